From an optimization exercise on the open Yosys and OpenROAD flow, aimed at small area, a short achievable clock period and few clock cycles; shortcuts taken in it are not production practice.
At most, simulation tests tie the RTL to the original design; equivalence was not proved.
The runs stand in the order in which they began. Some may have run side by side, so a run need not build on the results above it, and the first need not be the original design.
Some runs may be left out. An edit can pass the tests and still lose a function that they never use.
Function not checked in runs 1 and 4 to 6: the RTL went through the layout flow alone.
No activity file was given, so power comes from the tool's default toggle rates.

### flow/run.sh
#!/bin/bash
# synth_recipe.tcl (not shown) runs the flow's synth.tcl, then flattens the netlist and writes it again
# the make line also repeats each setting of config.mk as NAME=value (left out here)
make -C /OpenROAD-flow-scripts/flow DESIGN_CONFIG=/design/flow/config.mk WORK_HOME=/design/flow/orfs CLKGATE_MAP_FILE= SYNTH_SCRIPT=/design/flow/synth_recipe.tcl finish
### flow/config.mk
export PLATFORM = sky130hd
export DESIGN_NAME = histTop
export DESIGN_NICKNAME = histTop
export VERILOG_FILES = /design/flow/design.v
export SDC_FILE = /design/flow/constraint.sdc
export NUM_CORES = 4
export LEC_CHECK = 0
export CAP_MARGIN = 20
export CORE_MARGIN = 2
export CORE_UTILIZATION = 40
export SLEW_MARGIN = 20
### flow/constraint.sdc
create_clock -name core_clock -period 4.2 [get_ports {clk}]
set_input_delay 0.8400 -clock core_clock [delete_from_list [all_inputs] [get_ports {clk}]]
set_output_delay 0.8400 -clock core_clock [all_outputs]
set_load 0.01 [all_outputs]
### flow/design.v
package histPkg;
    localparam int BIN_WIDTH = 6;
    localparam int COUNT_WIDTH = 8;
    localparam int HITS_PER_FRAME = 200;
endpackage
module histTop #(
    parameter int BIN_WIDTH = histPkg::BIN_WIDTH,
    parameter int COUNT_WIDTH = histPkg::COUNT_WIDTH,
    parameter int HITS_PER_FRAME = histPkg::HITS_PER_FRAME
) (
    input  logic                   clk,
    input  logic                   res,
    input  logic                   start,
    input  logic                   hitValid,
    input  logic [BIN_WIDTH-1:0]   hitBin,
    output logic                   busy,
    output logic                   collecting,
    output logic                   peakValid,
    output logic [BIN_WIDTH-1:0]   peakBin,
    output logic [COUNT_WIDTH-1:0] peakCount
);
    localparam int BINS = 2 ** BIN_WIDTH;
    localparam int HIT_COUNT_WIDTH = $clog2(HITS_PER_FRAME + 1);
    localparam logic [HIT_COUNT_WIDTH-1:0] LAST_HIT = HIT_COUNT_WIDTH'(HITS_PER_FRAME - 1);
    logic startAcc;
    logic hitAccept;
    logic lastHit;
    logic [HIT_COUNT_WIDTH-1:0] hitCount;
    logic clr;
    logic                 v1;
    logic                 last1;
    logic [BIN_WIDTH-1:0] bin1;
    logic                   v2;
    logic                   last2;
    logic [BIN_WIDTH-1:0]   bin2;
    logic [COUNT_WIDTH-1:0] cnt2;
    logic                   same2;
    logic [COUNT_WIDTH-1:0] fwdCnt;
    logic [COUNT_WIDTH-1:0] maxCntM1;
    logic [BIN_WIDTH-1:0]   maxBinN;
    logic [COUNT_WIDTH-1:0] cnt [BINS];
    logic [COUNT_WIDTH-1:0] oldCnt;
    logic [COUNT_WIDTH-1:0] newCnt;
    logic [COUNT_WIDTH-1:0] wrData;
    logic                   upd;
    logic                   done;
    assign startAcc = start && !busy;
    assign hitAccept = hitValid && collecting;
    assign lastHit = hitAccept && (hitCount == LAST_HIT);
    always_ff @(posedge clk or negedge res) begin
        if (!res) begin
            busy <= 1'b0;
            collecting <= 1'b0;
            peakValid <= 1'b0;
            peakBin <= '0;
            peakCount <= '0;
            hitCount <= '0;
            clr <= 1'b0;
            v1 <= 1'b0;
            last1 <= 1'b0;
            v2 <= 1'b0;
            last2 <= 1'b0;
        end else begin
            clr <= startAcc;
            v1 <= hitAccept;
            last1 <= lastHit;
            v2 <= v1;
            last2 <= last1;
            peakValid <= done;
            if (startAcc) begin
                busy <= 1'b1;
            end else if (done) begin
                busy <= 1'b0;
            end
            if (startAcc) begin
                collecting <= 1'b1;
            end else if (lastHit) begin
                collecting <= 1'b0;
            end
            if (startAcc) begin
                hitCount <= '0;
            end else if (hitAccept) begin
                hitCount <= hitCount + 1'b1;
            end
            if (done) begin
                peakBin <= upd ? bin2 : ~maxBinN;
                peakCount <= upd ? newCnt : maxCntM1 + 1'b1;
            end
        end
    end
    always_ff @(posedge clk) begin
        bin1 <= hitBin;
        bin2 <= bin1;
        cnt2 <= cnt[bin1];
        same2 <= v2 && (bin2 == bin1);
        fwdCnt <= newCnt;
    end
    assign oldCnt = same2 ? fwdCnt : cnt2;
    assign newCnt = oldCnt + 1'b1;
    assign upd = v2 && ({oldCnt, ~bin2} >= {maxCntM1, maxBinN});
    assign done = v2 && last2;
    assign wrData = clr ? '0 : newCnt;
    always_ff @(posedge clk) begin
        if (clr) begin
            maxCntM1 <= '0;
            maxBinN <= '0;
        end else if (upd) begin
            maxCntM1 <= oldCnt;
            maxBinN <= ~bin2;
        end
    end
    for (genvar b = 0; b < BINS; b++) begin : gBin
        always_ff @(posedge clk) begin
            if (clr || (v2 && (bin2 == BIN_WIDTH'(b)))) begin
                cnt[b] <= wrData;
            end
        end
    end
endmodule
==> flow_metrics.tcl, run 1 <==
set metrics [dict create \
    nets 1546 \
    grt_max_degree 87 \
    clk_latency_ns 0.67 \
    ys_ff_latch 585 \
    grt_pass1_wl_um 119000 \
    wl_per_cell_um 38.2 \
    p_per_area_nw_per_um2 567 \
    num_rows 86 \
    clockBufferDepth 3 \
    clkPwrFrac_pct 36.8 \
    ff_latch_area_um2 17000 \
    utilization_pct 47.3 \
    synth_edf_count 512 \
    dr_wl_met2_um 37800 \
    wl_met3_um 11100 \
    overflow 0 \
    cts_buffers 59 \
    hold_violations 0 \
    core_um2 55400 \
    p_seq_share_pct 50.3 \
    synthesis.instances 1409 \
    synth_area_per_cell_um2 16.0 \
    multiInputGateArea_um2 5320 \
    postRouteAntennaNets 0 \
    post-synth-top-count-cell "edfxtp_1" \
    routed_wl_um 88400 \
    viasPerCell 6.55 \
    crit_type "register to register" \
    cts_root_buffer "clkbuf_16" \
    power_switching_uw 4000 \
    n_antenna_cell 0 \
    setup_tns_ns 0 \
    synth-simple-area-share_pct 7.24 \
    startpoint_type "register" \
    top_layer_used "met4" \
    yosysSeqAreaShare_pct 75.5 \
    port_buffers 26 \
    grt_pass1_vias 14121 \
    power_frac_comb_pct 12.9 \
    tightest_slew_ns 1.23 \
    rsz0062_at_grt "false" \
    intPower_uw 10900 \
    final_max_slew_viol_count 0 \
    crit_arrival_ns 4.34 \
    grt_util_all_layers_pct 30.6 \
    cts_hold_buf 0 \
    fillCellCount 4766 \
    dieWidth_um 241 \
    drive_gt1_share_pct 12.9 \
    finalSetupViolCount 0 \
    worstPathCellList "nand2b_1 > nor2_1 > a22oi_1 > nand4_1 > or4_1 > o32a_1" \
    drv_cap 0 \
    dpl.hpwl_um 59800 \
    cts_tree "built" \
    syn_area_um2 22500 \
    p_leak_uw 0.00913 \
    netlist_top_cells_area "edfxtp_1 (68%), a22oi_1 (4.5%), dfxtp_1 (3.8%)" \
    yosys_warnings 2 \
    clkTransAtPathRegs_ns 0.07 \
    cts_setup_buffers 0 \
    clock_sinks 585 \
    ios 27 \
    synth-xor-area-share_pct 0.895 \
    synth_comb_area_leader "compound AO/OA/AOI/OAI gates" \
    gp_congestion 1.01 \
    synth-async-reset-ratio_pct 5.13 \
    syn_nets 1436 \
    min_period_ns 3.80 \
    yosys.area_share.adder_pct 0.945 \
    yosys.area.top_type "edfxtp_1" \
    critPathCaptureType "register" \
    vias 15176 \
    dieArea_um2 58200 \
    drt_iter0_markers 2470 \
    die_y_um 241 \
    status "complete, no violations" \
    route.detailed.drc 0 \
    cpPeakStageDelay_ns 0.73 \
    skew_ns 0.0317 \
    required_ns 4.74 \
    relSlewSlack_pct 17.9 \
    yosys-top-cells-count "edfxtp_1 (512), a22oi_1 (136), nor2_1 (113)" \
    start_util_pct 40.6 \
    synth_compound_area_share_pct 13.1 \
    synth_mux_area_share_pct 0.800 \
    cpMaxStageDelayCell "nand2b_1" \
    synth_top_area_share_pct 68.3 \
    ys_types 61 \
    ys.flop_type "edfxtp_1" \
    hold_path.class "register to register" \
    drt-met1-wl_um 33600 \
    cts_max_level 2 \
    p_sw_share_pct 26.9 \
    fmax_mhz 263 \
    firstDrtPassIters 5 \
    path_buf_inv 0 \
    cts_resized 0 \
    antenna_found_initial 1 \
    crit_family "simple AND/OR/NAND/NOR gates" \
    period_share_pct 90.5 \
    cp_max_fo 17 \
    synthToLayoutAreaGrowth_pct 16.5 \
    ir_drop_uv 416 \
]
-- per-layer routing --
metal	track usage, %	vias to the layer above
met5	0	-
met3	7.38	261
met1	41.7	7700
met2	45.0	1219
li1	-	5996
met4	17.3	0
-- area by class of cell --
| type | count | share of cell area [%] |
|---|---|---|
| Sequential cell | 585 | 64.8 |
| Tap cell | 748 | 3.57 |
| Inverter | 35 | 0.501 |
| Clock inverter | 40 | 1.63 |
| Clock buffer | 70 | 5.91 |
| Timing Repair Buffer | 98 | 3.29 |
| Multi-Input combinational cell | 740 | 20.3 |
-- per-stage QoR --
step | hold slack (ns) | instances | area (um^2) | setup WS, ns | power, uW
after floorplan | 0.331 | 1409 | 22500 | 0.492 | 8540
after global placement | 0.333 | 2206 | 24200 | 0.613 | 9430
after detailed placement | 0.336 | 2206 | 24200 | 0.601 | 9470
after CTS | 0.350 | 2316 | 26200 | 0.585 | 14800
after global routing | 0.359 | 2316 | 26200 | 0.446 | 15200
final | 0.349 | 2316 | 26200 | 0.398 | 14900
-- state kept, by name, summed over array words and instances (netlist names), 8 cells and up --
signal	flops
maxCntM1	8
cnt2	8
hitCount	8
peakCount	8
fwdCnt	8
cnt	512
-- layout by cell type, fill, tap and decap left out, types with 15 or more instances in the layout --
cell type,n
nand2_1,30
dfxtp_1,43
inv_1,34
nor2_1,100
a21oi_1,25
mux2i_1,18
clkdlybuf4s50_1,26
a221oi_1,37
clkbuf_16,60
a22o_1,33
dfrtp_1,29
a32oi_1,25
a211oi_1,15
nor3_1,19
ha_1,17
a21o_1,45
clkinv_1,18
edfxtp_1,512
buf_4,67
nand4_1,58
a22oi_1,136
-- final timing paths --
kind	startpoint	to	slack, ns	depth (start not counted)
min in group asynchronous	res	peakCount[5]	0.58	2
max in group asynchronous	res	clr	3.31	2
setup reg to reg	bin1[5]	cnt2[0]	0.40	6
hold / removal	v1	v2	0.35	0
setup / recovery	bin1[5]	cnt2[0]	0.40	6
hold reg to reg	v1	v2	0.35	0
-- cells by family after synthesis --
family | Yosys count
adders and majority gates | 17
xor gates and xnor gates | 23
AOI/OAI and AO/OA | 376
DFF | 585
muxes | 18
buffers and inverters | 84
and+or+nand+nor | 306
-- worst reg2reg max path: stages (launching register included) --
cell and delay (ns):
dfxtp_1 0.57, nand2b_1 0.74, nor2_1 0.47, a22oi_1 0.62
nand4_1 0.24, or4_1 0.68, o32a_1 0.39
-- power groups by stage --
stage               Sequential, uW  Clock [uW]  Combinational [uW]
floorplan                     7500           0                1040
global placement              7580           0                1850
detailed placement            7590           0                1890
CTS                           7470        5460                1890
global route                  7510        5670                2040
finish                        7480        5460                1920
==> run 2, diff against run 1 <==
--- a/flow/design.v
+++ b/flow/design.v
@@ -22,6 +22,9 @@
     localparam int BINS = 2 ** BIN_WIDTH;
     localparam int HIT_COUNT_WIDTH = $clog2(HITS_PER_FRAME + 1);
     localparam logic [HIT_COUNT_WIDTH-1:0] LAST_HIT = HIT_COUNT_WIDTH'(HITS_PER_FRAME - 1);
+    localparam int LO_WIDTH = 5;
+    localparam int HI_WIDTH = COUNT_WIDTH - LO_WIDTH;
+    localparam int SLOTS = HITS_PER_FRAME / (2 ** LO_WIDTH);
     logic startAcc;
     logic hitAccept;
     logic lastHit;
@@ -33,15 +36,27 @@
     logic                   v2;
     logic                   last2;
     logic [BIN_WIDTH-1:0]   bin2;
-    logic [COUNT_WIDTH-1:0] cnt2;
+    logic [LO_WIDTH-1:0]    lo2;
+    logic [HI_WIDTH-1:0]    hi2;
+    logic [SLOTS-1:0]       match2;
     logic                   same2;
     logic [COUNT_WIDTH-1:0] fwdCnt;
     logic [COUNT_WIDTH-1:0] maxCntM1;
     logic [BIN_WIDTH-1:0]   maxBinN;
-    logic [COUNT_WIDTH-1:0] cnt [BINS];
+    logic [LO_WIDTH-1:0]    lo [BINS];
+    logic [SLOTS-1:0]       slotUsed;
+    logic [BIN_WIDTH-1:0]   slotBin [SLOTS];
+    logic [HI_WIDTH-1:0]    slotHi [SLOTS];
+    logic [SLOTS-1:0]       match1;
+    logic [HI_WIDTH-1:0]    hi1;
     logic [COUNT_WIDTH-1:0] oldCnt;
     logic [COUNT_WIDTH-1:0] newCnt;
-    logic [COUNT_WIDTH-1:0] wrData;
+    logic [SLOTS-1:0]       oldSlot;
+    logic                   hasSlot;
+    logic                   carry;
+    logic [SLOTS-1:0]       freeSlot;
+    logic [SLOTS-1:0]       slotWr;
+    logic [LO_WIDTH-1:0]    loData;
     logic                   upd;
     logic                   done;
     assign startAcc = start && !busy;
@@ -88,18 +103,34 @@
             end
         end
     end
+    always_comb begin
+        hi1 = '0;
+        for (int s = 0; s < SLOTS; s++) begin
+            match1[s] = slotUsed[s] && (slotBin[s] == bin1);
+            if (match1[s]) begin
+                hi1 = hi1 | slotHi[s];
+            end
+        end
+    end
     always_ff @(posedge clk) begin
         bin1 <= hitBin;
         bin2 <= bin1;
-        cnt2 <= cnt[bin1];
+        lo2 <= lo[bin1];
+        hi2 <= hi1;
+        match2 <= match1;
         same2 <= v2 && (bin2 == bin1);
         fwdCnt <= newCnt;
     end
-    assign oldCnt = same2 ? fwdCnt : cnt2;
+    assign oldCnt = same2 ? fwdCnt : {hi2, lo2};
+    assign oldSlot = match2;
     assign newCnt = oldCnt + 1'b1;
+    assign hasSlot = |oldSlot;
+    assign carry = &oldCnt[LO_WIDTH-1:0];
+    assign freeSlot = slotUsed ^ {slotUsed[SLOTS-2:0], 1'b1};
+    assign slotWr = (v2 && carry) ? (hasSlot ? oldSlot : freeSlot) : '0;
     assign upd = v2 && ({oldCnt, ~bin2} >= {maxCntM1, maxBinN});
     assign done = v2 && last2;
-    assign wrData = clr ? '0 : newCnt;
+    assign loData = clr ? '0 : newCnt[LO_WIDTH-1:0];
     always_ff @(posedge clk) begin
         if (clr) begin
             maxCntM1 <= '0;
@@ -109,10 +140,25 @@
             maxBinN <= ~bin2;
         end
     end
+    always_ff @(posedge clk) begin
+        if (clr) begin
+            slotUsed <= '0;
+        end else if (v2 && carry && !hasSlot) begin
+            slotUsed <= {slotUsed[SLOTS-2:0], 1'b1};
+        end
+    end
+    for (genvar s = 0; s < SLOTS; s++) begin : gSlot
+        always_ff @(posedge clk) begin
+            if (slotWr[s]) begin
+                slotBin[s] <= bin2;
+                slotHi[s] <= newCnt[COUNT_WIDTH-1:LO_WIDTH];
+            end
+        end
+    end
     for (genvar b = 0; b < BINS; b++) begin : gBin
         always_ff @(posedge clk) begin
             if (clr || (v2 && (bin2 == BIN_WIDTH'(b)))) begin
-                cnt[b] <= wrData;
+                lo[b] <= loData;
             end
         end
     end
--- a/flow/config.mk
+++ b/flow/config.mk
@@ -8,4 +8,5 @@
 export CAP_MARGIN = 20
 export CORE_MARGIN = 2
 export CORE_UTILIZATION = 40
+export SETUP_SLACK_MARGIN = 1.6
 export SLEW_MARGIN = 20
==> flow_metrics.tcl, run 2 <==
set metrics [dict create \
    dieArea_um2 49700 \
    path_buf_inv 2 \
    post-synth-top-count-cell "edfxtp_1" \
    clkTransAtPathRegs_ns 0.07 \
    critPathCaptureType "register" \
    start_util_pct 40.3 \
    fmax_mhz 380 \
    gp_congestion 1.00 \
    worstPathCellList "buf_12 > buf_6 > nor3b_1 > a32o_1 > a222oi_1 > a21oi_1 > a21o_1 > o32a_1" \
    yosys_warnings 4 \
    synth_edf_count 374 \
    placed_area_um2 20400 \
    routed_wl_um 64100 \
    port_buffers 26 \
    netlist_top_cells_area "edfxtp_1 (59%), dfxtp_1 (5.7%), dfrtp_1 (3.9%)" \
    ios 27 \
    period_share_pct 62.6 \
    layout_common_cells "edfxtp_1 (374), buf_4 (73), nand2_1 (60), a21oi_1 (55), clkbuf_16 (53)" \
    p_sw_share_pct 27.7 \
    fillCellCount 4072 \
    cts_buffers 48 \
    startpoint_type "register" \
    cp_max_fo 20 \
    ys_ff_latch 459 \
    syn_area_um2 19200 \
    synth-async-reset-ratio_pct 6.54 \
    antenna_found_initial 1 \
    synth_top_area_share_pct 58.6 \
    grt_max_degree 65 \
    setup_tns_ns 0 \
    clkPwrFrac_pct 36.9 \
    overflow 0 \
    num_rows 80 \
    power_frac_comb_pct 16.5 \
    yosysSeqAreaShare_pct 68.2 \
    viasPerCell 6.25 \
    postRouteAntennaNets 0 \
    top_regs "lo: 320 flops, slotBin: 36 flops, slotHi: 18 flops" \
    route.detailed.drc 0 \
    syn_nets 1398 \
    finalSetupViolCount 0 \
    p_seq_share_pct 46.7 \
    crit_arrival_ns 3.11 \
    clockBufferDepth 3 \
    clock_sinks 459 \
    synthToLayoutAreaGrowth_pct 18.3 \
    ys_types 74 \
    cpMaxStageDelayCell "nor3b_1" \
    synth_area_per_cell_um2 14.0 \
    skew_ns 0.0335 \
    drive_gt1_share_pct 17.6 \
    crit_type "register to register" \
    grt_pass1_vias 12578 \
    power_switching_uw 3490 \
    cts_hold_buf 0 \
    yosys.area.top_type "edfxtp_1" \
    final_max_slew_viol_count 0 \
    hold_path.class "register to register" \
    n_antenna_cell 0 \
    relSlewSlack_pct 27.0 \
    clk_latency_ns 0.61 \
    vias 13110 \
    synthesis.instances 1370 \
    wl_per_cell_um 30.6 \
    grt_pass1_wl_um 90500 \
    cts_root_buffer "clkbuf_16" \
    largest_reg_flops 320 \
    ys.flop_type "edfxtp_1" \
    final_common_cell "edfxtp_1" \
    intPower_uw 9100 \
    required_ns 4.68 \
    drv_cap 0 \
    dieWidth_um 223 \
    drt_iter0_markers 2039 \
    cts_tree "built" \
    cpPeakStageDelay_ns 0.70 \
    core_um2 47500 \
    firstDrtPassIters 6 \
    crit_family "compound AO/OA/AOI/OAI gates" \
    cts_max_level 2 \
    yosys-top-cells-count "edfxtp_1 (374), nand2_1 (60), clkbuf_1 (58)" \
    p_per_area_nw_per_um2 555 \
    grt_util_all_layers_pct 25.5 \
    dpl.hpwl_um 42000 \
    rsz0062_at_grt "true" \
    status "complete, no violations" \
    stdcell_area_um2 22700 \
    hold_violations 0 \
    nets 1470 \
    min_period_ns 2.63 \
    tightest_slew_ns 1.09 \
    ir_drop_uv 333 \
    die_y_um 223 \
    largest_register "lo" \
    p_leak_uw 0.00811 \
]
run 2: cell types whose count changed after synthesis, moves of 29 or more:
| cell | before | now |
|---|---|---|
| a22oi_1 | 136 | 34 |
| nand2_1 | 30 | 60 |
| o21ai_0 | 9 | 39 |
| a21oi_1 | 25 | 55 |
| nand3_1 | 12 | 42 |
| nor2_1 | 113 | 49 |
| edfxtp_1 | 512 | 374 |
| nand4_1 | 58 | 20 |
| clkbuf_1 | 29 | 58 |
run 2: timing repair:
action,in CTS,in global routing
resized for setup,38,45
setup endpoints to repair,352,204
cloned,4,3
pin swaps,5,4
setup buffers,11,12
run 2: final timing paths:
path | slack [ns] | cells after the start | endpoint | start
min | 0.36 | 0 | v2 | v1
max | 1.57 | 8 | lo2[0] | bin1[0]
min reg2reg | 0.36 | 0 | v2 | v1
max reg2reg | 1.57 | 8 | lo2[0] | bin1[0]
min in group asynchronous | 0.63 | 2 | hitCount[2] | res
max in group asynchronous | 3.27 | 2 | clr | res
run 2: layout make-up:
type | instances | area (um^2) | share of cell area, %
well taps | 615 | 769 | 3.39
clock buffers | 57 | 1320 | 5.82
multi-input cells | 783 | 5880 | 25.9
clock inverters | 33 | 402 | 1.77
repair buffers | 115 | 1070 | 4.71
flip-flops and latches | 459 | 13100 | 57.8
inverters | 35 | 131 | 0.579
run 2: cell families after synthesis:
group	synth area share, %
DFF	68.2
adders and majority gates	1.17
muxes	3.39
and+or+nand+nor	8.05
buffers and inverters	2.90
xor gates and xnor gates	2.88
AOI/OAI and AO/OA	13.4
run 2: through the flow:
stage	total power, uW	utilization, %	hold slack [ns]	setup slack [ns]	instances
floorplan	6990	-	0.326	1.15	1370
global placement	7710	42.8	0.335	1.02	1977
detailed placement	7740	42.8	0.342	0.934	1977
CTS	12400	47.1	0.360	1.49	2082
global route	13000	47.7	0.370	1.48	2097
finish	12600	47.7	0.357	1.57	2097
run 2: routing by layer:
layer,vias up,part of all wire [%],track usage [%]
li1,5506,-,-
met1,6478,39,34.7
met2,938,44,38.4
met3,186,11,5.19
met4,2,5.7,13.7
met5,-,0.020,0
run 2: power groups by stage:
stage	clock (uW)	sequential, uW	combinational [uW]
after floorplan	0	5840	1150
after global placement	0	5960	1760
after detailed placement	0	5960	1780
after CTS	4660	5870	1920
after global routing	4830	5910	2220
final	4640	5880	2080
Testbench counts for the RTL of run 2, summed over its fixed seeds: cycles 55,492.
==> run 3, diff against run 2 <==
--- a/flow/config.mk
+++ b/flow/config.mk
@@ -8,5 +8,4 @@
 export CAP_MARGIN = 20
 export CORE_MARGIN = 2
 export CORE_UTILIZATION = 40
-export SETUP_SLACK_MARGIN = 1.6
 export SLEW_MARGIN = 20
==> flow_metrics.tcl, run 3 <==
set metrics [dict create \
    hold_violations 0 \
    ios 27 \
    synth_mux_area_share_pct 3.39 \
    grt_pass1_wl_um 90900 \
    tightest_slew_ns 1.22 \
    synth_top_area_share_pct 58.6 \
    largest_register "lo" \
    synth-xor-area-share_pct 2.88 \
    rsz0062_at_grt "false" \
    relSlewSlack_pct 18.7 \
    drt_iter0_markers 2141 \
    cts_setup_buffers 0 \
    clockBufferDepth 3 \
    syn_nets 1398 \
    post-synth-top-count-cell "edfxtp_1" \
    viasPerCell 6.21 \
    p_per_area_nw_per_um2 560 \
    grt_max_degree 65 \
    clk_latency_ns 0.61 \
    r2r_end "lo2[3]" \
    die_y_um 223 \
    placed_area_um2 20300 \
    synth_compound_area_share_pct 13.4 \
    clock_sinks 459 \
    reg2reg_depth 7 \
    period_share_pct 88.8 \
    cts_root_buffer "clkbuf_16" \
    yosys_warnings 4 \
    skew_ns 0.0303 \
    hold_path.class "primary input to async pin" \
    num_rows 80 \
    ys_ff_latch 459 \
    ys_types 74 \
    dpl.hpwl_um 42800 \
    dieArea_um2 49700 \
    core_um2 47500 \
    final_common_cell "edfxtp_1" \
    crit_arrival_ns 4.19 \
    n_antenna_cell 0 \
    synth_comb_area_leader "compound AO/OA/AOI/OAI gates" \
    yosys.area_share.adder_pct 1.17 \
    routed_wl_um 63500 \
    synthesis.instances 1370 \
    cts_hold_buf 0 \
    drv_cap 0 \
    postRouteAntennaNets 0 \
    clkTransAtPathRegs_ns 0.07 \
    layout_common_cells "edfxtp_1 (374), nand2_1 (60), buf_4 (58), a21oi_1 (55), clkbuf_16 (50)" \
    cts_tree "built" \
    syn_area_um2 19200 \
    yosysSeqAreaShare_pct 68.2 \
    crit_type "register to register" \
    largest_reg_flops 320 \
    rr_startpoint "bin1[1]" \
    synth_area_per_cell_um2 14.0 \
    antenna_found_initial 2 \
    gp_congestion 0.989 \
    route.detailed.drc 0 \
    synth-async-reset-ratio_pct 6.54 \
    synthToLayoutAreaGrowth_pct 15.1 \
    vias 12850 \
    required_ns 4.66 \
    min_period_ns 3.73 \
    netlist_top_cells_area "edfxtp_1 (59%), dfxtp_1 (5.7%), dfrtp_1 (3.9%)" \
    port_buffers 26 \
    fmax_mhz 268 \
    ir_drop_uv 329 \
    yosys.area.top_type "edfxtp_1" \
    cts_max_level 2 \
    yosys-top-cells-count "edfxtp_1 (374), nand2_1 (60), clkbuf_1 (58)" \
    finalSetupViolCount 0 \
    grt_util_all_layers_pct 25.4 \
    setup_tns_ns 0 \
    p_leak_uw 0.00785 \
    stdcell_area_um2 22100 \
    startpoint_type "register" \
    nets 1440 \
    cp_max_fo 27 \
    start_util_pct 40.3 \
    drive_gt1_share_pct 13.0 \
    ys.flop_type "edfxtp_1" \
    final_max_slew_viol_count 0 \
    top_regs "lo: 320 flops, slotBin: 36 flops, slotHi: 18 flops" \
    grt_pass1_vias 12565 \
    synth-simple-area-share_pct 8.05 \
    status "complete, no violations" \
    wl_per_cell_um 30.7 \
    firstDrtPassIters 6 \
    rrSetupSlack_ns 0.47 \
    overflow 0 \
    cts_resized 0 \
    synth_edf_count 374 \
    cts_buffers 50 \
    dieWidth_um 223 \
    critPathCaptureType "register" \
]
## run 3: cell counts after synthesis
No cell type changed its count.
## run 3: final cells by class
type / count / area [um^2]
well taps: 615 / 769
flip-flops and latches: 459 / 13100
repair buffers: 86 / 731
inverters: 35 / 131
multi-input cells: 780 / 5610
clock inverters: 32 / 434
fillers: 4165 / 25500
clock buffers: 61 / 1300
## run 3: worst max path at each step
stage / startpoint / end
2_1_floorplan: same2 / lo[0][4]
3_3_place_gp: bin1[1] / lo2[3]
3_5_place_dp: bin1[1] / lo2[3]
4_1_cts: bin1[1] / lo2[3]
5_1_grt: same2 / maxBinN[5]
6_report: bin1[1] / lo2[3]
## run 3: where the power goes
part,internal (uW),switching [uW]
combinational,588,1240
sequential,5610,261
clock,2780,1870
## run 3: logic make-up (layout without fill, tap and decap cells)
group | Yosys count | after routing
AND/OR/NAND/NOR | 285 | 285
adder cells (fa/ha/maj) | 18 | 18
AO/OA/AOI/OAI | 352 | 352
multiplexers | 62 | 62
XOR/XNOR | 63 | 63
buffers and inverters | 131 | 214
flip-flops | 459 | 459
## run 3: stage by stage
step / utilization (%) / total power, uW / instances / setup slack, ns / hold slack (ns)
after floorplan: - / 6980 / 1370 / 0.446 / 0.326
after global placement: 42.8 / 7740 / 1975 / 0.634 / 0.333
after detailed placement: 42.8 / 7760 / 1975 / 0.643 / 0.337
after CTS: 46.4 / 12400 / 2068 / 0.636 / 0.350
after global routing: 46.4 / 12700 / 2068 / 0.519 / 0.242
final: 46.4 / 12400 / 2068 / 0.471 / 0.204
## run 3: critical path, cell delays in order (launching register included)
cell	delay, ns
dfxtp_2	0.75
buf_4	0.40
nor4b_2	0.09
buf_4	0.22
a221oi_1	1.03
nor3_1	0.09
a2111oi_1	0.80
a31oi_1	0.17
## run 3: metal layers
metal	track usage [%]	vias up	share of wire, %
met4	12.2	4	5.5
met1	34.3	6366	40
met2	38.1	857	44
met3	6.64	207	11
li1	-	5416	-
met5	0	-	0.036
==> run 4, diff against run 3 <==
--- a/flow/design.v
+++ b/flow/design.v
@@ -69,14 +69,11 @@
             peakValid <= 1'b0;
             peakBin <= '0;
             peakCount <= '0;
-            hitCount <= '0;
-            clr <= 1'b0;
             v1 <= 1'b0;
             last1 <= 1'b0;
             v2 <= 1'b0;
             last2 <= 1'b0;
         end else begin
-            clr <= startAcc;
             v1 <= hitAccept;
             last1 <= lastHit;
             v2 <= v1;
@@ -92,11 +89,6 @@
             end else if (lastHit) begin
                 collecting <= 1'b0;
             end
-            if (startAcc) begin
-                hitCount <= '0;
-            end else if (hitAccept) begin
-                hitCount <= hitCount + 1'b1;
-            end
             if (done) begin
                 peakBin <= upd ? bin2 : ~maxBinN;
                 peakCount <= upd ? newCnt : maxCntM1 + 1'b1;
@@ -110,6 +102,14 @@
             if (match1[s]) begin
                 hi1 = hi1 | slotHi[s];
             end
+        end
+    end
+    always_ff @(posedge clk) begin
+        clr <= startAcc;
+        if (startAcc) begin
+            hitCount <= '0;
+        end else if (hitAccept) begin
+            hitCount <= hitCount + 1'b1;
         end
     end
     always_ff @(posedge clk) begin
@@ -148,10 +148,25 @@
         end
     end
     for (genvar s = 0; s < SLOTS; s++) begin : gSlot
+        localparam int HW = $clog2((HITS_PER_FRAME - s * (2 ** LO_WIDTH)) / (2 ** LO_WIDTH) + 1);
         always_ff @(posedge clk) begin
             if (slotWr[s]) begin
                 slotBin[s] <= bin2;
-                slotHi[s] <= newCnt[COUNT_WIDTH-1:LO_WIDTH];
+            end
+        end
+        if (HW < HI_WIDTH) begin : gNarrow
+            logic [HW-1:0] hiQ;
+            always_ff @(posedge clk) begin
+                if (slotWr[s]) begin
+                    hiQ <= newCnt[LO_WIDTH +: HW];
+                end
+            end
+            assign slotHi[s] = HI_WIDTH'(hiQ);
+        end else begin : gFull
+            always_ff @(posedge clk) begin
+                if (slotWr[s]) begin
+                    slotHi[s] <= newCnt[COUNT_WIDTH-1:LO_WIDTH];
+                end
             end
         end
     end
--- a/flow/config.mk
+++ b/flow/config.mk
@@ -5,7 +5,9 @@
 export SDC_FILE = /design/flow/constraint.sdc
 export NUM_CORES = 4
 export LEC_CHECK = 0
+export ABC_CLOCK_PERIOD_IN_PS = 1900
 export CAP_MARGIN = 20
 export CORE_MARGIN = 2
-export CORE_UTILIZATION = 40
+export CORE_UTILIZATION = 55
+export SETUP_SLACK_MARGIN = 2.3
 export SLEW_MARGIN = 20
==> flow_metrics.tcl, run 4 <==
set metrics [dict create \
    status "complete, no violations" \
    ir_drop_uv 398 \
    required_ns 4.65 \
    synth_edf_count 370 \
    synthToLayoutAreaGrowth_pct 35.3 \
    skew_ns 0.0399 \
    clockBufferDepth 3 \
    grt_max_degree 46 \
    dpl.hpwl_um 44000 \
    postRouteAntennaNets 0 \
    layout_common_cells "edfxtp_1 (370), buf_4 (138), nand2_1 (67), dfxtp_1 (55)" \
    final_common_cell "edfxtp_1" \
    clk_latency_ns 0.61 \
    route.detailed.drc 0 \
    stdcell_area_um2 25800 \
    p_seq_share_pct 41.9 \
    path_buf_inv 3 \
    firstDrtPassIters 9 \
    grt_pass1_vias 14239 \
    synth_compound_area_share_pct 13.6 \
    power_frac_comb_pct 26.7 \
    syn_area_um2 19100 \
    final_max_slew_viol_count 0 \
    startpoint_type "register" \
    placed_area_um2 20300 \
    overflow 0 \
    worst_slack_ns 1.58 \
    synth_comb_area_leader "compound AO/OA/AOI/OAI gates" \
    cpPeakStageDelay_ns 0.35 \
    routed_wl_um 75800 \
    drt_iter0_markers 2690 \
    antenna_found_initial 0 \
    vias 14877 \
    cts_tree "built" \
    crit_arrival_ns 3.07 \
    relSlewSlack_pct 38.7 \
    yosys_warnings 7 \
    num_rows 68 \
    post-synth-top-count-cell "edfxtp_1" \
    hold_violations 0 \
    yosysSeqAreaShare_pct 67.8 \
    die_y_um 190 \
    top_regs "lo: 320 flops, slotBin: 36 flops, slotHi: 9 flops" \
    crit_family "compound AO/OA/AOI/OAI gates" \
    yosys.area.top_type "edfxtp_1" \
    rrSetupSlack_ns 1.58 \
    clkTransAtPathRegs_ns 0.06 \
    grt_pass1_wl_um 105000 \
    cp_max_fo 8 \
    cts_max_level 2 \
    synth_area_per_cell_um2 13.8 \
    ys.flop_type "edfxtp_1" \
    core_um2 34400 \
    synth-xor-area-share_pct 2.99 \
    power_switching_uw 4070 \
    drv_cap 0 \
    finalSetupViolCount 0 \
    synth-async-reset-ratio_pct 4.62 \
    dieArea_um2 36200 \
    min_period_ns 2.62 \
    gp_congestion 1.13 \
    setup_tns_ns 0 \
    viasPerCell 7.00 \
    wl_per_cell_um 35.7 \
    synth_mux_area_share_pct 3.48 \
    ios 27 \
    p_leak_uw 0.00956 \
    port_buffers 26 \
    cts_buffers 48 \
    ys_ff_latch 455 \
    synth_top_area_share_pct 58.3 \
    syn_nets 1410 \
    totalPowerFinal_uw 13900 \
    fin_hold_ws_ns 0.210 \
    synth-simple-area-share_pct 8.07 \
    drive_gt1_share_pct 36.2 \
    period_share_pct 62.3 \
    largest_reg_flops 320 \
    cts_root_buffer "clkbuf_16" \
    p_sw_share_pct 29.2 \
    clock_sinks 455 \
    synthesis.instances 1382 \
    place_ws_ns 0.945 \
    grt_util_all_layers_pct 41.8 \
    nets 1661 \
    rsz0062_at_grt "true" \
    intPower_uw 9860 \
    largest_register "lo" \
    clkPwrFrac_pct 31.4 \
    cpMaxStageDelayCell "dfxtp_4" \
    critPathCaptureType "register" \
    ys_types 77 \
    n_antenna_cell 0 \
    start_util_pct 55.5 \
    dieWidth_um 190 \
    tightest_slew_ns 0.918 \
    hold_path.class "primary input to async pin" \
    worstPathCellList "buf_12 > buf_12 > mux2_4 > ha_4 > a21o_1 > a21o_1 > a21oi_4 > o221ai_4 > buf_6 > mux2i_2 > a21oi_1" \
    p_per_area_nw_per_um2 540 \
    yosys-top-cells-count "edfxtp_1 (370), nor2_1 (74), nand2_1 (72)" \
    fmax_mhz 382 \
    crit_type "register to register" \
    netlist_top_cells_area "edfxtp_1 (58%), dfxtp_1 (6.7%), dfrtp_1 (2.8%)" \
    yosys.area_share.adder_pct 1.18 \
]
## run 4: cell types whose count changed after synthesis, sizes merged, moves of 6 or more
cell    change
o21ai      -10
nand2      +13
dfxtp       +9
o22ai       +7
and3        -6
a31oi       +9
a221oi     -10
nand3       +9
nor2       +25
buf         +7
dfrtp       -9
clkbuf     -15
## run 4: what timing repair did
| action | in CTS | in global routing |
|---|---|---|
| gates cloned | 27 | 5 |
| hold buffers | 0 | 0 |
| resized for setup | 355 | 86 |
| setup buffers | 130 | 34 |
| pin swaps | 69 | 54 |
| setup endpoints to repair | 739 | 659 |
## run 4: worst register-to-register path: stages (launching register included)
cell      delay, ns
dfxtp_4        0.35
buf_12         0.15
buf_12         0.14
mux2_4         0.34
ha_4           0.23
a21o_1         0.15
a21o_1         0.18
a21oi_4        0.26
o221ai_4       0.21
buf_6          0.20
mux2i_2        0.20
a21oi_1        0.09
## run 4: layout make-up
cell class / count / area [um^2]
flip-flops and latches: 455 / 13000
fillers: 2134 / 8580
multi-input cells: 810 / 7060
repair buffers: 284 / 3450
clock buffers: 59 / 1270
well taps: 455 / 569
clock inverters: 29 / 342
inverters: 34 / 140
## run 4: layer usage
| metal | wire [um] | track usage, % | share of wire [%] |
|---|---|---|---|
| met4 | 6880 | 29.2 | 9.1 |
| met5 | 0 | 0.824 | 0 |
| met1 | 26000 | 52.6 | 34 |
| met3 | 9890 | 11.8 | 13 |
| met2 | 33100 | 62.8 | 44 |
## run 4: path summary, 6_finish.rpt
path,startpoint,endpoint,cells past startpoint
setup / recovery,same2,peakBin[5],11
hold / removal,res,collecting,1
setup reg to reg,same2,peakBin[5],11
hold reg to reg,last1,last2,0
max in group asynchronous,res,v2,1
min in group core_clock,last1,last2,0
## run 4: power groups by stage
stage	Sequential (uW)	Combinational, uW	Clock [uW]
final	5840	3710	4380
after global placement	5930	1890	0
after CTS	5810	3230	4390
after detailed placement	5930	1950	0
after floorplan	5790	1360	0
after global routing	5870	3820	4570
## run 4: logic make-up after synthesis
kind of cell	after synthesis
DFF	455
xor gates and xnor gates	65
and+or+nand+nor	311
AOI/OAI and AO/OA	349
muxes	62
adders and majority gates	18
buffers and inverters	122
## run 4: per-stage QoR
| stage | cells | util (%) |
|---|---|---|
| finish | 2126 | 75.0 |
| floorplan | 1382 | - |
| CTS | 2087 | 72.7 |
| detailed placement | 1842 | 59.0 |
| global placement | 1841 | 58.9 |
| global route | 2126 | 75.0 |
==> run 5, diff against run 4 <==
==> flow/config.mk (replaced) <==
export PLATFORM = sky130hd
export DESIGN_NAME = histTop
export DESIGN_NICKNAME = histTop
export VERILOG_FILES = /design/flow/design.v
export SDC_FILE = /design/flow/constraint.sdc
export NUM_CORES = 4
export LEC_CHECK = 0
export CAP_MARGIN = 20
export CORE_MARGIN = 2
export CORE_UTILIZATION = 40
export SETUP_SLACK_MARGIN = 2.2
export SLEW_MARGIN = 20
==> flow_metrics.tcl, run 5 <==
set metrics [dict create \
    status "complete, no violations" \
    cpMaxStageDelayCell "dfxtp_4" \
    cp_max_fo 6 \
    drive_gt1_share_pct 34.6 \
    firstDrtPassIters 8 \
    largest_reg_flops 320 \
    multiInputGateArea_um2 6890 \
    grt_pass1_vias 13892 \
    crit_type "register to register" \
    final_common_cell "edfxtp_1" \
    required_ns 4.69 \
    setup_tns_ns 0 \
    fmax_mhz 370 \
    p_leak_uw 0.00939 \
    gp_congestion 1.00 \
    yosysSeqAreaShare_pct 67.8 \
    dpl.hpwl_um 43500 \
    tightest_slew_ns 0.996 \
    top_regs "lo: 320 flops, slotBin: 36 flops, slotHi: 9 flops" \
    synth_area_per_cell_um2 13.8 \
    clkTransAtPathRegs_ns 0.07 \
    post-synth-top-count-cell "edfxtp_1" \
    syn_nets 1410 \
    layout_common_cells "edfxtp_1 (370), buf_4 (102), nand2_1 (66), clkbuf_16 (62), dfxtp_1 (52)" \
    cpPeakStageDelay_ns 0.37 \
    vias 14614 \
    final_max_slew_viol_count 0 \
    start_util_pct 40.8 \
    nets 1626 \
    dieArea_um2 49400 \
    yosys.area.top_type "edfxtp_1" \
    startpoint_type "register" \
    fillCellCount 3688 \
    core_um2 46800 \
    cts_buffers 48 \
    yosys_warnings 7 \
    overflow 0 \
    route.detailed.drc 0 \
    hold_violations 0 \
    grt_pass1_wl_um 103000 \
    synthToLayoutAreaGrowth_pct 34.9 \
    postRouteAntennaNets 0 \
    ys_ff_latch 455 \
    largest_register "lo" \
    netlist_top_cells_area "edfxtp_1 (58%), dfxtp_1 (6.7%), dfrtp_1 (2.8%)" \
    drt_iter0_markers 2595 \
    crit_family "buffers and inverters" \
    hold_path.class "register to register" \
    drv_cap 0 \
    antenna_found_initial 4 \
    cts_tree "built" \
    cts_root_buffer "clkbuf_16" \
    p_per_area_nw_per_um2 551 \
    die_y_um 222 \
    synth_top_area_share_pct 58.3 \
    synth_edf_count 370 \
    clockBufferDepth 3 \
    dieWidth_um 222 \
    path_buf_inv 6 \
    rsz0062_at_grt "true" \
    clk_latency_ns 0.61 \
    critPathCaptureType "register" \
    ys.flop_type "edfxtp_1" \
    cts_max_level 2 \
    ff_latch_area_um2 13000 \
    yosys-top-cells-count "edfxtp_1 (370), nor2_1 (74), nand2_1 (72)" \
    grt_max_degree 78 \
    crit_arrival_ns 3.19 \
    grt_util_all_layers_pct 29.5 \
    port_buffers 26 \
    viasPerCell 6.52 \
    min_period_ns 2.71 \
    finalSetupViolCount 0 \
    totalPowerFinal_uw 14200 \
    ys_types 77 \
    syn_area_um2 19100 \
    clock_sinks 455 \
    wl_per_cell_um 34.3 \
    ios 27 \
    worstPathCellList "buf_4 > buf_8 > a21oi_4 > inv_1 > ha_1 > nand4_1 > nor2_2 > o21ai_2 > o221ai_4 > buf_12 > buf_6 > clkbuf_16 > nor3_2 > a221o_1" \
    synthesis.instances 1382 \
    period_share_pct 64.4 \
    routed_wl_um 77000 \
    ir_drop_uv 368 \
    relSlewSlack_pct 33.4 \
    skew_ns 0.0247 \
    synth-async-reset-ratio_pct 4.62 \
    num_rows 79 \
]
## run 5: changes by cell type in the layout (fill, tap and decap cells not counted), sizes merged, moves of 2 or more
cell      change
bufbuf        +2
o221ai        -2
clkinvlp      +6
clkinv        -2
clkbuf        +4
buf          -43
## run 5: repair_timing
| item | CTS | global route |
|---|---|---|
| gates cloned | 26 | 13 |
| pin swaps | 45 | 63 |
| hold buffers | 0 | 0 |
| setup buffers | 96 | 43 |
| resized for setup | 282 | 134 |
| setup endpoints to repair | 719 | 576 |
## run 5: where the power goes
part           leakage [uW]  internal [uW]  switching [uW]  total (uW)
clock              0.000795           2620            1870        4490
combinational       0.00441           1850            2000        3850
sequential          0.00419           5540             290        5830
## run 5: layout make-up
| class | count | share of cell area [%] |
|---|---|---|
| Sequential cell | 455 | 50.4 |
| Multi-Input combinational cell | 808 | 26.8 |
| Inverter | 34 | 0.535 |
| Clock buffer | 56 | 5.11 |
| Timing Repair Buffer | 251 | 12.9 |
| Tap cell | 607 | 2.95 |
| Clock inverter | 31 | 1.34 |
| Antenna cell | 1 | 0.00973 |
## run 5: per-layer routing
| metal | up-vias | track usage [%] | wire length, um |
|---|---|---|---|
| met5 | - | 0.0978 | 88 |
| met4 | 6 | 20.2 | 6780 |
| met3 | 376 | 8.81 | 10500 |
| met2 | 1219 | 43.1 | 32300 |
| met1 | 7203 | 37.8 | 27300 |
| li1 | 5810 | - | - |
## run 5: through the flow
step | utilization (%) | setup slack [ns] | hold slack (ns) | instance area [um^2] | instances
after floorplan | - | 1.87 | 0.326 | 19300 | 1382
after global placement | 43.3 | 0.880 | 0.336 | 20300 | 1977
after detailed placement | 43.4 | 0.924 | 0.335 | 20300 | 1977
after CTS | 52.1 | 1.61 | 0.350 | 24400 | 2186
after global routing | 55.0 | 1.39 | 0.357 | 25700 | 2242
final | 55.0 | 1.49 | 0.347 | 25700 | 2243
## run 5: final timing paths
path / to / cells after the start / slack, ns / from
setup / recovery: peakCount[3] / 14 / 1.49 / same2
hold / removal: v2 / 0 / 0.35 / v1
setup reg to reg: peakCount[3] / 14 / 1.49 / same2
hold reg to reg: v2 / 0 / 0.35 / v1
max in group asynchronous: v2 / 1 / 2.74 / res
min in group asynchronous: peakBin[0] / 1 / 0.79 / res
## run 5: kinds of logic (layout without fill, tap and decap cells)
| group | Yosys count | count (layout) | share of synthesized area, % |
|---|---|---|---|
| AOI/OAI and AO/OA | 349 | 349 | 13.6 |
| xor gates and xnor gates | 65 | 65 | 2.99 |
| adders and majority gates | 18 | 18 | 1.18 |
| buffers and inverters | 122 | 372 | 2.89 |
| DFF | 455 | 455 | 67.8 |
| muxes | 62 | 62 | 3.48 |
| other | 0 | 1 | 0 |
| and+or+nand+nor | 311 | 314 | 8.07 |
==> run 6, diff against run 5 <==
--- a/flow/design.v
+++ b/flow/design.v
@@ -30,9 +30,13 @@
     logic lastHit;
     logic [HIT_COUNT_WIDTH-1:0] hitCount;
     logic clr;
+    localparam int LO_SEL = BIN_WIDTH / 2;
+    localparam int HI_SEL = BIN_WIDTH - LO_SEL;
     logic                 v1;
     logic                 last1;
     logic [BIN_WIDTH-1:0] bin1;
+    logic [2**LO_SEL-1:0] selLo1;
+    logic [2**HI_SEL-1:0] selHi1;
     logic                   v2;
     logic                   last2;
     logic [BIN_WIDTH-1:0]   bin2;
@@ -49,8 +53,10 @@
     logic [HI_WIDTH-1:0]    slotHi [SLOTS];
     logic [SLOTS-1:0]       match1;
     logic [HI_WIDTH-1:0]    hi1;
+    logic [LO_WIDTH-1:0]    lo1;
     logic [COUNT_WIDTH-1:0] oldCnt;
     logic [COUNT_WIDTH-1:0] newCnt;
+    logic [COUNT_WIDTH-1:0] cnt2;
     logic [SLOTS-1:0]       oldSlot;
     logic                   hasSlot;
     logic                   carry;
@@ -112,23 +118,42 @@
             hitCount <= hitCount + 1'b1;
         end
     end
+    always_comb begin
+        logic [LO_WIDTH-1:0] part;
+        lo1 = '0;
+        for (int h = 0; h < 2 ** HI_SEL; h++) begin
+            part = '0;
+            for (int l = 0; l < 2 ** LO_SEL; l++) begin
+                part = part | ({LO_WIDTH{selLo1[l]}} & lo[h * (2 ** LO_SEL) + l]);
+            end
+            lo1 = lo1 | ({LO_WIDTH{selHi1[h]}} & part);
+        end
+    end
     always_ff @(posedge clk) begin
         bin1 <= hitBin;
+        for (int l = 0; l < 2 ** LO_SEL; l++) begin
+            selLo1[l] <= (hitBin[LO_SEL-1:0] == LO_SEL'(l));
+        end
+        for (int h = 0; h < 2 ** HI_SEL; h++) begin
+            selHi1[h] <= (hitBin[BIN_WIDTH-1:LO_SEL] == HI_SEL'(h));
+        end
         bin2 <= bin1;
-        lo2 <= lo[bin1];
+        lo2 <= lo1;
         hi2 <= hi1;
         match2 <= match1;
         same2 <= v2 && (bin2 == bin1);
         fwdCnt <= newCnt;
     end
-    assign oldCnt = same2 ? fwdCnt : {hi2, lo2};
+    assign cnt2 = {hi2, lo2};
+    assign oldCnt = same2 ? fwdCnt : cnt2;
     assign oldSlot = match2;
-    assign newCnt = oldCnt + 1'b1;
+    assign newCnt = same2 ? fwdCnt + 1'b1 : cnt2 + 1'b1;
     assign hasSlot = |oldSlot;
-    assign carry = &oldCnt[LO_WIDTH-1:0];
+    assign carry = same2 ? &fwdCnt[LO_WIDTH-1:0] : &lo2;
     assign freeSlot = slotUsed ^ {slotUsed[SLOTS-2:0], 1'b1};
     assign slotWr = (v2 && carry) ? (hasSlot ? oldSlot : freeSlot) : '0;
-    assign upd = v2 && ({oldCnt, ~bin2} >= {maxCntM1, maxBinN});
+    assign upd = v2 && (same2 ? ({fwdCnt, ~bin2} >= {maxCntM1, maxBinN})
+                              : ({cnt2, ~bin2} >= {maxCntM1, maxBinN}));
     assign done = v2 && last2;
     assign loData = clr ? '0 : newCnt[LO_WIDTH-1:0];
     always_ff @(posedge clk) begin
--- a/flow/config.mk
+++ b/flow/config.mk
@@ -8,5 +8,5 @@
 export CAP_MARGIN = 20
 export CORE_MARGIN = 2
 export CORE_UTILIZATION = 40
-export SETUP_SLACK_MARGIN = 2.2
+export SETUP_SLACK_MARGIN = 2.0
 export SLEW_MARGIN = 20
==> flow_metrics.tcl, run 6 <==
set metrics [dict create \
    largest_reg_flops 320 \
    wl_per_cell_um 25.6 \
    start_util_pct 40.5 \
    grt_use_met1_pct 28.8 \
    grt_pass1_vias 11353 \
    busiest_layer "met2" \
    syn_nets 1263 \
    rr_startpoint "maxCntM1[5]" \
    drv_cap 0 \
    clk_latency_ns 0.59 \
    p_seq_share_pct 46.1 \
    cpPeakStageDelay_ns 0.37 \
    viasPerCell 5.91 \
    setup_tns_ns 0 \
    dieArea_um2 47600 \
    cp_max_fo 7 \
    p_per_area_nw_per_um2 559 \
    fmax_mhz 422 \
    overflow 0 \
    cts_buffers 49 \
    fin_hold_ws_ns 0.233 \
    r2r_end "maxBinN[3]" \
    synth_edf_count 370 \
    grt_util_all_layers_pct 20.9 \
    post-synth-top-count-cell "edfxtp_1" \
    firstDrtPassIters 5 \
    clockBufferDepth 3 \
    tightest_slew_ns 0.968 \
    power_frac_comb_pct 19.4 \
    top_regs "lo: 320 flops, slotBin: 36 flops, slotHi: 9 flops" \
    skew_ns 0.0254 \
    dieWidth_um 218 \
    largest_register "lo" \
    ys.flop_type "edfxtp_1" \
    synth-async-reset-ratio_pct 4.46 \
    cts_tree "built" \
    fillCellCount 3747 \
    nets 1355 \
    grt_max_degree 93 \
    p_sw_share_pct 27.1 \
    routed_wl_um 50000 \
    antenna_found_initial 0 \
    power_switching_uw 3420 \
    netlist_top_cells_area "edfxtp_1 (60%), dfxtp_1 (8.7%), a22oi_1 (7.5%)" \
    yosys-top-cells-count "edfxtp_1 (370), a22oi_1 (184), dfxtp_1 (80)" \
    drt_iter0_markers 1189 \
    ys_ff_latch 471 \
    ios 27 \
    status "complete, no violations" \
    grt.met2_usage_pct 33.9 \
    drive_gt1_share_pct 23.0 \
    gp_congestion 0.839 \
    ir_drop_uv 365 \
    clkTransAtPathRegs_ns 0.07 \
    p_leak_uw 0.00786 \
    startpoint_type "register" \
    final_max_slew_viol_count 0 \
    die_y_um 218 \
    num_rows 78 \
    cts_root_buffer "clkbuf_16" \
    core_um2 45400 \
    use_met3_pct 3.49 \
    hold_path.class "primary input to async pin" \
    clkPwrFrac_pct 34.4 \
    layout_common_cells "edfxtp_1 (370), a22oi_1 (184), nand4_1 (63), buf_4 (63), dfxtp_1 (55)" \
    cpMaxStageDelayCell "dfxtp_4" \
    synth_top_area_share_pct 60.5 \
    syn_area_um2 18400 \
    final_common_cell "edfxtp_1" \
    grt_pass1_wl_um 73400 \
    route.detailed.drc 0 \
    period_share_pct 56.4 \
    totalPowerFinal_uw 12600 \
    synth_area_per_cell_um2 15.0 \
    yosys_warnings 7 \
    crit_type "register to register" \
    port_buffers 26 \
    finalSetupViolCount 0 \
    postRouteAntennaNets 0 \
    n_antenna_cell 0 \
    rsz0062_at_grt "true" \
    dpl.hpwl_um 28200 \
    clock_sinks 471 \
    vias 11550 \
    synthToLayoutAreaGrowth_pct 22.7 \
    critPathCaptureType "register" \
    synthesis.instances 1228 \
    ys_types 54 \
    cts_max_level 2 \
    rrSetupSlack_ns 1.83 \
    yosysSeqAreaShare_pct 72.1 \
    relSlewSlack_pct 34.8 \
    min_period_ns 2.37 \
    yosys.area.top_type "edfxtp_1" \
    hold_violations 0 \
    required_ns 4.70 \
    worstPathCellList "inv_6 > ha_4 > nand4_1 > or2_4 > o311ai_4 > buf_4 > buf_6 > buf_16 > a31oi_2 > a211oi_2" \
    reg2reg_depth 10 \
    crit_arrival_ns 2.87 \
    intPower_uw 9170 \
]
[run 6: cell count changes in the layout (fill, tap and decap cells not counted), sizes merged, moves of 17 or more]
cell and delta:
mux2 -22, dlygate4sd2 +17, buf -142, nand2 -48, o21ai -20, nand4 +43, nor2b -18, a22o -29
mux2i -23, nand3 -30, nor2 -24, a22oi +147, a21oi -42
[run 6: layout make-up]
class                   instances  area (um^2)  area share, %
repair buffers                111         1120           4.99
flip-flops and latches        471        13300           59.1
clock inverters                21          270           1.20
well taps                     600          751           3.33
multi-input cells             659         5600           24.9
inverters                      28          143          0.633
clock buffers                  64         1330           5.92
[run 6: how the worst max path moves through the flow]
stage               slack [ns]          to        start
global placement          1.24  maxBinN[0]      bin2[2]
finish                    1.83  maxBinN[3]  maxCntM1[5]
floorplan                 1.92    lo[0][4]        same2
global route              1.76  maxBinN[3]  maxCntM1[5]
detailed placement        1.13  maxBinN[0]      bin2[2]
CTS                       1.88  maxBinN[2]      bin2[1]
[run 6: layer usage]
metal / wire length (um) / share of wire (%) / vias up
li1: - / - / 5088
met1: 20900 / 42 / 5866
met2: 24000 / 48 / 505
met3: 3720 / 7.4 / 89
met4: 1340 / 2.7 / 2
met5: 67 / 0.13 / -
[run 6: power by group through the flow]
stage	sequential, uW	clock, uW	combinational (uW)
after global routing	5840	4570	2610
after CTS	5780	4380	2070
after detailed placement	5860	0	1550
after floorplan	5780	0	1040
after global placement	5860	0	1470
final	5810	4330	2450
[run 6: kinds of logic after synthesis]
family / synth area share (%)
muxes: 0.886
buffers and inverters: 2.31
and+or+nand+nor: 6.41
AOI/OAI and AO/OA: 13.5
DFF: 72.1
adders and majority gates: 1.70
xor gates and xnor gates: 3.15
[run 6: per-stage QoR]
step / instance area, um^2 / util, % / instances / setup WS [ns]
after floorplan: 18500 / - / 1228 / 1.92
after global placement: 19300 / 42.6 / 1800 / 1.24
after detailed placement: 19400 / 42.7 / 1802 / 1.13
after CTS: 21900 / 48.4 / 1933 / 1.88
after global routing: 22500 / 49.6 / 1954 / 1.76
final: 22500 / 49.6 / 1954 / 1.83
[run 6: worst max-delay path: cells and delay by family, from the launching register on]
| family | cells | cell delay [ns] |
|---|---|---|
| DFF | 1 | 0.37 |
| buffers and inverters | 4 | 0.47 |
| adders and majority gates | 1 | 0.26 |
| AOI/OAI and AO/OA | 3 | 0.57 |
| and+or+nand+nor | 2 | 0.61 |
[run 6: repair_timing]
item | CTS | global route
gates resized for setup | 147 | 79
endpoints found under the hold margin | 0 | 0
pin swaps | 33 | 41
gates cloned | 9 | 2
hold buffers | 0 | 0
setup buffers | 37 | 18
endpoints found under the setup margin | 614 | 342
==> run 7, diff against run 6 <==
--- a/flow/design.v
+++ b/flow/design.v
@@ -3,6 +3,39 @@
     localparam int COUNT_WIDTH = 8;
     localparam int HITS_PER_FRAME = 200;
 endpackage
+module histGeq #(
+    parameter int W = 14
+) (
+    input  logic [W-1:0] a,
+    input  logic [W-1:0] b,
+    output logic         ge
+);
+    localparam int LEVELS = $clog2(W);
+    localparam int N = 2 ** LEVELS;
+    logic [N-1:0] gt [LEVELS+1];
+    logic [N-1:0] eq [LEVELS+1];
+    for (genvar i = 0; i < N; i++) begin : gLeaf
+        if (i < W) begin : gBit
+            assign gt[0][i] = a[i] & ~b[i];
+            assign eq[0][i] = ~(a[i] ^ b[i]);
+        end else begin : gPad
+            assign gt[0][i] = 1'b0;
+            assign eq[0][i] = 1'b1;
+        end
+    end
+    for (genvar l = 0; l < LEVELS; l++) begin : gLevel
+        for (genvar j = 0; j < N; j++) begin : gNode
+            if (j < (N >> (l + 1))) begin : gUsed
+                assign gt[l+1][j] = gt[l][2*j+1] | (eq[l][2*j+1] & gt[l][2*j]);
+                assign eq[l+1][j] = eq[l][2*j+1] & eq[l][2*j];
+            end else begin : gUnused
+                assign gt[l+1][j] = 1'b0;
+                assign eq[l+1][j] = 1'b0;
+            end
+        end
+    end
+    assign ge = gt[LEVELS][0] | eq[LEVELS][0];
+endmodule
 module histTop #(
     parameter int BIN_WIDTH = histPkg::BIN_WIDTH,
     parameter int COUNT_WIDTH = histPkg::COUNT_WIDTH,
@@ -65,6 +98,26 @@
     logic [LO_WIDTH-1:0]    loData;
     logic                   upd;
     logic                   done;
+    function automatic logic [COUNT_WIDTH-1:0] incr(input logic [COUNT_WIDTH-1:0] x);
+        logic c;
+        c = 1'b1;
+        for (int i = 0; i < COUNT_WIDTH; i++) begin
+            incr[i] = x[i] ^ c;
+            c = c & x[i];
+        end
+    endfunction
+    logic geF;
+    logic geR;
+    histGeq #(.W(COUNT_WIDTH + BIN_WIDTH)) uGeF (
+        .a({fwdCnt, ~bin2}),
+        .b({maxCntM1, maxBinN}),
+        .ge(geF)
+    );
+    histGeq #(.W(COUNT_WIDTH + BIN_WIDTH)) uGeR (
+        .a({cnt2, ~bin2}),
+        .b({maxCntM1, maxBinN}),
+        .ge(geR)
+    );
     assign startAcc = start && !busy;
     assign hitAccept = hitValid && collecting;
     assign lastHit = hitAccept && (hitCount == LAST_HIT);
@@ -97,7 +150,7 @@
             end
             if (done) begin
                 peakBin <= upd ? bin2 : ~maxBinN;
-                peakCount <= upd ? newCnt : maxCntM1 + 1'b1;
+                peakCount <= upd ? newCnt : incr(maxCntM1);
             end
         end
     end
@@ -147,13 +200,12 @@
     assign cnt2 = {hi2, lo2};
     assign oldCnt = same2 ? fwdCnt : cnt2;
     assign oldSlot = match2;
-    assign newCnt = same2 ? fwdCnt + 1'b1 : cnt2 + 1'b1;
+    assign newCnt = same2 ? incr(fwdCnt) : incr(cnt2);
     assign hasSlot = |oldSlot;
     assign carry = same2 ? &fwdCnt[LO_WIDTH-1:0] : &lo2;
     assign freeSlot = slotUsed ^ {slotUsed[SLOTS-2:0], 1'b1};
     assign slotWr = (v2 && carry) ? (hasSlot ? oldSlot : freeSlot) : '0;
-    assign upd = v2 && (same2 ? ({fwdCnt, ~bin2} >= {maxCntM1, maxBinN})
-                              : ({cnt2, ~bin2} >= {maxCntM1, maxBinN}));
+    assign upd = v2 && (same2 ? geF : geR);
     assign done = v2 && last2;
     assign loData = clr ? '0 : newCnt[LO_WIDTH-1:0];
     always_ff @(posedge clk) begin
==> flow_metrics.tcl, run 7 <==
set metrics [dict create \
    status "complete, no violations" \
    synth-xor-area-share_pct 2.60 \
    ios 27 \
    n_antenna_cell 0 \
    hold_violations 0 \
    period_share_pct 52.8 \
    rsz0062_at_grt "true" \
    synth-async-reset-ratio_pct 4.46 \
    synthesis.instances 1230 \
    finalSetupViolCount 0 \
    start_util_pct 40.7 \
    required_ns 4.43 \
    synth_area_per_cell_um2 15.1 \
    viasPerCell 5.88 \
    overflow 0 \
    clk_latency_ns 0.60 \
    r2r_end "lo[62][3]" \
    clock_sinks 471 \
    dieArea_um2 48100 \
    die_y_um 219 \
    netlist_top_cells_area "edfxtp_1 (60%), dfxtp_1 (8.6%), a22oi_1 (7.5%)" \
    cp_max_fo 35 \
    syn_nets 1281 \
    cts_max_level 2 \
    grt_max_degree 66 \
    reg2reg_depth 3 \
    wl_per_cell_um 25.2 \
    synth_top_area_share_pct 59.9 \
    rr_startpoint "v2" \
    grt_util_all_layers_pct 20.0 \
    num_rows 78 \
    top_regs "lo: 320 flops, slotBin: 36 flops, slotHi: 9 flops" \
    port_buffers 26 \
    fmax_mhz 451 \
    cts_root_buffer "clkbuf_16" \
    drive_gt1_share_pct 21.7 \
    grt_pass1_vias 11098 \
    min_period_ns 2.22 \
    clkTransAtPathRegs_ns 0.06 \
    firstDrtPassIters 5 \
    synth_comb_area_leader "compound AO/OA/AOI/OAI gates" \
    skew_ns 0.0244 \
    clockBufferDepth 3 \
    vias 11351 \
    crit_type "register to register" \
    p_per_area_nw_per_um2 551 \
    critPathCaptureType "register" \
    ir_drop_uv 311 \
    postRouteAntennaNets 0 \
    synth-simple-area-share_pct 5.90 \
    grt_pass1_wl_um 71300 \
    rrSetupSlack_ns 1.98 \
    ys.flop_type "edfxtp_1" \
    layout_common_cells "edfxtp_1 (370), a22oi_1 (185), nand4_1 (66), dfxtp_1 (56), clkbuf_16 (52)" \
    fillCellCount 3843 \
    yosys-top-cells-count "edfxtp_1 (370), a22oi_1 (185), dfxtp_1 (80)" \
    hold_path.class "primary input to async pin" \
    largest_reg_flops 320 \
    cts_buffers 49 \
    yosys.area_share.adder_pct 2.76 \
    startpoint_type "register" \
    largest_register "lo" \
    crit_arrival_ns 2.45 \
    relSlewSlack_pct 39.4 \
    stdcell_area_um2 22000 \
    setup_tns_ns 0 \
    routed_wl_um 48500 \
    drt_iter0_markers 1205 \
    antenna_found_initial 0 \
    yosys_warnings 10 \
    placed_area_um2 19500 \
    cts_tree "built" \
    gp_congestion 0.826 \
    yosys.area.top_type "edfxtp_1" \
    synth_compound_area_share_pct 14.0 \
    yosysSeqAreaShare_pct 71.3 \
    core_um2 45600 \
    post-synth-top-count-cell "edfxtp_1" \
    route.detailed.drc 0 \
    dpl.hpwl_um 29000 \
    drv_cap 0 \
    cts_hold_buf 0 \
    synth_edf_count 370 \
    dieWidth_um 219 \
    synth_mux_area_share_pct 1.13 \
    ys_types 55 \
    tightest_slew_ns 0.901 \
    p_leak_uw 0.00777 \
    synthToLayoutAreaGrowth_pct 18.6 \
    final_common_cell "edfxtp_1" \
    ys_ff_latch 471 \
    nets 1341 \
    syn_area_um2 18600 \
    final_max_slew_viol_count 0 \
]
==> run 7: worst max-delay path by stage <==
stage            start     endpoint  slack, ns  cells past startpoint
2_1_floorplan  bin2[4]  maxCntM1[4]       2.01                     11
4_1_cts             v2    lo[62][1]       1.78                      3
3_3_place_gp   bin2[2]  maxCntM1[1]       1.20                      9
6_report            v2    lo[62][3]       1.98                      3
3_5_place_dp   bin2[2]  maxCntM1[1]       1.11                      9
5_1_grt             v2    lo[14][1]       1.90                      3
==> run 7: per-stage QoR <==
step | utilization [%] | worst slack, ns | hold slack, ns | power, uW | std cells
5_1_grt | 48.3 | 1.90 | 0.250 | 12600 | 1929
3_5_place_dp | 42.7 | 1.11 | 0.337 | 7430 | 1803
2_1_floorplan | - | 2.01 | 0.329 | 6890 | 1230
4_1_cts | 47.0 | 1.78 | 0.233 | 11800 | 1911
3_3_place_gp | 42.7 | 1.20 | 0.335 | 7370 | 1803
6_report | 48.3 | 1.98 | 0.227 | 12100 | 1929
==> run 7: logic make-up (layout without fill, tap and decap cells) <==
| family | after synthesis | after routing |
|---|---|---|
| buf+inv | 101 | 195 |
| compound gates | 341 | 341 |
| simple gates | 201 | 206 |
| xor+xnor | 55 | 55 |
| fa+ha+maj | 41 | 41 |
| mux | 20 | 20 |
| flops | 471 | 471 |
==> run 7: report_power, final <==
part | internal [uW] | switching (uW)
combinational | 865 | 1300
clock | 2380 | 1810
sequential | 5590 | 191
total | 8830 | 3300
==> run 7: critical path, cell delays in order, from the launching register on <==
cell      delay (ns)
dfrtp_1         0.56
buf_6           0.38
nand3_1         0.39
o21bai_2        0.50
==> run 7: final cells by class <==
cell class	instances	area (um^2)	area share, %
inverters	25	101	0.461
flip-flops and latches	471	13300	60.4
well taps	600	751	3.41
clock buffers	59	1280	5.84
repair buffers	80	754	3.43
clock inverters	31	256	1.17
multi-input cells	663	5570	25.3
==> run 7: routing by layer <==
| layer | GRT usage [%] | wire length, um | up-vias |
|---|---|---|---|
| met4 | 7.05 | 1290 | 0 |
| met5 | 0 | 0 | - |
| met3 | 3.67 | 3630 | 71 |
| met2 | 31.7 | 22800 | 456 |
| met1 | 27.5 | 20800 | 5786 |
| li1 | - | - | 5038 |
==> run 7: timing repair <==
item | in CTS | in global routing
gates cloned | 3 | 5
setup buffers | 15 | 13
resized for setup | 86 | 91
setup endpoints to repair | 525 | 334
pin swaps | 6 | 18
Testbench counts for the RTL of run 7, summed over its fixed seeds: cycles 55,492.
==> run 8, diff against run 7 <==
--- a/flow/config.mk
+++ b/flow/config.mk
@@ -8,5 +8,7 @@
 export CAP_MARGIN = 20
 export CORE_MARGIN = 2
 export CORE_UTILIZATION = 40
+export CTS_CLUSTER_DIAMETER = 100
+export CTS_CLUSTER_SIZE = 30
 export SETUP_SLACK_MARGIN = 2.0
 export SLEW_MARGIN = 20
==> flow_metrics.tcl, run 8 <==
set metrics [dict create \
    status "complete, no violations" \
    required_ns 4.65 \
    totalPowerFinal_uw 10300 \
    core_um2 45600 \
    post-synth-top-count-cell "edfxtp_1" \
    clockBufferDepth 3 \
    clkTransAtPathRegs_ns 0.11 \
    min_period_ns 2.20 \
    p_leak_uw 0.00736 \
    rsz0062_at_grt "true" \
    yosys_warnings 10 \
    cts_tree "built" \
    ys.flop_type "edfxtp_1" \
    dieArea_um2 48100 \
    rrSetupSlack_ns 2.00 \
    drt_iter0_markers 1330 \
    drive_gt1_share_pct 18.8 \
    route.detailed.drc 0 \
    overflow 0 \
    top_regs "lo: 320 flops, slotBin: 36 flops, slotHi: 9 flops" \
    dpl.hpwl_um 29000 \
    skew_ns 0.0515 \
    routed_wl_um 47500 \
    antenna_found_initial 0 \
    num_rows 78 \
    yosys-top-cells-count "edfxtp_1 (370), a22oi_1 (185), dfxtp_1 (80)" \
    clk_latency_ns 0.57 \
    cts_root_buffer "clkbuf_16" \
    p_seq_share_pct 55.7 \
    synthesis.instances 1230 \
    clock_sinks 471 \
    use_met3_pct 2.80 \
    tightest_slew_ns 0.906 \
    synthToLayoutAreaGrowth_pct 13.8 \
    cts_hold_buf 0 \
    busiest_layer "met2" \
    relSlewSlack_pct 39.0 \
    ys_types 55 \
    hold_path.class "primary input to async pin" \
    layout_common_cells "edfxtp_1 (370), a22oi_1 (185), nand4_1 (66), dfxtp_1 (57), buf_4 (47)" \
    r2r_end "peakCount[1]" \
    grt_pass1_wl_um 70100 \
    setup_tns_ns 0 \
    ios 27 \
    grt_util_all_layers_pct 19.4 \
    reg2reg_depth 9 \
    n_antenna_cell 0 \
    cts_max_level 1 \
    clkPwrFrac_pct 23.1 \
    crit_type "register to register" \
    hold_violations 0 \
    ys_ff_latch 471 \
    yosysSeqAreaShare_pct 71.3 \
    largest_register "lo" \
    p_sw_share_pct 28.0 \
    largest_reg_flops 320 \
    netlist_top_cells_area "edfxtp_1 (60%), dfxtp_1 (8.6%), a22oi_1 (7.5%)" \
    cp_max_fo 5 \
    vias 11048 \
    fmax_mhz 455 \
    final_max_slew_viol_count 0 \
    port_buffers 26 \
    nets 1320 \
    synth_area_per_cell_um2 15.1 \
    critPathCaptureType "register" \
    final_common_cell "edfxtp_1" \
    utilization_pct 46.3 \
    synth-async-reset-ratio_pct 4.46 \
    intPower_uw 7430 \
    dieWidth_um 219 \
    period_share_pct 52.3 \
    power_switching_uw 2890 \
    die_y_um 219 \
    startpoint_type "register" \
    grt_use_met1_pct 27.8 \
    p_per_area_nw_per_um2 489 \
    postRouteAntennaNets 0 \
    synth_edf_count 370 \
    syn_nets 1281 \
    crit_arrival_ns 2.64 \
    firstDrtPassIters 6 \
    power_frac_comb_pct 21.1 \
    start_util_pct 40.7 \
    gp_congestion 0.826 \
    wl_per_cell_um 25.2 \
    rr_startpoint "bin2[2]" \
    synth_top_area_share_pct 59.9 \
    syn_area_um2 18600 \
    grt_max_degree 66 \
    grt_pass1_vias 10734 \
    finalSetupViolCount 0 \
    yosys.area.top_type "edfxtp_1" \
    viasPerCell 5.87 \
    cts_buffers 20 \
    ir_drop_uv 321 \
    drv_cap 0 \
    grt.met2_usage_pct 31.1 \
]
-- run 8: cell counts after synthesis --
No cell type changed its count.
-- run 8: worst max-delay path: stages (launching register included) --
cell       delay, ns
dfxtp_4         0.39
inv_4           0.04
ha_4            0.27
a21oi_2         0.06
o22ai_2         0.25
nand3_2         0.15
o31a_4          0.40
nor2_4          0.21
clkbuf_16       0.20
o211ai_1        0.10
-- run 8: logic make-up after synthesis --
| group | Yosys count | synth area share, % |
|---|---|---|
| muxes | 20 | 1.13 |
| buffers and inverters | 101 | 2.26 |
| adders and majority gates | 41 | 2.76 |
| DFF | 471 | 71.3 |
| AOI/OAI and AO/OA | 341 | 14.0 |
| xor gates and xnor gates | 55 | 2.60 |
| and+or+nand+nor | 201 | 5.90 |
-- run 8: per-stage QoR --
step                      instance area (um^2)  worst slack (ns)  std cells  hold slack, ns
final                                    21100              2.00       1883           0.247
after global routing                     21100              1.90       1883           0.263
after CTS                                20500              1.78       1863           0.252
after detailed placement                 19500              1.11       1803           0.337
after global placement                   19500              1.20       1803           0.335
after floorplan                          18600              2.01       1230           0.329
-- run 8: power groups by stage --
stage                     registers (uW)  clock network (uW)  logic, uW
after floorplan                     5780                   0       1110
after global placement              5840                   0       1530
after detailed placement            5850                   0       1570
after CTS                           5740                2430       1760
after global routing                5790                2580       2350
final                               5750                2390       2180
-- run 8: routing by layer --
| layer | up-vias | wire (um) |
|---|---|---|
| met4 | 0 | 1260 |
| met3 | 70 | 3080 |
| li1 | 4953 | - |
| met1 | 5636 | 20600 |
| met5 | - | 0 |
| met2 | 389 | 22500 |
-- run 8: final cells by class --
type | instances | area, um^2
fillers | 3935 | 24500
flip-flops and latches | 471 | 13300
multi-input cells | 662 | 5520
repair buffers | 88 | 832
well taps | 600 | 751
clock buffers | 33 | 571
inverters | 25 | 100
clock inverters | 3 | 47.5
repair inverters | 1 | 7.51
-- run 8: timing repair --
| action | CTS | global route |
|---|---|---|
| endpoints found under the hold margin | 0 | 0 |
| setup endpoints to repair | 574 | 327 |
| gates cloned | 5 | 5 |
| setup buffers | 19 | 15 |
| gates resized for setup | 92 | 86 |
| pin swaps | 3 | 4 |
-- run 8: worst max path at each step --
stage,slack (ns),startpoint,endpoint,depth (start not counted)
3_3_place_gp,1.20,bin2[2],maxCntM1[1],9
6_report,2.00,bin2[2],peakCount[1],9
5_1_grt,1.90,maxCntM1[3],peakCount[4],9
4_1_cts,1.78,v2,lo[62][3],3
3_5_place_dp,1.11,bin2[2],maxCntM1[1],9
2_1_floorplan,2.01,bin2[4],maxCntM1[4],11
==> run 9, diff against run 8 <==
--- a/flow/design.v
+++ b/flow/design.v
@@ -76,8 +76,7 @@
     logic [LO_WIDTH-1:0]    lo2;
     logic [HI_WIDTH-1:0]    hi2;
     logic [SLOTS-1:0]       match2;
-    logic                   same2;
-    logic [COUNT_WIDTH-1:0] fwdCnt;
+    logic                   same1;
     logic [COUNT_WIDTH-1:0] maxCntM1;
     logic [BIN_WIDTH-1:0]   maxBinN;
     logic [LO_WIDTH-1:0]    lo [BINS];
@@ -106,17 +105,11 @@
             c = c & x[i];
         end
     endfunction
-    logic geF;
-    logic geR;
-    histGeq #(.W(COUNT_WIDTH + BIN_WIDTH)) uGeF (
-        .a({fwdCnt, ~bin2}),
-        .b({maxCntM1, maxBinN}),
-        .ge(geF)
-    );
-    histGeq #(.W(COUNT_WIDTH + BIN_WIDTH)) uGeR (
+    logic ge;
+    histGeq #(.W(COUNT_WIDTH + BIN_WIDTH)) uGe (
         .a({cnt2, ~bin2}),
         .b({maxCntM1, maxBinN}),
-        .ge(geR)
+        .ge(ge)
     );
     assign startAcc = start && !busy;
     assign hitAccept = hitValid && collecting;
@@ -191,21 +184,19 @@
             selHi1[h] <= (hitBin[BIN_WIDTH-1:LO_SEL] == HI_SEL'(h));
         end
         bin2 <= bin1;
-        lo2 <= lo1;
-        hi2 <= hi1;
+        {hi2, lo2} <= same1 ? newCnt : {hi1, lo1};
         match2 <= match1;
-        same2 <= v2 && (bin2 == bin1);
-        fwdCnt <= newCnt;
-    end
+    end
+    assign same1 = v2 && (bin2 == bin1);
     assign cnt2 = {hi2, lo2};
-    assign oldCnt = same2 ? fwdCnt : cnt2;
+    assign oldCnt = cnt2;
     assign oldSlot = match2;
-    assign newCnt = same2 ? incr(fwdCnt) : incr(cnt2);
+    assign newCnt = incr(cnt2);
     assign hasSlot = |oldSlot;
-    assign carry = same2 ? &fwdCnt[LO_WIDTH-1:0] : &lo2;
+    assign carry = &lo2;
     assign freeSlot = slotUsed ^ {slotUsed[SLOTS-2:0], 1'b1};
     assign slotWr = (v2 && carry) ? (hasSlot ? oldSlot : freeSlot) : '0;
-    assign upd = v2 && (same2 ? geF : geR);
+    assign upd = v2 && ge;
     assign done = v2 && last2;
     assign loData = clr ? '0 : newCnt[LO_WIDTH-1:0];
     always_ff @(posedge clk) begin
==> flow_metrics.tcl, run 9 <==
set metrics [dict create \
    grt_util_all_layers_pct 19.0 \
    period_share_pct 52.6 \
    final_max_slew_viol_count 0 \
    relSlewSlack_pct 35.8 \
    clock_sinks 462 \
    overflow 0 \
    drive_gt1_share_pct 12.3 \
    p_sw_share_pct 26.7 \
    port_buffers 26 \
    yosys.area_share.adder_pct 1.88 \
    synthToLayoutAreaGrowth_pct 11.8 \
    cts_tree "built" \
    p_seq_share_pct 58.6 \
    grt_pass1_vias 10312 \
    rsz0062_at_grt "true" \
    ys_types 52 \
    synth-async-reset-ratio_pct 4.55 \
    syn_nets 1228 \
    drt_iter0_markers 1311 \
    busiest_layer "met2" \
    stdcell_area_um2 20100 \
    p_per_area_nw_per_um2 474 \
    use_met3_pct 2.86 \
    syn_area_um2 18000 \
    nets 1264 \
    viasPerCell 5.82 \
    num_rows 77 \
    layout_common_cells "edfxtp_1 (370), a22oi_1 (182), dfxtp_1 (55), nand4_1 (48), a21o_1 (46)" \
    required_ns 4.39 \
    clockBufferDepth 3 \
    synth-xor-area-share_pct 2.73 \
    ys.flop_type "edfxtp_1" \
    ir_drop_uv 243 \
    core_um2 44300 \
    setup_tns_ns 0 \
    start_util_pct 40.6 \
    power_switching_uw 2550 \
    cts_max_level 1 \
    dpl.hpwl_um 26800 \
    cts_hold_buf 0 \
    clk_latency_ns 0.57 \
    synth-simple-area-share_pct 6.72 \
    largest_register "lo" \
    routed_wl_um 44800 \
    dieWidth_um 216 \
    placed_cells 1755 \
    top_regs "lo: 320 flops, slotBin: 36 flops, slotHi: 9 flops" \
    intPower_uw 6980 \
    grt_use_met1_pct 27.5 \
    skew_ns 0.0386 \
    synthesis.instances 1191 \
    route.detailed.drc 0 \
    crit_type "register to register" \
    yosys_warnings 10 \
    status "complete, no violations" \
    drv_cap 0 \
    netlist_top_cells_area "edfxtp_1 (62%), dfxtp_1 (7.9%), a22oi_1 (7.6%)" \
    firstDrtPassIters 7 \
    clkPwrFrac_pct 23.8 \
    fin_hold_ws_ns 0.362 \
    grt_pass1_wl_um 66700 \
    synth_top_area_share_pct 61.8 \
    postRouteAntennaNets 0 \
    yosysSeqAreaShare_pct 72.6 \
    rrSetupSlack_ns 1.99 \
    cts_buffers 19 \
    critPathCaptureType "register" \
    startpoint_type "register" \
    post-synth-top-count-cell "edfxtp_1" \
    largest_reg_flops 320 \
    yosys.area.top_type "edfxtp_1" \
    yosys-top-cells-count "edfxtp_1 (370), a22oi_1 (182), dfxtp_1 (71)" \
    synth_compound_area_share_pct 12.7 \
    synth_comb_area_leader "compound AO/OA/AOI/OAI gates" \
    cp_max_fo 9 \
    final_cell_count_no_fill 1832 \
    vias 10659 \
    dieArea_um2 46700 \
    final_common_cell "edfxtp_1" \
    wl_per_cell_um 24.5 \
    synth_mux_area_share_pct 1.25 \
    p_leak_uw 0.00696 \
    tightest_slew_ns 0.955 \
    synth_area_per_cell_um2 15.1 \
    fmax_mhz 452 \
    crit_arrival_ns 2.40 \
    hold_violations 0 \
    power_frac_comb_pct 17.6 \
    antenna_found_initial 0 \
    grt_max_degree 74 \
    ys_ff_latch 462 \
    synth_edf_count 370 \
    cts_root_buffer "clkbuf_16" \
    clkTransAtPathRegs_ns 0.11 \
    die_y_um 216 \
    ios 27 \
    grt.met2_usage_pct 30.0 \
    hold_path.class "register to register" \
    placed_area_um2 19000 \
    min_period_ns 2.21 \
    gp_congestion 0.833 \
    n_antenna_cell 0 \
    finalSetupViolCount 0 \
]
-- run 9: cell types whose count changed in the layout (fill, tap and decap cells not counted), sizes merged, moves of 7 or more --
cell and change:
ha -14, nor2 +12, o21ai -7, nand4 -18
a31oi -21, nand2b +16, dfxtp -9, o211ai +19
a21oi -9, a311oi -14
-- run 9: area by class of cell --
cell class / count / area, um^2
Clock inverter: 2 / 28.8
Tap cell: 592 / 741
Sequential cell: 462 / 13100
Inverter: 23 / 95.1
Timing Repair Buffer: 81 / 723
Multi-Input combinational cell: 640 / 4900
Clock buffer: 32 / 524
Fill cell: 3917 / 24200
-- run 9: repair_timing --
action,4_1_cts,5_1_grt
setup endpoints to repair,307,388
gates cloned,7,0
gates resized for setup,54,35
hold endpoints to repair,0,0
pin swaps,6,12
setup buffers,18,18
-- run 9: power groups by stage --
stage               Combinational [uW]  Clock [uW]  Sequential, uW
floorplan                          902           0            5640
global placement                  1260           0            5690
detailed placement                1290           0            5700
CTS                               1490        2310            5590
global route                      1800        2470            5620
finish                            1680        2270            5590
-- run 9: per-layer routing --
layer | vias to the layer above | wire (um)
li1 | 4736 | -
met1 | 5503 | 20200
met2 | 359 | 20900
met3 | 61 | 2700
met4 | 0 | 1070
met5 | - | 0
-- run 9: cells by family (layout without fill, tap and decap cells) --
family	count (synthesis)	count (layout)
XOR/XNOR	56	56
buffers and inverters	96	138
flip-flops	462	462
adder cells (fa/ha/maj)	27	27
multiplexers	21	21
AO/OA/AOI/OAI	306	306
AND/OR/NAND/NOR	223	230
-- run 9: critical path, stage by stage (launching register included) --
cell	delay, ns
dfxtp_1	0.32
or4_1	0.53
nor3_2	0.33
a21oi_1	0.13
nor2_2	0.54
-- run 9: per-stage QoR --
| stage | util (%) | worst slack (ns) | total power [uW] |
|---|---|---|---|
| 6_report | 45.4 | 1.99 | 9530 |
| 3_5_place_dp | 42.8 | 1.32 | 6990 |
| 5_1_grt | 45.4 | 1.86 | 9880 |
| 4_1_cts | 44.8 | 1.94 | 9390 |
| 3_3_place_gp | 42.8 | 1.43 | 6950 |
| 2_1_floorplan | - | 1.98 | 6540 |
-- run 9: path summary, 6_finish.rpt --
path,startpoint,to,cells after the start
hold reg to reg,last1,last2,0
hold / removal,last1,last2,0
min in group asynchronous,res,busy,1
max in group asynchronous,res,last2,1
setup / recovery,match2[2],slotHi[2][2],4
setup reg to reg,match2[2],slotHi[2][2],4
Testbench counts for the RTL of run 9, summed over its fixed seeds: cycles 55,492.
==> run 10, diff against run 9 <==
--- a/flow/design.v
+++ b/flow/design.v
@@ -76,6 +76,10 @@
     logic [LO_WIDTH-1:0]    lo2;
     logic [HI_WIDTH-1:0]    hi2;
     logic [SLOTS-1:0]       match2;
+    logic                   hasSlot2;
+    logic                   carry2;
+    logic [2**LO_SEL-1:0]   selLo2;
+    logic [2**HI_SEL-1:0]   selHi2;
     logic                   same1;
     logic [COUNT_WIDTH-1:0] maxCntM1;
     logic [BIN_WIDTH-1:0]   maxBinN;
@@ -185,15 +189,19 @@
         end
         bin2 <= bin1;
         {hi2, lo2} <= same1 ? newCnt : {hi1, lo1};
+        carry2 <= same1 ? &newCnt[LO_WIDTH-1:0] : &lo1;
         match2 <= match1;
+        hasSlot2 <= |match1;
+        selLo2 <= selLo1;
+        selHi2 <= v1 ? selHi1 : '0;
     end
     assign same1 = v2 && (bin2 == bin1);
     assign cnt2 = {hi2, lo2};
     assign oldCnt = cnt2;
     assign oldSlot = match2;
     assign newCnt = incr(cnt2);
-    assign hasSlot = |oldSlot;
-    assign carry = &lo2;
+    assign hasSlot = hasSlot2;
+    assign carry = carry2;
     assign freeSlot = slotUsed ^ {slotUsed[SLOTS-2:0], 1'b1};
     assign slotWr = (v2 && carry) ? (hasSlot ? oldSlot : freeSlot) : '0;
     assign upd = v2 && ge;
@@ -240,7 +248,7 @@
     end
     for (genvar b = 0; b < BINS; b++) begin : gBin
         always_ff @(posedge clk) begin
-            if (clr || (v2 && (bin2 == BIN_WIDTH'(b)))) begin
+            if (clr || (selHi2[b / (2 ** LO_SEL)] && selLo2[b % (2 ** LO_SEL)])) begin
                 lo[b] <= loData;
             end
         end
==> flow_metrics.tcl, run 10 <==
set metrics [dict create \
    post-synth-top-count-cell "edfxtp_1" \
    drv_cap 0 \
    synthesis.instances 1183 \
    clock_sinks 480 \
    firstDrtPassIters 5 \
    syn_area_um2 18200 \
    largest_register "lo" \
    vias 10465 \
    min_period_ns 2.23 \
    p_sw_share_pct 26.4 \
    cpPeakStageDelay_ns 0.88 \
    grt_util_all_layers_pct 19.1 \
    ys_ff_latch 480 \
    core_um2 45200 \
    status "complete, no violations" \
    relSlewSlack_pct 36.0 \
    top_regs "lo: 320 flops, slotBin: 36 flops, slotHi: 9 flops" \
    p_per_area_nw_per_um2 482 \
    fmax_mhz 449 \
    rrSetupSlack_ns 1.97 \
    clk_latency_ns 0.57 \
    cpMaxStageDelayCell "dfxtp_4" \
    dpl.hpwl_um 27600 \
    num_rows 78 \
    route.detailed.drc 0 \
    crit_type "register to register" \
    ys_types 48 \
    cts_root_buffer "clkbuf_16" \
    nets 1244 \
    stdcell_area_um2 20300 \
    finalSetupViolCount 0 \
    hold_path.class "primary input to async pin" \
    placed_area_um2 19100 \
    grt_pass1_vias 10220 \
    cts_buffers 20 \
    cp_max_fo 64 \
    clkTransAtPathRegs_ns 0.12 \
    final_max_slew_viol_count 0 \
    p_leak_uw 0.00723 \
    crit_family "flip-flops" \
    power_frac_comb_pct 16.2 \
    period_share_pct 53.1 \
    clkPwrFrac_pct 24.3 \
    viasPerCell 5.75 \
    synth_edf_count 370 \
    gp_congestion 0.807 \
    layout_common_cells "edfxtp_1 (370), a22oi_1 (183), dfxtp_1 (67), a21o_1 (66), nand4_1 (48)" \
    ys.flop_type "edfxtp_1" \
    multiInputGateArea_um2 4650 \
    antenna_found_initial 0 \
    dieWidth_um 217 \
    worstPathCellList "buf_4 > a21o_1" \
    syn_nets 1221 \
    fillCellCount 3957 \
    intPower_uw 7200 \
    yosys_warnings 10 \
    grt_pass1_wl_um 67200 \
    rsz0062_at_grt "true" \
    startpoint_type "register" \
    yosysSeqAreaShare_pct 73.6 \
    die_y_um 217 \
    netlist_top_cells_area "edfxtp_1 (61%), dfxtp_1 (9.8%), a22oi_1 (7.5%)" \
    dieArea_um2 47300 \
    start_util_pct 40.3 \
    p_seq_share_pct 59.4 \
    yosys-top-cells-count "edfxtp_1 (370), a22oi_1 (183), dfxtp_1 (89)" \
    wl_per_cell_um 25.0 \
    tightest_slew_ns 0.958 \
    grt_max_degree 65 \
    critPathCaptureType "register" \
    skew_ns 0.0371 \
    cts_tree "built" \
    postRouteAntennaNets 0 \
    synth-async-reset-ratio_pct 4.38 \
    largest_reg_flops 320 \
    final_common_cell "edfxtp_1" \
    drive_gt1_share_pct 12.5 \
    ir_drop_uv 261 \
    synth_area_per_cell_um2 15.4 \
    clockBufferDepth 3 \
    routed_wl_um 45500 \
    yosys.area.top_type "edfxtp_1" \
    overflow 0 \
    required_ns 4.44 \
    cts_max_level 1 \
    synth_top_area_share_pct 61.0 \
    crit_arrival_ns 2.47 \
    ios 27 \
    setup_tns_ns 0 \
    synthToLayoutAreaGrowth_pct 11.4 \
    power_switching_uw 2580 \
    hold_violations 0 \
    path_buf_inv 1 \
    port_buffers 26 \
    ff_latch_area_um2 13500 \
    drt_iter0_markers 1080 \
]
==> run 10: cell types whose count changed after synthesis, moves of 9 or more <==
cell | previous run | this run
nor2_1 | 48 | 33
nand2b_1 | 17 | 1
dfxtp_1 | 71 | 89
a21oi_1 | 13 | 22
o211ai_1 | 26 | 1
o21ai_0 | 1 | 15
o21bai_1 | 21 | 1
nor3_1 | 12 | 2
a21o_1 | 46 | 66
==> run 10: stage by stage <==
| stage | power, uW | hold WS (ns) | cells | utilization (%) | setup slack [ns] |
|---|---|---|---|---|---|
| final | 9780 | 0.241 | 1821 | 44.9 | 1.97 |
| after global routing | 10100 | 0.277 | 1820 | 44.9 | 1.90 |
| after CTS | 9620 | 0.365 | 1803 | 44.2 | 1.89 |
| after detailed placement | 7120 | 0.343 | 1751 | 42.4 | 1.56 |
| after global placement | 7070 | 0.340 | 1750 | 42.3 | 1.63 |
| after floorplan | 6660 | 0.326 | 1183 | - | 1.34 |
==> run 10: cell families after synthesis <==
logic type	after synthesis	share of synthesized area, %
xor+xnor	56	2.69
mux	21	1.17
compound gates	318	12.8
buf+inv	106	2.36
simple gates	174	5.40
flops	480	73.6
fa+ha+maj	28	1.92
==> run 10: cell type report <==
class / count / area share (%)
multi-input combinational: 605 / 22.9
sequential: 480 / 66.4
timing repair buffer: 72 / 3.50
tap: 600 / 3.70
inverter: 27 / 0.499
antenna: 1 / 0.0123
clock inverter: 3 / 0.240
clock buffer: 33 / 2.75
==> run 10: power groups by stage <==
stage | Clock (uW) | Sequential (uW) | Combinational (uW)
2_1_floorplan | 0 | 5830 | 837
3_3_place_gp | 0 | 5910 | 1150
3_5_place_dp | 0 | 5920 | 1200
4_1_cts | 2420 | 5800 | 1390
5_1_grt | 2580 | 5840 | 1720
6_report | 2380 | 5820 | 1590
==> run 10: per-layer routing <==
metal	up-vias	track usage, %	routed length, um
met5	-	0	0
met4	0	5.18	1260
met3	57	2.71	3240
met2	410	30.5	21400
met1	5337	27.3	19600
li1	4661	-	-
==> run 10: worst register-to-register path, cell delays in order, from the launching register on <==
cell	delay, ns
dfxtp_4	0.88
buf_4	0.69
a21o_1	0.37
==> run 10: worst paths after layout <==
kind	start	end	cells past startpoint
max reg2reg	clr	lo[51][0]	2
min reg2reg	last1	last2	0
max	clr	lo[51][0]	2
max in group asynchronous	res	last1	1
min in group core_clock	last1	last2	0
min	res	peakBin[2]	1
==> run 10: timing repair <==
item | in CTS | in global routing
resized for setup | 51 | 42
pin swaps | 5 | 9
endpoints found under the setup margin | 240 | 341
hold buffers | 0 | 0
setup buffers | 9 | 14
cloned | 7 | 3
Testbench counts for the RTL of run 10, summed over its fixed seeds: cycles 55,492.
==> run 11, diff against run 10 <==
--- a/flow/design.v
+++ b/flow/design.v
@@ -76,10 +76,6 @@
     logic [LO_WIDTH-1:0]    lo2;
     logic [HI_WIDTH-1:0]    hi2;
     logic [SLOTS-1:0]       match2;
-    logic                   hasSlot2;
-    logic                   carry2;
-    logic [2**LO_SEL-1:0]   selLo2;
-    logic [2**HI_SEL-1:0]   selHi2;
     logic                   same1;
     logic [COUNT_WIDTH-1:0] maxCntM1;
     logic [BIN_WIDTH-1:0]   maxBinN;
@@ -189,19 +185,15 @@
         end
         bin2 <= bin1;
         {hi2, lo2} <= same1 ? newCnt : {hi1, lo1};
-        carry2 <= same1 ? &newCnt[LO_WIDTH-1:0] : &lo1;
         match2 <= match1;
-        hasSlot2 <= |match1;
-        selLo2 <= selLo1;
-        selHi2 <= v1 ? selHi1 : '0;
     end
     assign same1 = v2 && (bin2 == bin1);
     assign cnt2 = {hi2, lo2};
     assign oldCnt = cnt2;
     assign oldSlot = match2;
     assign newCnt = incr(cnt2);
-    assign hasSlot = hasSlot2;
-    assign carry = carry2;
+    assign hasSlot = |oldSlot;
+    assign carry = &lo2;
     assign freeSlot = slotUsed ^ {slotUsed[SLOTS-2:0], 1'b1};
     assign slotWr = (v2 && carry) ? (hasSlot ? oldSlot : freeSlot) : '0;
     assign upd = v2 && ge;
@@ -248,7 +240,7 @@
     end
     for (genvar b = 0; b < BINS; b++) begin : gBin
         always_ff @(posedge clk) begin
-            if (clr || (selHi2[b / (2 ** LO_SEL)] && selLo2[b % (2 ** LO_SEL)])) begin
+            if (clr || (v2 && (bin2 == BIN_WIDTH'(b)))) begin
                 lo[b] <= loData;
             end
         end
--- a/flow/config.mk
+++ b/flow/config.mk
@@ -10,5 +10,6 @@
 export CORE_UTILIZATION = 40
 export CTS_CLUSTER_DIAMETER = 100
 export CTS_CLUSTER_SIZE = 30
-export SETUP_SLACK_MARGIN = 2.0
+export PLACE_DENSITY = 0.75
+export SETUP_SLACK_MARGIN = 2.1
 export SLEW_MARGIN = 20
==> flow_metrics.tcl, run 11 <==
set metrics [dict create \
    status "complete, no violations" \
    dpl.hpwl_um 26400 \
    layout_common_cells "edfxtp_1 (370), a22oi_1 (182), dfxtp_1 (55), nand4_1 (48), a21o_1 (46)" \
    synth-async-reset-ratio_pct 4.55 \
    tightest_slew_ns 1.00 \
    post-synth-top-count-cell "edfxtp_1" \
    firstDrtPassIters 5 \
    port_buffers 26 \
    cpMaxStageDelayCell "dfxtp_2" \
    clockBufferDepth 3 \
    route.detailed.drc 0 \
    ir_drop_uv 252 \
    cpPeakStageDelay_ns 0.38 \
    critPathCaptureType "register" \
    dieWidth_um 216 \
    startpoint_type "register" \
    fmax_mhz 445 \
    rr_startpoint "maxCntM1[3]" \
    required_ns 4.65 \
    dieArea_um2 46700 \
    largest_register "lo" \
    min_to "v2" \
    placed_cells 1752 \
    cts_buffers 19 \
    synth_edf_count 370 \
    largest_reg_flops 320 \
    vias 10826 \
    fillCellCount 3773 \
    worstPathCellList "inv_1 > ha_4 > a211oi_2 > o21ai_2 > buf_4 > a211oi_4 > buf_6 > nor3b_4 > buf_12 > mux2_4" \
    ys_ff_latch 462 \
    overflow 0 \
    viasPerCell 5.92 \
    setup_tns_ns 0 \
    gp_congestion 0.879 \
    critPathLaunch "maxCntM1[3]" \
    syn_area_um2 18000 \
    cts_tree "built" \
    drt_iter0_markers 1343 \
    postRouteAntennaNets 0 \
    ys_types 52 \
    hold_path.class "register to register" \
    placed_area_um2 18900 \
    ios 27 \
    path_buf_inv 4 \
    grt_pass1_wl_um 66400 \
    ys.flop_type "edfxtp_1" \
    hp-start "v1" \
    synth_top_area_share_pct 61.8 \
    cts_max_level 1 \
    crit_family "compound AO/OA/AOI/OAI gates" \
    totalPowerFinal_uw 9620 \
    skew_ns 0.0267 \
    synthToLayoutAreaGrowth_pct 12.7 \
    yosys.area.top_type "edfxtp_1" \
    crit_arrival_ns 2.69 \
    wl_per_cell_um 24.2 \
    stdcell_area_um2 20300 \
    clk_latency_ns 0.55 \
    grt_pass1_vias 10892 \
    clock_sinks 462 \
    finalSetupViolCount 0 \
    rrSetupSlack_ns 1.96 \
    p_leak_uw 0.00692 \
    top_regs "lo: 320 flops, slotBin: 36 flops, slotHi: 9 flops" \
    yosys-top-cells-count "edfxtp_1 (370), a22oi_1 (182), dfxtp_1 (71)" \
    drv_cap 0 \
    holdPathStages 0 \
    drive_gt1_share_pct 14.1 \
    die_y_um 216 \
    netlist_top_cells_area "edfxtp_1 (62%), dfxtp_1 (7.9%), a22oi_1 (7.6%)" \
    synthesis.instances 1191 \
    cp_max_fo 8 \
    cts_hold_buf 0 \
    yosys_warnings 10 \
    reg2reg_depth 10 \
    min_period_ns 2.24 \
    cts_root_buffer "clkbuf_16" \
    final_max_slew_viol_count 0 \
    core_um2 44300 \
    yosysSeqAreaShare_pct 72.6 \
    synth_area_per_cell_um2 15.1 \
    relSlewSlack_pct 32.8 \
    utilization_pct 45.7 \
    grt_max_degree 65 \
    nets 1262 \
    final_cell_count_no_fill 1829 \
    p_per_area_nw_per_um2 475 \
    start_util_pct 40.6 \
    routed_wl_um 44200 \
    final_common_cell "edfxtp_1" \
    grt_util_all_layers_pct 18.4 \
    syn_nets 1228 \
    hold_violations 0 \
    period_share_pct 53.5 \
    n_antenna_cell 0 \
    r2r_end "maxBinN[2]" \
    antenna_found_initial 0 \
    clkTransAtPathRegs_ns 0.12 \
    num_rows 77 \
    crit_type "register to register" \
    rsz0062_at_grt "true" \
]
==> run 11: changes by cell type after synthesis, sizes merged, moves of 15 or more <==
cell / change
a21o: -20
dfxtp: -18
nand2b: +16
nor2: +15
o211ai: +25
o21ai: -18
o21bai: +20
==> run 11: kinds of logic (layout without fill, tap and decap cells) <==
kind of cell	Yosys count	after routing	synth area share [%]
buffers and inverters	96	136	2.10
adder cells (fa/ha/maj)	27	27	1.88
AO/OA/AOI/OAI	306	306	12.7
flip-flops	462	462	72.6
multiplexers	21	21	1.25
XOR/XNOR	56	56	2.73
AND/OR/NAND/NOR	223	229	6.72
==> run 11: where the power goes <==
part | internal, uW | switching (uW)
sequential | 5450 | 150
clock | 879 | 1330
combinational | 731 | 1080
==> run 11: routing by layer <==
| layer | track usage (%) | vias to the layer above | wire [um] |
|---|---|---|---|
| li1 | - | 4717 | - |
| met1 | 24.5 | 5509 | 17200 |
| met2 | 31.1 | 509 | 21900 |
| met3 | 2.22 | 91 | 3590 |
| met4 | 6.96 | 0 | 1530 |
| met5 | 0 | - | 0 |
==> run 11: area by class of cell <==
class | count | area [um^2] | share of cell area (%)
tap | 592 | 741 | 3.65
clock buffer | 31 | 520 | 2.57
sequential | 462 | 13100 | 64.6
multi-input combinational | 639 | 5040 | 24.9
clock inverter | 2 | 21.3 | 0.105
timing repair buffer | 80 | 752 | 3.71
inverter | 23 | 92.6 | 0.457
==> run 11: what timing repair did <==
action,CTS,global route
pin swaps,12,19
resized for setup,87,51
setup endpoints to repair,466,189
setup buffers,29,8
gates cloned,7,0
==> run 11: stage by stage <==
step	setup slack (ns)	hold slack, ns
finish	1.96	0.355
global route	1.94	0.370
CTS	1.94	0.358
detailed placement	1.17	0.336
global placement	1.31	0.335
floorplan	1.98	0.326
==> run 11: worst max-delay path by stage <==
stage                         end  slack, ns  cells past startpoint
global placement       peakBin[1]       1.31                      7
floorplan              maxBinN[4]       1.98                      9
global route           peakBin[4]       1.94                     11
detailed placement     peakBin[0]       1.17                      7
CTS                 slotBin[2][0]       1.94                      4
finish                 maxBinN[2]       1.96                     10
==> run 11: worst reg2reg max path: cells and delay by family, from the launching register on <==
| kind | cells | cell delay (ns) |
|---|---|---|
| AO/OA/AOI/OAI | 3 | 0.58 |
| adder cells (fa/ha/maj) | 1 | 0.27 |
| buffers and inverters | 4 | 0.54 |
| flip-flops | 1 | 0.38 |
| multiplexers | 1 | 0.30 |
| AND/OR/NAND/NOR | 1 | 0.05 |
Testbench counts for the RTL of run 11, summed over its fixed seeds: cycles 55,492.
==> run 12, diff against run 11 <==
--- a/flow/design.v
+++ b/flow/design.v
@@ -54,14 +54,23 @@
 );
     localparam int BINS = 2 ** BIN_WIDTH;
     localparam int HIT_COUNT_WIDTH = $clog2(HITS_PER_FRAME + 1);
-    localparam logic [HIT_COUNT_WIDTH-1:0] LAST_HIT = HIT_COUNT_WIDTH'(HITS_PER_FRAME - 1);
+    function automatic logic [7:0] lfsrNext(input logic [7:0] x);
+        lfsrNext = {x[6:0], ~(x[7] ^ x[5] ^ x[4] ^ x[3])};
+    endfunction
+    function automatic logic [7:0] lfsrAfter(input int n);
+        lfsrAfter = '0;
+        for (int i = 0; i < n; i++) begin
+            lfsrAfter = lfsrNext(lfsrAfter);
+        end
+    endfunction
+    localparam logic [7:0] LAST_HIT = lfsrAfter(HITS_PER_FRAME - 1);
     localparam int LO_WIDTH = 5;
     localparam int HI_WIDTH = COUNT_WIDTH - LO_WIDTH;
     localparam int SLOTS = HITS_PER_FRAME / (2 ** LO_WIDTH);
     logic startAcc;
     logic hitAccept;
     logic lastHit;
-    logic [HIT_COUNT_WIDTH-1:0] hitCount;
+    logic [7:0] hitCount;
     logic clr;
     localparam int LO_SEL = BIN_WIDTH / 2;
     localparam int HI_SEL = BIN_WIDTH - LO_SEL;
@@ -76,6 +85,8 @@
     logic [LO_WIDTH-1:0]    lo2;
     logic [HI_WIDTH-1:0]    hi2;
     logic [SLOTS-1:0]       match2;
+    logic                   hasSlot2;
+    logic                   carry2;
     logic                   same1;
     logic [COUNT_WIDTH-1:0] maxCntM1;
     logic [BIN_WIDTH-1:0]   maxBinN;
@@ -161,7 +172,7 @@
         if (startAcc) begin
             hitCount <= '0;
         end else if (hitAccept) begin
-            hitCount <= hitCount + 1'b1;
+            hitCount <= lfsrNext(hitCount);
         end
     end
     always_comb begin
@@ -185,15 +196,17 @@
         end
         bin2 <= bin1;
         {hi2, lo2} <= same1 ? newCnt : {hi1, lo1};
+        carry2 <= same1 ? &newCnt[LO_WIDTH-1:0] : &lo1;
         match2 <= match1;
+        hasSlot2 <= |match1;
     end
     assign same1 = v2 && (bin2 == bin1);
     assign cnt2 = {hi2, lo2};
     assign oldCnt = cnt2;
     assign oldSlot = match2;
     assign newCnt = incr(cnt2);
-    assign hasSlot = |oldSlot;
-    assign carry = &lo2;
+    assign hasSlot = hasSlot2;
+    assign carry = carry2;
     assign freeSlot = slotUsed ^ {slotUsed[SLOTS-2:0], 1'b1};
     assign slotWr = (v2 && carry) ? (hasSlot ? oldSlot : freeSlot) : '0;
     assign upd = v2 && ge;
--- a/flow/config.mk
+++ b/flow/config.mk
@@ -10,6 +10,5 @@
 export CORE_UTILIZATION = 40
 export CTS_CLUSTER_DIAMETER = 100
 export CTS_CLUSTER_SIZE = 30
-export PLACE_DENSITY = 0.75
-export SETUP_SLACK_MARGIN = 2.1
+export SETUP_SLACK_MARGIN = 2.0
 export SLEW_MARGIN = 20
==> flow_metrics.tcl, run 12 <==
set metrics [dict create \
    nets 1252 \
    grt_pass1_vias 10221 \
    p_leak_uw 0.00695 \
    dieArea_um2 46600 \
    syn_nets 1226 \
    multiInputGateArea_um2 4830 \
    wl_per_cell_um 24.7 \
    period_share_pct 52.5 \
    min_period_ns 2.21 \
    synth_area_per_cell_um2 15.1 \
    cts_tree "built" \
    status "complete, no violations" \
    largest_register "lo" \
    dieWidth_um 216 \
    route.detailed.drc 0 \
    cp_max_fo 7 \
    start_util_pct 40.5 \
    relSlewSlack_pct 25.0 \
    cts_max_level 1 \
    ff_latch_area_um2 13100 \
    final_common_cell "edfxtp_1" \
    skew_ns 0.0242 \
    crit_type "register to register" \
    gp_congestion 0.878 \
    reg2reg_depth 10 \
    setup_tns_ns 0 \
    dpl.hpwl_um 26900 \
    stdcell_area_um2 20100 \
    clock_sinks 464 \
    grt_max_degree 69 \
    critPathCaptureType "register" \
    ir_drop_uv 268 \
    ys.flop_type "edfxtp_1" \
    ios 27 \
    core_um2 44300 \
    yosysSeqAreaShare_pct 72.9 \
    layout_common_cells "edfxtp_1 (370), a22oi_1 (181), dfxtp_1 (60), nand4_1 (55), nand2_1 (54)" \
    syn_area_um2 18000 \
    crit_arrival_ns 2.63 \
    n_antenna_cell 0 \
    largest_reg_flops 320 \
    r2r_end "peakCount[2]" \
    clkTransAtPathRegs_ns 0.12 \
    final_max_slew_viol_count 0 \
    synth_top_area_share_pct 61.8 \
    post-synth-top-count-cell "edfxtp_1" \
    antenna_found_initial 0 \
    top_regs "lo: 320 flops, slotBin: 36 flops, slotHi: 9 flops" \
    ys_ff_latch 464 \
    overflow 0 \
    drt_iter0_markers 1183 \
    finalSetupViolCount 0 \
    fmax_mhz 453 \
    viasPerCell 5.80 \
    clockBufferDepth 3 \
    placed_area_um2 18900 \
    vias 10548 \
    fillCellCount 3889 \
    grt_pass1_wl_um 65800 \
    rsz0062_at_grt "true" \
    drive_gt1_share_pct 13.3 \
    utilization_pct 45.4 \
    tightest_slew_ns 1.12 \
    cts_buffers 19 \
    totalPowerFinal_uw 10800 \
    synth_edf_count 370 \
    firstDrtPassIters 7 \
    yosys_warnings 10 \
    ys_types 46 \
    yosys-top-cells-count "edfxtp_1 (370), a22oi_1 (184), dfxtp_1 (73)" \
    rrSetupSlack_ns 1.99 \
    drv_cap 0 \
    hold_path.class "primary input to async pin" \
    cts_root_buffer "clkbuf_16" \
    synthesis.instances 1189 \
    routed_wl_um 44900 \
    postRouteAntennaNets 0 \
    die_y_um 216 \
    p_per_area_nw_per_um2 535 \
    hold_violations 0 \
    port_buffers 26 \
    netlist_top_cells_area "edfxtp_1 (62%), dfxtp_1 (8.1%), a22oi_1 (7.7%)" \
    required_ns 4.62 \
    synthToLayoutAreaGrowth_pct 11.9 \
    synth-async-reset-ratio_pct 4.53 \
    startpoint_type "register" \
    num_rows 77 \
    yosys.area.top_type "edfxtp_1" \
    clk_latency_ns 0.57 \
    grt_util_all_layers_pct 18.7 \
    rr_startpoint "maxBinN[5]" \
]
[run 12: how the worst max path moves through the flow]
| stage | from | end | slack (ns) | depth (start not counted) |
|---|---|---|---|---|
| after floorplan | clr | lo[0][1] | 1.89 | 4 |
| after global placement | bin2[3] | maxBinN[3] | 1.56 | 8 |
| after detailed placement | bin2[3] | maxBinN[2] | 1.48 | 8 |
| after CTS | v2 | slotBin[1][2] | 1.76 | 2 |
| after global routing | maxBinN[5] | peakBin[3] | 1.89 | 10 |
| final | maxBinN[5] | peakCount[2] | 1.99 | 10 |
[run 12: final cells by class]
cell class	instances	area share (%)
Inverter	26	0.523
Timing Repair Buffer	72	3.73
Clock buffer	30	2.57
Clock inverter	4	0.149
Sequential cell	464	65.3
Multi-Input combinational cell	632	24.0
Tap cell	592	3.69
[run 12: stage by stage]
| stage | hold slack, ns | setup WS, ns | instances |
|---|---|---|---|
| floorplan | 0.326 | 1.89 | 1189 |
| global placement | 0.338 | 1.56 | 1754 |
| detailed placement | 0.340 | 1.48 | 1754 |
| CTS | 0.365 | 1.76 | 1809 |
| global route | 0.245 | 1.89 | 1820 |
| finish | 0.226 | 1.99 | 1820 |
[run 12: metal layers]
metal,up-vias,track usage [%],routed length (um)
met5,-,0,0
li1,4710,-,-
met1,5397,26.3,19300
met3,71,2.17,2900
met4,0,6.30,1400
met2,370,30.4,21200
[run 12: worst max-delay path, cell delays in order (launching register included)]
cell	delay (ns)
dfxtp_2	0.37
inv_2	0.06
ha_4	0.24
a211oi_2	0.20
nand2_1	0.07
a2bb2oi_1	0.15
a221o_2	0.45
buf_6	0.16
buf_12	0.13
mux2i_1	0.16
o21ai_1	0.08
[run 12: logic make-up (layout without fill, tap and decap cells)]
logic type / after synthesis / after routing / share of synthesized area, %
multiplexers: 19 / 19 / 1.09
AND/OR/NAND/NOR: 202 / 208 / 6.13
flip-flops: 464 / 464 / 72.9
adder cells (fa/ha/maj): 27 / 27 / 1.88
AO/OA/AOI/OAI: 326 / 326 / 13.2
buffers and inverters: 99 / 132 / 2.28
XOR/XNOR: 52 / 52 / 2.53
[run 12: timing repair]
item	CTS	global route
hold buffers	0	0
gates cloned	7	2
gates resized for setup	53	60
setup buffers	14	9
pin swaps	5	9
endpoints found under the setup margin	488	346
[run 12: power by group]
part           internal, uW  switching (uW)  leakage (uW)
Combinational           846            1370       0.00244
Sequential             6010             303       0.00425
Clock                   877            1360      0.000262
Total                  7730            3030       0.00695
Testbench counts for the RTL of run 12, summed over its fixed seeds: cycles 55,492.
==> run 13, diff against run 12 <==
--- a/flow/config.mk
+++ b/flow/config.mk
@@ -12,3 +12,4 @@
 export CTS_CLUSTER_SIZE = 30
 export SETUP_SLACK_MARGIN = 2.0
 export SLEW_MARGIN = 20
+export TNS_END_PERCENT = 50
==> flow_metrics.tcl, run 13 <==
set metrics [dict create \
    status "complete, no violations" \
    routed_wl_um 43800 \
    wl_per_cell_um 24.3 \
    start_util_pct 40.5 \
    die_y_um 216 \
    relSlewSlack_pct 38.2 \
    dieWidth_um 216 \
    synth_compound_area_share_pct 13.2 \
    synth-xor-area-share_pct 2.53 \
    grt_pass1_wl_um 65900 \
    skew_ns 0.0341 \
    multiInputGateArea_um2 4680 \
    ir_drop_uv 272 \
    synth_area_per_cell_um2 15.1 \
    cts_hold_buf 0 \
    nets 1239 \
    rsz0062_at_grt "true" \
    postRouteAntennaNets 0 \
    port_buffers 26 \
    largest_register "lo" \
    cts_tree "built" \
    ff_latch_area_um2 13100 \
    synth_mux_area_share_pct 1.09 \
    clockBufferDepth 3 \
    synth_edf_count 370 \
    firstDrtPassIters 5 \
    final_common_cell "edfxtp_1" \
    n_antenna_cell 0 \
    synth_top_area_share_pct 61.8 \
    yosys.area_share.adder_pct 1.88 \
    cts_max_level 1 \
    drive_gt1_share_pct 10.8 \
    grt_pass1_vias 10214 \
    final_max_slew_viol_count 0 \
    crit_type "register to register" \
    synth-async-reset-ratio_pct 4.53 \
    dieArea_um2 46600 \
    top_regs "lo: 320 flops, slotBin: 36 flops, slotHi: 9 flops" \
    grt_util_all_layers_pct 18.6 \
    fillCellCount 3888 \
    setup_tns_ns 0 \
    synthToLayoutAreaGrowth_pct 10.8 \
    ys.flop_type "edfxtp_1" \
    tightest_slew_ns 0.924 \
    overflow 0 \
    synthesis.instances 1189 \
    cts_root_buffer "clkbuf_16" \
    hold_violations 0 \
    syn_nets 1226 \
    r2r_end "lo[55][0]" \
    clock_sinks 464 \
    cts_buffers 19 \
    fmax_mhz 447 \
    yosys_warnings 10 \
    dpl.hpwl_um 26900 \
    p_per_area_nw_per_um2 534 \
    post-synth-top-count-cell "edfxtp_1" \
    core_um2 44300 \
    vias 10433 \
    yosys.area.top_type "edfxtp_1" \
    num_rows 77 \
    layout_common_cells "edfxtp_1 (370), a22oi_1 (182), dfxtp_1 (59), nand2_1 (56), nand4_1 (55)" \
    fin_hold_ws_ns 0.208 \
    yosys-top-cells-count "edfxtp_1 (370), a22oi_1 (184), dfxtp_1 (73)" \
    period_share_pct 53.3 \
    synth_comb_area_leader "compound AO/OA/AOI/OAI gates" \
    synth-simple-area-share_pct 6.13 \
    clkTransAtPathRegs_ns 0.12 \
    ys_ff_latch 464 \
    hold_path.class "primary input to async pin" \
    cp_max_fo 17 \
    reg2reg_depth 4 \
    netlist_top_cells_area "edfxtp_1 (62%), dfxtp_1 (8.1%), a22oi_1 (7.7%)" \
    route.detailed.drc 0 \
    gp_congestion 0.858 \
    antenna_found_initial 0 \
    grt_max_degree 65 \
    rrSetupSlack_ns 1.96 \
    largest_reg_flops 320 \
    critPathCaptureType "register" \
    required_ns 4.41 \
    startpoint_type "register" \
    p_leak_uw 0.00707 \
    finalSetupViolCount 0 \
    yosysSeqAreaShare_pct 72.9 \
    viasPerCell 5.77 \
    clk_latency_ns 0.57 \
    drt_iter0_markers 1038 \
    ios 27 \
    crit_arrival_ns 2.45 \
    ys_types 46 \
    syn_area_um2 18000 \
    min_period_ns 2.24 \
    drv_cap 0 \
    rr_startpoint "bin2[1]" \
]
[run 13: cell types whose count changed in the layout (fill, tap and decap cells not counted), sizes merged]
cell          delta
clkbuf           +1
dlygate4sd2     -17
inv              -1
and2             +1
dlymetal6s2s    +17
nor2b            -3
buf             -10
nor2             -1
[run 13: cells by family (layout without fill, tap and decap cells)]
kind of cell,Yosys count,after routing
flops,464,464
compound gates,326,326
simple gates,202,205
buf+inv,99,122
xor+xnor,52,52
fa+ha+maj,27,27
mux,19,19
[run 13: critical path, stage by stage (launching register included)]
cell and delay (ns):
dfxtp_1 0.36, buf_4 0.29, nand2_1 0.15, or3_1 0.47
o21bai_1 0.62
[run 13: worst max path at each step]
stage                        from          to  slack, ns  cells past startpoint
final                     bin2[1]   lo[55][0]       1.96                      4
after global routing      bin2[1]   lo[55][3]       1.92                      4
after CTS                      v2   lo[38][4]       1.83                      4
after detailed placement  bin2[5]  maxBinN[0]       1.03                      8
after global placement    bin2[5]  maxBinN[1]       1.11                      8
after floorplan           bin2[5]  maxBinN[4]       1.66                     11
[run 13: metrics by stage]
step	power [uW]	setup slack (ns)	instance area (um^2)	utilization, %	cells
finish	10600	1.96	19900	44.9	1807
CTS	10500	1.83	19600	44.3	1799
detailed placement	8210	1.03	18900	42.7	1757
global route	11100	1.92	19900	44.9	1807
floorplan	7460	1.66	18000	-	1189
global placement	8110	1.11	18900	42.6	1755
[run 13: repair_timing]
| item | in CTS | in global routing |
|---|---|---|
| pin swaps | 1 | 9 |
| gates cloned | 2 | 2 |
| endpoints found under the setup margin | 329 | 344 |
| gates resized for setup | 26 | 62 |
| setup buffers | 6 | 6 |
[run 13: final cells by class]
class / instances / share of cell area, %
clock buffer: 31 / 2.72
clock inverter: 3 / 0.132
inverter: 26 / 0.528
multi-input combinational: 629 / 23.5
sequential: 464 / 65.9
tap: 592 / 3.72
timing repair buffer: 62 / 3.51
[run 13: report_power, final]
part           internal, uW  switching, uW
Sequential             6010            290
Clock                   914           1380
Combinational           776           1280
Total                  7700           2950
[run 13: routing by layer]
metal,up-vias,routed length [um],global-route usage [%]
li1,4675,-,-
met1,5335,18900,26.6
met2,361,21100,30.4
met3,62,2790,2.45
met4,0,981,4.43
met5,-,0,0
==> run 14, diff against run 13 <==
--- a/flow/config.mk
+++ b/flow/config.mk
@@ -5,6 +5,7 @@
 export SDC_FILE = /design/flow/constraint.sdc
 export NUM_CORES = 4
 export LEC_CHECK = 0
+export ABC_AREA = 1
 export CAP_MARGIN = 20
 export CORE_MARGIN = 2
 export CORE_UTILIZATION = 40
==> flow_metrics.tcl, run 14 <==
set metrics [dict create \
    status "complete, no violations" \
    clockBufferDepth 3 \
    synth_top_area_share_pct 59.3 \
    port_buffers 26 \
    place_ws_ns 1.44 \
    syn_nets 1792 \
    required_ns 4.41 \
    cts_root_buffer "clkbuf_16" \
    period_share_pct 51.5 \
    top_regs "lo: 320 flops, slotBin: 36 flops, slotHi: 9 flops" \
    core_um2 46400 \
    finalSetupViolCount 0 \
    grt_pass1_wl_um 70900 \
    nets 1824 \
    worstPathCellList "inv_1 > nor2_1 > nand2_1 > o21ai_1" \
    clkTransAtPathRegs_ns 0.11 \
    synth-async-reset-ratio_pct 4.53 \
    grt_util_all_layers_pct 19.4 \
    drive_gt1_share_pct 8.17 \
    tightest_slew_ns 0.942 \
    post-synth-top-count-cell "nand2_1" \
    p_leak_uw 0.00845 \
    cpMaxStageDelayCell "o21ai_1" \
    rsz0062_at_grt "true" \
    synthesis.instances 1755 \
    startpoint_type "register" \
    fin_hold_ws_ns 0.362 \
    gp_congestion 0.854 \
    postRouteAntennaNets 0 \
    ys_ff_latch 464 \
    cts_max_level 1 \
    die_y_um 220 \
    dieWidth_um 220 \
    viasPerCell 5.13 \
    cts_buffers 19 \
    crit_type "register to register" \
    drv_cap 0 \
    synth_area_per_cell_um2 10.7 \
    synth_edf_count 370 \
    cp_max_fo 11 \
    hold_violations 0 \
    fmax_mhz 462 \
    dpl.hpwl_um 30000 \
    num_rows 79 \
    yosys.area.top_type "edfxtp_1" \
    relSlewSlack_pct 37.0 \
    clk_latency_ns 0.57 \
    ios 27 \
    wl_per_cell_um 19.5 \
    worst_slack_ns 2.04 \
    grt_pass1_vias 11976 \
    overflow 0 \
    cpPeakStageDelay_ns 0.48 \
    min_period_ns 2.16 \
    cts_tree "built" \
    largest_reg_flops 320 \
    ys_types 40 \
    yosysSeqAreaShare_pct 69.9 \
    routed_wl_um 46900 \
    critPathCaptureType "register" \
    yosys_warnings 10 \
    antenna_found_initial 0 \
    syn_area_um2 18700 \
    p_per_area_nw_per_um2 434 \
    yosys-top-cells-count "nand2_1 (714), edfxtp_1 (370), nor2_1 (153)" \
    setup_tns_ns 0 \
    n_antenna_cell 0 \
    skew_ns 0.0285 \
    route.detailed.drc 0 \
    synthToLayoutAreaGrowth_pct 10.4 \
    dieArea_um2 48600 \
    firstDrtPassIters 5 \
    start_util_pct 40.4 \
    final_max_slew_viol_count 0 \
    final_common_cell "nand2_1" \
    crit_arrival_ns 2.37 \
    netlist_top_cells_area "edfxtp_1 (59%), nand2_1 (14%), dfxtp_1 (7.8%)" \
    largest_register "lo" \
    drt_iter0_markers 1155 \
    crit_family "simple AND/OR/NAND/NOR gates" \
    cts_hold_buf 0 \
    layout_common_cells "nand2_1 (711), edfxtp_1 (370), nor2_1 (143), inv_1 (67), dfxtp_1 (63)" \
    path_buf_inv 1 \
    vias 12342 \
    utilization_pct 44.6 \
    ys.flop_type "edfxtp_1" \
    ir_drop_uv 327 \
    grt_max_degree 65 \
    clock_sinks 464 \
    hold_path.class "register to register" \
    totalPowerFinal_uw 8980 \
]
## run 14: cell types whose count changed after synthesis, moves of 40 or more
cell	change
a22oi_1	-184
nand2_1	+658
inv_1	+44
nand4_1	-48
o21ai_0	+91
nor2_1	+123
a21o_1	-44
nand3_1	+40
## run 14: worst paths after layout
path / from / to / slack [ns] / cells after the start
setup / recovery: bin2[0] / lo[37][0] / 2.04 / 4
hold / removal: last1 / last2 / 0.36 / 0
setup reg to reg: bin2[0] / lo[37][0] / 2.04 / 4
hold reg to reg: last1 / last2 / 0.36 / 0
max in group asynchronous: res / v2 / 2.72 / 1
min in group asynchronous: res / last1 / 0.81 / 1
## run 14: layout make-up
type / instances / area (um^2)
well taps: 607 / 759
multi-input cells: 1160 / 5350
inverters: 78 / 299
repair buffers: 64 / 589
clock inverters: 2 / 25.0
flip-flops and latches: 464 / 13100
clock buffers: 32 / 524
fillers: 4296 / 25700
## run 14: kinds of logic after synthesis
family | count (synthesis) | share of synthesized area [%]
AOI/OAI and AO/OA | 146 | 4.03
xor gates and xnor gates | 17 | 0.795
adders and majority gates | 27 | 1.80
buffers and inverters | 135 | 3.11
DFF | 464 | 69.9
and+or+nand+nor | 966 | 20.4
## run 14: layer usage
| layer | up-vias | GRT usage [%] | wire length [um] |
|---|---|---|---|
| met5 | - | 0 | 0 |
| met4 | 0 | 4.83 | 1010 |
| met3 | 61 | 2.32 | 3090 |
| met2 | 433 | 31.5 | 22000 |
| met1 | 5948 | 27.9 | 20800 |
| li1 | 5900 | - | - |
## run 14: repair_timing
action                                  in CTS  in global routing
endpoints found under the hold margin        0                  0
resized for setup                           87                 62
setup buffers                                2                 15
gates cloned                                 1                  3
pin swaps                                    1                  5
endpoints found under the setup margin     598                381
## run 14: worst register-to-register path, stage by stage (launching register included)
cell and delay (ns):
dfxtp_4 0.44, inv_1 0.12, nor2_1 0.39, nand2_1 0.38
o21ai_1 0.48
## run 14: report_power, final
group	switching (uW)	internal (uW)
Combinational	871	350
Clock	1370	884
Sequential	158	5350
Total	2390	6590
## run 14: per-stage QoR
stage	instance area (um^2)	instances
floorplan	18800	1755
global placement	19700	2352
detailed placement	19700	2352
CTS	20300	2389
global route	20700	2407
finish	20700	2407
==> run 15, diff against run 14 <==
--- a/flow/design.v
+++ b/flow/design.v
@@ -86,8 +86,11 @@
     logic [HI_WIDTH-1:0]    hi2;
     logic [SLOTS-1:0]       match2;
     logic                   hasSlot2;
-    logic                   carry2;
+    logic                   binLeA2;
+    logic                   binLeB2;
+    logic                   updPrev;
     logic                   same1;
+    logic [COUNT_WIDTH-1:0] maxCnt;
     logic [COUNT_WIDTH-1:0] maxCntM1;
     logic [BIN_WIDTH-1:0]   maxBinN;
     logic [LO_WIDTH-1:0]    lo [BINS];
@@ -116,12 +119,7 @@
             c = c & x[i];
         end
     endfunction
-    logic ge;
-    histGeq #(.W(COUNT_WIDTH + BIN_WIDTH)) uGe (
-        .a({cnt2, ~bin2}),
-        .b({maxCntM1, maxBinN}),
-        .ge(ge)
-    );
+    logic binLe;
     assign startAcc = start && !busy;
     assign hitAccept = hitValid && collecting;
     assign lastHit = hitAccept && (hitCount == LAST_HIT);
@@ -154,7 +152,7 @@
             end
             if (done) begin
                 peakBin <= upd ? bin2 : ~maxBinN;
-                peakCount <= upd ? newCnt : incr(maxCntM1);
+                peakCount <= upd ? newCnt : maxCnt;
             end
         end
     end
@@ -196,7 +194,9 @@
         end
         bin2 <= bin1;
         {hi2, lo2} <= same1 ? newCnt : {hi1, lo1};
-        carry2 <= same1 ? &newCnt[LO_WIDTH-1:0] : &lo1;
+        binLeA2 <= (bin1 <= ~maxBinN);
+        binLeB2 <= (bin1 <= bin2);
+        updPrev <= upd;
         match2 <= match1;
         hasSlot2 <= |match1;
     end
@@ -206,17 +206,20 @@
     assign oldSlot = match2;
     assign newCnt = incr(cnt2);
     assign hasSlot = hasSlot2;
-    assign carry = carry2;
+    assign carry = &lo2;
     assign freeSlot = slotUsed ^ {slotUsed[SLOTS-2:0], 1'b1};
     assign slotWr = (v2 && carry) ? (hasSlot ? oldSlot : freeSlot) : '0;
-    assign upd = v2 && ge;
+    assign binLe = updPrev ? binLeB2 : binLeA2;
+    assign upd = v2 && ((cnt2 == maxCnt) || ((cnt2 == maxCntM1) && binLe));
     assign done = v2 && last2;
     assign loData = clr ? '0 : newCnt[LO_WIDTH-1:0];
     always_ff @(posedge clk) begin
         if (clr) begin
+            maxCnt <= COUNT_WIDTH'(1);
             maxCntM1 <= '0;
             maxBinN <= '0;
         end else if (upd) begin
+            maxCnt <= newCnt;
             maxCntM1 <= oldCnt;
             maxBinN <= ~bin2;
         end
--- a/flow/config.mk
+++ b/flow/config.mk
@@ -5,7 +5,6 @@
 export SDC_FILE = /design/flow/constraint.sdc
 export NUM_CORES = 4
 export LEC_CHECK = 0
-export ABC_AREA = 1
 export CAP_MARGIN = 20
 export CORE_MARGIN = 2
 export CORE_UTILIZATION = 40
@@ -13,4 +12,3 @@
 export CTS_CLUSTER_SIZE = 30
 export SETUP_SLACK_MARGIN = 2.0
 export SLEW_MARGIN = 20
-export TNS_END_PERCENT = 50
==> flow_metrics.tcl, run 15 <==
set metrics [dict create \
    viasPerCell 5.80 \
    synth_area_per_cell_um2 14.9 \
    reg2reg_depth 2 \
    top_regs "lo: 320 flops, slotBin: 36 flops, slotHi: 9 flops" \
    wl_per_cell_um 24.7 \
    drive_gt1_share_pct 9.32 \
    post-synth-top-count-cell "edfxtp_1" \
    netlist_top_cells_area "edfxtp_1 (61%), dfxtp_1 (9.1%), a22oi_1 (7.5%)" \
    cts_buffers 19 \
    vias 10701 \
    period_share_pct 52.7 \
    status "complete, no violations" \
    yosys-top-cells-count "edfxtp_1 (370), a22oi_1 (182), dfxtp_1 (83)" \
    clockBufferDepth 3 \
    yosys_warnings 7 \
    rsz0062_at_grt "true" \
    syn_nets 1248 \
    ys_types 51 \
    final_max_slew_viol_count 0 \
    die_y_um 217 \
    start_util_pct 40.3 \
    dieArea_um2 47100 \
    ys.flop_type "edfxtp_1" \
    drt_iter0_markers 1288 \
    yosys.area.top_type "edfxtp_1" \
    p_per_area_nw_per_um2 532 \
    finalSetupViolCount 0 \
    clkTransAtPathRegs_ns 0.12 \
    crit_arrival_ns 2.40 \
    cts_max_level 1 \
    nets 1261 \
    synth-async-reset-ratio_pct 4.43 \
    largest_register "lo" \
    postRouteAntennaNets 0 \
    crit_type "register to register" \
    dieWidth_um 217 \
    synth_top_area_share_pct 61.2 \
    min_period_ns 2.21 \
    hold_path.class "primary input to async pin" \
    grt_max_degree 101 \
    synthesis.instances 1220 \
    p_leak_uw 0.00682 \
    cpPeakStageDelay_ns 0.76 \
    n_antenna_cell 0 \
    synthToLayoutAreaGrowth_pct 9.81 \
    final_common_cell "edfxtp_1" \
    core_um2 45100 \
    fmax_mhz 452 \
    ys_ff_latch 474 \
    critPathCaptureType "register" \
    tightest_slew_ns 1.00 \
    dpl.hpwl_um 27900 \
    grt_pass1_wl_um 67500 \
    cpMaxStageDelayCell "o21bai_1" \
    cts_tree "built" \
    layout_common_cells "edfxtp_1 (370), a22oi_1 (181), dfxtp_1 (73), nand2_1 (55), nand4_1 (53)" \
    relSlewSlack_pct 33.2 \
    placed_area_um2 19100 \
    startpoint_type "register" \
    grt_util_all_layers_pct 19.1 \
    firstDrtPassIters 7 \
    worstPathCellList "nand4_1 > o21bai_1" \
    ios 27 \
    setup_tns_ns 0 \
    ir_drop_uv 335 \
    largest_reg_flops 320 \
    cts_root_buffer "clkbuf_16" \
    clock_sinks 474 \
    final_cell_count_no_fill 1845 \
    placed_cells 1792 \
    cp_max_fo 10 \
    crit_family "compound AO/OA/AOI/OAI gates" \
    num_rows 78 \
    port_buffers 26 \
    yosysSeqAreaShare_pct 73.2 \
    drv_cap 0 \
    synth_edf_count 370 \
    required_ns 4.39 \
    hold_violations 0 \
    routed_wl_um 45600 \
    syn_area_um2 18200 \
    antenna_found_initial 3 \
    skew_ns 0.0238 \
    crit_cells 2 \
    path_buf_inv 0 \
    gp_congestion 0.846 \
    grt_pass1_vias 10294 \
    clk_latency_ns 0.56 \
    stdcell_area_um2 19900 \
    route.detailed.drc 0 \
    overflow 0 \
]
[run 15: final cells by class]
type / count / area [um^2]
inverters: 11 / 45.0
multi-input cells: 669 / 4740
flip-flops and latches: 474 / 13300
well taps: 600 / 751
fillers: 4026 / 25100
clock inverters: 1 / 8.76
clock buffers: 32 / 524
repair buffers: 58 / 556
[run 15: worst paths after layout]
kind                         start    endpoint  slack (ns)
max in group asynchronous      res  peakBin[2]        3.63
min                            res  peakBin[0]        0.24
min reg2reg                  last1       last2        0.37
min in group core_clock      last1       last2        0.37
max reg2reg                bin2[0]   lo[15][2]        1.99
max                        bin2[0]   lo[15][2]        1.99
[run 15: stage by stage]
stage / hold WS, ns / utilization [%] / total power [uW] / setup slack, ns
6_report: 0.235 / 44.2 / 10600 / 1.99
4_1_cts: 0.378 / 43.7 / 10600 / 1.90
3_3_place_gp: 0.342 / 42.2 / 8290 / 1.48
5_1_grt: 0.256 / 44.2 / 11000 / 1.90
3_5_place_dp: 0.355 / 42.3 / 8380 / 1.65
2_1_floorplan: 0.326 / - / 7580 / 1.67
[run 15: power breakdown]
part           internal (uW)  switching [uW]  total (uW)
clock network            874            1370        2250
logic                    646            1220        1860
registers               6150             347        6500
[run 15: what timing repair did]
item                                    CTS  global route
hold buffers                              0             0
gates cloned                              3             2
resized for setup                        38            28
endpoints found under the setup margin  543           236
setup buffers                             6             8
pin swaps                                 0             3
[run 15: kinds of logic after synthesis]
kind of cell / after synthesis / share of synthesized area (%)
buf+inv: 82 / 1.97
flops: 474 / 73.2
compound gates: 336 / 13.1
xor+xnor: 61 / 2.98
simple gates: 248 / 7.46
fa+ha+maj: 18 / 1.24
mux: 1 / 0.0551
[run 15: metal layers]
metal,vias to the layer above,GRT usage (%),wire (um)
li1,4808,-,-
met1,5398,26.8,19300
met2,434,31.4,21900
met3,61,2.91,3420
met4,0,4.36,1030
met5,-,0,0
Testbench counts for the RTL of run 15, summed over its fixed seeds: cycles 55,492.
==> run 16, diff against run 15 <==
==> flow/config.mk (replaced) <==
export PLATFORM = sky130hd
export DESIGN_NAME = histTop
export DESIGN_NICKNAME = histTop
export VERILOG_FILES = /design/flow/design.v
export SDC_FILE = /design/flow/constraint.sdc
export NUM_CORES = 4
export LEC_CHECK = 0
export CAP_MARGIN = 0
export CORE_MARGIN = 2
export CORE_UTILIZATION = 40
export CTS_CLUSTER_DIAMETER = 100
export CTS_CLUSTER_SIZE = 25
export SETUP_SLACK_MARGIN = 2.0
export SLEW_MARGIN = 0
==> flow_metrics.tcl, run 16 <==
set metrics [dict create \
    status "complete, no violations" \
    viasPerCell 5.86 \
    worstPathCellList "inv_1 > or3_1 > o21bai_1" \
    route.detailed.drc 0 \
    cts_hold_buf 0 \
    syn_nets 1248 \
    synth_top_area_share_pct 61.2 \
    start_util_pct 40.3 \
    final_max_slew_viol_count 0 \
    grt_pass1_vias 10572 \
    wl_per_cell_um 25.6 \
    place_ws_ns 1.39 \
    drt_iter0_markers 1236 \
    clkTransAtPathRegs_ns 0.10 \
    p_per_area_nw_per_um2 541 \
    largest_register "lo" \
    drive_gt1_share_pct 9.21 \
    rsz0062_at_grt "true" \
    yosys.area_share.adder_pct 1.24 \
    tightest_slew_ns 1.02 \
    grt_pass1_wl_um 69400 \
    reg2reg_depth 3 \
    port_buffers 26 \
    ir_drop_uv 319 \
    hold_violations 0 \
    fmax_mhz 452 \
    startpoint_type "register" \
    fillCellCount 4043 \
    crit_family "flip-flops" \
    synthToLayoutAreaGrowth_pct 10.3 \
    yosysSeqAreaShare_pct 73.2 \
    vias 10850 \
    synth_area_per_cell_um2 14.9 \
    critPathCaptureType "register" \
    grt_util_all_layers_pct 19.7 \
    drv_cap 0 \
    holdPathStages 0 \
    post-synth-top-count-cell "edfxtp_1" \
    yosys.area.top_type "edfxtp_1" \
    ys_types 51 \
    hold_path.class "register to register" \
    cts_max_level 1 \
    cts_root_buffer "clkbuf_16" \
    core_um2 45100 \
    path_buf_inv 1 \
    synthesis.instances 1220 \
    r2r_end "lo[11][1]" \
    dieWidth_um 217 \
    period_share_pct 52.6 \
    layout_common_cells "edfxtp_1 (370), a22oi_1 (181), dfxtp_1 (71), nand2_1 (55), nand4_1 (53)" \
    firstDrtPassIters 6 \
    min_to "last2" \
    yosys_warnings 7 \
    top_regs "lo: 320 flops, slotBin: 36 flops, slotHi: 9 flops" \
    rr_startpoint "bin2[1]" \
    crit_type "register to register" \
    final_common_cell "edfxtp_1" \
    largest_reg_flops 320 \
    grt_max_degree 55 \
    synth_comb_area_leader "compound AO/OA/AOI/OAI gates" \
    antenna_found_initial 2 \
    hp-start "last1" \
    cts_tree "built" \
    clk_latency_ns 0.59 \
    required_ns 4.40 \
    ios 27 \
    overflow 0 \
    synth_compound_area_share_pct 13.1 \
    clockBufferDepth 3 \
    die_y_um 217 \
    rrSetupSlack_ns 1.99 \
    worst_slack_ns 1.99 \
    dieArea_um2 47100 \
    cpMaxStageDelayCell "dfxtp_2" \
    synth_edf_count 370 \
    finalSetupViolCount 0 \
    num_rows 78 \
    relSlewSlack_pct 31.8 \
    p_leak_uw 0.00684 \
    skew_ns 0.0403 \
    cts_buffers 22 \
    syn_area_um2 18200 \
    crit_arrival_ns 2.41 \
    synth_mux_area_share_pct 0.0551 \
    cpPeakStageDelay_ns 0.59 \
    ys_ff_latch 474 \
    setup_tns_ns 0 \
    postRouteAntennaNets 0 \
    gp_congestion 0.846 \
    synth-xor-area-share_pct 2.98 \
    netlist_top_cells_area "edfxtp_1 (61%), dfxtp_1 (9.1%), a22oi_1 (7.5%)" \
    min_period_ns 2.21 \
    ys.flop_type "edfxtp_1" \
    yosys-top-cells-count "edfxtp_1 (370), a22oi_1 (182), dfxtp_1 (83)" \
    synth-simple-area-share_pct 7.46 \
    synth-async-reset-ratio_pct 4.43 \
    clock_sinks 474 \
    dpl.hpwl_um 27700 \
    nets 1262 \
    routed_wl_um 47300 \
    cp_max_fo 16 \
]
run 16: worst max path at each step:
stage | start | to | slack [ns] | depth (start not counted)
after floorplan | lo2[1] | lo[0][4] | 1.67 | 5
after global placement | lo2[0] | lo[52][4] | 1.48 | 5
after detailed placement | lo2[0] | lo[50][4] | 1.39 | 5
after CTS | bin2[3] | lo[1][1] | 2.00 | 4
after global routing | bin2[1] | lo[11][1] | 1.96 | 3
final | bin2[1] | lo[11][1] | 1.99 | 3
run 16: cell type report:
cell class / count / area, um^2 / area share (%)
Timing Repair Buffer: 51 / 484 / 2.42
Inverter: 11 / 45.0 / 0.225
Clock inverter: 1 / 16.3 / 0.0812
Antenna cell: 1 / 2.50 / 0.0125
Clock buffer: 38 / 611 / 3.05
Tap cell: 600 / 751 / 3.75
Multi-Input combinational cell: 674 / 4790 / 23.9
Sequential cell: 474 / 13300 / 66.5
run 16: through the flow:
| step | power, uW | hold WS [ns] | instances | cell area (um^2) | utilization, % |
|---|---|---|---|---|---|
| 2_1_floorplan | 7580 | 0.326 | 1220 | 18200 | - |
| 4_1_cts | 10800 | 0.379 | 1843 | 19900 | 44.1 |
| 6_report | 10800 | 0.371 | 1850 | 20000 | 44.4 |
| 3_3_place_gp | 8290 | 0.342 | 1790 | 19000 | 42.2 |
| 3_5_place_dp | 8350 | 0.349 | 1790 | 19000 | 42.2 |
| 5_1_grt | 11300 | 0.397 | 1849 | 20000 | 44.4 |
run 16: worst reg2reg max path: stages, from the launching register on:
cell and delay, ns:
dfxtp_2 0.59, inv_1 0.23, or3_1 0.53, o21bai_1 0.50
run 16: cell families after synthesis:
family | count (synthesis)
DFF | 474
and+or+nand+nor | 248
adders and majority gates | 18
buffers and inverters | 82
xor gates and xnor gates | 61
muxes | 1
AOI/OAI and AO/OA | 336
run 16: power breakdown:
| group | switching [uW] | internal, uW |
|---|---|---|
| Combinational | 1270 | 635 |
| Sequential | 359 | 6160 |
| Clock | 1410 | 1010 |
run 16: per-layer routing:
metal | track usage, % | part of all wire [%]
met1 | 27.4 | 42
met2 | 32.2 | 47
met3 | 3.34 | 8.3
met4 | 5.25 | 2.7
met5 | 0 | 0
run 16: repair_timing:
action                                  4_1_cts  5_1_grt
endpoints found under the setup margin      586      250
setup buffers                                 6        4
gates cloned                                  8        2
resized for setup                            45       24
pin swaps                                     0        2
==> run 17, diff against run 16 <==
--- a/flow/config.mk
+++ b/flow/config.mk
@@ -10,5 +10,6 @@
 export CORE_UTILIZATION = 40
 export CTS_CLUSTER_DIAMETER = 100
 export CTS_CLUSTER_SIZE = 25
+export PLACE_DENSITY = 0.7
 export SETUP_SLACK_MARGIN = 2.0
 export SLEW_MARGIN = 0
==> flow_metrics.tcl, run 17 <==
set metrics [dict create \
    min_period_ns 2.24 \
    clk_latency_ns 0.58 \
    tightest_slew_ns 1.07 \
    ys.flop_type "edfxtp_1" \
    crit_cells 4 \
    gp_congestion 0.849 \
    yosys.area_share.adder_pct 1.24 \
    cts_root_buffer "clkbuf_16" \
    synth-xor-area-share_pct 2.98 \
    die_y_um 217 \
    yosys-top-cells-count "edfxtp_1 (370), a22oi_1 (182), dfxtp_1 (83)" \
    multiInputGateArea_um2 4750 \
    overflow 0 \
    fmax_mhz 447 \
    relSlewSlack_pct 28.7 \
    startpoint_type "register" \
    min_to "last2" \
    grt_max_degree 102 \
    layout_common_cells "edfxtp_1 (370), a22oi_1 (182), dfxtp_1 (72), nand2_1 (55), nand4_1 (53)" \
    setup_tns_ns 0 \
    firstDrtPassIters 5 \
    rr_startpoint "lo2[0]" \
    rrSetupSlack_ns 1.96 \
    hp-start "last1" \
    grt_pass1_wl_um 65600 \
    ios 27 \
    hold_path.class "register to register" \
    viasPerCell 5.90 \
    start_util_pct 40.3 \
    largest_register "lo" \
    grt_util_all_layers_pct 18.2 \
    skew_ns 0.0439 \
    netlist_top_cells_area "edfxtp_1 (61%), dfxtp_1 (9.1%), a22oi_1 (7.5%)" \
    cpMaxStageDelayCell "nor2b_4" \
    postRouteAntennaNets 0 \
    drv_cap 0 \
    p_leak_uw 0.00681 \
    synth_area_per_cell_um2 14.9 \
    antenna_found_initial 0 \
    port_buffers 26 \
    synth_comb_area_leader "compound AO/OA/AOI/OAI gates" \
    yosys_warnings 7 \
    clockBufferDepth 3 \
    syn_nets 1248 \
    wl_per_cell_um 24.0 \
    cts_buffers 22 \
    synth_top_area_share_pct 61.2 \
    synthToLayoutAreaGrowth_pct 10.0 \
    period_share_pct 53.3 \
    largest_reg_flops 320 \
    clock_sinks 474 \
    synth-async-reset-ratio_pct 4.43 \
    nets 1256 \
    route.detailed.drc 0 \
    synth_edf_count 370 \
    cts_max_level 1 \
    ff_latch_area_um2 13300 \
    rsz0062_at_grt "true" \
    required_ns 4.44 \
    status "complete, no violations" \
    final_cell_count_no_fill 1844 \
    syn_area_um2 18200 \
    final_common_cell "edfxtp_1" \
    utilization_pct 44.3 \
    core_um2 45100 \
    yosys.area.top_type "edfxtp_1" \
    ir_drop_uv 336 \
    grt_pass1_vias 10629 \
    holdPathStages 0 \
    dieWidth_um 217 \
    p_per_area_nw_per_um2 541 \
    drive_gt1_share_pct 8.84 \
    cpPeakStageDelay_ns 0.69 \
    crit_arrival_ns 2.48 \
    crit_family "adder cells" \
    hold_violations 0 \
    dieArea_um2 47100 \
    n_antenna_cell 0 \
    critPathCaptureType "register" \
    yosysSeqAreaShare_pct 73.2 \
    dpl.hpwl_um 27200 \
    path_buf_inv 0 \
    drt_iter0_markers 1242 \
    crit_type "register to register" \
    fillCellCount 3934 \
    vias 10880 \
    synth_compound_area_share_pct 13.1 \
    final_max_slew_viol_count 0 \
    totalPowerFinal_uw 10800 \
    finalSetupViolCount 0 \
    cts_tree "built" \
    ys_types 51 \
    cp_max_fo 32 \
    crit_top_cell "ha_1" \
    post-synth-top-count-cell "edfxtp_1" \
    num_rows 78 \
    ys_ff_latch 474 \
    synth_mux_area_share_pct 0.0551 \
    synthesis.instances 1220 \
    top_regs "lo: 320 flops, slotBin: 36 flops, slotHi: 9 flops" \
    synth-simple-area-share_pct 7.46 \
    reg2reg_depth 4 \
    r2r_end "lo[18][3]" \
    worstPathCellList "ha_1 > ha_1 > ha_1 > nor2b_4" \
    routed_wl_um 44200 \
    clkTransAtPathRegs_ns 0.10 \
    placed_cells 1788 \
]
run 17: final cells by class:
type	instances	share of cell area, %
Inverter	11	0.225
Multi-Input combinational cell	670	23.7
Sequential cell	474	66.6
Timing Repair Buffer	49	2.49
Clock buffer	38	3.06
Clock inverter	2	0.100
Tap cell	600	3.76
run 17: report_power, final:
group	total (uW)	switching (uW)	internal, uW
combinational	1860	1210	651
sequential	6540	379	6160
clock	2420	1410	1010
run 17: layer usage:
metal / vias to the layer above / part of all wire [%] / track usage [%]
met3: 91 / 8.8 / 3.65
met5: - / 0 / 0
met1: 5473 / 40 / 24.2
met2: 515 / 48 / 29.8
li1: 4801 / - / -
met4: 0 / 3.2 / 6.12
run 17: cells by family (layout without fill, tap and decap cells):
family / after synthesis / in the layout
flops: 474 / 474
simple gates: 248 / 254
buf+inv: 82 / 100
fa+ha+maj: 18 / 18
xor+xnor: 61 / 61
mux: 1 / 1
compound gates: 336 / 336
run 17: repair_timing:
item	4_1_cts	5_1_grt
pin swaps	0	1
endpoints found under the setup margin	446	363
hold buffers	0	0
endpoints found under the hold margin	0	0
gates cloned	4	2
setup buffers	3	7
gates resized for setup	36	28
run 17: worst max path at each step:
stage	startpoint	end
after floorplan	lo2[1]	lo[0][4]
after global placement	lo2[0]	lo[36][4]
after detailed placement	lo2[0]	lo[32][4]
after CTS	v2	slotHi[1][1]
after global routing	lo2[0]	lo[21][3]
final	lo2[0]	lo[18][3]
run 17: through the flow:
| stage | instance area [um^2] | hold slack, ns | setup slack [ns] |
|---|---|---|---|
| 2_1_floorplan | 18200 | 0.326 | 1.67 |
| 3_3_place_gp | 19000 | 0.340 | 1.52 |
| 3_5_place_dp | 19000 | 0.344 | 1.47 |
| 4_1_cts | 19700 | 0.359 | 1.84 |
| 5_1_grt | 20000 | 0.363 | 1.85 |
| 6_report | 20000 | 0.356 | 1.96 |
==> run 18, diff against run 17 <==
--- a/flow/config.mk
+++ b/flow/config.mk
@@ -10,6 +10,5 @@
 export CORE_UTILIZATION = 40
 export CTS_CLUSTER_DIAMETER = 100
 export CTS_CLUSTER_SIZE = 25
-export PLACE_DENSITY = 0.7
-export SETUP_SLACK_MARGIN = 2.0
+export SETUP_SLACK_MARGIN = 1.9
 export SLEW_MARGIN = 0
==> flow_metrics.tcl, run 18 <==
set metrics [dict create \
    status "complete, no violations" \
    ys.flop_type "edfxtp_1" \
    fmax_mhz 445 \
    dieArea_um2 47100 \
    fillCellCount 4057 \
    cts_root_buffer "clkbuf_16" \
    grt_pass1_wl_um 68500 \
    hold_path.class "register to register" \
    place_ws_ns 1.39 \
    crit_type "register to register" \
    p_leak_uw 0.00680 \
    drive_gt1_share_pct 7.72 \
    crit_family "simple AND/OR/NAND/NOR gates" \
    gp_congestion 0.846 \
    cp_max_fo 16 \
    synthToLayoutAreaGrowth_pct 9.61 \
    final_common_cell "edfxtp_1" \
    reg2reg_depth 4 \
    core_um2 45100 \
    top_regs "lo: 320 flops, slotBin: 36 flops, slotHi: 9 flops" \
    num_rows 78 \
    tightest_slew_ns 1.01 \
    grt_util_all_layers_pct 19.4 \
    grt_max_degree 104 \
    synth_edf_count 370 \
    dpl.hpwl_um 27700 \
    overflow 0 \
    ys_types 51 \
    cpMaxStageDelayCell "nor3_1" \
    dieWidth_um 217 \
    clkTransAtPathRegs_ns 0.10 \
    worstPathCellList "inv_1 > nand2_1 > nor3_1 > a21o_1" \
    p_per_area_nw_per_um2 542 \
    post-synth-top-count-cell "edfxtp_1" \
    grt_pass1_vias 10460 \
    ios 27 \
    yosys-top-cells-count "edfxtp_1 (370), a22oi_1 (182), dfxtp_1 (83)" \
    finalSetupViolCount 0 \
    required_ns 4.47 \
    min_period_ns 2.25 \
    critPathLaunch "bin2[1]" \
    routed_wl_um 46900 \
    relSlewSlack_pct 31.9 \
    ir_drop_uv 319 \
    viasPerCell 5.87 \
    yosys.area.top_type "edfxtp_1" \
    yosysSeqAreaShare_pct 73.2 \
    skew_ns 0.0384 \
    hold_violations 0 \
    cts_buffers 22 \
    synth_top_area_share_pct 61.2 \
    route.detailed.drc 0 \
    rsz0062_at_grt "true" \
    critPathCaptureType "register" \
    nets 1257 \
    clock_sinks 474 \
    setup_tns_ns 0 \
    vias 10825 \
    yosys_warnings 7 \
    port_buffers 26 \
    crit_cells 4 \
    hp-start "last1" \
    period_share_pct 53.5 \
    cts_hold_buf 0 \
    holdPathStages 0 \
    die_y_um 217 \
    drt_iter0_markers 1324 \
    largest_register "lo" \
    worst_slack_ns 1.95 \
    rr_startpoint "bin2[1]" \
    firstDrtPassIters 5 \
    largest_reg_flops 320 \
    placed_cells 1790 \
    final_max_slew_viol_count 0 \
    cts_tree "built" \
    ys_ff_latch 474 \
    synthesis.instances 1220 \
    syn_area_um2 18200 \
    cts_max_level 1 \
    startpoint_type "register" \
    postRouteAntennaNets 0 \
    synth_area_per_cell_um2 14.9 \
    path_buf_inv 1 \
    start_util_pct 40.3 \
    syn_nets 1248 \
    crit_arrival_ns 2.52 \
    n_antenna_cell 0 \
    synth-async-reset-ratio_pct 4.43 \
    antenna_found_initial 1 \
    drv_cap 0 \
    clk_latency_ns 0.59 \
    netlist_top_cells_area "edfxtp_1 (61%), dfxtp_1 (9.1%), a22oi_1 (7.5%)" \
    final_cell_count_no_fill 1844 \
    clockBufferDepth 3 \
    layout_common_cells "edfxtp_1 (370), a22oi_1 (182), dfxtp_1 (74), nand2_1 (55), nand4_1 (53)" \
    cpPeakStageDelay_ns 0.80 \
    wl_per_cell_um 25.4 \
]
run 18: cell counts after synthesis:
No cell type changed its count.
run 18: repair_timing:
item	CTS	global route
setup buffers	1	5
gates resized for setup	34	18
cloned	6	3
setup endpoints to repair	416	373
run 18: stage by stage:
step / total power, uW / hold WS, ns / utilization [%] / instance area (um^2)
floorplan: 7580 / 0.326 / - / 18200
detailed placement: 8350 / 0.349 / 42.2 / 19000
global route: 11200 / 0.397 / 44.2 / 19900
finish: 10800 / 0.371 / 44.2 / 19900
global placement: 8290 / 0.342 / 42.2 / 19000
CTS: 10800 / 0.379 / 43.8 / 19700
run 18: where the power goes:
part	internal, uW	switching (uW)
Combinational	618	1230
Sequential	6160	364
Clock	1010	1410
Total	7780	3000
run 18: cell families (layout without fill, tap and decap cells):
group                      count (synthesis)  after routing  share of synthesized area, %
DFF                                      474            474                          73.2
AOI/OAI and AO/OA                        336            336                          13.1
and+or+nand+nor                          248            257                          7.46
buffers and inverters                     82             97                          1.97
xor gates and xnor gates                  61             61                          2.98
adders and majority gates                 18             18                          1.24
muxes                                      1              1                        0.0551
run 18: per-layer routing:
layer	wire, um	track usage (%)	vias to the layer above	part of all wire (%)
met3	3280	3.05	79	7.0
met4	1140	5.25	0	2.4
li1	-	-	4807	-
met1	20200	27.2	5496	43
met2	22300	31.7	443	48
met5	0	0	-	0
run 18: layout make-up:
cell class	count	area [um^2]	share of cell area [%]
clock buffer	38	611	3.07
clock inverter	1	16.3	0.0817
inverter	11	45.0	0.226
multi-input combinational	673	4740	23.8
sequential	474	13300	66.9
tap	600	751	3.77
timing repair buffer	47	437	2.19
run 18: path summary, 6_finish.rpt:
check,endpoint,slack [ns]
min in group asynchronous,peakCount[7],0.83
max reg2reg,lo[4][3],1.95
min,last2,0.37
min reg2reg,last2,0.37
max in group asynchronous,peakCount[1],2.77
max,lo[4][3],1.95
run 18: worst register-to-register path: stages, from the launching register on:
cell and delay (ns):
dfxtp_2 0.45, inv_1 0.23, nand2_1 0.12, nor3_1 0.80
a21o_1 0.36
==> run 19, diff against run 18 <==
--- a/flow/design.v
+++ b/flow/design.v
@@ -84,8 +84,9 @@
     logic [BIN_WIDTH-1:0]   bin2;
     logic [LO_WIDTH-1:0]    lo2;
     logic [HI_WIDTH-1:0]    hi2;
-    logic [SLOTS-1:0]       match2;
+    logic [SLOTS-1:0]       wrSel2;
     logic                   hasSlot2;
+    logic [2**HI_SEL-1:0]   selHi2;
     logic                   binLeA2;
     logic                   binLeB2;
     logic                   updPrev;
@@ -103,10 +104,10 @@
     logic [COUNT_WIDTH-1:0] oldCnt;
     logic [COUNT_WIDTH-1:0] newCnt;
     logic [COUNT_WIDTH-1:0] cnt2;
-    logic [SLOTS-1:0]       oldSlot;
     logic                   hasSlot;
     logic                   carry;
     logic [SLOTS-1:0]       freeSlot;
+    logic [SLOTS-1:0]       freeNext;
     logic [SLOTS-1:0]       slotWr;
     logic [LO_WIDTH-1:0]    loData;
     logic                   upd;
@@ -197,18 +198,19 @@
         binLeA2 <= (bin1 <= ~maxBinN);
         binLeB2 <= (bin1 <= bin2);
         updPrev <= upd;
-        match2 <= match1;
+        wrSel2 <= v1 ? ((|match1) ? match1 : freeNext) : '0;
         hasSlot2 <= |match1;
+        selHi2 <= v1 ? selHi1 : '0;
     end
     assign same1 = v2 && (bin2 == bin1);
     assign cnt2 = {hi2, lo2};
     assign oldCnt = cnt2;
-    assign oldSlot = match2;
     assign newCnt = incr(cnt2);
     assign hasSlot = hasSlot2;
     assign carry = &lo2;
     assign freeSlot = slotUsed ^ {slotUsed[SLOTS-2:0], 1'b1};
-    assign slotWr = (v2 && carry) ? (hasSlot ? oldSlot : freeSlot) : '0;
+    assign freeNext = (v2 && carry && !hasSlot) ? {freeSlot[SLOTS-2:0], 1'b0} : freeSlot;
+    assign slotWr = carry ? wrSel2 : '0;
     assign binLe = updPrev ? binLeB2 : binLeA2;
     assign upd = v2 && ((cnt2 == maxCnt) || ((cnt2 == maxCntM1) && binLe));
     assign done = v2 && last2;
@@ -256,7 +258,7 @@
     end
     for (genvar b = 0; b < BINS; b++) begin : gBin
         always_ff @(posedge clk) begin
-            if (clr || (v2 && (bin2 == BIN_WIDTH'(b)))) begin
+            if (clr || (selHi2[b / (2 ** LO_SEL)] && (bin2[LO_SEL-1:0] == LO_SEL'(b % (2 ** LO_SEL))))) begin
                 lo[b] <= loData;
             end
         end
--- a/flow/config.mk
+++ b/flow/config.mk
@@ -10,5 +10,5 @@
 export CORE_UTILIZATION = 40
 export CTS_CLUSTER_DIAMETER = 100
 export CTS_CLUSTER_SIZE = 25
-export SETUP_SLACK_MARGIN = 1.9
+export SETUP_SLACK_MARGIN = 2.0
 export SLEW_MARGIN = 0
==> flow_metrics.tcl, run 19 <==
set metrics [dict create \
    status "complete, no violations" \
    cts_tree "built" \
    start_util_pct 40.5 \
    clk_latency_ns 0.57 \
    synthToLayoutAreaGrowth_pct 10.4 \
    ir_drop_uv 393 \
    port_buffers 26 \
    totalPowerFinal_uw 11000 \
    viasPerCell 5.78 \
    post-synth-top-count-cell "edfxtp_1" \
    largest_reg_flops 320 \
    dieWidth_um 218 \
    clkTransAtPathRegs_ns 0.11 \
    synth_top_area_share_pct 60.6 \
    drive_gt1_share_pct 8.36 \
    final_common_cell "edfxtp_1" \
    fmax_mhz 469 \
    synth_area_per_cell_um2 15.1 \
    top_layer_used "met4" \
    wl_met3_um 2930 \
    startpoint_type "register" \
    crit_top_cell "ha_1" \
    min_to "last2" \
    synthesis.instances 1218 \
    reg2reg_depth 9 \
    setup_tns_ns 0 \
    r2r_end "peakCount[7]" \
    routed_wl_um 45300 \
    clock_sinks 482 \
    die_y_um 218 \
    relSlewSlack_pct 30.6 \
    ys.flop_type "edfxtp_1" \
    cts_root_buffer "clkbuf_16" \
    min_period_ns 2.13 \
    dieArea_um2 47600 \
    postRouteAntennaNets 0 \
    core_um2 45300 \
    top_regs "lo: 320 flops, slotBin: 36 flops, slotHi: 9 flops" \
    finalSetupViolCount 0 \
    cts_buffers 23 \
    largest_register "lo" \
    synth_edf_count 370 \
    skew_ns 0.0202 \
    synth-async-reset-ratio_pct 4.36 \
    nets 1267 \
    final_max_slew_viol_count 0 \
    yosysSeqAreaShare_pct 73.3 \
    dpl.hpwl_um 26000 \
    critPathCaptureType "register" \
    ios 27 \
    dr_wl_met2_um 21500 \
    yosys_warnings 7 \
    yosys.area.top_type "edfxtp_1" \
    cpPeakStageDelay_ns 0.37 \
    hold_violations 0 \
    crit_type "register to register" \
    netlist_top_cells_area "edfxtp_1 (61%), dfxtp_1 (9.9%), a22oi_1 (7.5%)" \
    cts_max_level 1 \
    num_rows 78 \
    gp_congestion 0.786 \
    rsz0062_at_grt "false" \
    tightest_slew_ns 1.04 \
    ys_ff_latch 482 \
    yosys-top-cells-count "edfxtp_1 (370), a22oi_1 (183), dfxtp_1 (91)" \
    hp-start "last1" \
    p_leak_uw 0.00718 \
    grt_util_all_layers_pct 18.8 \
    firstDrtPassIters 7 \
    rr_startpoint "lo2[1]" \
    cpMaxStageDelayCell "dfxtp_1" \
    vias 10743 \
    rrSetupSlack_ns 2.07 \
    syn_area_um2 18300 \
    antenna_found_initial 0 \
    drv_cap 0 \
    p_per_area_nw_per_um2 542 \
    holdPathStages 0 \
    wl_per_cell_um 24.4 \
    clockBufferDepth 3 \
    crit_arrival_ns 2.57 \
    required_ns 4.64 \
    fin_hold_ws_ns 0.360 \
    worstPathCellList "ha_1 > ha_1 > ha_1 > ha_1 > ha_1 > ha_4 > xor2_2 > o21ba_2 > o31ai_2" \
    overflow 0 \
    layout_common_cells "edfxtp_1 (370), a22oi_1 (183), dfxtp_1 (80), a21o_1 (68), nand2_1 (53)" \
    syn_nets 1246 \
    path_buf_inv 0 \
    drt_iter0_markers 1133 \
    hold_path.class "register to register" \
    drt-met1-wl_um 20100 \
    crit_family "adder cells" \
    cp_max_fo 4 \
    period_share_pct 50.7 \
    grt_pass1_wl_um 67000 \
    grt_pass1_vias 10531 \
    grt_max_degree 65 \
    route.detailed.drc 0 \
    ys_types 51 \
]
run 19: cell types whose count changed in the layout (fill, tap and decap cells not counted), sizes merged, moves of 10 or more:
cell / before / now
and2: 1 / 14
nor3: 21 / 11
a21o: 48 / 68
mux2i: 1 / 11
o21bai: 21 / 1
buf: 21 / 33
a21oi: 46 / 29
run 19: metal layers:
layer / vias up / global-route usage, %
met1: 5479 / 26.6
met4: 0 / 3.74
met2: 379 / 31.1
met5: - / 0
li1: 4824 / -
met3: 61 / 2.63
run 19: final cells by class:
class	instances	area (um^2)
clock inverters	2	25.0
diodes	2	5.00
clock buffers	40	649
well taps	600	751
fillers	4004	25000
multi-input cells	661	4760
flip-flops and latches	482	13500
inverters	12	45.0
repair buffers	59	552
run 19: power breakdown:
group	internal, uW	leakage [uW]	switching (uW)
Clock	1080	0.000321	1460
Combinational	638	0.00246	1200
Sequential	6240	0.00440	367
run 19: what timing repair did:
action                                  4_1_cts  5_1_grt
gates cloned                                  7        2
pin swaps                                     1        2
setup buffers                                13        3
hold buffers                                  0        0
gates resized for setup                      38       15
hold endpoints to repair                      0        0
endpoints found under the setup margin      330       56
run 19: cell families after synthesis:
group           synth area share, %
buf+inv                        1.97
mux                           0.600
simple gates                   7.13
fa+ha+maj                      1.23
flops                          73.3
xor+xnor                       2.95
compound gates                 12.8
run 19: worst max path at each step:
stage,start,endpoint,slack (ns),depth (start not counted)
finish,lo2[1],peakCount[7],2.07,9
global route,lo2[1],peakCount[7],2.00,9
CTS,selLo1[0],lo2[0],2.01,6
detailed placement,lo2[0],lo[50][4],1.37,5
global placement,lo2[0],lo[50][4],1.49,5
floorplan,lo2[1],lo[0][4],1.68,5
run 19: metrics by stage:
step                      util, %  setup slack (ns)  cell area [um^2]  cells
final                        44.8              2.07             20300   1858
after global routing         44.7              2.00             20300   1856
after CTS                    44.5              2.01             20200   1851
after detailed placement     42.4              1.37             19200   1789
after global placement       42.4              1.49             19200   1789
after floorplan                 -              1.68             18400   1218
Testbench counts for the RTL of run 19, summed over its fixed seeds: cycles 55,492.
==> run 20, diff against run 19 <==
--- a/flow/config.mk
+++ b/flow/config.mk
@@ -10,5 +10,5 @@
 export CORE_UTILIZATION = 40
 export CTS_CLUSTER_DIAMETER = 100
 export CTS_CLUSTER_SIZE = 25
-export SETUP_SLACK_MARGIN = 2.0
+export SETUP_SLACK_MARGIN = 2.1
 export SLEW_MARGIN = 0
==> flow_metrics.tcl, run 20 <==
set metrics [dict create \
    top_regs "lo: 320 flops, slotBin: 36 flops, slotHi: 9 flops" \
    critPathCaptureType "register" \
    ys_ff_latch 482 \
    gp_congestion 0.799 \
    clkPwrFrac_pct 23.0 \
    synthesis.instances 1218 \
    cts_tree "built" \
    postRouteAntennaNets 0 \
    yosysSeqAreaShare_pct 73.3 \
    netlist_top_cells_area "edfxtp_1 (61%), dfxtp_1 (9.9%), a22oi_1 (7.5%)" \
    ir_drop_uv 397 \
    routed_wl_um 45500 \
    port_buffers 26 \
    rrSetupSlack_ns 2.11 \
    relSlewSlack_pct 31.1 \
    p_sw_share_pct 27.7 \
    synth_area_per_cell_um2 15.1 \
    fillCellCount 4071 \
    hold_path.class "register to register" \
    hold_violations 0 \
    yosys-top-cells-count "edfxtp_1 (370), a22oi_1 (183), dfxtp_1 (91)" \
    dpl.hpwl_um 26600 \
    cts_buffers 23 \
    wl_per_cell_um 24.5 \
    crit_arrival_ns 2.54 \
    clockBufferDepth 3 \
    synthToLayoutAreaGrowth_pct 10.9 \
    num_rows 78 \
    antenna_found_initial 1 \
    core_um2 45300 \
    cts_max_level 1 \
    grt_pass1_wl_um 67400 \
    start_util_pct 40.5 \
    largest_register "lo" \
    route.detailed.drc 0 \
    reg2reg_depth 6 \
    status "complete, no violations" \
    synth_top_area_share_pct 60.6 \
    required_ns 4.65 \
    layout_common_cells "edfxtp_1 (370), a22oi_1 (182), dfxtp_1 (73), a21o_1 (68), nand2_1 (53)" \
    firstDrtPassIters 5 \
    p_per_area_nw_per_um2 543 \
    totalPowerFinal_uw 11000 \
    synth-async-reset-ratio_pct 4.36 \
    tightest_slew_ns 1.03 \
    period_share_pct 49.7 \
    rsz0062_at_grt "true" \
    intPower_uw 7980 \
    final_max_slew_viol_count 0 \
    syn_area_um2 18300 \
    skew_ns 0.0249 \
    drv_cap 0 \
    drt_iter0_markers 1186 \
    viasPerCell 5.75 \
    power_switching_uw 3060 \
    fmax_mhz 479 \
    setup_tns_ns 0 \
    min_to "last2" \
    grt_max_degree 65 \
    vias 10697 \
    cp_max_fo 40 \
    clk_latency_ns 0.58 \
    final_common_cell "edfxtp_1" \
    startpoint_type "register" \
    power_frac_comb_pct 17.1 \
    holdPathStages 0 \
    die_y_um 218 \
    dieArea_um2 47600 \
    rr_startpoint "selLo1[6]" \
    multiInputGateArea_um2 4800 \
    grt_util_all_layers_pct 18.8 \
    hp-start "last1" \
    yosys_warnings 7 \
    finalSetupViolCount 0 \
    ios 27 \
    ys.flop_type "edfxtp_1" \
    p_seq_share_pct 60.0 \
    clock_sinks 482 \
    dieWidth_um 218 \
    min_period_ns 2.09 \
    drive_gt1_share_pct 9.78 \
    syn_nets 1246 \
    ys_types 51 \
    p_leak_uw 0.00714 \
    overflow 0 \
    grt_pass1_vias 10551 \
    cts_root_buffer "clkbuf_16" \
    largest_reg_flops 320 \
    ff_latch_area_um2 13500 \
    yosys.area.top_type "edfxtp_1" \
    nets 1269 \
    clkTransAtPathRegs_ns 0.09 \
    crit_type "register to register" \
    post-synth-top-count-cell "edfxtp_1" \
    r2r_end "lo2[0]" \
    synth_edf_count 370 \
]
==> run 20: area by class of cell <==
cell class / instances / area share (%)
flip-flops and latches: 482 / 66.3
multi-input cells: 659 / 23.6
repair buffers: 63 / 2.87
well taps: 600 / 3.69
clock buffers: 40 / 3.14
inverters: 12 / 0.240
diodes: 1 / 0.0123
clock inverters: 2 / 0.141
==> run 20: worst max-delay path by stage <==
stage | from | slack [ns] | endpoint
2_1_floorplan | lo2[1] | 2.12 | lo[0][4]
3_3_place_gp | lo2[0] | 1.60 | lo[49][4]
3_5_place_dp | lo2[0] | 1.46 | lo[55][4]
4_1_cts | bin2[0] | 1.97 | lo[11][1]
5_1_grt | lo2[0] | 2.08 | peakCount[0]
6_report | selLo1[6] | 2.11 | lo2[0]
==> run 20: power groups by stage <==
stage / Combinational [uW] / Clock [uW] / Sequential [uW]
2_1_floorplan: 1040 / 0 / 6590
3_3_place_gp: 1610 / 0 / 6720
3_5_place_dp: 1670 / 0 / 6740
4_1_cts: 1810 / 2590 / 6620
5_1_grt: 2060 / 2760 / 6700
6_report: 1890 / 2540 / 6620
==> run 20: kinds of logic after synthesis <==
kind of cell | after synthesis | synth area share, %
compound gates | 325 | 12.8
flops | 482 | 73.3
fa+ha+maj | 18 | 1.23
mux | 11 | 0.600
simple gates | 237 | 7.13
buf+inv | 84 | 1.97
xor+xnor | 61 | 2.95
==> run 20: worst max-delay path, stage by stage (launching register included) <==
cell and delay (ns):
dfxtp_1 0.31, buf_4 0.32, a22oi_1 0.33, nand4_1 0.23
a22oi_1 0.34, and4_1 0.33, mux2i_1 0.10
==> run 20: metal layers <==
metal | share of wire (%) | wire, um | track usage [%] | vias up
met5 | 0 | 0 | 0 | -
met1 | 44 | 19900 | 26.1 | 5480
li1 | - | - | - | 4821
met3 | 6.0 | 2750 | 2.64 | 64
met4 | 2.6 | 1190 | 4.94 | 0
met2 | 48 | 21700 | 31.3 | 332
==> run 20: metrics by stage <==
stage	util, %	worst slack, ns	std cells	hold slack [ns]	instance area (um^2)
after floorplan	-	2.12	1218	0.331	18400
after global placement	42.5	1.60	1789	0.340	19200
after detailed placement	42.5	1.46	1789	0.347	19200
after CTS	44.6	1.97	1850	0.362	20200
after global routing	44.9	2.08	1858	0.365	20300
final	44.9	2.11	1859	0.359	20300
==> run 20: repair_timing <==
item / 4_1_cts / 5_1_grt
hold buffers: 0 / 0
setup endpoints to repair: 386 / 253
pin swaps: 1 / 6
setup buffers: 14 / 6
hold endpoints to repair: 0 / 0
gates cloned: 5 / 2
resized for setup: 62 / 31
==> run 21, diff against run 20 <==
--- a/flow/config.mk
+++ b/flow/config.mk
@@ -10,5 +10,5 @@
 export CORE_UTILIZATION = 40
 export CTS_CLUSTER_DIAMETER = 100
 export CTS_CLUSTER_SIZE = 25
-export SETUP_SLACK_MARGIN = 2.1
+export SETUP_SLACK_MARGIN = 2.2
 export SLEW_MARGIN = 0
==> flow_metrics.tcl, run 21 <==
set metrics [dict create \
    ys_types 51 \
    core_um2 45300 \
    yosys-top-cells-count "edfxtp_1 (370), a22oi_1 (183), dfxtp_1 (91)" \
    r2r_end "lo[63][4]" \
    cts_root_buffer "clkbuf_16" \
    ys_ff_latch 482 \
    p_per_area_nw_per_um2 544 \
    power_switching_uw 3110 \
    reg2reg_depth 6 \
    crit_family "flip-flops" \
    dieArea_um2 47600 \
    synthesis.instances 1218 \
    hp-start "last1" \
    cts_tree "built" \
    layout_common_cells "edfxtp_1 (370), a22oi_1 (179), dfxtp_1 (69), a21o_1 (68), nand2_1 (53)" \
    gp_congestion 0.810 \
    die_y_um 218 \
    grt_max_degree 65 \
    relSlewSlack_pct 37.4 \
    ios 27 \
    syn_area_um2 18300 \
    final_common_cell "edfxtp_1" \
    fillCellCount 4015 \
    netlist_top_cells_area "edfxtp_1 (61%), dfxtp_1 (9.9%), a22oi_1 (7.5%)" \
    cpPeakStageDelay_ns 0.41 \
    cts_hold_buf 0 \
    n_antenna_cell 0 \
    yosysSeqAreaShare_pct 73.3 \
    ys.flop_type "edfxtp_1" \
    syn_nets 1246 \
    status "complete, no violations" \
    synth_edf_count 370 \
    final_max_slew_viol_count 0 \
    top_regs "lo: 320 flops, slotBin: 36 flops, slotHi: 9 flops" \
    drive_gt1_share_pct 12.9 \
    clockBufferDepth 3 \
    crit_arrival_ns 1.12 \
    route.detailed.drc 0 \
    startpoint_type "register" \
    rsz0062_at_grt "true" \
    largest_register "lo" \
    p_sw_share_pct 28.0 \
    hold_path.class "register to register" \
    holdPathStages 0 \
    clkPwrFrac_pct 22.6 \
    synthToLayoutAreaGrowth_pct 11.4 \
    grt_pass1_vias 10728 \
    cpMaxStageDelayCell "dfrtp_1" \
    power_frac_comb_pct 17.8 \
    clock_sinks 482 \
    hold_violations 0 \
    cts_max_level 1 \
    dieWidth_um 218 \
    dpl.hpwl_um 27000 \
    nets 1279 \
    grt_util_all_layers_pct 19.0 \
    viasPerCell 5.87 \
    cp_max_fo 2 \
    path_buf_inv 1 \
    ir_drop_uv 471 \
    final_cell_count_no_fill 1867 \
    intPower_uw 8010 \
    antenna_found_initial 0 \
    routed_wl_um 46300 \
    start_util_pct 40.5 \
    clkTransAtPathRegs_ns 0.09 \
    wl_per_cell_um 24.8 \
    firstDrtPassIters 7 \
    setup_tns_ns 0 \
    critPathCaptureType "output port" \
    worstPathCellList "buf_2" \
    fmax_mhz 511 \
    p_seq_share_pct 59.6 \
    rr_startpoint "lo2[1]" \
    rrSetupSlack_ns 2.25 \
    post-synth-top-count-cell "edfxtp_1" \
    tightest_slew_ns 0.937 \
    drv_cap 0 \
    placed_cells 1790 \
    num_rows 78 \
    overflow 0 \
    p_leak_uw 0.00721 \
    postRouteAntennaNets 0 \
    vias 10965 \
    period_share_pct 46.6 \
    synth_top_area_share_pct 60.6 \
    clk_latency_ns 0.57 \
    yosys_warnings 7 \
    min_to "last2" \
    finalSetupViolCount 0 \
    synth_area_per_cell_um2 15.1 \
    synth-async-reset-ratio_pct 4.36 \
    largest_reg_flops 320 \
    port_buffers 26 \
    required_ns 3.36 \
    crit_type "register to output port" \
    cts_buffers 23 \
    grt_pass1_wl_um 67800 \
    yosys.area.top_type "edfxtp_1" \
    drt_iter0_markers 1340 \
    skew_ns 0.0232 \
    min_period_ns 1.96 \
]
-- run 21: logic make-up (layout without fill, tap and decap cells) --
family | count (synthesis) | after routing | synth area share (%)
DFF | 482 | 482 | 73.3
and+or+nand+nor | 237 | 244 | 7.13
AOI/OAI and AO/OA | 325 | 325 | 12.8
adders and majority gates | 18 | 18 | 1.23
xor gates and xnor gates | 61 | 61 | 2.95
muxes | 11 | 11 | 0.600
buffers and inverters | 84 | 126 | 1.97
-- run 21: through the flow --
stage	utilization, %	setup WS (ns)	hold WS [ns]	cell area (um^2)	power [uW]
after detailed placement	42.5	1.54	0.340	19300	8430
after global routing	45.1	2.12	0.368	20400	11600
after global placement	42.5	1.52	0.343	19300	8390
after floorplan	-	2.20	0.331	18400	7640
after CTS	44.5	2.16	0.363	20100	11000
final	45.1	2.24	0.360	20400	11100
-- run 21: how the worst max path moves through the flow --
stage	startpoint	end	slack (ns)	depth (start not counted)
2_1_floorplan	lo2[1]	lo[0][4]	2.20	5
3_3_place_gp	lo2[0]	maxBinN[0]	1.52	5
3_5_place_dp	lo2[0]	lo[42][3]	1.54	4
4_1_cts	lo2[0]	peakBin[1]	2.16	6
5_1_grt	lo2[0]	peakCount[2]	2.12	6
6_report	peakCount[0]	peakCount[0]	2.24	1
-- run 21: final cells by class --
class,count,area (um^2),share of cell area (%)
Multi-Input combinational cell,659,4850,23.7
Clock inverter,2,28.8,0.141
Inverter,12,45.0,0.220
Timing Repair Buffer,73,621,3.04
Clock buffer,39,636,3.11
Tap cell,600,751,3.67
Sequential cell,482,13500,66.1
-- run 21: power groups by stage --
| stage | registers, uW | clock network [uW] | logic [uW] |
|---|---|---|---|
| finish | 6630 | 2520 | 1980 |
| global route | 6700 | 2730 | 2140 |
| CTS | 6630 | 2570 | 1810 |
| detailed placement | 6740 | 0 | 1690 |
| global placement | 6730 | 0 | 1660 |
| floorplan | 6600 | 0 | 1050 |
-- run 21: per-layer routing --
layer  vias to the layer above  wire [um]  GRT usage [%]  part of all wire [%]
met2                       446      21900           31.0                    47
li1                       4849          -              -                     -
met5                         -          0              0                     0
met4                         0       1180           4.40                   2.5
met1                      5603      19600           26.2                    42
met3                        67       3660           3.87                   7.9
-- run 21: timing repair --
item / 4_1_cts / 5_1_grt
endpoints found under the setup margin: 479 / 404
pin swaps: 3 / 9
setup buffers: 16 / 13
hold endpoints to repair: 0 / 0
gates resized for setup: 114 / 32
gates cloned: 6 / 1
==> run 22, diff against run 21 <==
--- a/flow/config.mk
+++ b/flow/config.mk
@@ -10,5 +10,5 @@
 export CORE_UTILIZATION = 40
 export CTS_CLUSTER_DIAMETER = 100
 export CTS_CLUSTER_SIZE = 25
-export SETUP_SLACK_MARGIN = 2.2
+export SETUP_SLACK_MARGIN = 2.3
 export SLEW_MARGIN = 0
==> flow_metrics.tcl, run 22 <==
set metrics [dict create \
    p_seq_share_pct 59.1 \
    grt_pass1_wl_um 69400 \
    grt_pass1_vias 10784 \
    cp_max_fo 3 \
    largest_register "lo" \
    startpoint_type "register" \
    nets 1292 \
    grt_max_degree 41 \
    synthesis.instances 1218 \
    rr_startpoint "lo2[1]" \
    synth_top_area_share_pct 60.6 \
    yosys-top-cells-count "edfxtp_1 (370), a22oi_1 (183), dfxtp_1 (91)" \
    postRouteAntennaNets 0 \
    period_share_pct 46.9 \
    fmax_mhz 508 \
    fin_hold_ws_ns 0.381 \
    route.detailed.drc 0 \
    clk_latency_ns 0.58 \
    vias 10911 \
    dieWidth_um 218 \
    port_buffers 26 \
    synth_edf_count 370 \
    tightest_slew_ns 0.958 \
    setup_tns_ns 0 \
    hold_violations 0 \
    rsz0062_at_grt "true" \
    cts_buffers 23 \
    ys_types 51 \
    dieArea_um2 47600 \
    grt_util_all_layers_pct 19.6 \
    power_switching_uw 3140 \
    wl_per_cell_um 24.9 \
    viasPerCell 5.80 \
    cts_tree "built" \
    p_sw_share_pct 28.1 \
    dpl.hpwl_um 27600 \
    crit_end "peakCount[7]" \
    synthToLayoutAreaGrowth_pct 12.7 \
    final_common_cell "edfxtp_1" \
    cts_root_buffer "clkbuf_16" \
    start_util_pct 40.5 \
    rrSetupSlack_ns 2.23 \
    drive_gt1_share_pct 15.0 \
    crit_arrival_ns 2.44 \
    crit_type "register to register" \
    drt_iter0_markers 1245 \
    yosys_warnings 7 \
    gp_congestion 0.798 \
    p_leak_uw 0.00731 \
    final_max_slew_viol_count 0 \
    firstDrtPassIters 5 \
    ir_drop_uv 356 \
    ios 27 \
    largest_reg_flops 320 \
    p_per_area_nw_per_um2 541 \
    cts_hold_buf 0 \
    intPower_uw 8050 \
    layout_common_cells "edfxtp_1 (370), a22oi_1 (177), a21o_1 (68), dfxtp_1 (67), nand2_1 (53)" \
    yosys.area.top_type "edfxtp_1" \
    power_frac_comb_pct 18.2 \
    critPathCaptureType "register" \
    post-synth-top-count-cell "edfxtp_1" \
    synth-async-reset-ratio_pct 4.36 \
    hold_path.class "register to register" \
    min_period_ns 1.97 \
    critPathLaunch "lo2[1]" \
    relSlewSlack_pct 35.8 \
    routed_wl_um 46800 \
    r2r_end "peakCount[7]" \
    ys.flop_type "edfxtp_1" \
    core_um2 45300 \
    yosysSeqAreaShare_pct 73.3 \
    netlist_top_cells_area "edfxtp_1 (61%), dfxtp_1 (9.9%), a22oi_1 (7.5%)" \
    num_rows 78 \
    finalSetupViolCount 0 \
    top_regs "lo: 320 flops, slotBin: 36 flops, slotHi: 9 flops" \
    cts_max_level 1 \
    clock_sinks 482 \
    overflow 0 \
    syn_nets 1246 \
    antenna_found_initial 0 \
    drv_cap 0 \
    clockBufferDepth 3 \
    ys_ff_latch 482 \
    die_y_um 218 \
    syn_area_um2 18300 \
    n_antenna_cell 0 \
    reg2reg_depth 9 \
    clkPwrFrac_pct 22.7 \
    synth_area_per_cell_um2 15.1 \
    skew_ns 0.0353 \
    status "complete, no violations" \
    required_ns 4.67 \
    clkTransAtPathRegs_ns 0.10 \
]
[run 22: per-layer routing]
| metal | track usage, % | vias up | part of all wire, % |
|---|---|---|---|
| li1 | - | 4867 | - |
| met1 | 27.5 | 5546 | 43 |
| met2 | 31.5 | 432 | 47 |
| met3 | 3.56 | 66 | 7.8 |
| met4 | 4.92 | 0 | 2.3 |
| met5 | 0 | - | 0 |
[run 22: timing repair]
action,4_1_cts,5_1_grt
gates resized for setup,135,36
endpoints found under the hold margin,0,0
gates cloned,6,0
pin swaps,8,9
setup buffers,27,13
endpoints found under the setup margin,710,197
[run 22: worst min path at each step]
stage,end,depth (start not counted),slack [ns],from
5_1_grt,last2,0,0.40,last1
3_3_place_gp,last2,0,0.34,last1
4_1_cts,last2,0,0.37,last1
3_5_place_dp,last2,0,0.34,last1
2_1_floorplan,last2,0,0.33,last1
6_report,last2,0,0.38,last1
[run 22: logic make-up (layout without fill, tap and decap cells)]
| logic type | Yosys count | after routing | synth area share, % |
|---|---|---|---|
| xor gates and xnor gates | 61 | 61 | 2.95 |
| DFF | 482 | 482 | 73.3 |
| adders and majority gates | 18 | 18 | 1.23 |
| and+or+nand+nor | 237 | 243 | 7.13 |
| muxes | 11 | 11 | 0.600 |
| AOI/OAI and AO/OA | 325 | 325 | 12.8 |
| buffers and inverters | 84 | 141 | 1.97 |
[run 22: through the flow]
stage / setup slack (ns) / area [um^2] / power, uW / std cells / util, %
global route: 2.20 / 20700 / 11600 / 1881 / 45.7
floorplan: 2.23 / 18500 / 7650 / 1218 / -
detailed placement: 1.71 / 19300 / 8440 / 1793 / 42.7
CTS: 2.21 / 20400 / 11100 / 1868 / 45.0
finish: 2.23 / 20700 / 11200 / 1881 / 45.7
global placement: 1.68 / 19300 / 8380 / 1793 / 42.7
[run 22: worst max-delay path, stage by stage (launching register included)]
cell,delay (ns)
dfxtp_4,0.39
ha_4,0.17
ha_4,0.15
ha_4,0.16
ha_4,0.16
ha_4,0.15
ha_4,0.17
xor2_4,0.15
o21ba_4,0.18
o31ai_2,0.18
[run 22: final cells by class]
type                            count  area [um^2]
Sequential cell                   482        13500
Multi-Input combinational cell    658         4950
Clock inverter                      3         31.3
Clock buffer                       39          636
Inverter                           12         48.8
Fill cell                        4003        24600
Timing Repair Buffer               87          746
Tap cell                          600          751
[run 22: power groups by stage]
stage	clock (uW)	combinational, uW	sequential [uW]
final	2540	2030	6620
after CTS	2610	1900	6620
after floorplan	0	1060	6600
after global placement	0	1650	6720
after detailed placement	0	1700	6740
after global routing	2730	2200	6700
==> run 23, diff against run 22 <==
--- a/flow/design.v
+++ b/flow/design.v
@@ -240,7 +240,9 @@
                 slotBin[s] <= bin2;
             end
         end
-        if (HW < HI_WIDTH) begin : gNarrow
+        if (HW == 1) begin : gOne
+            assign slotHi[s] = HI_WIDTH'(1);
+        end else if (HW < HI_WIDTH) begin : gNarrow
             logic [HW-1:0] hiQ;
             always_ff @(posedge clk) begin
                 if (slotWr[s]) begin
--- a/flow/config.mk
+++ b/flow/config.mk
@@ -10,5 +10,5 @@
 export CORE_UTILIZATION = 40
 export CTS_CLUSTER_DIAMETER = 100
 export CTS_CLUSTER_SIZE = 25
-export SETUP_SLACK_MARGIN = 2.3
+export SETUP_SLACK_MARGIN = 2.2
 export SLEW_MARGIN = 0
==> flow_metrics.tcl, run 23 <==
set metrics [dict create \
    status "complete, no violations" \
    num_rows 78 \
    synthesis.instances 1178 \
    ys_types 52 \
    drt-met1-wl_um 19800 \
    grt_util_all_layers_pct 19.0 \
    clkTransAtPathRegs_ns 0.09 \
    postRouteAntennaNets 0 \
    synth-async-reset-ratio_pct 4.37 \
    grt_max_degree 53 \
    top_regs "lo: 320 flops, slotBin: 36 flops, slotHi: 9 flops" \
    utilization_pct 45.0 \
    place_ws_ns 1.52 \
    dieArea_um2 47300 \
    ios 27 \
    final_max_slew_viol_count 0 \
    synth_top_area_share_pct 60.8 \
    crit_type "register to output port" \
    grt_pass1_wl_um 66600 \
    antenna_found_initial 0 \
    dieWidth_um 217 \
    layout_common_cells "edfxtp_1 (369), a22oi_1 (162), dfxtp_1 (76), a21o_1 (66), nand4_1 (50)" \
    gp_congestion 0.781 \
    overflow 0 \
    cpMaxStageDelayCell "dfrtp_1" \
    dr_wl_met2_um 21200 \
    drt_iter0_markers 1248 \
    path_buf_inv 1 \
    netlist_top_cells_area "edfxtp_1 (61%), dfxtp_1 (10%), a22oi_1 (6.8%)" \
    fmax_mhz 506 \
    clk_latency_ns 0.59 \
    fin_hold_ws_ns 0.357 \
    crit_family "flip-flops" \
    viasPerCell 5.67 \
    cts_root_buffer "clkbuf_16" \
    largest_register "lo" \
    ir_drop_uv 416 \
    wl_per_cell_um 24.8 \
    route.detailed.drc 0 \
    clockBufferDepth 3 \
    startpoint_type "register" \
    top_layer_used "met4" \
    synth_edf_count 369 \
    drive_gt1_share_pct 12.7 \
    cts_max_level 1 \
    yosys-top-cells-count "edfxtp_1 (369), a22oi_1 (165), dfxtp_1 (91)" \
    clock_sinks 481 \
    critPathCaptureType "output port" \
    hold_path.class "register to register" \
    syn_nets 1206 \
    rsz0062_at_grt "true" \
    yosys.area.top_type "edfxtp_1" \
    finalSetupViolCount 0 \
    cts_hold_buf 0 \
    worst_slack_ns 2.22 \
    p_per_area_nw_per_um2 531 \
    worstPathCellList "buf_6" \
    drv_cap 0 \
    tightest_slew_ns 0.929 \
    cts_buffers 23 \
    ys.flop_type "edfxtp_1" \
    yosysSeqAreaShare_pct 73.7 \
    routed_wl_um 45300 \
    start_util_pct 40.3 \
    fillCellCount 3974 \
    cp_max_fo 2 \
    p_leak_uw 0.00723 \
    relSlewSlack_pct 38.0 \
    final_common_cell "edfxtp_1" \
    port_buffers 26 \
    grt_pass1_vias 9986 \
    nets 1235 \
    cpPeakStageDelay_ns 0.44 \
    vias 10335 \
    synth_area_per_cell_um2 15.5 \
    setup_tns_ns 0 \
    synthToLayoutAreaGrowth_pct 11.5 \
    dpl.hpwl_um 26000 \
    core_um2 45200 \
    required_ns 3.36 \
    firstDrtPassIters 5 \
    crit_arrival_ns 1.14 \
    yosys_warnings 7 \
    period_share_pct 47.0 \
    cts_tree "built" \
    die_y_um 217 \
    wl_met3_um 3530 \
    n_antenna_cell 0 \
    post-synth-top-count-cell "edfxtp_1" \
    hold_violations 0 \
    syn_area_um2 18200 \
    ys_ff_latch 481 \
    min_period_ns 1.98 \
    largest_reg_flops 320 \
    skew_ns 0.0338 \
]
[run 23: final timing paths]
kind,startpoint,cells past startpoint,to,slack (ns)
max,peakCount[4],1,peakCount[4],2.22
max reg2reg,bin2[2],3,lo[51][1],2.24
max in group asynchronous,res,2,v1,3.34
min,last1,0,last2,0.36
min reg2reg,last1,0,last2,0.36
min in group asynchronous,res,2,peakBin[5],0.62
[run 23: where the power goes]
part	internal, uW	switching, uW
combinational	602	1130
clock	1060	1450
sequential	6190	346
[run 23: logic make-up after synthesis]
| family | after synthesis | synth area share (%) |
|---|---|---|
| compound gates | 300 | 12.2 |
| simple gates | 206 | 6.35 |
| fa+ha+maj | 18 | 1.24 |
| mux | 32 | 1.81 |
| flops | 481 | 73.7 |
| buf+inv | 81 | 1.90 |
| xor+xnor | 60 | 2.88 |
[run 23: routing by layer]
| metal | vias to the layer above | global-route usage [%] |
|---|---|---|
| met5 | - | 0 |
| met4 | 0 | 3.79 |
| met3 | 43 | 3.38 |
| met2 | 401 | 30.9 |
| met1 | 5233 | 26.8 |
| li1 | 4658 | - |
[run 23: repair_timing]
action,in CTS,in global routing
gates resized for setup,116,37
endpoints found under the setup margin,547,139
setup buffers,15,5
gates cloned,5,2
pin swaps,3,4
[run 23: area by class of cell]
type	instances	area, um^2	share of cell area (%)
clock inverter	3	30.0	0.148
clock buffer	39	636	3.13
multi-input combinational	623	4840	23.8
sequential	481	13500	66.3
inverter	12	45.0	0.222
timing repair buffer	66	557	2.74
tap	600	751	3.69
[run 23: per-stage QoR]
step                      power [uW]  instance area, um^2  cells
after floorplan                 7500                18300   1178
after global placement          8150                19100   1755
after detailed placement        8210                19100   1755
after CTS                      10800                20100   1817
after global routing           11200                20300   1824
final                          10800                20300   1824
Testbench counts for the RTL of run 23, summed over its fixed seeds: cycles 55,492.
==> run 24, diff against run 23 <==
--- a/flow/config.mk
+++ b/flow/config.mk
@@ -10,5 +10,5 @@
 export CORE_UTILIZATION = 40
 export CTS_CLUSTER_DIAMETER = 100
 export CTS_CLUSTER_SIZE = 25
-export SETUP_SLACK_MARGIN = 2.2
+export SETUP_SLACK_MARGIN = 2.15
 export SLEW_MARGIN = 0
==> flow_metrics.tcl, run 24 <==
set metrics [dict create \
    multiInputGateArea_um2 4690 \
    startpoint_type "register" \
    top_regs "lo: 320 flops, slotBin: 36 flops, slotHi: 9 flops" \
    start_util_pct 40.3 \
    num_rows 78 \
    dpl.hpwl_um 26900 \
    grt_max_degree 41 \
    synthToLayoutAreaGrowth_pct 10.6 \
    placed_area_um2 19200 \
    drive_gt1_share_pct 11.6 \
    period_share_pct 48.1 \
    skew_ns 0.0180 \
    cp_max_fo 40 \
    largest_register "lo" \
    dieWidth_um 217 \
    die_y_um 217 \
    yosys.area.top_type "edfxtp_1" \
    port_buffers 26 \
    gp_congestion 0.788 \
    ys.flop_type "edfxtp_1" \
    synth_area_per_cell_um2 15.5 \
    grt_pass1_vias 10355 \
    final_max_slew_viol_count 0 \
    setup_tns_ns 0 \
    fillCellCount 3968 \
    clk_latency_ns 0.57 \
    rsz0062_at_grt "true" \
    grt_util_all_layers_pct 18.7 \
    ys_ff_latch 481 \
    rr_startpoint "selLo1[0]" \
    ff_latch_area_um2 13500 \
    crit_type "register to register" \
    netlist_top_cells_area "edfxtp_1 (61%), dfxtp_1 (10%), a22oi_1 (6.8%)" \
    status "complete, no violations" \
    layout_common_cells "edfxtp_1 (369), a22oi_1 (164), dfxtp_1 (77), a21o_1 (66), nand4_1 (50)" \
    rrSetupSlack_ns 2.18 \
    final_common_cell "edfxtp_1" \
    synth-async-reset-ratio_pct 4.37 \
    yosysSeqAreaShare_pct 73.7 \
    cts_buffers 23 \
    p_leak_uw 0.00719 \
    holdPathStages 0 \
    clkTransAtPathRegs_ns 0.10 \
    reg2reg_depth 6 \
    antenna_found_initial 1 \
    overflow 0 \
    syn_area_um2 18200 \
    post-synth-top-count-cell "edfxtp_1" \
    hold_violations 0 \
    critPathCaptureType "register" \
    p_per_area_nw_per_um2 531 \
    route.detailed.drc 0 \
    r2r_end "lo2[2]" \
    wl_per_cell_um 24.5 \
    synth_edf_count 369 \
    synthesis.instances 1178 \
    ios 27 \
    core_um2 45200 \
    drv_cap 0 \
    n_antenna_cell 0 \
    crit_arrival_ns 2.46 \
    routed_wl_um 44700 \
    clock_sinks 481 \
    nets 1234 \
    utilization_pct 44.6 \
    yosys_warnings 7 \
    relSlewSlack_pct 30.2 \
    dieArea_um2 47300 \
    drt_iter0_markers 943 \
    vias 10470 \
    viasPerCell 5.75 \
    crit_end "lo2[2]" \
    syn_nets 1206 \
    required_ns 4.64 \
    cts_root_buffer "clkbuf_16" \
    stdcell_area_um2 20200 \
    critPathLaunch "selLo1[0]" \
    largest_reg_flops 320 \
    finalSetupViolCount 0 \
    ys_types 52 \
    clockBufferDepth 3 \
    hold_path.class "register to register" \
    tightest_slew_ns 1.04 \
    firstDrtPassIters 5 \
    fmax_mhz 495 \
    totalPowerFinal_uw 10700 \
    cts_max_level 1 \
    ir_drop_uv 304 \
    grt_pass1_wl_um 66500 \
    synth_top_area_share_pct 60.8 \
    cts_tree "built" \
    postRouteAntennaNets 0 \
    min_period_ns 2.02 \
    cts_hold_buf 0 \
    yosys-top-cells-count "edfxtp_1 (369), a22oi_1 (165), dfxtp_1 (91)" \
]
-- run 24: worst min-delay path by stage --
stage | startpoint | end | slack, ns
floorplan | bin1[0] | bin2[0] | 0.33
global placement | last1 | last2 | 0.34
detailed placement | last1 | last2 | 0.35
CTS | last1 | last2 | 0.37
global route | last1 | last2 | 0.39
finish | last1 | last2 | 0.36
-- run 24: layer usage --
layer / vias up / global-route usage [%] / part of all wire (%)
met2: 350 / 30.2 / 48
li1: 4647 / - / -
met3: 69 / 3.22 / 6.8
met4: 0 / 5.68 / 2.6
met1: 5404 / 25.9 / 43
met5: - / 0 / 0
-- run 24: area by class of cell --
type                       count  share of cell area [%]
tap                          600                    3.72
multi-input combinational    621                    23.3
inverter                      12                   0.223
clock inverter                 2                   0.143
clock buffer                  39                    3.20
sequential                   481                    66.8
timing repair buffer          67                    2.68
-- run 24: what timing repair did --
action | CTS | global route
resized for setup | 87 | 23
setup buffers | 13 | 3
endpoints found under the setup margin | 313 | 148
pin swaps | 1 | 1
gates cloned | 4 | 1
-- run 24: through the flow --
step | hold WS (ns) | instances | setup slack (ns)
2_1_floorplan | 0.326 | 1178 | 2.12
3_3_place_gp | 0.341 | 1760 | 1.76
3_5_place_dp | 0.348 | 1760 | 1.70
4_1_cts | 0.369 | 1818 | 2.15
5_1_grt | 0.386 | 1822 | 2.11
6_report | 0.362 | 1822 | 2.18
-- run 24: kinds of logic after synthesis --
group / count (synthesis) / share of synthesized area (%)
flops: 481 / 73.7
compound gates: 300 / 12.2
simple gates: 206 / 6.35
mux: 32 / 1.81
xor+xnor: 60 / 2.88
buf+inv: 81 / 1.90
fa+ha+maj: 18 / 1.24
-- run 24: critical path: stages (launching register included) --
cell and delay, ns:
dfxtp_1 0.31, buf_4 0.29, a22oi_1 0.29, nand4_1 0.14
a22o_1 0.30, a221oi_1 0.37, a31oi_1 0.13
-- run 24: report_power, final --
part | switching (uW) | internal (uW) | leakage (uW)
logic | 1070 | 576 | 0.00248
registers | 340 | 6190 | 0.00439
clock network | 1450 | 1080 | 0.000323
total | 2860 | 7840 | 0.00719

==> port drivers added, routing unchanged <==
The flow's constraints put no driver on any port. The routed layouts listed below were extracted and timed again, unchanged, in two steps.
Step 1 sets driving cells, clkbuf_16 on the clock port and buf_2 on the other inputs (assumed; they add their load-dependent delay and slew).
Step 2 moves the port delays by t, midway between the first and last clock arrival at a register: inputs arrive t later, outputs are due t later. That takes back most of the time a late clock gives input paths.
Slacks: ideal / step 1 / step 2; pairs: ideal / step 1.
run | t, ns | slack for setup (ns) | worst data-port slew with drivers (ns)
run 1 | 0.708 | 0.398 / 0.398 / 0.398 | 0.04
run 2 | 0.646 | 1.570 / 1.570 / 1.570 | 0.03
run 3 | 0.647 | 0.471 / 0.471 / 0.471 | 0.04
run 4 | 0.649 | 1.582 / 1.582 / 1.582 | 0.03
run 5 | 0.651 | 1.495 / 1.495 / 1.495 | 0.04
run 6 | 0.633 | 1.830 / 1.830 / 1.830 | 0.04
run 7 | 0.649 | 1.983 / 1.976 / 1.760 | 0.04
run 8 | 0.599 | 2.004 / 2.004 / 1.791 | 0.04
run 9 | 0.601 | 1.989 / 1.989 / 1.898 | 0.03
run 10 | 0.600 | 1.971 / 1.971 / 1.970 | 0.07
run 11 | 0.597 | 1.955 / 1.955 / 1.868 | 0.04
run 12 | 0.613 | 1.995 / 1.993 / 1.995 | 0.04
run 13 | 0.613 | 1.962 / 1.962 / 1.962 | 0.04
run 14 | 0.609 | 2.036 / 2.036 / 1.847 | 0.04
run 15 | 0.604 | 1.989 / 1.989 / 1.931 | 0.06
run 16 | 0.619 | 1.989 / 1.989 / 1.980 | 0.05
run 17 | 0.611 | 1.962 / 1.962 / 1.962 | 0.08
run 18 | 0.619 | 1.952 / 1.952 / 1.952 | 0.05
run 19 | 0.617 | 2.069 / 2.060 / 1.941 | 0.09
run 20 | 0.627 | 2.111 / 2.099 / 1.877 | 0.12
run 21 | 0.609 | 2.243 / 2.189 / 1.953 | 0.09
run 22 | 0.625 | 2.230 / 2.197 / 1.910 | 0.08
run 23 | 0.626 | 2.224 / 2.168 / 1.964 | 0.04
run 24 | 0.611 | 2.179 / 2.161 / 1.944 | 0.05
After both steps every run listed still meets setup and hold. The setup slack of run 22, which loses most, moves by -0.033 ns with the drivers and by -0.320 ns with both steps.
